This is an optimization exercise on Yosys and OpenROAD, whose aim is small area and a short achievable clock period, not a production implementation.
At most, simulation tests tie the RTL to the original design; equivalence was not proved.
Order is by start time. A run may have started before the one above it ended, and the first run may already hold edits.
The series may have gaps, and a smaller design here may also do less where the tests do not look.
Function not checked in runs 6, 7 and 20: the RTL went through the layout flow alone.
Power figures rest on the tool's default switching activity, not on a simulated workload.

`run.sh`:
```
#!/bin/bash
# synth_recipe.tcl (not shown) runs the flow's synth.tcl, then flattens the netlist and writes it again
# the make line also repeats each setting of config.mk as NAME=value (left out here)
make -C /OpenROAD-flow-scripts/flow DESIGN_CONFIG=/design/flow/config.mk WORK_HOME=/design/flow/orfs CLKGATE_MAP_FILE= SYNTH_SCRIPT=/design/flow/synth_recipe.tcl finish
```
`config.mk`:
```
export PLATFORM = sky130hd
export DESIGN_NAME = tlb_sv32_plru
export DESIGN_NICKNAME = tlb_sv32_plru
export VERILOG_FILES = /design/flow/design.v
export SDC_FILE = /design/flow/constraint.sdc
export NUM_CORES = 4
export LEC_CHECK = 0
export CAP_MARGIN = 20
export CORE_MARGIN = 2
export CORE_UTILIZATION = 40
export SETUP_SLACK_MARGIN = 0.3
export SLEW_MARGIN = 20
```
`constraint.sdc`:
```
create_clock -name core_clock -period 8.5 [get_ports {clk_i}]
set_input_delay 1.7000 -clock core_clock [delete_from_list [all_inputs] [get_ports {clk_i}]]
set_output_delay 1.7000 -clock core_clock [all_outputs]
set_load 0.01 [all_outputs]
```
`design.v`:
```
module tlb_sv32_plru #(
  parameter int unsigned TLB_ENTRIES = 16,
  parameter int unsigned ASID_WIDTH  = 9
) (
  input  logic                  clk_i,
  input  logic                  rst_i,
  input  logic                  flush_i,
  input  logic [ASID_WIDTH-1:0] asid_to_be_flushed_i,
  input  logic [31:0]           vaddr_to_be_flushed_i,
  input  logic                  update_valid_i,
  input  logic                  update_is_4M_i,
  input  logic                  update_global_i,
  input  logic [19:0]           update_vpn_i,
  input  logic [ASID_WIDTH-1:0] update_asid_i,
  input  logic [31:0]           update_content_i,
  input  logic                  lu_access_i,
  input  logic [ASID_WIDTH-1:0] lu_asid_i,
  input  logic [31:0]           lu_vaddr_i,
  output logic                  lu_hit_o,
  output logic                  lu_is_4M_o,
  output logic [31:0]           lu_content_o,
  output logic [31:0]           hit_count_o,
  output logic [31:0]           miss_count_o,
  output logic                  full_o
);
  localparam int unsigned IDX_W = (TLB_ENTRIES > 1) ? $clog2(TLB_ENTRIES) : 1;
  localparam int unsigned NODES = TLB_ENTRIES - 1;
  function automatic logic [NODES-1:0] plru_touch(input logic [NODES-1:0] tree,
                                                  input logic [IDX_W-1:0] idx);
    logic [NODES-1:0] t;
    int unsigned      node;
    logic             b;
    t    = tree;
    node = 32'd0;
    for (int l = 0; l < int'(IDX_W); l++) begin
      b = idx[IDX_W-1-l];
      t[node[IDX_W-1:0]] = ~b;   
      node = 32'd2 * node + 32'd1 + 32'(b);
    end
    plru_touch = t;
  endfunction
  function automatic logic [IDX_W-1:0] plru_victim(input logic [NODES-1:0] tree);
    int unsigned node;
    int unsigned leaf;
    node = 32'd0;
    for (int l = 0; l < int'(IDX_W); l++) begin
      node = 32'd2 * node + 32'd1 + 32'(tree[node[IDX_W-1:0]]);
    end
    leaf = node - NODES;
    plru_victim = leaf[IDX_W-1:0];
  endfunction
  function automatic logic vpn_hit(input logic [19:0] vpn, input logic is_4m,
                                   input logic [31:0] vaddr);
    vpn_hit = (vpn[19:10] == vaddr[31:22]) && (is_4m || (vpn[9:0] == vaddr[21:12]));
  endfunction
  logic [TLB_ENTRIES-1:0] valid_r;
  logic [TLB_ENTRIES-1:0] is_4m_r;
  logic [TLB_ENTRIES-1:0] global_r;
  logic [19:0]            vpn_r     [TLB_ENTRIES];
  logic [ASID_WIDTH-1:0]  asid_r    [TLB_ENTRIES];
  logic [31:0]            content_r [TLB_ENTRIES];
  logic [NODES-1:0]       plru_r;
  logic [31:0]            hit_count_r;
  logic [31:0]            miss_count_r;
  logic                   full_r;
  logic [TLB_ENTRIES-1:0] match_s;
  logic [TLB_ENTRIES-1:0] flush_hit_s;
  logic [TLB_ENTRIES-1:0] valid_next_s;
  logic                   hit_any_s;
  logic                   lu_hit_s;
  logic [IDX_W-1:0]       win_idx_s;
  logic [IDX_W-1:0]       upd_slot_s;
  logic                   upd_en_s;
  logic [NODES-1:0]       plru_next_s;
  logic [31:0]            lu_content_s;
  logic                   lu_is_4m_s;
  assign upd_en_s = update_valid_i & ~flush_i;
  assign lu_hit_s = lu_access_i & hit_any_s;
  always_comb begin
    match_s   = '0;
    hit_any_s = 1'b0;
    win_idx_s = '0;
    for (int i = 0; i < int'(TLB_ENTRIES); i++) begin
      match_s[i] = valid_r[i] && (global_r[i] || (asid_r[i] == lu_asid_i)) &&
                   vpn_hit(vpn_r[i], is_4m_r[i], lu_vaddr_i);
    end
    for (int i = int'(TLB_ENTRIES) - 1; i >= 0; i--) begin
      if (match_s[i]) begin
        hit_any_s = 1'b1;
        win_idx_s = IDX_W'(i);
      end else begin
        hit_any_s = hit_any_s;
      end
    end
  end
  always_comb begin
    lu_content_s = 32'd0;
    lu_is_4m_s   = 1'b0;
    if (lu_hit_s) begin
      lu_content_s = content_r[win_idx_s];
      lu_is_4m_s   = is_4m_r[win_idx_s];
    end else begin
      lu_content_s = 32'd0;
      lu_is_4m_s   = 1'b0;
    end
  end
  always_comb begin
    logic             dup_found;
    logic             inv_found;
    logic [IDX_W-1:0] dup_idx;
    logic [IDX_W-1:0] inv_idx;
    dup_found = 1'b0;
    inv_found = 1'b0;
    dup_idx   = '0;
    inv_idx   = '0;
    for (int i = int'(TLB_ENTRIES) - 1; i >= 0; i--) begin
      if (valid_r[i] && (is_4m_r[i] == update_is_4M_i) && (asid_r[i] == update_asid_i) &&
          (vpn_r[i][19:10] == update_vpn_i[19:10]) &&
          (update_is_4M_i || (vpn_r[i][9:0] == update_vpn_i[9:0]))) begin
        dup_found = 1'b1;
        dup_idx   = IDX_W'(i);
      end else begin
        dup_found = dup_found;
      end
      if (!valid_r[i]) begin
        inv_found = 1'b1;
        inv_idx   = IDX_W'(i);
      end else begin
        inv_found = inv_found;
      end
    end
    if (dup_found) begin
      upd_slot_s = dup_idx;
    end else if (inv_found) begin
      upd_slot_s = inv_idx;
    end else begin
      upd_slot_s = plru_victim(plru_r);
    end
  end
  always_comb begin
    flush_hit_s  = '0;
    valid_next_s = valid_r;
    for (int i = 0; i < int'(TLB_ENTRIES); i++) begin
      if ((asid_to_be_flushed_i == '0) && (vaddr_to_be_flushed_i == 32'd0)) begin
        flush_hit_s[i] = 1'b1;
      end else if (asid_to_be_flushed_i == '0) begin
        flush_hit_s[i] = vpn_hit(vpn_r[i], is_4m_r[i], vaddr_to_be_flushed_i);
      end else if (vaddr_to_be_flushed_i == 32'd0) begin
        flush_hit_s[i] = !global_r[i] && (asid_r[i] == asid_to_be_flushed_i);
      end else begin
        flush_hit_s[i] = !global_r[i] && (asid_r[i] == asid_to_be_flushed_i) &&
                         vpn_hit(vpn_r[i], is_4m_r[i], vaddr_to_be_flushed_i);
      end
    end
    if (flush_i) begin
      valid_next_s = valid_r & ~flush_hit_s;
    end else if (update_valid_i) begin
      valid_next_s[upd_slot_s] = 1'b1;
    end else begin
      valid_next_s = valid_r;
    end
  end
  always_comb begin
    plru_next_s = plru_r;
    if (lu_hit_s) begin
      plru_next_s = plru_touch(plru_next_s, win_idx_s);
    end else begin
      plru_next_s = plru_next_s;
    end
    if (upd_en_s) begin
      plru_next_s = plru_touch(plru_next_s, upd_slot_s);
    end else begin
      plru_next_s = plru_next_s;
    end
  end
  always_ff @(posedge clk_i or posedge rst_i) begin
    if (rst_i) begin
      valid_r      <= '0;
      is_4m_r      <= '0;
      global_r     <= '0;
      plru_r       <= '0;
      hit_count_r  <= 32'd0;
      miss_count_r <= 32'd0;
      full_r       <= 1'b0;
      for (int i = 0; i < int'(TLB_ENTRIES); i++) begin
        vpn_r[i]     <= 20'd0;
        asid_r[i]    <= '0;
        content_r[i] <= 32'd0;
      end
    end else begin
      valid_r <= valid_next_s;
      plru_r  <= plru_next_s;
      full_r  <= &valid_next_s;
      if (upd_en_s) begin
        is_4m_r[upd_slot_s]   <= update_is_4M_i;
        global_r[upd_slot_s]  <= update_global_i;
        vpn_r[upd_slot_s]     <= update_vpn_i;
        asid_r[upd_slot_s]    <= update_asid_i;
        content_r[upd_slot_s] <= update_content_i;
      end else begin
        is_4m_r <= is_4m_r;
      end
      if (lu_access_i && lu_hit_s && (hit_count_r != 32'hFFFF_FFFF)) begin
        hit_count_r <= hit_count_r + 32'd1;
      end else begin
        hit_count_r <= hit_count_r;
      end
      if (lu_access_i && !lu_hit_s && (miss_count_r != 32'hFFFF_FFFF)) begin
        miss_count_r <= miss_count_r + 32'd1;
      end else begin
        miss_count_r <= miss_count_r;
      end
    end
  end
  assign lu_hit_o     = lu_hit_s;
  assign lu_is_4M_o   = lu_is_4m_s;
  assign lu_content_o = lu_content_s;
  assign hit_count_o  = hit_count_r;
  assign miss_count_o = miss_count_r;
  assign full_o       = full_r;
endmodule
```
==> reports/metrics.yaml, run 1 <==
die:
  core_area_um2: 163100
  io_pins: 249
  std_cell_rows: 148
  start_util_pct: 40.34
  die_x_um: 409.6
  dieArea_um2: 167800
  chipHeight_um: 409.6
cells_and_area:
  fill_cells: 14670
  final_area_um2: 79920
  layout_common_cells: "1104 x dfrtp_1, 1013 x mux2_2, 879 x xor2_1"
  final_common_cell: "dfrtp_1"
  multi_input_area_um2: 36730
  final_layout_size_suffix_gt1_share_pct: 31.79
  syn_to_final_growth_pct: 21.44
  nets: 6574
  regArea_um2: 27630
global_route:
  grt.overflow.total: 0
  grt_usage_pct: 28.84
  grt_max_degree: 178
  grt_pass1_wl_um: 358900
  first_global_vias: 50920
  antenna_found_initial: 9
detailed_routing:
  route.met3.wl_um: 21470
  dr.pass1.iters: 7
  wirelength_um: 247300
  wl_met2_um: 108800
  vias_per_cell: 5.935
  drt-met1-wl_um: 106700
  drtIter0Drc: 5538
  ant_nets: 0
  drc_errors: 0
  post_drt_wl_per_cell_um: 28.48
  top_layer: "met5"
  vias: 51520
synthesis:
  async_reset_ff_share_pct: 100.0
  synth_edf_count: 0
  synth_flop_cell: "dfrtp_1"
  synth.yosys.seq_area_share_pct: 41.98
  syn_nets: 6035
  synthCells: 5865
  postSynthAreaPerCell_um2: 11.22
  synth_seq_cells: 1104
  synthesis.area_um2: 65810
  synth_cell_types: 97
  yosysWarnings: 4
timing:
  slew-limit-headroom_pct: 16.47
  finClkSkew_ns: 0.03325
  setup_viol: 0
  worstMarginPinSlew_ns: 1.242
  fmax_mhz: 122.4
  setup_tns_ns: 0
  fin_crit_ns: 8.172
  fin_crit_sh_pct: 96.14
  hold_viol: 0
  drv_slew: 0
  rsz0062_at_grt: "true"
pwr:
  ir_drop_v: 0.0002479
  swShare_pct: 33.94
  powerDensity_nw_per_um2: 221.6
  intPower_mw: 11.70
  seqPwrFrac_pct: 41.1
  p_switching_mw: 6.010
  p_leak_nw: 36.79
  clkPwrFrac_pct: 32.8
  comb_power_share_pct: 26.1
worst_setup_path:
  crit_type: "primary input to output pin"
  end_kind: "output pin"
  crit_required_ns: 6.80
  worstPathArrival_ns: 6.47
  crit_fanout: 9
  start_kind: "primary input"
placement:
  routabilityCongestion: 1.001
  placed_cell_area_um2: 74100
  io_buffer_count: 236
  dpl.hpwl_um: 171600
run:
  max_cap_viol_count: 0
clock_tree:
  clk_pin_slew_ns: 0.05
  numCtsBuffers: 132
  htreeDepth: 4
  cts_root_buf: "clkbuf_16"
  cts.path.max_buffers: 3
  cts.sinks: 1104
  cts_tree: "done"
  clk_latency_ns: 0.81
worst_hold_path:
  hold_path.class: "flop to flop"
outcome:
  status: "no timing/DRC/antenna violations"
-- sequential cells by signal, indices dropped and copies added, names as in the netlist --
register and flops:
content_r 512, vpn_r 320, asid_r 144, hit_count_r 32
miss_count_r 32, global_r 16, is_4m_r 16, valid_r 16
plru_r 15, full_r 1
-- critical path, cell delays in order --
cell,delay (ns)
clkdlybuf4s50_1,0.45
buf_12,0.17
buf_12,0.14
xor2_1,0.16
nor4_2,0.26
a41oi_2,0.25
buf_4,0.21
nor4_2,0.25
buf_4,0.21
nor4_1,0.08
a221o_1,0.39
buf_6,0.15
a21oi_4,0.22
buf_12,0.15
clkbuf_16,0.16
nor3_4,0.07
buf_8,0.16
buf_4,0.14
a22o_1,0.18
a211o_1,0.31
nor2_2,0.10
nor2_1,0.05
clkdlybuf4s50_1,0.48
-- cells by family (layout without fill, tap and decap cells) --
logic type                 Yosys count  count (layout)  share of synthesized area [%]
xor gates and xnor gates          1480            1480                          19.72
and+or+nand+nor                   1119            1119                          9.468
DFF                               1104            1104                          41.98
muxes                             1078            1078                          18.34
AOI/OAI and AO/OA                  555             556                          6.335
buffers and inverters              509            1148                          3.774
adders and majority gates           20              20                         0.3803
other                                0               1                              0
-- stage by stage --
| stage | std cells | setup slack [ns] | power (mW) | utilization (%) | hold WS (ns) |
|---|---|---|---|---|---|
| floorplan | 5865 | -8.433 | 9.933 | - | 0.4706 |
| global placement | 8389 | -0.5850 | 11.63 | 45.42 | 0.4721 |
| detailed placement | 8389 | -0.5333 | 11.74 | 45.42 | 0.4815 |
| CTS | 8640 | 0.09708 | 17.60 | 48.44 | 0.4911 |
| global route | 8680 | 0.1892 | 18.38 | 48.99 | 0.5030 |
| finish | 8681 | 0.3280 | 17.71 | 48.99 | 0.4868 |
-- worst paths after layout --
kind                                                    from                           end  slack, ns  depth (start not counted)
worst max-delay path                          lu_vaddr_i[21]              lu_content_o[23]       0.33                         23
worst min-delay path            miss_count_r[22]$_DFFE_PP0P_  miss_count_r[22]$_DFFE_PP0P_       0.49                          1
worst max register to register     asid_r[13][8]$_DFFE_PP0P_              full_r$_DFF_PP0_       2.44                         16
worst min register to register  miss_count_r[22]$_DFFE_PP0P_  miss_count_r[22]$_DFFE_PP0P_       0.49                          1
max in group asynchronous                              rst_i       vpn_r[4][0]$_DFFE_PP0P_       5.28                          4
min in group asynchronous                              rst_i     asid_r[11][3]$_DFFE_PP0P_       1.34                          2
-- what timing repair did --
action / 4_1_cts / 5_1_grt
setup endpoints to repair: 33 / 33
cloned: 1 / 2
resized for setup: 99 / 126
setup buffers: 15 / 38
hold endpoints to repair: 0 / 0
hold buffers: 0 / 0
pin swaps: 9 / 47
-- Yosys cell counts (13+ instances only) --
cell	count	area share, %
a22oi_1	73	0.83
xor2_1	879	12
or3_1	50	0.48
and4_1	19	0.25
nand3_1	127	0.97
a221oi_1	18	0.24
o221ai_1	13	0.17
buf_4	29	0.33
ha_1	20	0.38
a32o_1	20	0.30
a31oi_1	23	0.22
a211oi_1	19	0.22
mux2i_1	64	0.97
and2_1	14	0.13
nor4_1	238	2.3
o21ai_0	84	0.64
nand2_1	177	1.0
dfrtp_1	1104	42
nor3_1	113	0.86
and3_1	31	0.29
nand2b_1	18	0.17
buf_6	39	0.67
buf_2	111	0.84
inv_1	36	0.21
a41oi_1	59	0.79
nand4_1	169	1.6
clkbuf_1	236	1.3
a21oi_1	65	0.49
a22o_1	29	0.39
nor2_1	99	0.56
mux2_2	1013	17
buf_1	51	0.29
xnor2_1	599	8.0
-- metal layers --
| metal | vias to the layer above | GRT usage (%) |
|---|---|---|
| met5 | - | 0 |
| met4 | 8 | 11.18 |
| met3 | 585 | 5.733 |
| met2 | 2345 | 43.46 |
| met1 | 26530 | 40.63 |
| li1 | 22050 | - |
-- power by group through the flow --
| stage | Clock, mW | Combinational, mW | Sequential [mW] |
|---|---|---|---|
| after global placement | 0 | 4.36 | 7.26 |
| after CTS | 5.89 | 4.49 | 7.22 |
| after floorplan | 0 | 3.01 | 6.92 |
| after global routing | 6.09 | 4.92 | 7.37 |
| after detailed placement | 0 | 4.44 | 7.30 |
| final | 5.81 | 4.62 | 7.28 |
-- area by class of cell --
class | instances | share of cell area, %
multi-input combinational | 4253 | 45.96
tap | 2175 | 3.405
clock inverter | 35 | 0.6388
sequential | 1104 | 34.57
clock buffer | 200 | 4.871
antenna | 1 | 0.003131
inverter | 41 | 0.2020
timing repair buffer | 872 | 10.35
==> inputs of run 2 (changes only) <==
==> design.v (replaced) <==
module tlb_sv32_plru #(
  parameter int unsigned TLB_ENTRIES = 16,
  parameter int unsigned ASID_WIDTH  = 9
) (
  input  logic                  clk_i,
  input  logic                  rst_i,
  input  logic                  flush_i,
  input  logic [ASID_WIDTH-1:0] asid_to_be_flushed_i,
  input  logic [31:0]           vaddr_to_be_flushed_i,
  input  logic                  update_valid_i,
  input  logic                  update_is_4M_i,
  input  logic                  update_global_i,
  input  logic [19:0]           update_vpn_i,
  input  logic [ASID_WIDTH-1:0] update_asid_i,
  input  logic [31:0]           update_content_i,
  input  logic                  lu_access_i,
  input  logic [ASID_WIDTH-1:0] lu_asid_i,
  input  logic [31:0]           lu_vaddr_i,
  output logic                  lu_hit_o,
  output logic                  lu_is_4M_o,
  output logic [31:0]           lu_content_o,
  output logic [31:0]           hit_count_o,
  output logic [31:0]           miss_count_o,
  output logic                  full_o
);
  localparam int unsigned N     = TLB_ENTRIES;
  localparam int unsigned IDX_W = (N > 1) ? $clog2(N) : 1;
  localparam int unsigned NODES = N - 1;
  function automatic logic [N-1:0] lowest_oh(input logic [N-1:0] v);
    logic [N-1:0] r;
    logic         seen;
    seen = 1'b0;
    for (int i = 0; i < int'(N); i++) begin
      r[i] = v[i] & ~seen;
      seen = seen | v[i];
    end
    lowest_oh = r;
  endfunction
  function automatic logic [N-1:0] plru_victim_oh(input logic [NODES-1:0] tree);
    logic [N-1:0] r;
    int unsigned  node;
    logic         on;
    for (int e = 0; e < int'(N); e++) begin
      node = 32'd0;
      on   = 1'b1;
      for (int l = 0; l < int'(IDX_W); l++) begin
        if (e[IDX_W-1-l]) begin
          on   = on & tree[node];
          node = 32'd2 * node + 32'd2;
        end else begin
          on   = on & ~tree[node];
          node = 32'd2 * node + 32'd1;
        end
      end
      r[e] = on;
    end
    plru_victim_oh = r;
  endfunction
  function automatic logic [NODES-1:0] plru_touch_oh(input logic [NODES-1:0] tree,
                                                     input logic [N-1:0]     oh);
    logic [NODES-1:0] t;
    int unsigned      lo, span;
    logic             l_any, r_any;
    t = tree;
    for (int n = 0; n < int'(NODES); n++) begin
      int unsigned lvl, first;
      lvl = 0;
      first = 0;
      for (int l = 0; l < int'(IDX_W); l++) begin
        if (n + 1 >= (1 << (l + 1))) begin
          lvl = l + 1;
        end
      end
      first = (1 << lvl) - 1;
      span  = N >> lvl;
      lo    = (n - first) * span;
      l_any = 1'b0;
      r_any = 1'b0;
      for (int e = 0; e < int'(N); e++) begin
        if (e >= lo && e < lo + span / 2) l_any = l_any | oh[e];
        if (e >= lo + span / 2 && e < lo + span) r_any = r_any | oh[e];
      end
      if (l_any | r_any) t[n] = l_any;
    end
    plru_touch_oh = t;
  endfunction
  logic [N-1:0]          valid_r;
  logic [N-1:0]          is_4m_r;
  logic [N-1:0]          global_r;
  logic [19:0]           vpn_r     [N];
  logic [ASID_WIDTH-1:0] asid_r    [N];
  logic [31:0]           content_r [N];
  logic [NODES-1:0]      plru_r;
  logic [31:0]           hit_count_r;
  logic [31:0]           miss_count_r;
  logic                  full_r;
  logic [N-1:0] lu_match_s;
  logic [N-1:0] lu_sel_s;
  logic         lu_hit_s;
  logic [31:0]  lu_content_s;
  logic         lu_is_4m_s;
  always_comb begin
    for (int i = 0; i < int'(N); i++) begin
      lu_match_s[i] = valid_r[i] && (global_r[i] || (asid_r[i] == lu_asid_i)) &&
                      (vpn_r[i][19:10] == lu_vaddr_i[31:22]) &&
                      (is_4m_r[i] || (vpn_r[i][9:0] == lu_vaddr_i[21:12]));
    end
    lu_sel_s = lowest_oh(lu_match_s) & {N{lu_access_i}};
    lu_hit_s = lu_access_i & (|lu_match_s);
    lu_content_s = 32'd0;
    lu_is_4m_s   = 1'b0;
    for (int i = 0; i < int'(N); i++) begin
      lu_content_s = lu_content_s | (content_r[i] & {32{lu_sel_s[i]}});
      lu_is_4m_s   = lu_is_4m_s | (is_4m_r[i] & lu_sel_s[i]);
    end
  end
  logic                  upd_en_s;
  logic [9:0]            cmp_hi_s;
  logic [9:0]            cmp_lo_s;
  logic [ASID_WIDTH-1:0] cmp_asid_s;
  logic                  fl_asid0_s;
  logic                  fl_addr0_s;
  logic [N-1:0]          c_addr_s;
  logic [N-1:0]          c_asid_s;
  logic [N-1:0]          dup_s;
  logic [N-1:0]          flush_hit_s;
  logic [N-1:0]          slot_s;
  logic [N-1:0]          valid_next_s;
  logic [NODES-1:0]      plru_next_s;
  assign upd_en_s   = update_valid_i & ~flush_i;
  assign cmp_hi_s   = flush_i ? vaddr_to_be_flushed_i[31:22] : update_vpn_i[19:10];
  assign cmp_lo_s   = flush_i ? vaddr_to_be_flushed_i[21:12] : update_vpn_i[9:0];
  assign cmp_asid_s = flush_i ? asid_to_be_flushed_i : update_asid_i;
  assign fl_asid0_s = (asid_to_be_flushed_i == '0);
  assign fl_addr0_s = (vaddr_to_be_flushed_i == 32'd0);
  always_comb begin
    for (int i = 0; i < int'(N); i++) begin
      c_addr_s[i]    = (vpn_r[i][19:10] == cmp_hi_s) &&
                       (is_4m_r[i] || (vpn_r[i][9:0] == cmp_lo_s));
      c_asid_s[i]    = (asid_r[i] == cmp_asid_s);
      dup_s[i]       = valid_r[i] && (is_4m_r[i] == update_is_4M_i) && c_asid_s[i] &&
                       c_addr_s[i];
      flush_hit_s[i] = (fl_addr0_s || c_addr_s[i]) &&
                       (fl_asid0_s || (!global_r[i] && c_asid_s[i]));
    end
  end
  logic [N-1:0] fallback_s;
  always_comb begin
    if (&valid_r) begin
      fallback_s = plru_victim_oh(plru_r);
    end else begin
      fallback_s = lowest_oh(~valid_r);
    end
    if (|dup_s) begin
      slot_s = lowest_oh(dup_s);
    end else begin
      slot_s = fallback_s;
    end
  end
  always_comb begin
    if (flush_i) begin
      valid_next_s = valid_r & ~flush_hit_s;
    end else if (update_valid_i) begin
      valid_next_s = valid_r | slot_s;
    end else begin
      valid_next_s = valid_r;
    end
    plru_next_s = plru_touch_oh(plru_touch_oh(plru_r, lu_sel_s),
                                slot_s & {N{upd_en_s}});
  end
  always_ff @(posedge clk_i or posedge rst_i) begin
    if (rst_i) begin
      valid_r      <= '0;
      plru_r       <= '0;
      hit_count_r  <= 32'd0;
      miss_count_r <= 32'd0;
      full_r       <= 1'b0;
    end else begin
      valid_r <= valid_next_s;
      plru_r  <= plru_next_s;
      full_r  <= &valid_next_s;
      if (lu_hit_s && (hit_count_r != 32'hFFFF_FFFF)) begin
        hit_count_r <= hit_count_r + 32'd1;
      end
      if (lu_access_i && !lu_hit_s && (miss_count_r != 32'hFFFF_FFFF)) begin
        miss_count_r <= miss_count_r + 32'd1;
      end
    end
  end
  always_ff @(posedge clk_i) begin
    for (int i = 0; i < int'(N); i++) begin
      if (upd_en_s && slot_s[i]) begin
        is_4m_r[i]   <= update_is_4M_i;
        global_r[i]  <= update_global_i;
        vpn_r[i]     <= update_vpn_i;
        asid_r[i]    <= update_asid_i;
        content_r[i] <= update_content_i;
      end
    end
  end
  assign lu_hit_o     = lu_hit_s;
  assign lu_is_4M_o   = lu_is_4m_s;
  assign lu_content_o = lu_content_s;
  assign hit_count_o  = hit_count_r;
  assign miss_count_o = miss_count_r;
  assign full_o       = full_r;
endmodule
--- a/config.mk
+++ b/config.mk
@@ -9,4 +9,4 @@
 export CORE_MARGIN = 2
 export CORE_UTILIZATION = 40
-export SETUP_SLACK_MARGIN = 0.3
+export SETUP_SLACK_MARGIN = 2.0
 export SLEW_MARGIN = 20
==> run 2 against run 1 <==
  * Clock skew is 0.00053 ns higher
  * Largest power group unchanged
  * Cell count is 31% lower
  * Wire length is 30% lower
  * Flip-flop and latch count stayed put
  * Non-clock buffer count is 208 lower
  * Still clean
==> reports/metrics.yaml, run 2 <==
timing:
  fin_crit_ns: 6.776
  rsz0062_at_grt: "true"
  finClkSkew_ns: 0.03378
  slew-limit-headroom_pct: 15.47
  setup_viol: 0
  worstMarginPinSlew_ns: 1.258
  fin_crit_sh_pct: 79.71
  fmax_mhz: 147.6
  setup_tns_ns: 0
  hold_viol: 0
  drv_slew: 0
  holdWs_ns: 0.4943
cells_and_area:
  antenna_cells: 0
  top_register: "content_r"
  syn_to_final_growth_pct: 26.25
  final_layout_size_suffix_gt1_share_pct: 21.50
  layout_common_cells: "1008 x edfxtp_1, 687 x xnor2_1, 300 x xor2_1"
  fill_cells: 10570
  largest_reg_flops: 512
  final_core_util_pct: 51.02
  final_common_cell: "edfxtp_1"
  nets: 4355
  reg_top3: "content_r (512), vpn_r (320), asid_r (144)"
die:
  dieArea_um2: 130200
  std_cell_rows: 130
  chipHeight_um: 360.9
  core_area_um2: 126100
  die_x_um: 360.9
  start_util_pct: 40.41
  io_pins: 249
worst_setup_path:
  r2r_cells: 11
  path_cells: "buf_8 -> buf_12 -> buf_4 -> xor2_2 -> nor3_2 -> a41oi_2 -> nor3_2 -> or3_4 -> or3_4 -> buf_8 -> nor4b_4 -> buf_12 -> buf_12 -> buf_8 -> a22oi_1 -> nand3_1 -> a221o_1 -> buf_2"
  cpPeakStageDelay_ns: 0.44
  reg2reg_slack_ns: 4.00
  crit_type: "primary input to output pin"
  crit_fanout: 7
  cp_slowest_cell: "or3_4"
  crit-reg2reg-capture: "plru_r[0]$_DFFE_PP0P_"
  end_kind: "output pin"
  r2r_start: "vpn_r[8][12]$_DFFE_PP_"
  start_kind: "primary input"
  crit_required_ns: 6.80
  worstPathArrival_ns: 5.08
clock_tree:
  htreeDepth: 3
  cts.path.max_buffers: 3
  clk_pin_slew_ns: 0.06
  clk_latency_ns: 0.77
  cts.sinks: 1104
  cts_root_buf: "clkbuf_16"
  numCtsBuffers: 118
  cts_tree: "done"
synthesis:
  synthesis.area_um2: 50940
  synth.yosys.seq_area_share_pct: 64.13
  synthCells: 3576
  synth_top_area_share_pct: 59.42
  synth_seq_cells: 1104
  postSynthAreaPerCell_um2: 14.25
  syn_nets: 3728
  synth_cell_types: 72
  synth_edf_count: 1008
  async_reset_ff_share_pct: 8.696
  yosysMostFrequentCell: "edfxtp_1"
  synth_flop_cell: "edfxtp_1"
  synthTopCellsByArea: "edfxtp_1 59%, xnor2_1 12%, xor2_1 5.4%, dfrtp_1 4.7%, nor4_1 2.1%"
  synth_area_leader_cell: "edfxtp_1"
  yosysWarnings: 4
  synth_common_cells: "1008 x edfxtp_1, 692 x xnor2_1, 314 x xor2_1"
global_route:
  grt.overflow.total: 0
  grt_max_degree: 65
  grt_pass1_wl_um: 245200
  antenna_found_initial: 11
  grt_usage_pct: 26.07
  first_global_vias: 34120
outcome:
  status: "no timing/DRC/antenna violations"
placement:
  routabilityCongestion: 0.9597
  io_buffer_count: 236
  dpl.hpwl_um: 111300
detailed_routing:
  drc_errors: 0
  vias_per_cell: 5.782
  drt-met1-wl_um: 69940
  wl_met2_um: 79960
  route.met3.wl_um: 14910
  top_layer: "met5"
  ant_nets: 0
  drtIter0Drc: 3894
  vias: 34440
  wirelength_um: 173000
  post_drt_wl_per_cell_um: 29.05
  dr.pass1.iters: 6
pwr:
  ir_drop_v: 0.0001885
  p_leak_nw: 21.26
  finalPower_mw: 12.92
  powerDensity_nw_per_um2: 200.9
worst_hold_path:
  hold_start: "hit_count_r[18]$_DFFE_PP0P_"
  min_to: "hit_count_r[18]$_DFFE_PP0P_"
  hold_path.class: "flop to flop"
  whs_path_depth: 1
run:
  max_cap_viol_count: 0
run 2: how the worst max path moves through the flow:
stage	start	end	slack, ns	cells past startpoint
3_3_place_gp	lu_vaddr_i[28]	lu_content_o[17]	0.13	16
4_1_cts	lu_vaddr_i[23]	lu_content_o[27]	1.80	18
5_1_grt	lu_asid_i[7]	lu_content_o[31]	1.64	19
6_report	lu_asid_i[7]	lu_content_o[28]	1.72	18
3_5_place_dp	lu_vaddr_i[13]	lu_content_o[7]	0.13	14
2_1_floorplan	flush_i	plru_r[0]$_DFFE_PP0P_	1.98	15
run 2: routing by layer:
| layer | vias up | global-route usage (%) |
|---|---|---|
| met5 | - | 0 |
| met2 | 1709 | 41.13 |
| met3 | 336 | 4.774 |
| li1 | 14860 | - |
| met4 | 12 | 11.67 |
| met1 | 17520 | 35.11 |
run 2: cells by family after synthesis:
kind of cell	count (synthesis)	share of synthesized area, %
buffers and inverters	191	1.970
multiplexers	31	1.309
AND/OR/NAND/NOR	840	9.068
flip-flops	1104	64.13
AO/OA/AOI/OAI	402	6.175
adder cells (fa/ha/maj)	2	0.04911
XOR/XNOR	1006	17.30
run 2: worst max-delay path: cells and delay by family:
family	cells	cell delay, ns
buf+inv	8	1.15
xor+xnor	1	0.13
compound gates	3	0.69
simple gates	6	1.40
run 2: what timing repair did:
action	CTS	global route
pin swaps	123	90
setup endpoints to repair	77	203
cloned	13	1
gates resized for setup	534	118
setup buffers	91	35
hold buffers	0	0
run 2: power breakdown:
part           total (mW)  internal (mW)  switching, mW
Combinational        1.44          0.578          0.863
Sequential           6.37           6.18          0.193
Clock                5.11           2.88           2.23
run 2: final cells by class:
cell class	instances	area, um2	share of cell area, %
tap	1650	2064	3.210
clock buffer	154	3128	4.864
multi-input combinational	2281	18660	29.02
clock inverter	70	683.2	1.062
inverter	34	143.9	0.2237
timing repair buffer	664	6960	10.82
sequential	1104	32670	50.80
run 2: stage by stage:
stage                     cells  setup slack [ns]  cell area [um2]
after floorplan            3576             1.981            50990
after global placement     5593            0.1347            57340
after detailed placement   5593            0.1265            57350
after CTS                  5921             1.797            63340
after global routing       5957             1.645            64320
final                      5957             1.725            64320
==> inputs of run 3 (changes only) <==
--- a/design.v
+++ b/design.v
@@ -100,4 +100,10 @@
   logic [31:0]  lu_content_s;
   logic         lu_is_4m_s;
+  localparam int unsigned GS = 4;
+  localparam int unsigned NG = N / GS;
+  logic [NG-1:0] grp_hit_s;
+  logic [NG-1:0] grp_sel_s;
+  logic [31:0]   grp_content_s [NG];
+  logic [NG-1:0] grp_is_4m_s;
   always_comb begin
     for (int i = 0; i < int'(N); i++) begin
@@ -106,11 +112,37 @@
                       (is_4m_r[i] || (vpn_r[i][9:0] == lu_vaddr_i[21:12]));
     end
-    lu_sel_s = lowest_oh(lu_match_s) & {N{lu_access_i}};
-    lu_hit_s = lu_access_i & (|lu_match_s);
+    for (int g = 0; g < int'(NG); g++) begin
+      logic seen;
+      seen = 1'b0;
+      grp_content_s[g] = 32'd0;
+      grp_is_4m_s[g]   = 1'b0;
+      for (int k = 0; k < int'(GS); k++) begin
+        lu_sel_s[g*GS+k]  = lu_match_s[g*GS+k] & ~seen;
+        seen              = seen | lu_match_s[g*GS+k];
+        grp_content_s[g]  = grp_content_s[g] | (content_r[g*GS+k] & {32{lu_sel_s[g*GS+k]}});
+        grp_is_4m_s[g]    = grp_is_4m_s[g] | (is_4m_r[g*GS+k] & lu_sel_s[g*GS+k]);
+      end
+      grp_hit_s[g] = seen;
+    end
+    begin
+      logic gseen;
+      gseen = 1'b0;
+      for (int g = 0; g < int'(NG); g++) begin
+        grp_sel_s[g] = grp_hit_s[g] & ~gseen & lu_access_i;
+        gseen        = gseen | grp_hit_s[g];
+      end
+    end
+    lu_hit_s  = lu_access_i & (|lu_match_s);
     lu_content_s = 32'd0;
     lu_is_4m_s   = 1'b0;
-    for (int i = 0; i < int'(N); i++) begin
-      lu_content_s = lu_content_s | (content_r[i] & {32{lu_sel_s[i]}});
-      lu_is_4m_s   = lu_is_4m_s | (is_4m_r[i] & lu_sel_s[i]);
+    for (int g = 0; g < int'(NG); g++) begin
+      lu_content_s = lu_content_s | (grp_content_s[g] & {32{grp_sel_s[g]}});
+      lu_is_4m_s   = lu_is_4m_s | (grp_is_4m_s[g] & grp_sel_s[g]);
+    end
+  end
+  logic [N-1:0] lu_win_s;
+  always_comb begin
+    for (int i = 0; i < int'(N); i++) begin
+      lu_win_s[i] = lu_sel_s[i] & grp_sel_s[i / GS];
     end
   end
@@ -166,5 +198,5 @@
       valid_next_s = valid_r;
     end
-    plru_next_s = plru_touch_oh(plru_touch_oh(plru_r, lu_sel_s),
+    plru_next_s = plru_touch_oh(plru_touch_oh(plru_r, lu_win_s),
                                 slot_s & {N{upd_en_s}});
   end
==> run 3 against run 2 <==
  * Register-to-register slack gained 0.23 ns
  * Non-clock buffer count fell by 24
  * Cell count is 5.3% higher
  * Largest power group unchanged
  * Global-route usage increased by 1.5 points
  * Critical path depth is 4 lower
  * Synthesized area up 2.5%
  * Die area increased by 2.4%
==> reports/metrics.yaml, run 3 <==
timing:
  fin_crit_ns: 6.517
  rsz0062_at_grt: "true"
  finClkSkew_ns: 0.07947
  slew-limit-headroom_pct: 16.49
  worstMarginPinSlew_ns: 1.236
  fmax_mhz: 153.5
  holdWs_ns: 0.4880
  drv_slew: 0
  fin_crit_sh_pct: 76.66
  setup_tns_ns: 0
  setup_viol: 0
  hold_viol: 0
synthesis:
  synth_cell_types: 81
  synth_edf_count: 1008
  synth.yosys.seq_area_share_pct: 62.59
  postSynthAreaPerCell_um2: 13.50
  yosysMostFrequentCell: "edfxtp_1"
  synthTopCellsByArea: "edfxtp_1 58%, xnor2_1 12%, xor2_1 5.1%, dfrtp_1 4.6%, a221oi_1 2.2%"
  synth_area_leader_cell: "edfxtp_1"
  synthesis.area_um2: 52200
  async_reset_ff_share_pct: 8.696
  synthCells: 3866
  synth_flop_cell: "edfxtp_1"
  synth_common_cells: "1008 x edfxtp_1, 704 x xnor2_1, 301 x xor2_1"
  synth_top_area_share_pct: 57.99
  syn_nets: 4018
  yosysWarnings: 5
  synth_seq_cells: 1104
worst_setup_path:
  crit_type: "primary input to output pin"
  start_kind: "primary input"
  end_kind: "output pin"
  crit_fanout: 7
  crit_required_ns: 6.80
  worstPathArrival_ns: 4.82
detailed_routing:
  vias: 36530
  drtIter0Drc: 4133
  post_drt_wl_per_cell_um: 29.69
  vias_per_cell: 5.825
  ant_nets: 0
  dr.pass1.iters: 8
  drc_errors: 0
  wirelength_um: 186200
global_route:
  grt_usage_pct: 27.60
  grt.overflow.total: 0
  first_global_vias: 35220
  antenna_found_initial: 14
  grt_pass1_wl_um: 261700
  grt_max_degree: 68
clock_tree:
  htreeDepth: 3
  cts_root_buf: "clkbuf_16"
  numCtsBuffers: 118
  cts.path.max_buffers: 3
  cts.sinks: 1104
  clk_latency_ns: 0.79
  cts.hold.buffers_added: 0
  clk_pin_slew_ns: 0.06
  cts_tree: "done"
cells_and_area:
  largest_reg_flops: 512
  layout_common_cells: "1008 x edfxtp_1, 702 x xnor2_1, 293 x xor2_1"
  multi_input_area_um2: 19700
  regArea_um2: 32670
  syn_to_final_growth_pct: 25.37
  fill_cells: 11040
  final_layout_size_suffix_gt1_share_pct: 19.22
  top_register: "content_r"
  final_common_cell: "edfxtp_1"
  nets: 4577
  reg_top3: "content_r (512), vpn_r (320), asid_r (144)"
die:
  dieArea_um2: 133400
  chipHeight_um: 365.3
  die_x_um: 365.3
  start_util_pct: 40.31
  io_pins: 249
  std_cell_rows: 132
  core_area_um2: 129500
worst_hold_path:
  hold_path.class: "flop to flop"
pwr:
  powerDensity_nw_per_um2: 195.8
  ir_drop_v: 0.0001922
  p_leak_nw: 21.10
run:
  max_cap_viol_count: 0
placement:
  io_buffer_count: 236
  dpl.hpwl_um: 109500
  routabilityCongestion: 0.9709
outcome:
  status: "no timing/DRC/antenna violations"
[run 3: cell count changes in the layout (fill, tap and decap cells not counted), sizes merged, moves of 50 or more]
| cell | change |
|---|---|
| a21oi | +131 |
| nand3 | +50 |
| buf | -53 |
| a221oi | +113 |
| nand2 | +79 |
| a22oi | -106 |
[run 3: final cells by class]
class                      count  share of cell area [%]
tap                         1742                   3.331
multi-input combinational   2522                   30.11
timing repair buffer         640                   10.75
clock inverter                63                  0.8240
sequential                  1104                   49.92
antenna                        2                0.007648
inverter                      39                  0.2333
clock buffer                 159                   4.826
[run 3: worst paths after layout]
check / endpoint / slack, ns / startpoint / depth (start not counted)
max reg2reg: content_r[0][0]$_DFFE_PP_ / 4.23 / valid_r[0]$_DFF_PP0_ / 9
max: lu_content_o[30] / 1.98 / lu_vaddr_i[14] / 14
max in group asynchronous: valid_r[13]$_DFF_PP0_ / 5.77 / rst_i / 3
min reg2reg: hit_count_r[4]$_DFFE_PP0P_ / 0.49 / hit_count_r[4]$_DFFE_PP0P_ / 1
min in group asynchronous: miss_count_r[5]$_DFFE_PP0P_ / 1.38 / rst_i / 2
min: hit_count_r[4]$_DFFE_PP0P_ / 0.49 / hit_count_r[4]$_DFFE_PP0P_ / 1
[run 3: worst max-delay path, cell delays in order]
cell	delay, ns
buf_2	0.15
bufbuf_16	0.30
xor2_2	0.17
nor4_2	0.09
a41oi_2	0.38
nor3b_4	0.10
or2_4	0.27
or3_4	0.40
nor3_4	0.28
nand2_4	0.12
buf_12	0.15
clkbuf_16	0.18
o221ai_2	0.22
clkdlybuf4s15_2	0.27
[run 3: kinds of logic after synthesis]
| group | Yosys count | synth area share, % |
|---|---|---|
| DFF | 1104 | 62.59 |
| xor gates and xnor gates | 1006 | 16.89 |
| and+or+nand+nor | 972 | 9.866 |
| AOI/OAI and AO/OA | 510 | 7.100 |
| buffers and inverters | 241 | 2.294 |
| muxes | 31 | 1.210 |
| adders and majority gates | 2 | 0.04793 |
[run 3: report_power, final]
group          total [mW]  internal (mW)  switching, mW
Clock                4.94           2.71           2.23
Sequential           6.37           6.18          0.185
Combinational        1.50          0.597          0.901
[run 3: per-stage QoR]
step	utilization (%)	instances	total power, mW	instance area (um2)	worst slack, ns
6_report	50.54	6271	12.81	65440	1.983
4_1_cts	50.17	6251	12.82	64960	1.948
5_1_grt	50.54	6270	13.18	65440	1.915
3_5_place_dp	44.90	5865	7.842	58140	0.5208
2_1_floorplan	-	3866	7.214	52250	1.871
3_3_place_gp	44.88	5864	7.829	58120	0.4880
[run 3: per-layer routing]
layer / share of wire (%) / wire, um / vias up / global-route usage (%)
li1: - / - / 15660 / -
met1: 40 / 74870 / 18420 / 37.08
met2: 46 / 84850 / 2022 / 43.73
met3: 9.7 / 18150 / 406 / 5.673
met4: 4.4 / 8194 / 20 / 11.20
met5: 0.074 / 137 / - / 0
[run 3: what timing repair did]
action,CTS,global route
resized for setup,445,112
pin swaps,76,53
cloned,28,1
setup endpoints to repair,34,39
setup buffers,136,17
==> inputs of run 4 (changes only) <==
--- a/config.mk
+++ b/config.mk
@@ -9,4 +9,5 @@
 export CORE_MARGIN = 2
 export CORE_UTILIZATION = 40
+export CTS_BUF_LIST = sky130_fd_sc_hd__clkbuf_4 sky130_fd_sc_hd__clkbuf_8
 export SETUP_SLACK_MARGIN = 2.0
 export SLEW_MARGIN = 20
==> run 4 against run 3 <==
  * Critical endpoint is now lu_is_4M_o
  * Non-clock buffer count grew 18
  * Clock power about the same
  * Still clean
  * Combinational power is essentially flat
  * Highest routed layer unchanged
  * Sequential power about the same
  * Register-to-register slack worse by 0.05 ns
==> reports/metrics.yaml, run 4 <==
outcome:
  status: "no timing/DRC/antenna violations"
clock_tree:
  clk_pin_slew_ns: 0.05
  clk_latency_ns: 0.98
  cts_root_buf: "clkbuf_8"
  cts.path.max_buffers: 3
  cts.hold.buffers_added: 0
  htreeDepth: 4
  numCtsBuffers: 189
  cts_tree: "done"
  cts.sinks: 1104
synthesis:
  synthCells: 3866
  synth_seq_cells: 1104
  synth_comb_area_leader: "XOR/XNOR gates"
  syn_nets: 4018
  yosysWarnings: 5
  synth_cell_types: 81
  synth_area_leader_cell: "edfxtp_1"
  synth-compound-area-share_pct: 7.100
  synth_edf_count: 1008
  postSynthAreaPerCell_um2: 13.50
  async_reset_ff_share_pct: 8.696
  synthAdderAreaFrac_pct: 0.04794
  synthMuxAreaShare_pct: 1.210
  synthTopCellsByArea: "edfxtp_1 58%, xnor2_1 12%, xor2_1 5.1%, dfrtp_1 4.6%, a221oi_1 2.2%"
  yosysMostFrequentCell: "edfxtp_1"
  synth_common_cells: "1008 x edfxtp_1, 704 x xnor2_1, 301 x xor2_1"
  synthesis.area_um2: 52200
  synth-xor-area-share_pct: 16.89
  synth_flop_cell: "edfxtp_1"
  synthSimpleGateAreaFrac_pct: 9.866
  synth.yosys.seq_area_share_pct: 62.59
  synth_top_area_share_pct: 57.99
worst_hold_path:
  hold_path.class: "flop to flop"
  min_to: "hit_count_r[4]$_DFFE_PP0P_"
  hold_start: "hit_count_r[4]$_DFFE_PP0P_"
  whs_path_depth: 1
global_route:
  grt_pass1_wl_um: 262200
  antenna_found_initial: 14
  grt_max_degree: 68
  first_global_vias: 35770
  grt_usage_pct: 27.67
  grt.overflow.total: 0
die:
  chipHeight_um: 365.3
  start_util_pct: 40.31
  core_area_um2: 129500
  io_pins: 249
  std_cell_rows: 132
  dieArea_um2: 133400
  die_x_um: 365.3
pwr:
  intPower_mw: 9.381
  p_leak_nw: 21.55
  swShare_pct: 26.90
  seqPwrFrac_pct: 49.7
  comb_power_share_pct: 11.8
  clkPwrFrac_pct: 38.6
  powerDensity_nw_per_um2: 194.8
  ir_drop_v: 0.0001687
  p_switching_mw: 3.453
detailed_routing:
  vias: 37100
  vias_per_cell: 5.788
  post_drt_wl_per_cell_um: 29.62
  drtIter0Drc: 4488
  wirelength_um: 189900
  drc_errors: 0
  dr.pass1.iters: 7
  ant_nets: 0
timing:
  fin_crit_ns: 6.498
  hold_viol: 0
  setup_tns_ns: 0
  fin_crit_sh_pct: 76.45
  setup_viol: 0
  fmax_mhz: 153.9
  holdWs_ns: 0.4891
  drv_slew: 0
  worstMarginPinSlew_ns: 1.058
  rsz0062_at_grt: "false"
  slew-limit-headroom_pct: 28.52
  finClkSkew_ns: 0.07757
cells_and_area:
  final_layout_size_suffix_gt1_share_pct: 22.25
  syn_to_final_growth_pct: 26.22
  largest_reg_flops: 512
  nets: 4667
  layout_common_cells: "1008 x edfxtp_1, 701 x xnor2_1, 297 x xor2_1"
  reg_top3: "content_r (512), vpn_r (320), asid_r (144)"
  final_common_cell: "edfxtp_1"
  top_register: "content_r"
worst_setup_path:
  critPathBufInv: 10
  cpPeakStageDelay_ns: 0.36
  start_kind: "primary input"
  r2r_cells: 11
  crit_fanout: 5
  r2r_start: "vpn_r[14][4]$_DFFE_PP_"
  path_cells: "clkbuf_4 -> bufbuf_16 -> xor2_1 -> nor4_2 -> a41oi_2 -> buf_6 -> nor3_4 -> buf_4 -> buf_12 -> nor4_4 -> buf_4 -> buf_12 -> buf_6 -> a221oi_4 -> o221ai_4 -> buf_6 -> buf_4"
  crit_type: "primary input to output pin"
  cpLargestDelayFamily: "buffers and inverters"
  crit-reg2reg-capture: "full_r$_DFF_PP0_"
  worstPathArrival_ns: 4.80
  cp_slowest_cell: "nor4_2"
  end_kind: "output pin"
  reg2reg_slack_ns: 4.18
  crit_required_ns: 6.80
placement:
  routabilityCongestion: 0.9709
  dpl.hpwl_um: 109500
  io_buffer_count: 236
run:
  max_cap_viol_count: 0
==> run 4: cell counts after synthesis <==
Identical to the previous run, type by type.
==> run 4: how the worst max path moves through the flow <==
| stage | start | endpoint | slack (ns) | cells after the start |
|---|---|---|---|---|
| floorplan | flush_i | plru_r[0]$_DFFE_PP0P_ | 1.87 | 14 |
| global placement | lu_asid_i[2] | lu_content_o[18] | 0.49 | 13 |
| detailed placement | lu_asid_i[2] | lu_content_o[16] | 0.52 | 14 |
| CTS | lu_vaddr_i[16] | lu_content_o[16] | 1.87 | 15 |
| global route | lu_vaddr_i[22] | lu_content_o[11] | 1.97 | 14 |
| finish | lu_asid_i[6] | lu_is_4M_o | 2.00 | 17 |
==> run 4: cell type report <==
class	instances	area, um2
antenna	3	7.507
clock buffer	259	3171
sequential	1104	32670
inverter	39	152.6
timing repair buffer	658	7317
fill	11010	63600
multi-input combinational	2523	19700
clock inverter	82	693.2
tap	1742	2180
==> run 4: through the flow <==
stage               instances  setup slack (ns)  area [um2]  utilization, %  power [mW]
detailed placement       5865            0.5208       58140           44.90       7.842
finish                   6410             2.002       65890           50.88       12.83
CTS                      6364             1.867       64970           50.17       12.83
floorplan                3866             1.871       52250               -       7.214
global placement         5864            0.4880       58120           44.88       7.829
global route             6408             1.966       65880           50.88       13.23
==> run 4: cell families after synthesis <==
| group | count (synthesis) |
|---|---|
| buffers and inverters | 241 |
| multiplexers | 31 |
| AND/OR/NAND/NOR | 972 |
| XOR/XNOR | 1006 |
| AO/OA/AOI/OAI | 510 |
| adder cells (fa/ha/maj) | 2 |
| flip-flops | 1104 |
==> run 4: what timing repair did <==
item	in CTS	in global routing
pin swaps	57	68
setup endpoints to repair	34	35
gates resized for setup	424	134
setup buffers	131	36
gates cloned	27	7
==> run 4: routing by layer <==
metal  wire [um]  track usage, %
met1       76060           36.71
met2       86100           43.19
met3       19250           6.800
met4        8370           11.89
met5         112               0
==> run 4: power by group through the flow <==
stage | logic (mW) | clock network [mW] | registers (mW)
floorplan | 0.790 | 0 | 6.42
global placement | 1.36 | 0 | 6.47
detailed placement | 1.37 | 0 | 6.47
CTS | 1.47 | 5.00 | 6.36
global route | 1.59 | 5.24 | 6.39
finish | 1.51 | 4.95 | 6.38
==> inputs of run 5 (changes only) <==
==> flow/run.sh (new file) <==
#!/bin/bash
# Standard ORFS layout with three changes: port buffers are plain buf_2 cells,
# the resizer may swap cells across footprints, and non-critical cells are
# downsized after global routing. Each tool's output goes to a log file here.
set -euo pipefail
bash standard.sh \
  "BUFFER_PORTS_ARGS=-buffer_cell sky130_fd_sc_hd__buf_2" \
  MATCH_CELL_FOOTPRINT=0 \
  RECOVER_POWER=100 \
  finish > make_finish.log 2>&1
cp -r orfs/logs/sky130hd/tlb_sv32_plru/base orfs_logs 2>/dev/null || true
==> standard.sh (new file) <==
#!/bin/bash
# synth_recipe.tcl (not shown) runs the flow's synth.tcl, then flattens the netlist and writes it again
# the make line also repeats each setting of config.mk as NAME=value (left out here)
make -C /OpenROAD-flow-scripts/flow DESIGN_CONFIG=/design/flow/config.mk WORK_HOME=/design/flow/orfs CLKGATE_MAP_FILE= SYNTH_SCRIPT=/design/flow/synth_recipe.tcl "${@:-finish}"
--- a/config.mk
+++ b/config.mk
@@ -9,5 +9,4 @@
 export CORE_MARGIN = 2
 export CORE_UTILIZATION = 40
-export CTS_BUF_LIST = sky130_fd_sc_hd__clkbuf_4 sky130_fd_sc_hd__clkbuf_8
 export SETUP_SLACK_MARGIN = 2.0
 export SLEW_MARGIN = 20
removed: run.sh
==> run 5 against run 4 <==
  * Combinational power down 11%
  * Synthesized area unchanged
  * Clock skew up 0.015 ns
  * Register-to-register slack worse by 0.52 ns
  * Via count down 4.2%
  * Cell count down 4.9%
  * Sequential power about the same
  * Critical path depth down 5
  * Clock power up 3%
  * First-iteration DRC count down 8.6%
  * Largest power group unchanged
  * Worst setup slack worse by 0.97 ns
  * Worst hold slack better by 0.00071 ns
  * The layout now fails its checks (capacitance limit, slew limit)
  * Critical path type is now primary input to flop
==> reports/metrics.yaml, run 5 <==
timing:
  drv_slew: 212
  holdWs_ns: 0.4898
  slew-limit-headroom_pct: -127.5
  hold_viol: 0
  finClkSkew_ns: 0.09270
  rsz0062_at_grt: "true"
  worstMarginPinSlew_ns: 3.413
  setup_tns_ns: 0
  fin_crit_sh_pct: 87.81
  setup_viol: 0
  fmax_mhz: 134.0
  fin_crit_ns: 7.464
die:
  die_x_um: 365.3
  chipHeight_um: 365.3
  start_util_pct: 40.31
  io_pins: 249
  core_area_um2: 129500
  std_cell_rows: 132
  dieArea_um2: 133400
global_route:
  grt_pass1_wl_um: 247500
  antenna_found_initial: 14
  first_global_vias: 34020
  grt.overflow.total: 0
  grt_usage_pct: 25.91
  grt_max_degree: 69
clock_tree:
  clk_latency_ns: 0.81
  clk_pin_slew_ns: 0.06
  cts_root_buf: "clkbuf_16"
  cts.path.max_buffers: 3
  cts.hold.buffers_added: 0
  cts.sinks: 1104
  cts_tree: "done"
  numCtsBuffers: 117
  htreeDepth: 3
synthesis:
  synth_flop_cell: "edfxtp_1"
  synthTopCellsByArea: "edfxtp_1 58%, xnor2_1 12%, xor2_1 5.1%, dfrtp_1 4.6%, a221oi_1 2.2%"
  synth.yosys.seq_area_share_pct: 62.59
  synthCells: 3866
  synth_comb_area_leader: "XOR/XNOR gates"
  synth_top_area_share_pct: 57.99
  synth-compound-area-share_pct: 7.100
  synth_seq_cells: 1104
  synth_edf_count: 1008
  synthMuxAreaShare_pct: 1.210
  syn_nets: 4018
  async_reset_ff_share_pct: 8.696
  synthesis.area_um2: 52200
  synth_cell_types: 81
  synth-xor-area-share_pct: 16.89
  yosysMostFrequentCell: "edfxtp_1"
  synthAdderAreaFrac_pct: 0.04794
  postSynthAreaPerCell_um2: 13.50
  yosysWarnings: 5
  synth_area_leader_cell: "edfxtp_1"
  synthSimpleGateAreaFrac_pct: 9.866
  synth_common_cells: "1008 x edfxtp_1, 704 x xnor2_1, 301 x xor2_1"
detailed_routing:
  vias_per_cell: 5.827
  drtIter0Drc: 4101
  dr.pass1.iters: 5
  wirelength_um: 178300
  drc_errors: 0
  ant_nets: 0
  post_drt_wl_per_cell_um: 29.25
  vias: 35530
worst_setup_path:
  r2r_start: "vpn_r[10][6]$_DFFE_PP_"
  start_kind: "primary input"
  crit-reg2reg-capture: "hit_count_r[17]$_DFFE_PP0P_"
  reg2reg_slack_ns: 3.66
  crit_required_ns: 8.85
  path_common_cell: "clkbuf_1"
  r2r_cells: 16
  path_cells: "clkbuf_1 -> mux2i_1 -> buf_4 -> xnor2_1 -> nor4_1 -> a41oi_1 -> nor3_1 -> nor4_2 -> nand3_1 -> nand3b_1 -> a21oi_4 -> clkbuf_1"
  worstPathArrival_ns: 7.81
  end_kind: "flop"
  cpPeakStageDelay_ns: 1.04
  crit_fanout: 17
  critPathBufInv: 3
  cpLargestDelayFamily: "buffers and inverters"
  cp_slowest_cell: "clkbuf_1"
  crit_type: "primary input to flop"
cells_and_area:
  nets: 4402
  final_layout_size_suffix_gt1_share_pct: 15.59
  layout_common_cells: "1008 x edfxtp_1, 704 x xnor2_1, 300 x xor2_1"
  top_register: "content_r"
  syn_to_final_growth_pct: 18.01
  largest_reg_flops: 512
  fill_cells: 11470
  final_common_cell: "edfxtp_1"
  instances_no_fill: 6097
  reg_top3: "content_r (512), vpn_r (320), asid_r (144)"
outcome:
  status: "failed layout checks"
  violations: "capacitance limit, slew limit"
pwr:
  powerDensity_nw_per_um2: 208.1
  p_leak_nw: 19.37
  ir_drop_v: 0.0002016
worst_hold_path:
  whs_path_depth: 1
  hold_path.class: "flop to flop"
  hold_start: "hit_count_r[24]$_DFFE_PP0P_"
  min_to: "hit_count_r[24]$_DFFE_PP0P_"
placement:
  io_buffer_count: 236
  routabilityCongestion: 0.9649
  dpl.hpwl_um: 107500
  post-place-cells: 5787
run:
  max_cap_viol_count: 9
==> run 5: metal layers <==
layer  wire (um)  vias up  track usage [%]
met2       81550     1851            40.66
met3       17460      395            5.483
met5          95        -                0
met4        7381       14            10.67
met1       71830    17990            34.97
li1            -    15280                -
==> run 5: kinds of logic (layout without fill, tap and decap cells) <==
| family | Yosys count | after routing |
|---|---|---|
| simple gates | 972 | 974 |
| mux | 31 | 31 |
| fa+ha+maj | 2 | 2 |
| xor+xnor | 1006 | 1006 |
| other cells | 0 | 5 |
| flops | 1104 | 1104 |
| compound gates | 510 | 510 |
| buf+inv | 241 | 723 |
==> run 5: layout make-up <==
| type | count | area [um2] | share of cell area (%) |
|---|---|---|---|
| multi-input combinational | 2523 | 19200 | 31.16 |
| sequential | 1104 | 32670 | 53.04 |
| timing repair buffer | 465 | 3578 | 5.809 |
| antenna | 5 | 12.51 | 0.02031 |
| tap | 1742 | 2180 | 3.538 |
| clock inverter | 73 | 754.5 | 1.225 |
| clock buffer | 146 | 3057 | 4.962 |
| inverter | 39 | 152.6 | 0.2478 |
==> run 5: worst max-delay path by stage <==
stage	cells past startpoint	from	endpoint	slack, ns
2_1_floorplan	14	flush_i	plru_r[0]$_DFFE_PP0P_	1.87
3_3_place_gp	12	lu_asid_i[7]	lu_content_o[24]	0.80
3_5_place_dp	12	lu_asid_i[7]	lu_content_o[24]	0.72
4_1_cts	13	lu_vaddr_i[18]	lu_content_o[20]	2.00
5_1_grt	14	lu_vaddr_i[18]	lu_content_o[8]	0.99
6_report	12	update_vpn_i[8]	vpn_r[6][5]$_DFFE_PP_	1.04
==> run 5: worst reg2reg max path, stage by stage, from the launching register on <==
cell      delay, ns
edfxtp_1       0.43
xor2_1         0.18
nor4_1         0.31
a41oi_1        0.25
clkbuf_1       0.27
nor4_1         0.24
clkbuf_1       0.54
buf_16         0.28
nor4_1         0.09
nand3_1        0.31
o21ai_0        0.18
buf_4          0.20
a21o_1         0.23
nor2_1         0.38
clkbuf_1       0.48
nand4_1        0.19
xnor2_1        0.16
==> run 5: through the flow <==
step	utilization, %	worst slack (ns)	cell area [um2]	total power [mW]
3_5_place_dp	43.29	0.7171	56060	7.753
4_1_cts	47.09	2.000	60980	12.83
2_1_floorplan	-	1.871	52250	7.214
6_report	47.57	1.036	61600	12.82
5_1_grt	47.57	0.9939	61590	13.17
3_3_place_gp	43.29	0.8040	56060	7.739
==> run 5: timing repair <==
action / CTS / global route
resized for setup: 191 / 81
endpoints found under the setup margin: 34 / 104
pin swaps: 17 / 29
gates cloned: 8 / 7
setup buffers: 17 / 53
==> run 5: where the power goes <==
group | switching (mW) | internal [mW] | leakage, nW | total (mW)
logic | 0.871 | 0.471 | 7.19 | 1.34
clock network | 2.26 | 2.84 | 1.87 | 5.11
registers | 0.180 | 6.19 | 10.3 | 6.37
==> inputs of run 6 (changes only) <==
--- a/design.v
+++ b/design.v
@@ -95,56 +95,55 @@
   logic [31:0]           miss_count_r;
   logic                  full_r;
-  logic [N-1:0] lu_match_s;
-  logic [N-1:0] lu_sel_s;
-  logic         lu_hit_s;
-  logic [31:0]  lu_content_s;
-  logic         lu_is_4m_s;
   localparam int unsigned GS = 4;
   localparam int unsigned NG = N / GS;
-  logic [NG-1:0] grp_hit_s;
-  logic [NG-1:0] grp_sel_s;
-  logic [31:0]   grp_content_s [NG];
-  logic [NG-1:0] grp_is_4m_s;
-  always_comb begin
-    for (int i = 0; i < int'(N); i++) begin
-      lu_match_s[i] = valid_r[i] && (global_r[i] || (asid_r[i] == lu_asid_i)) &&
-                      (vpn_r[i][19:10] == lu_vaddr_i[31:22]) &&
-                      (is_4m_r[i] || (vpn_r[i][9:0] == lu_vaddr_i[21:12]));
-    end
-    for (int g = 0; g < int'(NG); g++) begin
-      logic seen;
-      seen = 1'b0;
-      grp_content_s[g] = 32'd0;
-      grp_is_4m_s[g]   = 1'b0;
-      for (int k = 0; k < int'(GS); k++) begin
-        lu_sel_s[g*GS+k]  = lu_match_s[g*GS+k] & ~seen;
-        seen              = seen | lu_match_s[g*GS+k];
-        grp_content_s[g]  = grp_content_s[g] | (content_r[g*GS+k] & {32{lu_sel_s[g*GS+k]}});
-        grp_is_4m_s[g]    = grp_is_4m_s[g] | (is_4m_r[g*GS+k] & lu_sel_s[g*GS+k]);
-      end
-      grp_hit_s[g] = seen;
-    end
-    begin
-      logic gseen;
-      gseen = 1'b0;
-      for (int g = 0; g < int'(NG); g++) begin
-        grp_sel_s[g] = grp_hit_s[g] & ~gseen & lu_access_i;
-        gseen        = gseen | grp_hit_s[g];
-      end
-    end
-    lu_hit_s  = lu_access_i & (|lu_match_s);
-    lu_content_s = 32'd0;
-    lu_is_4m_s   = 1'b0;
-    for (int g = 0; g < int'(NG); g++) begin
-      lu_content_s = lu_content_s | (grp_content_s[g] & {32{grp_sel_s[g]}});
-      lu_is_4m_s   = lu_is_4m_s | (grp_is_4m_s[g] & grp_sel_s[g]);
-    end
-  end
-  logic [N-1:0] lu_win_s;
-  always_comb begin
-    for (int i = 0; i < int'(N); i++) begin
-      lu_win_s[i] = lu_sel_s[i] & grp_sel_s[i / GS];
-    end
-  end
+  logic [N-1:0]  lu_match_s;
+  logic [N-1:0]  lu_lsel_s;
+  logic [NG-1:0] lu_gsel_s;
+  logic [N-1:0]  lu_win_s;
+  logic          lu_hit_s;
+  logic [32:0]   grp_out_s [NG];
+  logic [32:0]   lu_out_s;
+  for (genvar i = 0; i < int'(N); i++) begin : g_match
+    tlb_lu_match #(.ASID_WIDTH(ASID_WIDTH)) u_match (
+      .valid_i (valid_r[i]),
+      .is_4m_i (is_4m_r[i]),
+      .global_i(global_r[i]),
+      .vpn_i   (vpn_r[i]),
+      .asid_i  (asid_r[i]),
+      .vpn_q_i (lu_vaddr_i[31:12]),
+      .asid_q_i(lu_asid_i),
+      .hit_o   (lu_match_s[i])
+    );
+  end
+  tlb_lu_prio u_prio (
+    .access_i(lu_access_i),
+    .match_i (lu_match_s),
+    .lsel_o  (lu_lsel_s),
+    .gsel_o  (lu_gsel_s),
+    .win_o   (lu_win_s),
+    .hit_o   (lu_hit_s)
+  );
+  for (genvar g = 0; g < int'(NG); g++) begin : g_gmux
+    tlb_lu_mux4 u_gmux (
+      .sel_i (lu_lsel_s[g*GS +: GS]),
+      .d0_i  ({is_4m_r[g*GS+0], content_r[g*GS+0]}),
+      .d1_i  ({is_4m_r[g*GS+1], content_r[g*GS+1]}),
+      .d2_i  ({is_4m_r[g*GS+2], content_r[g*GS+2]}),
+      .d3_i  ({is_4m_r[g*GS+3], content_r[g*GS+3]}),
+      .y_o   (grp_out_s[g])
+    );
+  end
+  tlb_lu_mux4 u_omux (
+    .sel_i (lu_gsel_s),
+    .d0_i  (grp_out_s[0]),
+    .d1_i  (grp_out_s[1]),
+    .d2_i  (grp_out_s[2]),
+    .d3_i  (grp_out_s[3]),
+    .y_o   (lu_out_s)
+  );
+  logic [31:0] lu_content_s;
+  logic        lu_is_4m_s;
+  assign lu_content_s = lu_out_s[31:0];
+  assign lu_is_4m_s   = lu_out_s[32];
   logic                  upd_en_s;
   logic [9:0]            cmp_hi_s;
@@ -238,2 +237,56 @@
   assign full_o       = full_r;
 endmodule
+module tlb_lu_match #(
+  parameter int unsigned ASID_WIDTH = 9
+) (
+  input  logic                  valid_i,
+  input  logic                  is_4m_i,
+  input  logic                  global_i,
+  input  logic [19:0]           vpn_i,
+  input  logic [ASID_WIDTH-1:0] asid_i,
+  input  logic [19:0]           vpn_q_i,
+  input  logic [ASID_WIDTH-1:0] asid_q_i,
+  output logic                  hit_o
+);
+  assign hit_o = valid_i && (vpn_i[19:10] == vpn_q_i[19:10]) &&
+                 (is_4m_i || (vpn_i[9:0] == vpn_q_i[9:0])) &&
+                 (global_i || (asid_i == asid_q_i));
+endmodule
+module tlb_lu_prio (
+  input  logic        access_i,
+  input  logic [15:0] match_i,
+  output logic [15:0] lsel_o,
+  output logic [3:0]  gsel_o,
+  output logic [15:0] win_o,
+  output logic        hit_o
+);
+  logic [3:0] grp;
+  always_comb begin
+    for (int g = 0; g < 4; g++) begin
+      lsel_o[4*g+0] = match_i[4*g+0];
+      lsel_o[4*g+1] = match_i[4*g+1] & ~match_i[4*g+0];
+      lsel_o[4*g+2] = match_i[4*g+2] & ~match_i[4*g+1] & ~match_i[4*g+0];
+      lsel_o[4*g+3] = match_i[4*g+3] & ~match_i[4*g+2] & ~match_i[4*g+1] & ~match_i[4*g+0];
+      grp[g]        = |match_i[4*g +: 4];
+    end
+    gsel_o[0] = access_i & grp[0];
+    gsel_o[1] = access_i & grp[1] & ~grp[0];
+    gsel_o[2] = access_i & grp[2] & ~grp[1] & ~grp[0];
+    gsel_o[3] = access_i & grp[3] & ~grp[2] & ~grp[1] & ~grp[0];
+    for (int i = 0; i < 16; i++) begin
+      win_o[i] = lsel_o[i] & gsel_o[i / 4];
+    end
+    hit_o = access_i & (|grp);
+  end
+endmodule
+module tlb_lu_mux4 (
+  input  logic [3:0]  sel_i,
+  input  logic [32:0] d0_i,
+  input  logic [32:0] d1_i,
+  input  logic [32:0] d2_i,
+  input  logic [32:0] d3_i,
+  output logic [32:0] y_o
+);
+  assign y_o = (d0_i & {33{sel_i[0]}}) | (d1_i & {33{sel_i[1]}}) |
+               (d2_i & {33{sel_i[2]}}) | (d3_i & {33{sel_i[3]}});
+endmodule
==> run.sh (new file) <==
#!/bin/bash
# synth_recipe.tcl (not shown) runs the flow's synth.tcl, then flattens the netlist and writes it again
# the make line also repeats each setting of config.mk as NAME=value (left out here)
make -C /OpenROAD-flow-scripts/flow DESIGN_CONFIG=/design/flow/config.mk WORK_HOME=/design/flow/orfs CLKGATE_MAP_FILE= SYNTH_SCRIPT=/design/flow/synth_recipe.tcl finish
--- a/config.mk
+++ b/config.mk
@@ -11,2 +11,3 @@
 export SETUP_SLACK_MARGIN = 2.0
 export SLEW_MARGIN = 20
+export SYNTH_HIERARCHICAL = 1
removed: flow/run.sh
removed: standard.sh
==> run 6 against run 5 <==
  * Now clean on timing, DRC and antenna
  * Flip-flop and latch count unchanged
  * Sequential power about the same
  * Cell area is 8.1% higher
  * Combinational power grew 8%
  * Worst setup slack better by 0.92 ns
  * Sequential share of layout area is 4.0 points lower
  * First-iteration DRC count shrank 10%
  * Total power grew 1.1%
  * Worst hold slack better by 0.00058 ns
  * Maximum frequency up 14%
==> reports/metrics.yaml, run 6 <==
worst_setup_path:
  crit_type: "primary input to output pin"
  crit_end: "lu_content_o[18]"
  crit_start: "lu_vaddr_i[28]"
  r2r_cells: 38
  start_kind: "primary input"
  worstPathArrival_ns: 4.84
  reg2reg_slack_ns: 2.93
  r2r_start: "asid_r[9][6]$_DFFE_PP_"
  crit-reg2reg-capture: "plru_r[5]$_DFFE_PP0P_"
  crit_required_ns: 6.80
  crit_fanout: 16
  end_kind: "output pin"
timing:
  hold_viol: 0
  fmax_mhz: 152.9
  holdWs_ns: 0.4904
  drv_slew: 0
  rsz0062_at_grt: "true"
  finClkSkew_ns: 0.08321
  fin_crit_sh_pct: 76.96
  slew-limit-headroom_pct: 22.98
  setup_viol: 0
  setup_tns_ns: 0
  worstMarginPinSlew_ns: 1.152
  fin_crit_ns: 6.542
cells_and_area:
  nets: 4471
  layout_common_cells: "1008 x edfxtp_1, 603 x xnor2_1, 385 x xor2_1"
  instances_no_fill: 6173
  fill_cells: 11090
  top_register: "content_r"
  largest_reg_flops: 512
  reg_top3: "content_r (512), vpn_r (320), asid_r (144)"
  syn_to_final_growth_pct: 25.21
  final_common_cell: "edfxtp_1"
  final_layout_size_suffix_gt1_share_pct: 24.66
global_route:
  first_global_vias: 34830
  grt_max_degree: 69
  busiest_layer: "met2"
  grt_pass1_wl_um: 256200
  grt.met1_usage_pct: 34.37
  antenna_found_initial: 7
  use_met2_pct: 42.14
  grt_usage_pct: 26.36
  grt.overflow.total: 0
  grt_use_met3_pct: 5.624
pwr:
  finalPower_mw: 12.96
  ir_drop_v: 0.0001835
  p_leak_nw: 22.19
  powerDensity_nw_per_um2: 194.6
synthesis:
  synthesis.area_um2: 53200
  synthTopCellsByArea: "edfxtp_1 57%, xnor2_1 9.9%, xor2_1 6.6%, dfrtp_1 4.5%, a22oi_2 3.5%"
  synth_seq_cells: 1104
  synth_cell_types: 78
  synth_common_cells: "1008 x edfxtp_1, 603 x xnor2_1, 402 x xor2_1"
  synth_edf_count: 1008
  synth.yosys.seq_area_share_pct: 61.41
  synth_top_area_share_pct: 56.89
  synth_flop_cell: "edfxtp_1"
  async_reset_ff_share_pct: 8.696
  synth_area_leader_cell: "edfxtp_1"
  postSynthAreaPerCell_um2: 14.57
  yosysWarnings: 15
  synthCells: 3651
  yosysMostFrequentCell: "edfxtp_1"
  syn_nets: 3803
detailed_routing:
  vias_per_cell: 5.748
  drc_errors: 0
  post_drt_wl_per_cell_um: 29.78
  drtIter0Drc: 3690
  vias: 35480
  ant_nets: 0
  dr.pass1.iters: 6
  wirelength_um: 183800
outcome:
  status: "no timing/DRC/antenna violations"
placement:
  io_buffer_count: 236
  dpl.hpwl_um: 110300
  routabilityCongestion: 1.006
  post-place-cells: 5730
clock_tree:
  clk_pin_slew_ns: 0.06
  cts_tree: "done"
  cts.sinks: 1104
  cts_root_buf: "clkbuf_16"
  clk_latency_ns: 0.79
  htreeDepth: 3
  cts.path.max_buffers: 3
  numCtsBuffers: 118
die:
  die_x_um: 368.7
  chipHeight_um: 368.7
  io_pins: 249
  start_util_pct: 40.37
  core_area_um2: 131800
  dieArea_um2: 135900
  std_cell_rows: 133
run:
  max_cap_viol_count: 0
worst_hold_path:
  hold_path.class: "flop to flop"
[run 6: worst max-delay path, stage by stage]
cell,delay [ns]
clkdlybuf4s50_1,0.49
buf_8,0.22
xnor2_1,0.11
nand4_1,0.22
nor4_1,0.10
buf_4,0.17
buf_12,0.12
nor4_4,0.49
nand4_4,0.19
nor2_4,0.15
buf_6,0.13
buf_8,0.13
buf_12,0.17
buf_6,0.12
a22oi_2,0.05
nand2_2,0.12
buf_6,0.12
[run 6: layout make-up]
| type | instances | area [um2] | share of cell area, % |
|---|---|---|---|
| sequential | 1104 | 32670 | 49.04 |
| multi-input combinational | 2391 | 20270 | 30.43 |
| timing repair buffer | 670 | 7483 | 11.23 |
| clock buffer | 155 | 3193 | 4.793 |
| tap | 1755 | 2196 | 3.296 |
| clock inverter | 62 | 649.4 | 0.9748 |
| inverter | 34 | 147.6 | 0.2216 |
| antenna | 2 | 5.005 | 0.007513 |
[run 6: per-module statistics from Yosys, one instance, submodules excluded, excerpt]
module | copies in the design | cell area (um2) | cells inside | flops+latches
tlb_lu_mux4 | 5 | 975.9 | 115 | 0
tlb_lu_prio | 1 | 369.1 | 53 | 0
tlb_sv32_plru | 1 | 42730 | 2399 | 1104
[run 6: how the worst min path moves through the flow]
stage | start | endpoint | slack, ns | depth (start not counted)
5_1_grt | miss_count_r[31]$_DFFE_PP0P_ | miss_count_r[31]$_DFFE_PP0P_ | 0.52 | 1
4_1_cts | hit_count_r[20]$_DFFE_PP0P_ | hit_count_r[20]$_DFFE_PP0P_ | 0.50 | 1
3_3_place_gp | miss_count_r[7]$_DFFE_PP0P_ | miss_count_r[7]$_DFFE_PP0P_ | 0.48 | 1
2_1_floorplan | hit_count_r[23]$_DFFE_PP0P_ | hit_count_r[23]$_DFFE_PP0P_ | 0.52 | 1
6_report | hit_count_r[20]$_DFFE_PP0P_ | hit_count_r[20]$_DFFE_PP0P_ | 0.49 | 1
3_5_place_dp | hit_count_r[20]$_DFFE_PP0P_ | hit_count_r[20]$_DFFE_PP0P_ | 0.49 | 1
[run 6: logic make-up (layout without fill, tap and decap cells)]
| kind of cell | count (synthesis) | count (layout) | synth area share [%] |
|---|---|---|---|
| AO/OA/AOI/OAI | 494 | 494 | 8.469 |
| XOR/XNOR | 1006 | 1006 | 16.57 |
| adder cells (fa/ha/maj) | 2 | 2 | 0.04703 |
| buffers and inverters | 159 | 921 | 3.034 |
| flip-flops | 1104 | 1104 | 61.41 |
| multiplexers | 31 | 31 | 1.270 |
| other | 0 | 2 | 0 |
| AND/OR/NAND/NOR | 855 | 858 | 9.198 |
[run 6: per-stage QoR]
stage	util (%)	cell area, um2	setup WS (ns)
2_1_floorplan	-	53250	1.350
3_3_place_gp	44.45	58580	0.4971
3_5_place_dp	44.45	58580	0.5163
4_1_cts	49.79	65620	1.985
5_1_grt	50.54	66610	1.882
6_report	50.54	66620	1.958
[run 6: where the power goes]
group / internal [mW] / total (mW) / leakage, nW / switching, mW
sequential: 6.18 / 6.37 / 10.3 / 0.193
combinational: 0.578 / 1.45 / 10.0 / 0.874
clock: 2.89 / 5.14 / 1.86 / 2.25
total: 9.65 / 13.0 / 22.2 / 3.31
[run 6: what timing repair did]
item                       4_1_cts  5_1_grt
setup buffers                  159       32
cloned                          29        4
setup endpoints to repair       35       51
resized for setup              455      141
pin swaps                      100       72
hold buffers                     0        0
[run 6: layer usage]
layer / vias to the layer above / wire (um)
met5: - / 49
met4: 8 / 9287
met3: 436 / 16330
met2: 1814 / 85000
met1: 18050 / 73150
li1: 15180 / -
==> inputs of run 7 (changes only) <==
--- a/design.v
+++ b/design.v
@@ -102,5 +102,4 @@
   logic [N-1:0]  lu_win_s;
   logic          lu_hit_s;
-  logic [32:0]   grp_out_s [NG];
   logic [32:0]   lu_out_s;
   for (genvar i = 0; i < int'(N); i++) begin : g_match
@@ -124,20 +123,11 @@
     .hit_o   (lu_hit_s)
   );
-  for (genvar g = 0; g < int'(NG); g++) begin : g_gmux
-    tlb_lu_mux4 u_gmux (
-      .sel_i (lu_lsel_s[g*GS +: GS]),
-      .d0_i  ({is_4m_r[g*GS+0], content_r[g*GS+0]}),
-      .d1_i  ({is_4m_r[g*GS+1], content_r[g*GS+1]}),
-      .d2_i  ({is_4m_r[g*GS+2], content_r[g*GS+2]}),
-      .d3_i  ({is_4m_r[g*GS+3], content_r[g*GS+3]}),
-      .y_o   (grp_out_s[g])
-    );
-  end
-  tlb_lu_mux4 u_omux (
-    .sel_i (lu_gsel_s),
-    .d0_i  (grp_out_s[0]),
-    .d1_i  (grp_out_s[1]),
-    .d2_i  (grp_out_s[2]),
-    .d3_i  (grp_out_s[3]),
+  logic [N*33-1:0] ent_s;
+  for (genvar i = 0; i < int'(N); i++) begin : g_ent
+    assign ent_s[i*33 +: 33] = {is_4m_r[i], content_r[i]};
+  end
+  tlb_lu_mux16 u_omux (
+    .sel_i (lu_win_s),
+    .d_i   (ent_s),
     .y_o   (lu_out_s)
   );
@@ -291,2 +281,14 @@
                (d2_i & {33{sel_i[2]}}) | (d3_i & {33{sel_i[3]}});
 endmodule
+module tlb_lu_mux16 (
+  input  logic [15:0] sel_i,
+  input  logic [16*33-1:0] d_i,
+  output logic [32:0] y_o
+);
+  always_comb begin
+    y_o = '0;
+    for (int i = 0; i < 16; i++) begin
+      y_o = y_o | (d_i[i*33 +: 33] & {33{sel_i[i]}});
+    end
+  end
+endmodule
==> run 7 against run 6 <==
  * Still clean
  * Critical path depth up 3
  * Synthesized area down 3.2%
  * Global-route usage grew 0.32 points
  * Utilization grew 0.93 points
  * Maximum frequency fell by 3.0%
  * Non-clock buffer count grew 47
  * Worst hold slack got worse by 0.0057 ns
  * Sequential power barely moved
  * Count of clock-buffer cells in the layout rose by 6
  * First-iteration DRC count increased by 0.24%
  * Via count decreased by 3.3%
  * Critical path type unchanged
==> reports/metrics.yaml, run 7 <==
outcome:
  status: "no timing/DRC/antenna violations"
placement:
  post-place-cells: 5436
  routabilityCongestion: 0.9595
  placed_cell_area_um2: 57460
  io_buffer_count: 236
  dpl.hpwl_um: 105900
die:
  start_util_pct: 40.32
  std_cell_rows: 131
  die_x_um: 362.8
  core_area_um2: 127700
  chipHeight_um: 362.8
  dieArea_um2: 131600
  io_pins: 249
global_route:
  grt_max_degree: 65
  grt_usage_pct: 26.67
  first_global_vias: 33350
  grt_pass1_wl_um: 249400
  antenna_found_initial: 12
  grt.overflow.total: 0
cells_and_area:
  nets: 4309
  layout_common_cells: "1008 x edfxtp_1, 603 x xnor2_1, 391 x xor2_1"
  reg_top3: "content_r (512), vpn_r (320), asid_r (144)"
  instances_no_fill: 5920
  syn_to_final_growth_pct: 27.66
  top_register: "content_r"
  largest_reg_flops: 512
  final_area_um2: 65720
  final_common_cell: "edfxtp_1"
  fill_cells: 10550
  final_layout_size_suffix_gt1_share_pct: 24.13
detailed_routing:
  vias_per_cell: 5.798
  vias: 34320
  ant_nets: 0
  drtIter0Drc: 3699
  post_drt_wl_per_cell_um: 30.25
  dr.pass1.iters: 8
  drc_errors: 0
  wirelength_um: 179100
worst_setup_path:
  cpPeakStageDelay_ns: 0.28
  path_cells: "buf_4 -> buf_12 -> buf_4 -> xor2_1 -> nor3_1 -> a41oi_2 -> nor4_4 -> buf_4 -> nor4_4 -> buf_4 -> nand4_4 -> nor4b_4 -> buf_6 -> buf_8 -> buf_12 -> buf_16 -> a22o_1 -> a221oi_2 -> nand4_1 -> buf_2"
  end_kind: "output pin"
  crit_fanout: 6
  path_common_cell: "buf_4"
  worstPathArrival_ns: 5.04
  crit_required_ns: 6.80
  crit-reg2reg-capture: "hit_count_r[29]$_DFFE_PP0P_"
  crit_type: "primary input to output pin"
  r2r_cells: 19
  reg2reg_slack_ns: 3.75
  r2r_start: "vpn_r[7][0]$_DFFE_PP_"
  start_kind: "primary input"
  cp_slowest_cell: "nor4_4"
clock_tree:
  cts.sinks: 1104
  cts_root_buf: "clkbuf_16"
  cts.path.max_buffers: 3
  clk_latency_ns: 0.76
  htreeDepth: 3
  cts.hold.buffers_added: 0
  cts_tree: "done"
  clk_pin_slew_ns: 0.06
  numCtsBuffers: 117
pwr:
  p_leak_nw: 21.98
  powerDensity_nw_per_um2: 195.6
  ir_drop_v: 0.0001883
worst_hold_path:
  hold_path.class: "flop to flop"
  hold_start: "miss_count_r[3]$_DFFE_PP0P_"
  min_to: "miss_count_r[3]$_DFFE_PP0P_"
  whs_path_depth: 1
timing:
  setup_viol: 0
  fin_crit_ns: 6.745
  worstMarginPinSlew_ns: 1.211
  fmax_mhz: 148.3
  setup_tns_ns: 0
  rsz0062_at_grt: "true"
  fin_crit_sh_pct: 79.35
  finClkSkew_ns: 0.05243
  hold_viol: 0
  slew-limit-headroom_pct: 18.23
  drv_slew: 0
run:
  max_cap_viol_count: 0
synthesis:
  postSynthAreaPerCell_um2: 15.04
  synthCells: 3423
  yosysWarnings: 15
  syn_nets: 3575
  synthesis.area_um2: 51480
## run 7: timing repair
action / CTS / global route
pin swaps: 147 / 95
gates resized for setup: 478 / 96
setup buffers: 146 / 82
setup endpoints to repair: 34 / 84
gates cloned: 31 / 5
## run 7: worst max path at each step
| stage | slack [ns] | cells after the start | endpoint | startpoint |
|---|---|---|---|---|
| floorplan | 1.35 | 11 | asid_r[1][0]$_DFFE_PP_ | flush_i |
| global placement | 0.56 | 15 | lu_content_o[6] | lu_asid_i[6] |
| detailed placement | 0.57 | 15 | lu_content_o[5] | lu_asid_i[2] |
| CTS | 1.78 | 20 | lu_content_o[10] | lu_vaddr_i[12] |
| global route | 1.65 | 17 | lu_content_o[27] | lu_vaddr_i[24] |
| finish | 1.76 | 20 | lu_content_o[31] | lu_asid_i[0] |
## run 7: layout make-up
| class | count | area [um2] | area share (%) |
|---|---|---|---|
| clock inverters | 57 | 498.0 | 0.7577 |
| repair buffers | 717 | 8013 | 12.19 |
| well taps | 1662 | 2079 | 3.164 |
| multi-input cells | 2185 | 19150 | 29.14 |
| diodes | 2 | 5.005 | 0.007615 |
| inverters | 32 | 130.1 | 0.1980 |
| clock buffers | 161 | 3174 | 4.830 |
| flip-flops and latches | 1104 | 32670 | 49.71 |
## run 7: critical path: cells and delay by family
family                 cells  cell delay, ns
buffers and inverters     10            1.51
AND/OR/NAND/NOR            6            0.94
AO/OA/AOI/OAI              3            0.69
XOR/XNOR                   1            0.16
## run 7: through the flow
stage               setup slack (ns)  hold WS, ns  power (mW)  util (%)
global route                   1.650       0.5060       13.21     51.47
detailed placement            0.5679       0.4820       7.818     45.00
global placement              0.5615       0.4764       7.804     45.00
finish                         1.755       0.4848       12.85     51.47
CTS                            1.784       0.4895       12.84     50.48
floorplan                      1.350       0.5159       7.147         -
## run 7: per-layer routing
metal	part of all wire [%]	routed length [um]	track usage [%]
met4	3.9	6932	10.23
met3	8.6	15430	5.896
met2	47	84340	43.32
met1	40	72290	34.84
met5	0.049	87	0
## run 7: where the power goes
group / internal, mW / switching, mW
registers: 6.18 / 0.207
clock network: 2.77 / 2.19
logic: 0.623 / 0.892
==> inputs of run 8 (changes only) <==
==> design.v: back to that of run 3 <==
--- a/config.mk
+++ b/config.mk
@@ -9,5 +9,4 @@
 export CORE_MARGIN = 2
 export CORE_UTILIZATION = 40
-export SETUP_SLACK_MARGIN = 2.0
+export SETUP_SLACK_MARGIN = 3.0
 export SLEW_MARGIN = 20
-export SYNTH_HIERARCHICAL = 1
==> run 8 against run 7 <==
  * Cell count increased by 9.1%
  * Utilization is 1.8 points higher
  * Worst setup slack better by 0.31 ns
  * Sequential share of layout area shrank 2.3 points
  * Register-to-register slack better by 0.62 ns
  * Global-route usage rose by 1.2 points
  * Via count increased by 9.0%
  * Sequential power about the same
  * First-iteration DRC count up 18%
  * Critical path type unchanged
  * Largest power group unchanged
==> reports/metrics.yaml, run 8 <==
outcome:
  status: "no timing/DRC/antenna violations"
detailed_routing:
  post_drt_wl_per_cell_um: 29.57
  wirelength_um: 191100
  vias_per_cell: 5.792
  drc_errors: 0
  ant_nets: 0
  dr.pass1.iters: 5
  vias: 37420
  drtIter0Drc: 4368
timing:
  hold_viol: 0
  worst_slack_ns: 2.061
  worstMarginPinSlew_ns: 1.154
  setup_viol: 0
  rsz0062_at_grt: "true"
  fmax_mhz: 155.3
  fin_crit_ns: 6.439
  holdWs_ns: 0.4859
  drv_slew: 0
  finClkSkew_ns: 0.03605
  slew-limit-headroom_pct: 22.83
  fin_crit_sh_pct: 75.76
  setup_tns_ns: 0
global_route:
  grt_max_degree: 68
  grt_usage_pct: 27.83
  grt_pass1_wl_um: 265100
  grt.overflow.total: 0
  first_global_vias: 36460
  antenna_found_initial: 14
synthesis:
  syn_nets: 4018
  synth_cell_types: 81
  yosysMostFrequentCell: "edfxtp_1"
  synth_area_leader_cell: "edfxtp_1"
  synth.yosys.seq_area_share_pct: 62.59
  synth_flop_cell: "edfxtp_1"
  synth_seq_cells: 1104
  async_reset_ff_share_pct: 8.696
  synthesis.area_um2: 52200
  synth_top_area_share_pct: 57.99
  synthCells: 3866
  synth_edf_count: 1008
  synthTopCellsByArea: "edfxtp_1 58%, xnor2_1 12%, xor2_1 5.1%, dfrtp_1 4.6%, a221oi_1 2.2%"
  postSynthAreaPerCell_um2: 13.50
  yosysWarnings: 5
  synth_common_cells: "1008 x edfxtp_1, 704 x xnor2_1, 301 x xor2_1"
die:
  dieArea_um2: 133400
  chipHeight_um: 365.3
  start_util_pct: 40.31
  core_area_um2: 129500
  std_cell_rows: 132
  die_x_um: 365.3
  io_pins: 249
placement:
  dpl.hpwl_um: 113700
  routabilityCongestion: 0.9631
  io_buffer_count: 236
  post-place-cells: 5902
  pre_cts_slack_ns: 0.3592
cells_and_area:
  regArea_um2: 32670
  syn_to_final_growth_pct: 32.04
  instances_no_fill: 6461
  reg_top3: "content_r (512), vpn_r (320), asid_r (144)"
  fill_cells: 10750
  top_register: "content_r"
  multi_input_area_um2: 21000
  layout_common_cells: "1008 x edfxtp_1, 690 x xnor2_1, 363 x buf_4"
  final_common_cell: "edfxtp_1"
  final_layout_size_suffix_gt1_share_pct: 25.56
  largest_reg_flops: 512
  nets: 4765
clock_tree:
  cts.sinks: 1104
  clk_latency_ns: 0.77
  clk_pin_slew_ns: 0.06
  cts.hold.buffers_added: 0
  cts_tree: "done"
  cts_root_buf: "clkbuf_16"
  cts.path.max_buffers: 3
  numCtsBuffers: 121
  htreeDepth: 3
worst_setup_path:
  reg2reg_slack_ns: 4.37
  start_kind: "primary input"
  crit_type: "primary input to output pin"
  end_kind: "output pin"
  crit_required_ns: 6.80
  worstPathArrival_ns: 4.74
  crit_fanout: 8
pwr:
  ir_drop_v: 0.0001775
  powerDensity_nw_per_um2: 189.0
  finalPower_mw: 13.02
  p_leak_nw: 22.66
worst_hold_path:
  hold_path.class: "flop to flop"
run:
  max_cap_viol_count: 0
[run 8: cell type report]
type	instances	share of cell area, %
antenna	5	0.01815
clock buffer	149	4.545
clock inverter	75	0.8296
inverter	39	0.2324
multi-input combinational	2523	30.47
sequential	1104	47.40
tap	1742	3.162
timing repair buffer	824	13.34
[run 8: worst paths after layout]
kind | from | endpoint | depth (start not counted)
worst max-delay path | lu_asid_i[5] | lu_content_o[13] | 17
worst min-delay path | miss_count_r[9]$_DFFE_PP0P_ | miss_count_r[9]$_DFFE_PP0P_ | 1
worst max register to register | valid_r[2]$_DFF_PP0_ | content_r[12][25]$_DFFE_PP_ | 8
worst min register to register | miss_count_r[9]$_DFFE_PP0P_ | miss_count_r[9]$_DFFE_PP0P_ | 1
max in group asynchronous | rst_i | plru_r[13]$_DFFE_PP0P_ | 3
min in group asynchronous | rst_i | miss_count_r[5]$_DFFE_PP0P_ | 2
[run 8: timing repair]
action,in CTS,in global routing
setup buffers,222,78
pin swaps,119,96
cloned,27,3
endpoints found under the setup margin,1125,771
gates resized for setup,690,168
[run 8: through the flow]
| step | util [%] | cell area [um2] |
|---|---|---|
| after floorplan | - | 52980 |
| final | 53.23 | 68930 |
| after global routing | 53.23 | 68920 |
| after detailed placement | 45.36 | 58740 |
| after global placement | 45.36 | 58740 |
| after CTS | 51.91 | 67220 |
[run 8: worst max-delay path, stage by stage]
cell	delay (ns)
buf_12	0.12
buf_12	0.14
buf_4	0.14
xor2_1	0.20
nor3_2	0.08
a41oi_2	0.20
buf_6	0.16
nor3b_4	0.06
or2_4	0.26
or3_4	0.36
nor3_4	0.25
nand2_4	0.21
buf_12	0.21
buf_12	0.13
o22a_1	0.23
o221ai_2	0.09
buf_2	0.16
[run 8: routing by layer]
layer  GRT usage [%]  vias to the layer above  wire length [um]
met1           36.84                    19020             74980
met2           43.52                     1959             87600
li1                -                    16030                 -
met5               0                        -               165
met3           6.956                      397             20080
met4           11.80                       14              8262
[run 8: power by group]
group          internal [mW]  switching, mW  leakage [nW]
logic                  0.663          0.944          10.5
registers               6.19          0.195          10.3
clock network           2.81           2.23          1.81
total                   9.66           3.36          22.7
[run 8: kinds of logic (layout without fill, tap and decap cells)]
group                    Yosys count  count (layout)  share of synthesized area, %
other                              0               5                             0
buffers and inverters            241            1087                         2.294
AND/OR/NAND/NOR                  972             973                         9.866
XOR/XNOR                        1006            1006                         16.89
adder cells (fa/ha/maj)            2               2                       0.04793
flip-flops                      1104            1104                         62.59
multiplexers                      31              31                         1.210
AO/OA/AOI/OAI                    510             511                         7.100
==> inputs of run 9 (changes only) <==
==> flow/run.sh (new file) <==
#!/bin/bash
# Standard ORFS layout with two changes: port buffers are plain buf_2 cells,
# and the resizer may swap cells across footprints. Each tool's output goes to a log file here.
set -euo pipefail
bash standard.sh \
  "BUFFER_PORTS_ARGS=-buffer_cell sky130_fd_sc_hd__buf_2" \
  MATCH_CELL_FOOTPRINT=0 \
  finish > make_finish.log 2>&1
cp -r orfs/logs/sky130hd/tlb_sv32_plru/base orfs_logs 2>/dev/null || true
==> standard.sh (new file) <==
#!/bin/bash
# synth_recipe.tcl (not shown) runs the flow's synth.tcl, then flattens the netlist and writes it again
# the make line also repeats each setting of config.mk as NAME=value (left out here)
make -C /OpenROAD-flow-scripts/flow DESIGN_CONFIG=/design/flow/config.mk WORK_HOME=/design/flow/orfs CLKGATE_MAP_FILE= SYNTH_SCRIPT=/design/flow/synth_recipe.tcl "${@:-finish}"
--- a/config.mk
+++ b/config.mk
@@ -9,4 +9,4 @@
 export CORE_MARGIN = 2
 export CORE_UTILIZATION = 40
-export SETUP_SLACK_MARGIN = 3.0
+export SETUP_SLACK_MARGIN = 2.0
 export SLEW_MARGIN = 20
removed: run.sh
==> run 9 against run 8 <==
  * Synthesized cell count unchanged
  * Non-clock buffer count decreased by 359
  * Register-to-register slack got worse by 0.27 ns
  * Global-route usage decreased by 1.9 points
  * Cell count decreased by 5.6%
  * Die area unchanged
  * Utilization decreased by 5.4 points
  * Clock power increased by 1%
  * Synthesized area unchanged
  * Worst setup slack got worse by 0.072 ns
  * Cell area decreased by 10%
  * Wire length decreased by 6.7%
  * Critical endpoint is now lu_content_o[10]
  * Highest routed layer unchanged
==> reports/metrics.yaml, run 9 <==
detailed_routing:
  dr.pass1.iters: 7
  vias_per_cell: 5.826
  drtIter0Drc: 4015
  ant_nets: 0
  drc_errors: 0
  vias: 35520
  wirelength_um: 178300
  post_drt_wl_per_cell_um: 29.25
worst_setup_path:
  cpPeakStageDelay_ns: 0.47
  cp_slowest_cell: "a41oi_2"
  crit_fanout: 6
  path_common_cell: "buf_4"
  start_kind: "primary input"
  end_kind: "output pin"
  r2r_start: "vpn_r[15][9]$_DFFE_PP_"
  crit_required_ns: 6.80
  crit_type: "primary input to output pin"
  path_cells: "buf_4 -> buf_12 -> buf_4 -> xor2_1 -> nor4_2 -> a41oi_2 -> nor3b_4 -> buf_6 -> nor4_4 -> nand3_2 -> nor3_4 -> nand2_4 -> buf_4 -> o221ai_2 -> buf_2"
  worstPathArrival_ns: 4.81
  crit_start: "lu_asid_i[6]"
global_route:
  grt_max_degree: 69
  grt.overflow.total: 0
  busiest_layer: "met2"
  use_met2_pct: 40.66
  grt_usage_pct: 25.91
  antenna_found_initial: 14
  first_global_vias: 34020
  grt.met1_usage_pct: 34.97
  grt_use_met3_pct: 5.483
  grt_pass1_wl_um: 247500
synthesis:
  synth_edf_count: 1008
  synth_flop_cell: "edfxtp_1"
  synth_common_cells: "1008 x edfxtp_1, 704 x xnor2_1, 301 x xor2_1"
  synthTopCellsByArea: "edfxtp_1 58%, xnor2_1 12%, xor2_1 5.1%, dfrtp_1 4.6%, a221oi_1 2.2%"
  synth_area_leader_cell: "edfxtp_1"
  synth_top_area_share_pct: 57.99
  synth_seq_cells: 1104
  synthesis.area_um2: 52200
  synthCells: 3866
  synth.yosys.seq_area_share_pct: 62.59
  async_reset_ff_share_pct: 8.696
  synth_cell_types: 81
  postSynthAreaPerCell_um2: 13.50
  yosysMostFrequentCell: "edfxtp_1"
  yosysWarnings: 5
  syn_nets: 4018
cells_and_area:
  final_layout_size_suffix_gt1_share_pct: 19.40
  largest_reg_flops: 512
  top_register: "content_r"
  final_core_util_pct: 47.84
  reg_top3: "content_r (512), vpn_r (320), asid_r (144)"
  syn_to_final_growth_pct: 18.67
  instances_no_fill: 6097
  nets: 4402
  layout_common_cells: "1008 x edfxtp_1, 704 x xnor2_1, 300 x xor2_1"
  final_common_cell: "edfxtp_1"
  fill_cells: 11390
pwr:
  finalPower_mw: 12.83
  seqPwrFrac_pct: 49.6
  p_leak_nw: 19.95
  comb_power_share_pct: 10.6
  ir_drop_v: 0.0002019
  intPower_mw: 9.513
  p_switching_mw: 3.317
  powerDensity_nw_per_um2: 207.1
  swShare_pct: 25.85
  clkPwrFrac_pct: 39.8
clock_tree:
  clk_latency_ns: 0.80
  cts.sinks: 1104
  cts.path.max_buffers: 3
  cts_root_buf: "clkbuf_16"
  cts_tree: "done"
  clk_pin_slew_ns: 0.06
  htreeDepth: 3
  numCtsBuffers: 117
timing:
  worstMarginPinSlew_ns: 1.144
  hold_viol: 0
  setup_tns_ns: 0
  drv_slew: 0
  fmax_mhz: 153.6
  slew-limit-headroom_pct: 22.73
  finClkSkew_ns: 0.09260
  setup_viol: 0
  rsz0062_at_grt: "true"
  fin_crit_sh_pct: 76.60
  fin_crit_ns: 6.511
die:
  io_pins: 249
  dieArea_um2: 133400
  core_area_um2: 129500
  die_x_um: 365.3
  chipHeight_um: 365.3
  start_util_pct: 40.31
  std_cell_rows: 132
placement:
  dpl.hpwl_um: 107500
  routabilityCongestion: 0.9649
  io_buffer_count: 236
  post-place-cells: 5787
run:
  max_cap_viol_count: 0
worst_hold_path:
  hold_path.class: "flop to flop"
  hold_start: "hit_count_r[24]$_DFFE_PP0P_"
outcome:
  status: "no timing/DRC/antenna violations"
run 9: cell counts after synthesis:
Identical to the previous run, type by type.
run 9: through the flow:
step	setup WS [ns]	area [um2]	hold WS, ns
global placement	0.8040	56060	0.4705
floorplan	1.871	52250	0.5150
global route	1.949	61940	0.5082
detailed placement	0.7171	56060	0.4783
CTS	2.000	60980	0.4903
finish	1.989	61940	0.4852
run 9: path summary, 6_finish.rpt:
check,endpoint,cells after the start,slack (ns)
max in group asynchronous,valid_r[1]$_DFF_PP0_,3,6.18
hold / removal,hit_count_r[24]$_DFFE_PP0P_,1,0.49
min in group asynchronous,miss_count_r[10]$_DFFE_PP0P_,2,1.04
setup / recovery,lu_content_o[10],15,1.99
hold reg to reg,hit_count_r[24]$_DFFE_PP0P_,1,0.49
setup reg to reg,content_r[4][29]$_DFFE_PP_,10,4.10
run 9: what timing repair did:
action                                  4_1_cts  5_1_grt
gates resized for setup                     191       81
endpoints found under the setup margin       34      104
pin swaps                                    17       29
hold buffers                                  0        0
setup buffers                                17       53
endpoints found under the hold margin         0        0
gates cloned                                  8        7
run 9: critical path, delay by kind of cell:
| kind | cells | cell delay [ns] |
|---|---|---|
| compound gates | 2 | 0.79 |
| buf+inv | 6 | 1.01 |
| simple gates | 6 | 1.13 |
| xor+xnor | 1 | 0.15 |
run 9: cell families (layout without fill, tap and decap cells):
group           count (synthesis)  after routing  share of synthesized area [%]
fa+ha+maj                       2              2                        0.04793
flops                        1104           1104                          62.59
other cells                     0              5                              0
xor+xnor                     1006           1006                          16.89
simple gates                  972            974                          9.866
mux                            31             31                          1.210
compound gates                510            510                          7.100
buf+inv                       241            723                          2.294
run 9: final cells by class:
type                       count  area (um2)  area share [%]
inverter                      39       153.9          0.2484
tap                         1742        2180           3.519
timing repair buffer         465        3817           6.163
antenna                        5       12.51         0.02020
clock buffer                 146        3057           4.935
multi-input combinational   2523       19300           31.15
sequential                  1104       32670           52.74
clock inverter                73       754.5           1.218
run 9: layer usage:
metal / routed length (um) / vias up
li1: - / 15290
met1: 71840 / 18000
met2: 81910 / 1844
met3: 17290 / 375
met4: 7192 / 14
met5: 108 / -
run 9: power by group through the flow:
stage	clock (mW)	combinational, mW	sequential [mW]
floorplan	0	0.790	6.42
global placement	0	1.28	6.46
detailed placement	0	1.29	6.47
CTS	5.16	1.32	6.36
global route	5.36	1.44	6.38
finish	5.11	1.36	6.37
==> inputs of run 10 (changes only) <==
--- a/config.mk
+++ b/config.mk
@@ -9,4 +9,6 @@
 export CORE_MARGIN = 2
 export CORE_UTILIZATION = 40
+export CTS_CLUSTER_DIAMETER = 60
+export CTS_CLUSTER_SIZE = 20
 export SETUP_SLACK_MARGIN = 2.0
 export SLEW_MARGIN = 20
==> run 10 against run 9 <==
  * Critical path type unchanged
  * Total power is 0.24% lower
  * Largest power group unchanged
  * Clock power decreased by 0.8%
  * Cell count is 0.23% lower
  * Via count grew 0.59%
  * Maximum frequency rose by 0.17%
  * Critical path depth unchanged
  * Global-route usage fell by 0.14 points
  * Critical endpoint is now lu_content_o[8]
  * First-iteration DRC count grew 1.1%
  * Wire length is 0.48% higher
  * Count of clock-buffer cells in the layout shrank 38
==> reports/metrics.yaml, run 10 <==
outcome:
  status: "no timing/DRC/antenna violations"
clock_tree:
  cts_root_buf: "clkbuf_16"
  htreeDepth: 3
  clk_latency_ns: 0.78
  clk_pin_slew_ns: 0.07
  numCtsBuffers: 102
  cts.sinks: 1104
  cts.hold.buffers_added: 0
  cts_tree: "done"
  cts.path.max_buffers: 3
worst_setup_path:
  crit_fanout: 7
  critPathBufInv: 7
  r2r_cells: 10
  cp_slowest_cell: "or3_4"
  cpPeakStageDelay_ns: 0.42
  cpLargestDelayFamily: "buffers and inverters"
  end_kind: "output pin"
  crit_type: "primary input to output pin"
  r2r_start: "valid_r[0]$_DFF_PP0_"
  worstPathArrival_ns: 4.80
  reg2reg_slack_ns: 4.18
  crit_required_ns: 6.80
  start_kind: "primary input"
  path_cells: "buf_6 -> buf_12 -> buf_12 -> xor2_1 -> nor3_1 -> a41oi_2 -> nor4_4 -> buf_4 -> or3_4 -> nor3_4 -> nand2_4 -> buf_2 -> buf_4 -> o221ai_2 -> buf_2"
  crit-reg2reg-capture: "content_r[5][0]$_DFFE_PP_"
global_route:
  first_global_vias: 33880
  grt_max_degree: 69
  grt.overflow.total: 0
  antenna_found_initial: 9
  grt_usage_pct: 25.77
  grt_pass1_wl_um: 246300
pwr:
  p_leak_nw: 19.94
  finalPower_mw: 12.80
  ir_drop_v: 0.0001947
  powerDensity_nw_per_um2: 206.5
die:
  dieArea_um2: 133400
  std_cell_rows: 132
  die_x_um: 365.3
  core_area_um2: 129500
  io_pins: 249
  start_util_pct: 40.31
  chipHeight_um: 365.3
detailed_routing:
  dr.pass1.iters: 5
  vias: 35730
  vias_per_cell: 5.874
  ant_nets: 0
  wirelength_um: 179200
  drc_errors: 0
  post_drt_wl_per_cell_um: 29.46
  drtIter0Drc: 4058
placement:
  post-place-cells: 5787
  placed_cell_area_um2: 56060
  io_buffer_count: 236
  dpl.hpwl_um: 107500
  routabilityCongestion: 0.9649
cells_and_area:
  syn_to_final_growth_pct: 18.73
  largest_reg_flops: 512
  final_common_cell: "edfxtp_1"
  instances_no_fill: 6083
  fill_cells: 11390
  top_register: "content_r"
  reg_top3: "content_r (512), vpn_r (320), asid_r (144)"
  final_layout_size_suffix_gt1_share_pct: 19.90
  layout_common_cells: "1008 x edfxtp_1, 704 x xnor2_1, 296 x xor2_1"
  final_area_um2: 61980
  nets: 4403
synthesis:
  synth_area_leader_cell: "edfxtp_1"
  synthesis.area_um2: 52200
  synth.yosys.seq_area_share_pct: 62.59
  synthTopCellsByArea: "edfxtp_1 58%, xnor2_1 12%, xor2_1 5.1%, dfrtp_1 4.6%, a221oi_1 2.2%"
  yosysWarnings: 5
  synth_common_cells: "1008 x edfxtp_1, 704 x xnor2_1, 301 x xor2_1"
  synth_edf_count: 1008
  synth_flop_cell: "edfxtp_1"
  synth_seq_cells: 1104
  synthCells: 3866
  postSynthAreaPerCell_um2: 13.50
  yosysMostFrequentCell: "edfxtp_1"
  synth_cell_types: 81
  synth_top_area_share_pct: 57.99
  syn_nets: 4018
  async_reset_ff_share_pct: 8.696
timing:
  finClkSkew_ns: 0.09564
  setup_tns_ns: 0
  slew-limit-headroom_pct: 23.70
  fmax_mhz: 153.8
  setup_viol: 0
  hold_viol: 0
  fin_crit_ns: 6.500
  fin_crit_sh_pct: 76.47
  worstMarginPinSlew_ns: 1.121
  rsz0062_at_grt: "true"
  drv_slew: 0
worst_hold_path:
  hold_start: "hit_count_r[24]$_DFFE_PP0P_"
  whs_path_depth: 1
  min_to: "hit_count_r[24]$_DFFE_PP0P_"
  hold_path.class: "flop to flop"
run:
  max_cap_viol_count: 0
==> run 10: how the worst max path moves through the flow <==
stage / start / endpoint / depth (start not counted)
2_1_floorplan: flush_i / plru_r[0]$_DFFE_PP0P_ / 14
3_3_place_gp: lu_asid_i[7] / lu_content_o[24] / 12
3_5_place_dp: lu_asid_i[7] / lu_content_o[24] / 12
4_1_cts: lu_vaddr_i[17] / lu_content_o[30] / 13
5_1_grt: lu_asid_i[3] / lu_content_o[28] / 15
6_report: lu_asid_i[4] / lu_content_o[8] / 15
==> run 10: kinds of logic after synthesis <==
family,count (synthesis),share of synthesized area (%)
buf+inv,241,2.294
flops,1104,62.59
compound gates,510,7.100
mux,31,1.210
simple gates,972,9.866
fa+ha+maj,2,0.04793
xor+xnor,1006,16.89
==> run 10: power breakdown <==
part	internal, mW	total, mW	switching (mW)
Clock	2.72	5.07	2.35
Sequential	6.18	6.36	0.181
Combinational	0.491	1.37	0.883
Total	9.38	12.8	3.41
==> run 10: routing by layer <==
layer  vias up  part of all wire (%)  track usage, %
met4        12                   3.8           9.497
met3       362                    10           5.527
li1      15280                     -               -
met2      1856                    46           40.73
met1     18220                    40           34.93
met5         -                 0.042               0
==> run 10: cell type report <==
cell class / instances / area (um2) / area share (%)
Antenna cell: 4 / 10.01 / 0.01615
Clock buffer: 108 / 2585 / 4.171
Inverter: 39 / 153.9 / 0.2483
Multi-Input combinational cell: 2522 / 19250 / 31.06
Sequential cell: 1104 / 32670 / 52.72
Tap cell: 1742 / 2180 / 3.517
Timing Repair Buffer: 482 / 3989 / 6.436
Clock inverter: 82 / 1136 / 1.833
==> run 10: worst register-to-register path, stage by stage, from the launching register on <==
cell and delay [ns]:
dfrtp_1 0.66, nand4_1 0.36, nor4_1 0.69, and3_1 0.41, nand2_1 0.11, nor3b_1 0.32
a22oi_1 0.18, o21ai_0 0.22, nand2_1 0.15, clkinv_2 0.50, buf_4 0.40
==> run 10: metrics by stage <==
stage / util (%) / setup WS, ns / hold WS, ns
2_1_floorplan: - / 1.871 / 0.5150
3_5_place_dp: 43.29 / 0.7171 / 0.4783
4_1_cts: 47.06 / 1.993 / 0.4922
3_3_place_gp: 43.29 / 0.8040 / 0.4705
6_report: 47.86 / 2.000 / 0.4886
5_1_grt: 47.86 / 1.950 / 0.5094
==> run 10: what timing repair did <==
action                                  CTS  global route
resized for setup                       186            76
setup buffers                            27            60
endpoints found under the setup margin   34           106
pin swaps                                18            29
gates cloned                              6             8
==> inputs of run 11 (changes only) <==
--- a/config.mk
+++ b/config.mk
@@ -9,6 +9,4 @@
 export CORE_MARGIN = 2
 export CORE_UTILIZATION = 40
-export CTS_CLUSTER_DIAMETER = 60
-export CTS_CLUSTER_SIZE = 20
-export SETUP_SLACK_MARGIN = 2.0
+export SETUP_SLACK_MARGIN = 1.5
 export SLEW_MARGIN = 20
==> run 11 against run 10 <==
  * Still clean on timing, DRC and antenna
  * Flip-flop and latch count did not move
  * Clock power barely moved
  * Non-clock buffer count decreased by 90
  * Synthesized cell count stayed put
  * Critical path type unchanged
==> reports/metrics.yaml, run 11 <==
outcome:
  status: "no timing/DRC/antenna violations"
worst_hold_path:
  hold_path.class: "flop to flop"
  hold_start: "hit_count_r[24]$_DFFE_PP0P_"
cells_and_area:
  nets: 4327
  fill_cells: 11560
  top_register: "content_r"
  largest_reg_flops: 512
  syn_to_final_growth_pct: 15.64
  final_common_cell: "edfxtp_1"
  final_area_um2: 60360
  layout_common_cells: "1008 x edfxtp_1, 704 x xnor2_1, 301 x xor2_1"
  instances_no_fill: 6023
  final_layout_size_suffix_gt1_share_pct: 16.42
  reg_top3: "content_r (512), vpn_r (320), asid_r (144)"
detailed_routing:
  wirelength_um: 171900
  drtIter0Drc: 3861
  ant_nets: 0
  drc_errors: 0
  vias_per_cell: 5.755
  dr.pass1.iters: 5
  post_drt_wl_per_cell_um: 28.55
  vias: 34660
placement:
  dpl.hpwl_um: 107500
  routabilityCongestion: 0.9649
  placed_cell_area_um2: 56060
  io_buffer_count: 236
  post-place-cells: 5787
synthesis:
  yosysWarnings: 5
  synth.yosys.seq_area_share_pct: 62.59
  syn_nets: 4018
  synth_cell_types: 81
  postSynthAreaPerCell_um2: 13.50
  synthCells: 3866
  synth_common_cells: "1008 x edfxtp_1, 704 x xnor2_1, 301 x xor2_1"
  synth_top_area_share_pct: 57.99
  synthTopCellsByArea: "edfxtp_1 58%, xnor2_1 12%, xor2_1 5.1%, dfrtp_1 4.6%, a221oi_1 2.2%"
  async_reset_ff_share_pct: 8.696
  yosysMostFrequentCell: "edfxtp_1"
  synth_seq_cells: 1104
  synthesis.area_um2: 52200
  synth_edf_count: 1008
  synth_flop_cell: "edfxtp_1"
  synth_area_leader_cell: "edfxtp_1"
die:
  die_x_um: 365.3
  io_pins: 249
  dieArea_um2: 133400
  start_util_pct: 40.31
  core_area_um2: 129500
  std_cell_rows: 132
  chipHeight_um: 365.3
clock_tree:
  cts.hold.buffers_added: 0
  numCtsBuffers: 117
  cts.path.max_buffers: 3
  clk_latency_ns: 0.81
  cts.sinks: 1104
  cts_tree: "done"
  clk_pin_slew_ns: 0.06
  htreeDepth: 3
  cts_root_buf: "clkbuf_16"
timing:
  fin_crit_sh_pct: 81.82
  drv_slew: 0
  rsz0062_at_grt: "true"
  setup_viol: 0
  fin_crit_ns: 6.955
  hold_viol: 0
  fmax_mhz: 143.8
  finClkSkew_ns: 0.09710
  worstMarginPinSlew_ns: 1.120
  setup_tns_ns: 0
  slew-limit-headroom_pct: 24.38
worst_setup_path:
  worstPathArrival_ns: 5.26
  crit_type: "primary input to output pin"
  r2r_start: "vpn_r[9][17]$_DFFE_PP_"
  start_kind: "primary input"
  crit_required_ns: 6.80
  crit_start: "lu_vaddr_i[27]"
  crit_fanout: 34
  end_kind: "output pin"
pwr:
  p_leak_nw: 19.30
  powerDensity_nw_per_um2: 211.7
  ir_drop_v: 0.0002015
run:
  max_cap_viol_count: 0
global_route:
  first_global_vias: 33770
  antenna_found_initial: 16
  grt_usage_pct: 25.25
  grt.overflow.total: 0
  grt_pass1_wl_um: 242300
  grt_max_degree: 69
[run 11: metrics by stage]
step	hold WS, ns	power (mW)	utilization, %	setup slack, ns
finish	0.4855	12.78	46.62	1.545
global route	0.5082	13.14	46.61	1.468
detailed placement	0.4783	7.753	43.29	0.7171
CTS	0.4903	12.81	46.41	1.500
global placement	0.4705	7.739	43.29	0.8040
floorplan	0.5150	7.214	-	1.871
[run 11: worst paths after layout]
| path | endpoint | slack [ns] | cells after the start |
|---|---|---|---|
| setup / recovery | lu_content_o[30] | 1.54 | 12 |
| hold / removal | hit_count_r[24]$_DFFE_PP0P_ | 0.49 | 1 |
| setup reg to reg | hit_count_r[17]$_DFFE_PP0P_ | 3.95 | 14 |
| hold reg to reg | hit_count_r[24]$_DFFE_PP0P_ | 0.49 | 1 |
| max in group asynchronous | valid_r[1]$_DFF_PP0_ | 6.19 | 3 |
| min in group asynchronous | miss_count_r[10]$_DFFE_PP0P_ | 1.04 | 2 |
[run 11: cells by family (layout without fill, tap and decap cells)]
family                     after synthesis  in the layout  share of synthesized area (%)
muxes                                   31             31                          1.210
adders and majority gates                2              2                        0.04793
and+or+nand+nor                        972            972                          9.866
other                                    0              6                              0
buffers and inverters                  241            650                          2.294
xor gates and xnor gates              1006           1006                          16.89
DFF                                   1104           1104                          62.59
AOI/OAI and AO/OA                      510            510                          7.100
[run 11: final cells by class]
type | instances | area (um2) | share of cell area (%)
Sequential cell | 1104 | 32670 | 54.12
Multi-Input combinational cell | 2521 | 18760 | 31.08
Clock buffer | 146 | 3057 | 5.064
Timing Repair Buffer | 392 | 2775 | 4.597
Tap cell | 1742 | 2180 | 3.611
Clock inverter | 73 | 754.5 | 1.250
Inverter | 39 | 152.6 | 0.2529
Antenna cell | 6 | 15.01 | 0.02487
[run 11: worst max-delay path: stages]
cell,delay [ns]
buf_2,0.55
xnor2_1,0.19
nand4_1,0.11
nor3_1,0.58
o221ai_1,0.44
nor2b_1,0.31
and4_2,0.35
nand2_2,0.13
buf_12,0.26
o22a_1,0.20
o221ai_1,0.16
buf_2,0.19
[run 11: metal layers]
layer  up-vias  part of all wire, %  track usage (%)
met5         -                0.059                0
met4        14                  4.0            9.667
met3       362                  8.4            5.030
met2      1615                   46            39.95
met1     17550                   42            34.30
li1      15120                    -                -
[run 11: power by group]
part | switching, mW | internal (mW) | total (mW)
clock | 2.26 | 2.84 | 5.10
combinational | 0.856 | 0.457 | 1.31
sequential | 0.179 | 6.18 | 6.36
total | 3.29 | 9.49 | 12.8
[run 11: timing repair]
| item | in CTS | in global routing |
|---|---|---|
| hold endpoints to repair | 0 | 0 |
| endpoints found under the setup margin | 34 | 32 |
| gates resized for setup | 45 | 41 |
| setup buffers | 4 | 4 |
| gates cloned | 1 | 1 |
| pin swaps | 6 | 4 |
==> inputs of run 12 (changes only) <==
--- a/design.v
+++ b/design.v
@@ -95,56 +95,57 @@
   logic [31:0]           miss_count_r;
   logic                  full_r;
-  logic [N-1:0] lu_match_s;
-  logic [N-1:0] lu_sel_s;
-  logic         lu_hit_s;
-  logic [31:0]  lu_content_s;
-  logic         lu_is_4m_s;
   localparam int unsigned GS = 4;
   localparam int unsigned NG = N / GS;
-  logic [NG-1:0] grp_hit_s;
-  logic [NG-1:0] grp_sel_s;
-  logic [31:0]   grp_content_s [NG];
-  logic [NG-1:0] grp_is_4m_s;
-  always_comb begin
-    for (int i = 0; i < int'(N); i++) begin
-      lu_match_s[i] = valid_r[i] && (global_r[i] || (asid_r[i] == lu_asid_i)) &&
-                      (vpn_r[i][19:10] == lu_vaddr_i[31:22]) &&
-                      (is_4m_r[i] || (vpn_r[i][9:0] == lu_vaddr_i[21:12]));
-    end
-    for (int g = 0; g < int'(NG); g++) begin
-      logic seen;
-      seen = 1'b0;
-      grp_content_s[g] = 32'd0;
-      grp_is_4m_s[g]   = 1'b0;
-      for (int k = 0; k < int'(GS); k++) begin
-        lu_sel_s[g*GS+k]  = lu_match_s[g*GS+k] & ~seen;
-        seen              = seen | lu_match_s[g*GS+k];
-        grp_content_s[g]  = grp_content_s[g] | (content_r[g*GS+k] & {32{lu_sel_s[g*GS+k]}});
-        grp_is_4m_s[g]    = grp_is_4m_s[g] | (is_4m_r[g*GS+k] & lu_sel_s[g*GS+k]);
-      end
-      grp_hit_s[g] = seen;
-    end
-    begin
-      logic gseen;
-      gseen = 1'b0;
-      for (int g = 0; g < int'(NG); g++) begin
-        grp_sel_s[g] = grp_hit_s[g] & ~gseen & lu_access_i;
-        gseen        = gseen | grp_hit_s[g];
-      end
-    end
-    lu_hit_s  = lu_access_i & (|lu_match_s);
-    lu_content_s = 32'd0;
-    lu_is_4m_s   = 1'b0;
-    for (int g = 0; g < int'(NG); g++) begin
-      lu_content_s = lu_content_s | (grp_content_s[g] & {32{grp_sel_s[g]}});
-      lu_is_4m_s   = lu_is_4m_s | (grp_is_4m_s[g] & grp_sel_s[g]);
-    end
-  end
-  logic [N-1:0] lu_win_s;
-  always_comb begin
-    for (int i = 0; i < int'(N); i++) begin
-      lu_win_s[i] = lu_sel_s[i] & grp_sel_s[i / GS];
-    end
-  end
+  logic [N-1:0]  lu_match_s;
+  logic [N-1:0]  lu_lsel_s;
+  logic [NG-1:0] lu_gsel_s;
+  logic [NG-1:0] lu_ngrp_s;
+  logic [N-1:0]  lu_win_s;
+  logic          lu_hit_s;
+  logic [32:0]   grp_out_s [NG];
+  logic [32:0]   lu_out_s;
+  for (genvar i = 0; i < int'(N); i++) begin : g_match
+    tlb_lu_match #(.ASID_WIDTH(ASID_WIDTH)) u_match (
+      .valid_i (valid_r[i]),
+      .is_4m_i (is_4m_r[i]),
+      .global_i(global_r[i]),
+      .vpn_i   (vpn_r[i]),
+      .asid_i  (asid_r[i]),
+      .vpn_q_i (lu_vaddr_i[31:12]),
+      .asid_q_i(lu_asid_i),
+      .hit_o   (lu_match_s[i])
+    );
+  end
+  tlb_lu_prio u_prio (
+    .access_i(lu_access_i),
+    .match_i (lu_match_s),
+    .lsel_o  (lu_lsel_s),
+    .gsel_o  (lu_gsel_s),
+    .ngrp_o  (lu_ngrp_s),
+    .win_o   (lu_win_s),
+    .hit_o   (lu_hit_s)
+  );
+  for (genvar g = 0; g < int'(NG); g++) begin : g_gmux
+    tlb_lu_mux4 u_gmux (
+      .sel_i (lu_lsel_s[g*GS +: GS]),
+      .d0_i  ({is_4m_r[g*GS+0], content_r[g*GS+0]}),
+      .d1_i  ({is_4m_r[g*GS+1], content_r[g*GS+1]}),
+      .d2_i  ({is_4m_r[g*GS+2], content_r[g*GS+2]}),
+      .d3_i  ({is_4m_r[g*GS+3], content_r[g*GS+3]}),
+      .y_o   (grp_out_s[g])
+    );
+  end
+  tlb_lu_pmux4 u_omux (
+    .nhit_i(lu_ngrp_s),
+    .d0_i  (grp_out_s[0]),
+    .d1_i  (grp_out_s[1]),
+    .d2_i  (grp_out_s[2]),
+    .d3_i  (grp_out_s[3]),
+    .y_o   (lu_out_s)
+  );
+  logic [31:0] lu_content_s;
+  logic        lu_is_4m_s;
+  assign lu_content_s = lu_out_s[31:0];
+  assign lu_is_4m_s   = lu_out_s[32];
   logic                  upd_en_s;
   logic [9:0]            cmp_hi_s;
@@ -238,2 +239,72 @@
   assign full_o       = full_r;
 endmodule
+module tlb_lu_match #(
+  parameter int unsigned ASID_WIDTH = 9
+) (
+  input  logic                  valid_i,
+  input  logic                  is_4m_i,
+  input  logic                  global_i,
+  input  logic [19:0]           vpn_i,
+  input  logic [ASID_WIDTH-1:0] asid_i,
+  input  logic [19:0]           vpn_q_i,
+  input  logic [ASID_WIDTH-1:0] asid_q_i,
+  output logic                  hit_o
+);
+  assign hit_o = valid_i && (vpn_i[19:10] == vpn_q_i[19:10]) &&
+                 (is_4m_i || (vpn_i[9:0] == vpn_q_i[9:0])) &&
+                 (global_i || (asid_i == asid_q_i));
+endmodule
+module tlb_lu_prio (
+  input  logic        access_i,
+  input  logic [15:0] match_i,
+  output logic [15:0] lsel_o,
+  output logic [3:0]  gsel_o,
+  output logic [3:0]  ngrp_o,
+  output logic [15:0] win_o,
+  output logic        hit_o
+);
+  logic [3:0] grp;
+  always_comb begin
+    for (int g = 0; g < 4; g++) begin
+      lsel_o[4*g+0] = access_i & match_i[4*g+0];
+      lsel_o[4*g+1] = access_i & match_i[4*g+1] & ~match_i[4*g+0];
+      lsel_o[4*g+2] = access_i & match_i[4*g+2] & ~match_i[4*g+1] & ~match_i[4*g+0];
+      lsel_o[4*g+3] = access_i & match_i[4*g+3] & ~match_i[4*g+2] & ~match_i[4*g+1] &
+                      ~match_i[4*g+0];
+      grp[g]        = |match_i[4*g +: 4];
+      ngrp_o[g]     = ~grp[g];
+    end
+    gsel_o[0] = access_i & grp[0];
+    gsel_o[1] = access_i & grp[1] & ~grp[0];
+    gsel_o[2] = access_i & grp[2] & ~grp[1] & ~grp[0];
+    gsel_o[3] = access_i & grp[3] & ~grp[2] & ~grp[1] & ~grp[0];
+    for (int i = 0; i < 16; i++) begin
+      win_o[i] = lsel_o[i] & gsel_o[i / 4];
+    end
+    hit_o = access_i & (|grp);
+  end
+endmodule
+module tlb_lu_mux4 (
+  input  logic [3:0]  sel_i,
+  input  logic [32:0] d0_i,
+  input  logic [32:0] d1_i,
+  input  logic [32:0] d2_i,
+  input  logic [32:0] d3_i,
+  output logic [32:0] y_o
+);
+  assign y_o = (d0_i & {33{sel_i[0]}}) | (d1_i & {33{sel_i[1]}}) |
+               (d2_i & {33{sel_i[2]}}) | (d3_i & {33{sel_i[3]}});
+endmodule
+module tlb_lu_pmux4 (
+  input  logic [3:0]  nhit_i,
+  input  logic [32:0] d0_i,
+  input  logic [32:0] d1_i,
+  input  logic [32:0] d2_i,
+  input  logic [32:0] d3_i,
+  output logic [32:0] y_o
+);
+  logic [32:0] lo, hi;
+  assign lo  = d0_i | (d1_i & {33{nhit_i[0]}});
+  assign hi  = d2_i | (d3_i & {33{nhit_i[2]}});
+  assign y_o = lo | (hi & {33{nhit_i[0] & nhit_i[1]}});
+endmodule
--- a/config.mk
+++ b/config.mk
@@ -9,4 +9,5 @@
 export CORE_MARGIN = 2
 export CORE_UTILIZATION = 40
-export SETUP_SLACK_MARGIN = 1.5
+export SETUP_SLACK_MARGIN = 2.0
 export SLEW_MARGIN = 20
+export SYNTH_HIERARCHICAL = 1
==> run 12 against run 11 <==
  * Still clean
  * First-iteration DRC count is 10% lower
  * Synthesized area is 1.2% higher
  * Largest power group unchanged
  * Global-route usage is 0.50 points lower
  * Critical path type unchanged
  * Cell count is 0.71% lower
==> reports/metrics.yaml, run 12 <==
outcome:
  status: "no timing/DRC/antenna violations"
cells_and_area:
  reg_top3: "content_r (512), vpn_r (320), asid_r (144)"
  final_area_um2: 61890
  top_register: "content_r"
  nets: 4270
  layout_common_cells: "1008 x edfxtp_1, 603 x xnor2_1, 401 x xor2_1"
  syn_to_final_growth_pct: 17.15
  largest_reg_flops: 512
  final_common_cell: "edfxtp_1"
  final_layout_size_suffix_gt1_share_pct: 23.14
pwr:
  comb_power_share_pct: 10.4
  seqPwrFrac_pct: 50.6
  ir_drop_v: 0.0001887
  powerDensity_nw_per_um2: 203.6
  p_leak_nw: 20.67
  clkPwrFrac_pct: 39.0
  intPower_mw: 9.357
  finalPower_mw: 12.60
  p_switching_mw: 3.245
  swShare_pct: 25.75
die:
  die_x_um: 367.4
  io_pins: 249
  chipHeight_um: 367.4
  std_cell_rows: 133
  core_area_um2: 131300
  start_util_pct: 40.24
  dieArea_um2: 135000
worst_setup_path:
  start_kind: "primary input"
  worstPathArrival_ns: 4.80
  end_kind: "output pin"
  crit_fanout: 12
  crit_type: "primary input to output pin"
  crit_required_ns: 6.80
timing:
  finClkSkew_ns: 0.04505
  drv_slew: 0
  fin_crit_ns: 6.504
  worst_slack_ns: 1.996
  worstMarginPinSlew_ns: 1.017
  fmax_mhz: 153.8
  setup_viol: 0
  rsz0062_at_grt: "true"
  fin_crit_sh_pct: 76.52
  slew-limit-headroom_pct: 31.59
  setup_tns_ns: 0
  hold_viol: 0
global_route:
  grt_max_degree: 65
  antenna_found_initial: 15
  grt.overflow.total: 0
  grt_use_met3_pct: 5.189
  grt.met1_usage_pct: 33.15
  busiest_layer: "met2"
  grt_usage_pct: 24.75
  use_met2_pct: 38.93
  first_global_vias: 33410
  grt_pass1_wl_um: 241500
worst_hold_path:
  hold_path.class: "flop to flop"
detailed_routing:
  drc_errors: 0
  drtIter0Drc: 3463
  post_drt_wl_per_cell_um: 28.61
  wirelength_um: 171100
  vias_per_cell: 5.681
  ant_nets: 0
  vias: 33970
  dr.pass1.iters: 6
clock_tree:
  htreeDepth: 3
  cts.sinks: 1104
  clk_latency_ns: 0.77
  clk_pin_slew_ns: 0.06
  cts.hold.buffers_added: 0
  numCtsBuffers: 116
  cts_root_buf: "clkbuf_16"
  cts.path.max_buffers: 3
  cts_tree: "done"
synthesis:
  yosysWarnings: 15
  synthesis.area_um2: 52830
  synthCells: 3647
  postSynthAreaPerCell_um2: 14.49
  syn_nets: 3799
placement:
  routabilityCongestion: 0.9433
  placed_cell_area_um2: 56310
  io_buffer_count: 236
  dpl.hpwl_um: 108800
  pre_cts_slack_ns: 1.020
run:
  max_cap_viol_count: 0
==> run 12: per-layer routing <==
layer	vias to the layer above	share of wire (%)
met5	-	0.063
met4	16	4.7
met3	369	8.2
met2	1550	46
met1	17230	41
li1	14810	-
==> run 12: metrics by stage <==
step | util (%) | std cells | hold WS [ns]
2_1_floorplan | - | 3647 | 0.5159
3_3_place_gp | 42.88 | 5668 | 0.4752
3_5_place_dp | 42.89 | 5668 | 0.4804
4_1_cts | 46.77 | 5949 | 0.4918
5_1_grt | 47.13 | 5974 | 0.4968
6_report | 47.14 | 5980 | 0.4854
==> run 12: worst paths after layout <==
| path | from | to | slack (ns) | cells past startpoint |
|---|---|---|---|---|
| max | lu_vaddr_i[19] | lu_content_o[27] | 2.00 | 15 |
| min | hit_count_r[18]$_DFFE_PP0P_ | hit_count_r[18]$_DFFE_PP0P_ | 0.49 | 1 |
| max in group asynchronous | rst_i | valid_r[10]$_DFF_PP0_ | 6.33 | 3 |
| min in group asynchronous | rst_i | hit_count_r[5]$_DFFE_PP0P_ | 0.98 | 2 |
| min reg2reg | hit_count_r[18]$_DFFE_PP0P_ | hit_count_r[18]$_DFFE_PP0P_ | 0.49 | 1 |
| max reg2reg | vpn_r[1][4]$_DFFE_PP_ | hit_count_r[29]$_DFFE_PP0P_ | 3.87 | 19 |
==> run 12: power groups by stage <==
stage | Combinational (mW) | Sequential, mW | Clock (mW)
2_1_floorplan | 0.722 | 6.43 | 0
3_3_place_gp | 1.23 | 6.47 | 0
3_5_place_dp | 1.24 | 6.48 | 0
4_1_cts | 1.28 | 6.36 | 4.97
5_1_grt | 1.40 | 6.39 | 5.18
6_report | 1.31 | 6.37 | 4.92
==> run 12: timing repair <==
action | in CTS | in global routing
resized for setup | 175 | 52
setup buffers | 54 | 22
pin swaps | 33 | 35
setup endpoints to repair | 86 | 343
gates cloned | 9 | 2
==> run 12: critical path: stages <==
cell     delay, ns
buf_6         0.18
buf_6         0.20
xor2_1        0.22
nor4_2        0.08
a41oi_2       0.49
nor4_1        0.09
buf_4         0.19
buf_4         0.14
buf_4         0.14
nor4_4        0.32
buf_12        0.20
nand2_8       0.17
buf_4         0.20
o21ai_1       0.27
buf_2         0.20
==> run 12: final cells by class <==
class / instances / area [um2]
diodes: 7 / 17.52
clock buffers: 155 / 3079
clock inverters: 63 / 566.8
fillers: 11470 / 69410
inverters: 33 / 177.7
multi-input cells: 2399 / 19650
flip-flops and latches: 1104 / 32670
well taps: 1755 / 2196
repair buffers: 463 / 3526
repair inverters: 1 / 8.758
==> inputs of run 13 (changes only) <==
--- a/config.mk
+++ b/config.mk
@@ -8,5 +8,6 @@
 export CAP_MARGIN = 20
 export CORE_MARGIN = 2
-export CORE_UTILIZATION = 40
+export CORE_UTILIZATION = 55
+export PLACE_DENSITY = 0.7
 export SETUP_SLACK_MARGIN = 2.0
 export SLEW_MARGIN = 20
==> run 13 against run 12 <==
  * Maximum frequency is 0.60% lower
  * Combinational power hardly changed
  * Sequential share of layout area is 0.63 points higher
  * Register-to-register slack worse by 0.26 ns
  * Sequential power hardly changed
  * Utilization is 17 points higher
  * Flip-flop and latch count stayed put
  * Global-route usage is 6.6 points higher
  * Critical path type is now primary input to flop
  * Largest cell class unchanged
==> reports/metrics.yaml, run 13 <==
detailed_routing:
  post_drt_wl_per_cell_um: 28.75
  drc_errors: 0
  vias_per_cell: 6.228
  drtIter0Drc: 3901
  vias: 34050
  wirelength_um: 157200
  ant_nets: 0
  dr.pass1.iters: 6
timing:
  slew-limit-headroom_pct: 26.33
  hold_viol: 0
  worst_slack_ns: 1.957
  fin_crit_sh_pct: 76.98
  holdWs_ns: 0.4851
  fin_crit_ns: 6.543
  finClkSkew_ns: 0.05491
  fmax_mhz: 152.8
  worstMarginPinSlew_ns: 1.102
  setup_tns_ns: 0
  setup_viol: 0
  drv_slew: 0
  rsz0062_at_grt: "true"
global_route:
  antenna_found_initial: 8
  grt_usage_pct: 31.33
  first_global_vias: 33450
  grt.overflow.total: 0
  grt_max_degree: 70
  grt_pass1_wl_um: 224200
die:
  std_cell_rows: 113
  start_util_pct: 55.52
  die_x_um: 313.9
  chipHeight_um: 313.9
  dieArea_um2: 98550
  core_area_um2: 95150
  io_pins: 249
pwr:
  ir_drop_v: 0.0002312
  clkPwrFrac_pct: 39.4
  seqPwrFrac_pct: 50.2
  swShare_pct: 24.83
  powerDensity_nw_per_um2: 207.5
  p_switching_mw: 3.152
  comb_power_share_pct: 10.4
  p_leak_nw: 20.62
  intPower_mw: 9.541
worst_hold_path:
  hold_path.class: "flop to flop"
clock_tree:
  cts.path.max_buffers: 3
  cts_tree: "done"
  numCtsBuffers: 112
  cts_root_buf: "clkbuf_16"
  clk_latency_ns: 0.75
  htreeDepth: 3
  cts.sinks: 1104
  clk_pin_slew_ns: 0.06
cells_and_area:
  top_register: "content_r"
  largest_reg_flops: 512
  syn_to_final_growth_pct: 15.76
  reg_top3: "content_r (512), vpn_r (320), asid_r (144)"
  final_area_um2: 61160
  fill_cells: 6921
  layout_common_cells: "1008 x edfxtp_1, 603 x xnor2_1, 402 x xor2_1"
  final_layout_size_suffix_gt1_share_pct: 22.79
  final_common_cell: "edfxtp_1"
  nets: 4256
placement:
  dpl.hpwl_um: 99690
  io_buffer_count: 236
  placed_cell_area_um2: 55270
  pre_cts_slack_ns: 0.8855
  routabilityCongestion: 1.001
synthesis:
  synthCells: 3647
  postSynthAreaPerCell_um2: 14.49
  yosysWarnings: 15
  syn_nets: 3799
  synthesis.area_um2: 52830
worst_setup_path:
  path_common_cell: "buf_4"
  crit_required_ns: 9.02
  path_cells: "buf_4 -> buf_4 -> mux2i_4 -> buf_4 -> xnor2_1 -> or3_1 -> nor2_1 -> nor4b_2 -> nor4_2 -> nand4_1 -> nor2_1 -> o21a_4 -> o21ai_1 -> nor4_1"
  cpPeakStageDelay_ns: 0.89
  end_kind: "flop"
  start_kind: "primary input"
  cp_slowest_cell: "mux2i_4"
  worstPathArrival_ns: 7.06
  crit_type: "primary input to flop"
  crit_fanout: 25
run:
  max_cap_viol_count: 0
outcome:
  status: "no timing/DRC/antenna violations"
-- run 13: per-layer routing --
metal | global-route usage (%) | vias up | share of wire [%] | wire, um
met3 | 5.997 | 344 | 8.7 | 13610
met2 | 49.69 | 1750 | 47 | 73260
met5 | 0 | - | 0.027 | 42
met4 | 15.90 | 8 | 5.4 | 8480
met1 | 41.43 | 17200 | 39 | 61760
li1 | - | 14750 | - | -
-- run 13: final timing paths --
| path | from | end | slack (ns) | depth (start not counted) |
|---|---|---|---|---|
| worst min register to register | hit_count_r[18]$_DFFE_PP0P_ | hit_count_r[18]$_DFFE_PP0P_ | 0.49 | 1 |
| max in group asynchronous | rst_i | valid_r[7]$_DFF_PP0_ | 6.25 | 3 |
| worst max-delay path | flush_i | full_r$_DFF_PP0_ | 1.96 | 14 |
| min in group asynchronous | rst_i | miss_count_r[14]$_DFFE_PP0P_ | 0.98 | 2 |
| worst min-delay path | hit_count_r[18]$_DFFE_PP0P_ | hit_count_r[18]$_DFFE_PP0P_ | 0.49 | 1 |
| worst max register to register | vpn_r[1][6]$_DFFE_PP_ | hit_count_r[29]$_DFFE_PP0P_ | 3.61 | 17 |
-- run 13: what timing repair did --
action                     4_1_cts  5_1_grt
gates cloned                     1        1
setup buffers                   21      107
gates resized for setup        126       62
setup endpoints to repair       37      160
pin swaps                       28       32
hold endpoints to repair         0        0
hold buffers                     0        0
-- run 13: worst max-delay path, delay by kind of cell --
family,cells,cell delay [ns]
AO/OA/AOI/OAI,2,0.71
XOR/XNOR,1,0.15
buffers and inverters,3,1.30
multiplexers,1,0.89
AND/OR/NAND/NOR,7,2.27
-- run 13: through the flow --
step	std cells	power, mW	utilization [%]
2_1_floorplan	3647	7.154	-
3_3_place_gp	5125	7.635	58.08
3_5_place_dp	5125	7.661	58.08
4_1_cts	5357	12.61	62.86
5_1_grt	5465	13.03	64.27
6_report	5467	12.69	64.27
-- run 13: layout make-up --
type	count	area (um2)	area share, %
diodes	2	5.005	0.008183
clock buffers	149	3053	4.992
clock inverters	61	695.7	1.138
inverters	33	172.7	0.2823
multi-input cells	2395	19520	31.91
flip-flops and latches	1104	32670	53.42
well taps	1265	1583	2.588
repair buffers	458	3461	5.659
-- run 13: power groups by stage --
| stage | Sequential (mW) | Clock (mW) | Combinational (mW) |
|---|---|---|---|
| finish | 6.37 | 5.00 | 1.32 |
| CTS | 6.36 | 5.04 | 1.21 |
| detailed placement | 6.47 | 0 | 1.19 |
| global placement | 6.47 | 0 | 1.17 |
| floorplan | 6.43 | 0 | 0.722 |
| global route | 6.38 | 5.25 | 1.40 |
==> inputs of run 14 (changes only) <==
--- a/config.mk
+++ b/config.mk
@@ -8,6 +8,6 @@
 export CAP_MARGIN = 20
 export CORE_MARGIN = 2
-export CORE_UTILIZATION = 55
-export PLACE_DENSITY = 0.7
+export CORE_UTILIZATION = 40
+export PLACE_DENSITY = 0.75
 export SETUP_SLACK_MARGIN = 2.0
 export SLEW_MARGIN = 20
==> run 14 against run 13 <==
  * The layout now fails its checks (capacitance limit, slew limit)
  * Synthesized cell count unchanged
  * Register-to-register slack worse by 0.19 ns
  * Cell count grew 8.6%
  * Non-clock buffer count decreased by 28
  * Clock power grew 2%
  * Flip-flop and latch count stayed put
  * Clock skew decreased by 0.018 ns
  * Combinational power barely moved
  * Worst hold slack got worse by 0.0037 ns
  * Sequential share of layout area is 0.24 points lower
  * Critical endpoint is now lu_content_o[29]
  * Largest cell class unchanged
==> reports/metrics.yaml, run 14 <==
die:
  chipHeight_um: 367.4
  io_pins: 249
  std_cell_rows: 133
  core_area_um2: 131300
  die_x_um: 367.4
  dieArea_um2: 135000
  start_util_pct: 40.24
detailed_routing:
  ant_nets: 0
  vias_per_cell: 5.801
  wirelength_um: 165100
  dr.pass1.iters: 8
  post_drt_wl_per_cell_um: 27.80
  drc_errors: 0
  drtIter0Drc: 4688
  vias: 34450
global_route:
  grt.overflow.total: 0
  grt_usage_pct: 23.35
  grt_max_degree: 67
  grt_pass1_wl_um: 230200
  first_global_vias: 33590
  antenna_found_initial: 18
placement:
  routabilityCongestion: 0.9835
  dpl.hpwl_um: 101600
  post-place-cells: 5632
  io_buffer_count: 236
worst_setup_path:
  crit_required_ns: 6.80
  start_kind: "primary input"
  end_kind: "output pin"
  cpLargestDelayFamily: "simple AND/OR/NAND/NOR gates"
  crit_type: "primary input to output pin"
  cp_slowest_cell: "and2_2"
  cpPeakStageDelay_ns: 0.51
  crit_fanout: 16
  worstPathArrival_ns: 4.80
  path_cells: "clkbuf_4 -> xor2_1 -> nor4_2 -> a41oi_2 -> nor4_4 -> buf_4 -> buf_12 -> and2_2 -> a22oi_1 -> nand2_1 -> a21oi_1 -> o21ai_2 -> buf_2"
  critPathBufInv: 4
cells_and_area:
  largest_reg_flops: 512
  nets: 4235
  syn_to_final_growth_pct: 16.29
  fill_cells: 11120
  top_register: "content_r"
  regArea_um2: 32670
  final_common_cell: "edfxtp_1"
  layout_common_cells: "1008 x edfxtp_1, 603 x xnor2_1, 402 x xor2_1"
  final_layout_size_suffix_gt1_share_pct: 22.19
  reg_top3: "content_r (512), vpn_r (320), asid_r (144)"
  multi_input_area_um2: 19400
  instances_no_fill: 5939
clock_tree:
  clk_latency_ns: 0.77
  htreeDepth: 3
  cts_root_buf: "clkbuf_16"
  cts.path.max_buffers: 3
  cts_tree: "done"
  cts.sinks: 1104
  numCtsBuffers: 112
  clk_pin_slew_ns: 0.06
outcome:
  status: "failed layout checks"
  violations: "capacitance limit, slew limit"
run:
  max_cap_viol_count: 1
timing:
  setup_viol: 0
  fin_crit_ns: 6.497
  fmax_mhz: 153.9
  setup_tns_ns: 0
  hold_viol: 0
  finClkSkew_ns: 0.03724
  fin_crit_sh_pct: 76.44
  holdWs_ns: 0.4815
  rsz0062_at_grt: "true"
  drv_slew: 4
  worstMarginPinSlew_ns: 1.832
  slew-limit-headroom_pct: -23.72
pwr:
  powerDensity_nw_per_um2: 207.6
  p_leak_nw: 20.51
  ir_drop_v: 0.0001865
synthesis:
  synthCells: 3647
  postSynthAreaPerCell_um2: 14.49
  syn_nets: 3799
  yosysWarnings: 15
  synthesis.area_um2: 52830
worst_hold_path:
  hold_path.class: "flop to flop"
[run 14: changes by cell type in the layout (fill, tap and decap cells not counted), sizes merged, moves of 2 or more]
| cell | previous run | this run |
|---|---|---|
| clkinvlp | 4 | 7 |
| buf | 450 | 424 |
| clkbuf | 157 | 142 |
| diode | 2 | 7 |
| clkinv | 45 | 52 |
| and2 | 23 | 26 |
| bufinv | 12 | 14 |
[run 14: routing by layer]
| metal | vias to the layer above | global-route usage (%) | share of wire [%] |
|---|---|---|---|
| li1 | 14710 | - | - |
| met3 | 411 | 5.270 | 11 |
| met5 | - | 0 | 0.074 |
| met4 | 8 | 12.33 | 5.4 |
| met2 | 2211 | 36.19 | 45 |
| met1 | 17120 | 30.54 | 38 |
[run 14: layout make-up]
cell class                 instances  share of cell area, %
sequential                      1104                  53.18
multi-input combinational       2402                  31.58
timing repair buffer             430                  5.210
clock buffer                     136                  4.792
tap                             1755                  3.574
clock inverter                    72                  1.377
inverter                          33                 0.2586
antenna                            7                0.02851
[run 14: worst paths after layout]
check	start	to	slack [ns]	cells after the start
hold / removal	miss_count_r[9]$_DFFE_PP0P_	miss_count_r[9]$_DFFE_PP0P_	0.48	1
min in group asynchronous	rst_i	hit_count_r[28]$_DFFE_PP0P_	0.94	2
setup / recovery	lu_asid_i[2]	lu_content_o[29]	2.00	13
setup reg to reg	valid_r[0]$_DFF_PP0_	vpn_r[0][11]$_DFFE_PP_	3.42	7
max in group asynchronous	rst_i	valid_r[14]$_DFF_PP0_	6.28	3
hold reg to reg	miss_count_r[9]$_DFFE_PP0P_	miss_count_r[9]$_DFFE_PP0P_	0.48	1
[run 14: power by group]
| group | total (mW) | switching [mW] | internal (mW) | leakage, nW |
|---|---|---|---|---|
| Sequential | 6.38 | 0.198 | 6.18 | 10.3 |
| Combinational | 1.30 | 0.835 | 0.461 | 8.35 |
| Clock | 5.08 | 2.20 | 2.88 | 1.83 |
[run 14: stage by stage]
stage | instance area (um2) | setup slack (ns) | util [%] | power [mW]
finish | 61440 | 2.003 | 46.79 | 12.75
global route | 61430 | 1.910 | 46.78 | 13.07
CTS | 60540 | 2.001 | 46.11 | 12.70
detailed placement | 56020 | 1.138 | 42.66 | 7.672
global placement | 55990 | 1.164 | 42.64 | 7.638
floorplan | 52880 | 1.350 | - | 7.154
[run 14: timing repair]
action,CTS,global route
gates resized for setup,113,60
cloned,5,4
setup buffers,20,62
hold buffers,0,0
endpoints found under the setup margin,44,247
pin swaps,18,24
hold endpoints to repair,0,0
==> inputs of run 15 (changes only) <==
==> flow/run.sh (replaced) <==
#!/bin/bash
# Standard ORFS layout with three changes: port buffers are plain buf_2 cells,
# the resizer may swap cells across footprints, and clock tree synthesis uses
# larger sink clusters without dummy loads. Each tool's output goes to a log
# file here.
set -euo pipefail
bash standard.sh \
  "BUFFER_PORTS_ARGS=-buffer_cell sky130_fd_sc_hd__buf_2" \
  MATCH_CELL_FOOTPRINT=0 \
  "CTS_ARGS=-sink_clustering_enable -repair_clock_nets -dont_use_dummy_load -sink_clustering_size 14 -sink_clustering_max_diameter 50 -sink_clustering_buffer sky130_fd_sc_hd__clkbuf_8" \
  finish > make_finish.log 2>&1
cp -r orfs/logs/sky130hd/tlb_sv32_plru/base orfs_logs 2>/dev/null || true
--- a/config.mk
+++ b/config.mk
@@ -9,5 +9,4 @@
 export CORE_MARGIN = 2
 export CORE_UTILIZATION = 40
-export PLACE_DENSITY = 0.75
 export SETUP_SLACK_MARGIN = 2.0
 export SLEW_MARGIN = 20
==> run 15 against run 14 <==
  * The run now finishes clean
  * Maximum frequency shrank 0.28%
  * Critical path type unchanged
  * Largest cell class unchanged
  * Flip-flop and latch count is the same
  * Critical endpoint is now lu_content_o[25]
  * Worst hold slack improved by 0.0025 ns
==> reports/metrics.yaml, run 15 <==
outcome:
  status: "no timing/DRC/antenna violations"
die:
  io_pins: 249
  core_area_um2: 131300
  start_util_pct: 40.24
  die_x_um: 367.4
  dieArea_um2: 135000
  chipHeight_um: 367.4
  std_cell_rows: 133
placement:
  post-place-cells: 5668
  placed_cell_area_um2: 56310
  routabilityCongestion: 0.9433
  dpl.hpwl_um: 108800
  io_buffer_count: 236
global_route:
  grt.overflow.total: 0
  grt_max_degree: 65
  first_global_vias: 33140
  grt_usage_pct: 24.75
  grt_pass1_wl_um: 240700
  antenna_found_initial: 16
detailed_routing:
  post_drt_wl_per_cell_um: 28.82
  drtIter0Drc: 3253
  vias: 33900
  wirelength_um: 170100
  ant_nets: 0
  vias_per_cell: 5.745
  drc_errors: 0
  dr.pass1.iters: 7
worst_hold_path:
  whs_path_depth: 1
  hold_start: "hit_count_r[18]$_DFFE_PP0P_"
  min_to: "hit_count_r[18]$_DFFE_PP0P_"
  hold_path.class: "flop to flop"
worst_setup_path:
  end_kind: "output pin"
  reg2reg_slack_ns: 3.84
  critPathBufInv: 6
  worstPathArrival_ns: 4.82
  cpLargestDelayFamily: "buffers and inverters"
  cpPeakStageDelay_ns: 0.44
  crit_fanout: 21
  crit_required_ns: 6.80
  r2r_cells: 17
  crit-reg2reg-capture: "hit_count_r[29]$_DFFE_PP0P_"
  start_kind: "primary input"
  path_cells: "buf_4 -> buf_4 -> xor2_1 -> nor4_2 -> a41oi_4 -> nor4_1 -> buf_4 -> nor4_4 -> buf_6 -> buf_12 -> a21oi_1 -> o21ai_1 -> buf_2"
  r2r_start: "asid_r[7][7]$_DFFE_PP_"
  cp_slowest_cell: "a41oi_4"
  path_common_cell: "buf_4"
  crit_type: "primary input to output pin"
cells_and_area:
  reg_top3: "content_r (512), vpn_r (320), asid_r (144)"
  nets: 4293
  final_layout_size_suffix_gt1_share_pct: 23.17
  layout_common_cells: "1008 x edfxtp_1, 603 x xnor2_1, 402 x xor2_1"
  final_core_util_pct: 45.81
  top_register: "content_r"
  instances_no_fill: 5901
  syn_to_final_growth_pct: 13.86
  final_area_um2: 60150
  largest_reg_flops: 512
  final_common_cell: "edfxtp_1"
synthesis:
  syn_nets: 3799
  postSynthAreaPerCell_um2: 14.49
  synthCells: 3647
  synthesis.area_um2: 52830
  yosysWarnings: 15
pwr:
  p_switching_mw: 2.836
  clkPwrFrac_pct: 29.0
  swShare_pct: 26.20
  seqPwrFrac_pct: 58.8
  intPower_mw: 7.987
  powerDensity_nw_per_um2: 179.9
  ir_drop_v: 0.0001319
  p_leak_nw: 19.91
  comb_power_share_pct: 12.2
timing:
  hold_viol: 0
  finClkSkew_ns: 0.09477
  fmax_mhz: 153.5
  slew-limit-headroom_pct: 34.20
  fin_crit_sh_pct: 76.65
  setup_viol: 0
  worstMarginPinSlew_ns: 0.9779
  rsz0062_at_grt: "true"
  drv_slew: 0
  setup_tns_ns: 0
  holdWs_ns: 0.4840
  fin_crit_ns: 6.516
clock_tree:
  cts_root_buf: "clkbuf_16"
  cts.sinks: 1104
  cts.path.max_buffers: 3
  cts_tree: "done"
  clk_pin_slew_ns: 0.05
  clk_latency_ns: 0.73
  htreeDepth: 3
  cts.hold.buffers_added: 0
  numCtsBuffers: 119
run:
  max_cap_viol_count: 0
-- run 15: power groups by stage --
stage          Combinational [mW]  Clock, mW  Sequential (mW)
6_report                     1.32       3.13             6.37
4_1_cts                      1.29       3.19             6.36
5_1_grt                      1.41       3.38             6.38
2_1_floorplan               0.722          0             6.43
3_5_place_dp                 1.24          0             6.48
3_3_place_gp                 1.23          0             6.47
-- run 15: metal layers --
layer | vias to the layer above | global-route usage [%] | routed length [um]
li1 | 14700 | - | -
met3 | 358 | 5.399 | 14050
met5 | - | 0 | 122
met1 | 17270 | 33.10 | 70490
met4 | 18 | 10.20 | 7792
met2 | 1561 | 38.99 | 77630
-- run 15: worst max path at each step --
stage / slack (ns) / cells past startpoint / to / startpoint
after floorplan: 1.35 / 11 / asid_r[1][0]$_DFFE_PP_ / flush_i
final: 1.98 / 13 / lu_content_o[25] / lu_vaddr_i[20]
after global routing: 1.93 / 14 / lu_is_4M_o / lu_asid_i[7]
after CTS: 1.90 / 12 / content_r[8][20]$_DFFE_PP_ / flush_i
after global placement: 1.07 / 11 / content_r[4][2]$_DFFE_PP_ / flush_i
after detailed placement: 1.02 / 14 / full_r$_DFF_PP0_ / flush_i
-- run 15: layout make-up --
type	count	area (um2)
Inverter	33	180.2
Sequential cell	1104	32670
Multi-Input combinational cell	2399	19680
Fill cell	11670	71150
Antenna cell	7	17.52
Clock buffer	119	1739
Timing Repair Buffer	484	3671
Tap cell	1755	2196
-- run 15: metrics by stage --
stage / setup WS [ns] / power [mW]
after global routing: 1.934 / 11.17
after global placement: 1.069 / 7.702
after floorplan: 1.350 / 7.154
after detailed placement: 1.020 / 7.719
final: 1.984 / 10.82
after CTS: 1.898 / 10.84
-- run 15: what timing repair did --
action,CTS,global route
pin swaps,29,27
resized for setup,161,65
cloned,9,0
setup buffers,61,37
endpoints found under the setup margin,112,350
-- run 15: worst register-to-register path: cells and delay by family (launching register included) --
kind / cells / cell delay (ns)
compound gates: 3 / 1.18
simple gates: 9 / 2.19
buf+inv: 3 / 0.53
flops: 1 / 0.42
xor+xnor: 2 / 0.29
==> inputs of run 16 (changes only) <==
--- a/flow/run.sh
+++ b/flow/run.sh
@@ -8,5 +8,5 @@
   "BUFFER_PORTS_ARGS=-buffer_cell sky130_fd_sc_hd__buf_2" \
   MATCH_CELL_FOOTPRINT=0 \
-  "CTS_ARGS=-sink_clustering_enable -repair_clock_nets -dont_use_dummy_load -sink_clustering_size 14 -sink_clustering_max_diameter 50 -sink_clustering_buffer sky130_fd_sc_hd__clkbuf_8" \
+  "CTS_ARGS=-sink_clustering_enable -repair_clock_nets -dont_use_dummy_load -sink_clustering_size 8 -sink_clustering_max_diameter 40 -sink_clustering_buffer sky130_fd_sc_hd__clkbuf_4" \
   finish > make_finish.log 2>&1
 cp -r orfs/logs/sky130hd/tlb_sv32_plru/base orfs_logs 2>/dev/null || true
==> run 16 against run 15 <==
  * Still clean
  * Via count is 0.76% higher
  * Utilization is 0.17 points lower
  * Non-clock buffer count is 15 lower
  * Flip-flop and latch count stayed put
  * Die area stayed put
  * Maximum frequency is 0.44% lower
  * Synthesized area stayed put
  * Total power is 1.1% lower
  * Critical path type unchanged
  * Largest cell class unchanged
==> reports/metrics.yaml, run 16 <==
pwr:
  p_leak_nw: 19.92
  clkPwrFrac_pct: 28.3
  p_switching_mw: 2.852
  powerDensity_nw_per_um2: 178.6
  comb_power_share_pct: 12.3
  ir_drop_v: 0.0001722
  seqPwrFrac_pct: 59.5
  intPower_mw: 7.850
  swShare_pct: 26.65
  finalPower_mw: 10.70
clock_tree:
  clk_pin_slew_ns: 0.09
  numCtsBuffers: 175
  cts_root_buf: "clkbuf_16"
  cts_tree: "done"
  cts.sinks: 1104
  cts.path.max_buffers: 3
  htreeDepth: 4
  cts.hold.buffers_added: 0
  clk_latency_ns: 0.77
worst_setup_path:
  reg2reg_slack_ns: 3.84
  start_kind: "primary input"
  cp_slowest_cell: "a41oi_1"
  worstPathArrival_ns: 4.84
  path_common_cell: "buf_4"
  end_kind: "output pin"
  crit_fanout: 10
  path_cells: "buf_6 -> buf_4 -> xor2_1 -> nor4_1 -> a41oi_1 -> nor4_4 -> buf_4 -> and3b_1 -> a22oi_1 -> nand2_1 -> a21oi_1 -> o21ai_0 -> buf_4 -> buf_2"
  crit_required_ns: 6.80
  r2r_start: "asid_r[7][5]$_DFFE_PP_"
  r2r_cells: 17
  crit_type: "primary input to output pin"
  crit-reg2reg-capture: "hit_count_r[29]$_DFFE_PP0P_"
  cpPeakStageDelay_ns: 0.46
timing:
  setup_viol: 0
  worstMarginPinSlew_ns: 0.9870
  setup_tns_ns: 0
  fin_crit_sh_pct: 76.99
  rsz0062_at_grt: "true"
  drv_slew: 0
  holdWs_ns: 0.4896
  fin_crit_ns: 6.544
  finClkSkew_ns: 0.1021
  hold_viol: 0
  slew-limit-headroom_pct: 34.20
  fmax_mhz: 152.8
global_route:
  grt.overflow.total: 0
  grt_pass1_wl_um: 243200
  grt_max_degree: 65
  antenna_found_initial: 12
  grt_usage_pct: 25.04
  first_global_vias: 33580
cells_and_area:
  final_layout_size_suffix_gt1_share_pct: 23.86
  nets: 4337
  syn_to_final_growth_pct: 13.45
  layout_common_cells: "1008 x edfxtp_1, 603 x xnor2_1, 401 x xor2_1"
  instances_no_fill: 5940
  reg_top3: "content_r (512), vpn_r (320), asid_r (144)"
  final_core_util_pct: 45.65
  top_register: "content_r"
  final_common_cell: "edfxtp_1"
  largest_reg_flops: 512
  fill_cells: 11690
detailed_routing:
  drc_errors: 0
  vias: 34160
  wirelength_um: 172200
  post_drt_wl_per_cell_um: 28.98
  drtIter0Drc: 3724
  ant_nets: 0
  vias_per_cell: 5.751
  dr.pass1.iters: 5
die:
  io_pins: 249
  chipHeight_um: 367.4
  std_cell_rows: 133
  start_util_pct: 40.24
  die_x_um: 367.4
  core_area_um2: 131300
  dieArea_um2: 135000
placement:
  io_buffer_count: 236
  dpl.hpwl_um: 108800
  post-place-cells: 5668
  routabilityCongestion: 0.9433
synthesis:
  synthCells: 3647
  postSynthAreaPerCell_um2: 14.49
  synthesis.area_um2: 52830
  syn_nets: 3799
  yosysWarnings: 15
worst_hold_path:
  hold_start: "hit_count_r[18]$_DFFE_PP0P_"
  hold_path.class: "flop to flop"
  whs_path_depth: 1
  min_to: "hit_count_r[18]$_DFFE_PP0P_"
outcome:
  status: "no timing/DRC/antenna violations"
run:
  max_cap_viol_count: 0
run 16: power by group through the flow:
| stage | Sequential, mW | Combinational, mW | Clock, mW |
|---|---|---|---|
| floorplan | 6.43 | 0.722 | 0 |
| global placement | 6.47 | 1.23 | 0 |
| detailed placement | 6.48 | 1.24 | 0 |
| CTS | 6.35 | 1.29 | 3.11 |
| global route | 6.38 | 1.40 | 3.30 |
| finish | 6.36 | 1.31 | 3.03 |
run 16: critical path: cells and delay by family:
family | cells | cell delay [ns]
AOI/OAI and AO/OA | 4 | 0.87
xor gates and xnor gates | 1 | 0.17
buffers and inverters | 5 | 0.91
and+or+nand+nor | 4 | 1.18
run 16: timing repair:
action,in CTS,in global routing
setup endpoints to repair,86,308
resized for setup,190,47
setup buffers,61,20
cloned,11,3
endpoints found under the hold margin,0,0
pin swaps,41,31
run 16: area by class of cell:
class	instances	area [um2]	area share, %
Clock buffer	175	1612	2.689
Tap cell	1755	2196	3.664
Multi-Input combinational cell	2400	19640	32.78
Inverter	33	202.7	0.3382
Timing Repair inverter	2	17.52	0.02923
Timing Repair Buffer	469	3585	5.981
Antenna cell	2	5.005	0.008351
Sequential cell	1104	32670	54.51
run 16: worst max path at each step:
stage	cells after the start	startpoint	to	slack, ns
2_1_floorplan	11	flush_i	asid_r[1][0]$_DFFE_PP_	1.35
3_3_place_gp	11	flush_i	content_r[4][2]$_DFFE_PP_	1.07
3_5_place_dp	14	flush_i	full_r$_DFF_PP0_	1.02
4_1_cts	15	lu_vaddr_i[18]	lu_content_o[25]	1.96
5_1_grt	15	lu_vaddr_i[19]	lu_is_4M_o	1.95
6_report	14	lu_vaddr_i[20]	lu_is_4M_o	1.96
run 16: through the flow:
| stage | setup slack (ns) | cell area, um2 |
|---|---|---|
| detailed placement | 1.020 | 56310 |
| CTS | 1.963 | 59510 |
| finish | 1.956 | 59930 |
| global placement | 1.069 | 56300 |
| global route | 1.946 | 59930 |
| floorplan | 1.350 | 52880 |
run 16: metal layers:
metal	vias to the layer above	wire length [um]	GRT usage [%]
li1	14850	-	-
met1	17400	71200	33.58
met2	1559	78530	39.23
met3	342	14520	5.155
met4	14	7814	11.14
met5	-	97	0
==> inputs of run 17 (changes only) <==
--- a/flow/run.sh
+++ b/flow/run.sh
@@ -8,5 +8,5 @@
   "BUFFER_PORTS_ARGS=-buffer_cell sky130_fd_sc_hd__buf_2" \
   MATCH_CELL_FOOTPRINT=0 \
-  "CTS_ARGS=-sink_clustering_enable -repair_clock_nets -dont_use_dummy_load -sink_clustering_size 8 -sink_clustering_max_diameter 40 -sink_clustering_buffer sky130_fd_sc_hd__clkbuf_4" \
+  "CTS_ARGS=-sink_clustering_enable -repair_clock_nets -dont_use_dummy_load -sink_clustering_size 14 -sink_clustering_max_diameter 50 -sink_clustering_buffer sky130_fd_sc_hd__clkbuf_8" \
   finish > make_finish.log 2>&1
 cp -r orfs/logs/sky130hd/tlb_sv32_plru/base orfs_logs 2>/dev/null || true
--- a/config.mk
+++ b/config.mk
@@ -9,5 +9,5 @@
 export CORE_MARGIN = 2
 export CORE_UTILIZATION = 40
-export SETUP_SLACK_MARGIN = 2.0
+export SETUP_SLACK_MARGIN = 2.3
 export SLEW_MARGIN = 20
 export SYNTH_HIERARCHICAL = 1
==> run 17 against run 16 <==
  * The layout now fails its checks (capacitance limit, slew limit)
  * Register-to-register slack got worse by 0.82 ns
  * Critical path type unchanged
  * Utilization rose by 2.1 points
  * Sequential power is essentially flat
  * Via count up 1.6%
==> reports/metrics.yaml, run 17 <==
outcome:
  status: "failed layout checks"
  violations: "capacitance limit, slew limit"
placement:
  placed_cell_area_um2: 56380
  dpl.hpwl_um: 108000
  pre_cts_slack_ns: 0.9218
  routabilityCongestion: 0.9728
  io_buffer_count: 236
worst_hold_path:
  hold_path.class: "flop to flop"
clock_tree:
  cts_tree: "done"
  numCtsBuffers: 120
  clk_pin_slew_ns: 0.07
  cts_root_buf: "clkbuf_16"
  clk_latency_ns: 0.72
  cts.path.max_buffers: 3
  htreeDepth: 3
  cts.sinks: 1104
synthesis:
  postSynthAreaPerCell_um2: 14.49
  synthesis.area_um2: 52830
  syn_nets: 3799
  synthCells: 3647
  yosysWarnings: 15
worst_setup_path:
  crit_required_ns: 6.80
  path_cells: "buf_16 -> xor2_1 -> nor4_1 -> a41oi_1 -> nor4_4 -> and3b_4 -> clkbuf_16 -> a22oi_2 -> nand2_1 -> a21oi_2 -> o21ai_2 -> buf_2"
  start_kind: "primary input"
  crit_type: "primary input to output pin"
  crit_fanout: 11
  cpPeakStageDelay_ns: 0.47
  end_kind: "output pin"
  cp_slowest_cell: "nor4_1"
  worstPathArrival_ns: 4.56
timing:
  fin_crit_sh_pct: 73.67
  finClkSkew_ns: 0.07485
  hold_viol: 0
  drv_slew: 4
  holdWs_ns: 0.4810
  worstMarginPinSlew_ns: 2.383
  rsz0062_at_grt: "true"
  worst_slack_ns: 2.238
  slew-limit-headroom_pct: -60.93
  setup_tns_ns: 0
  fin_crit_ns: 6.262
  setup_viol: 0
  fmax_mhz: 159.7
pwr:
  p_switching_mw: 2.879
  clkPwrFrac_pct: 28.9
  swShare_pct: 26.30
  finalPower_mw: 10.95
  p_leak_nw: 21.07
  seqPwrFrac_pct: 58.1
  intPower_mw: 8.068
  powerDensity_nw_per_um2: 174.6
  comb_power_share_pct: 13.0
  ir_drop_v: 0.0001399
cells_and_area:
  syn_to_final_growth_pct: 18.67
  final_common_cell: "edfxtp_1"
  final_layout_size_suffix_gt1_share_pct: 27.43
  reg_top3: "content_r (512), vpn_r (320), asid_r (144)"
  top_register: "content_r"
  antenna_cells: 0
  largest_reg_flops: 512
  layout_common_cells: "1008 x edfxtp_1, 598 x xnor2_1, 392 x xor2_1"
  nets: 4434
  final_area_um2: 62690
global_route:
  grt_usage_pct: 25.23
  grt_max_degree: 68
  grt_pass1_wl_um: 245600
  antenna_found_initial: 12
  first_global_vias: 33740
  grt.overflow.total: 0
detailed_routing:
  drtIter0Drc: 3779
  vias_per_cell: 5.748
  ant_nets: 0
  wirelength_um: 176500
  dr.pass1.iters: 6
  drc_errors: 0
  vias: 34690
  post_drt_wl_per_cell_um: 29.25
die:
  start_util_pct: 40.24
  die_x_um: 367.4
  chipHeight_um: 367.4
  core_area_um2: 131300
  dieArea_um2: 135000
  io_pins: 249
  std_cell_rows: 133
run:
  max_cap_viol_count: 1
==> run 17: path summary, 6_finish.rpt <==
path / startpoint / end / slack (ns) / cells past startpoint
setup / recovery: lu_asid_i[7] / lu_content_o[15] / 2.24 / 12
hold / removal: hit_count_r[23]$_DFFE_PP0P_ / hit_count_r[23]$_DFFE_PP0P_ / 0.48 / 1
setup reg to reg: valid_r[3]$_DFF_PP0_ / full_r$_DFF_PP0_ / 3.02 / 11
hold reg to reg: hit_count_r[23]$_DFFE_PP0P_ / hit_count_r[23]$_DFFE_PP0P_ / 0.48 / 1
max in group asynchronous: rst_i / valid_r[1]$_DFF_PP0_ / 6.19 / 3
min in group asynchronous: rst_i / hit_count_r[7]$_DFFE_PP0P_ / 1.05 / 2
==> run 17: area by class of cell <==
type,count,area (um2)
clock buffer,120,1753
timing repair buffer,624,5758
fill,11500,68600
inverter,33,193.9
tap,1755,2196
sequential,1104,32670
multi-input combinational,2399,20120
==> run 17: power by group through the flow <==
stage / logic (mW) / registers [mW] / clock network (mW)
6_report: 1.42 / 6.36 / 3.16
5_1_grt: 1.50 / 6.38 / 3.41
4_1_cts: 1.34 / 6.36 / 3.21
3_5_place_dp: 1.25 / 6.47 / 0
3_3_place_gp: 1.24 / 6.46 / 0
2_1_floorplan: 0.725 / 6.43 / 0
==> run 17: worst max-delay path: cells and delay by family <==
family | cells | cell delay, ns
AO/OA/AOI/OAI | 4 | 0.56
AND/OR/NAND/NOR | 4 | 1.48
XOR/XNOR | 1 | 0.17
buffers and inverters | 3 | 0.60
==> run 17: through the flow <==
stage | instances | util [%]
final | 6035 | 47.75
after global placement | 5665 | 42.93
after floorplan | 3647 | -
after global routing | 6035 | 47.75
after CTS | 5932 | 46.58
after detailed placement | 5666 | 42.94
==> run 17: repair_timing <==
action	in CTS	in global routing
gates cloned	13	7
hold buffers	0	0
gates resized for setup	321	112
setup endpoints to repair	179	188
setup buffers	133	96
pin swaps	89	81
==> run 17: metal layers <==
layer | share of wire, % | global-route usage, %
met3 | 8.7 | 5.217
met2 | 45 | 39.62
met1 | 41 | 33.58
met4 | 5.1 | 11.57
met5 | 0.051 | 0
==> inputs of run 18 (changes only) <==
==> flow/run.sh (replaced) <==
#!/bin/bash
# Standard ORFS layout with four changes: port buffers are plain buf_2 cells,
# the resizer may swap cells across footprints, clock tree synthesis uses
# larger sink clusters of clkbuf_8 without dummy loads, and the lookup ports
# are kept together on one edge (flow/io.tcl). Each tool's output goes to a
# log file here.
set -euo pipefail
bash standard.sh \
  "BUFFER_PORTS_ARGS=-buffer_cell sky130_fd_sc_hd__buf_2" \
  MATCH_CELL_FOOTPRINT=0 \
  "CTS_ARGS=-sink_clustering_enable -repair_clock_nets -dont_use_dummy_load -sink_clustering_size 14 -sink_clustering_max_diameter 50 -sink_clustering_buffer sky130_fd_sc_hd__clkbuf_8" \
  "PRE_IO_PLACEMENT_TCL=$PWD/flow/io.tcl" \
  finish > make_finish.log 2>&1
cp -r orfs/logs/sky130hd/tlb_sv32_plru/base orfs_logs 2>/dev/null || true
==> flow/io.tcl (new file) <==
# Keep the combinational lookup's ports (its inputs and its outputs) together
# on the bottom edge so that the lookup path does not cross the die.
set lu_pins {}
foreach p [get_ports {lu_vaddr_i[*] lu_asid_i[*] lu_access_i lu_content_o[*] lu_is_4M_o lu_hit_o}] {
  lappend lu_pins [get_full_name $p]
}
set_io_pin_constraint -pin_names $lu_pins -region bottom:*
--- a/config.mk
+++ b/config.mk
@@ -9,5 +9,5 @@
 export CORE_MARGIN = 2
 export CORE_UTILIZATION = 40
-export SETUP_SLACK_MARGIN = 2.3
+export SETUP_SLACK_MARGIN = 2.0
 export SLEW_MARGIN = 20
 export SYNTH_HIERARCHICAL = 1
==> run 18 against run 17 <==
  * Critical path type unchanged
  * Critical path depth did not move
  * Largest power group unchanged
  * Highest routed layer unchanged
  * Worst hold slack improved by 0.0018 ns
  * The run now finishes clean
  * Global-route usage grew 0.16 points
==> reports/metrics.yaml, run 18 <==
outcome:
  status: "no timing/DRC/antenna violations"
cells_and_area:
  regArea_um2: 32670
  nets: 4256
  layout_common_cells: "1008 x edfxtp_1, 603 x xnor2_1, 402 x xor2_1"
  largest_reg_flops: 512
  final_layout_size_suffix_gt1_share_pct: 22.45
  final_common_cell: "edfxtp_1"
  fill_cells: 11670
  syn_to_final_growth_pct: 13.59
  reg_top3: "content_r (512), vpn_r (320), asid_r (144)"
  multi_input_area_um2: 19660
  top_register: "content_r"
worst_setup_path:
  crit_fanout: 18
  worstPathArrival_ns: 4.79
  crit_type: "primary input to output pin"
  path_cells: "buf_4 -> buf_4 -> xnor2_1 -> a41oi_2 -> nor4_1 -> buf_4 -> nor4_4 -> nand2_8 -> buf_4 -> o21ai_1 -> buf_4 -> buf_2"
  path_common_cell: "buf_4"
  start_kind: "primary input"
  cp_slowest_cell: "a41oi_2"
  crit_required_ns: 6.80
  cpPeakStageDelay_ns: 0.53
  end_kind: "output pin"
detailed_routing:
  ant_nets: 0
  drc_errors: 0
  vias: 33550
  vias_per_cell: 5.715
  post_drt_wl_per_cell_um: 29.89
  dr.pass1.iters: 6
  wirelength_um: 175500
  drtIter0Drc: 3716
timing:
  drv_slew: 0
  fin_crit_sh_pct: 76.38
  worstMarginPinSlew_ns: 1.029
  fmax_mhz: 154.0
  fin_crit_ns: 6.493
  setup_viol: 0
  setup_tns_ns: 0
  hold_viol: 0
  holdWs_ns: 0.4827
  rsz0062_at_grt: "true"
  slew-limit-headroom_pct: 29.90
  finClkSkew_ns: 0.09588
pwr:
  swShare_pct: 26.23
  p_switching_mw: 2.841
  comb_power_share_pct: 12.2
  seqPwrFrac_pct: 58.8
  powerDensity_nw_per_um2: 180.5
  intPower_mw: 7.989
  p_leak_nw: 19.74
  ir_drop_v: 0.0001481
  clkPwrFrac_pct: 29.1
clock_tree:
  cts.hold.buffers_added: 0
  htreeDepth: 3
  cts.path.max_buffers: 3
  cts_tree: "done"
  cts.sinks: 1104
  cts_root_buf: "clkbuf_16"
  numCtsBuffers: 120
  clk_latency_ns: 0.73
  clk_pin_slew_ns: 0.06
synthesis:
  yosysWarnings: 15
  syn_nets: 3799
  synthCells: 3647
  postSynthAreaPerCell_um2: 14.49
  synthesis.area_um2: 52830
global_route:
  grt.overflow.total: 0
  first_global_vias: 33010
  grt_usage_pct: 25.40
  antenna_found_initial: 21
  grt_max_degree: 72
  grt_pass1_wl_um: 244400
die:
  io_pins: 249
  std_cell_rows: 133
  dieArea_um2: 135000
  start_util_pct: 40.24
  chipHeight_um: 367.4
  die_x_um: 367.4
  core_area_um2: 131300
placement:
  dpl.hpwl_um: 108500
  io_buffer_count: 236
  routabilityCongestion: 0.9835
worst_hold_path:
  hold_path.class: "flop to flop"
run:
  max_cap_viol_count: 0
[run 18: cell types whose count changed in the layout (fill, tap and decap cells not counted), moves of 8 or more]
cell | before | now
diode_2 | 0 | 14
buf_4 | 266 | 159
clkbuf_16 | 22 | 12
buf_6 | 38 | 25
buf_8 | 14 | 6
a21oi_2 | 48 | 12
o21ai_1 | 17 | 26
a21oi_1 | 35 | 71
buf_2 | 203 | 211
buf_12 | 74 | 38
xor2_1 | 392 | 402
[run 18: layout make-up]
| cell class | count | area share [%] |
|---|---|---|
| Antenna cell | 14 | 0.05838 |
| Sequential cell | 1104 | 54.45 |
| Clock buffer | 120 | 2.921 |
| Inverter | 33 | 0.2648 |
| Multi-Input combinational cell | 2398 | 32.76 |
| Timing Repair Buffer | 447 | 5.890 |
| Tap cell | 1755 | 3.659 |
[run 18: per-stage QoR]
stage	power [mW]	utilization, %	std cells	area (um2)	worst slack [ns]
after floorplan	7.154	-	3647	52880	1.350
final	10.83	45.70	5871	60010	2.007
after global placement	7.692	42.78	5642	56160	0.8270
after global routing	11.18	45.70	5870	60010	1.912
after CTS	10.84	45.23	5823	59390	1.908
after detailed placement	7.713	42.80	5643	56190	0.8056
[run 18: layer usage]
layer | vias up | routed length (um) | track usage [%]
met1 | 17080 | 68950 | 31.91
met5 | - | 55 | 0
met2 | 1476 | 82790 | 40.94
li1 | 14620 | - | -
met4 | 8 | 10350 | 14.07
met3 | 372 | 13330 | 5.246
[run 18: critical path: cells and delay by family]
kind	cells	cell delay, ns
compound gates	2	0.73
xor+xnor	1	0.11
simple gates	3	0.83
buf+inv	6	1.36
[run 18: worst paths after layout]
| kind | startpoint | endpoint | slack (ns) | cells past startpoint |
|---|---|---|---|---|
| worst max-delay path | lu_vaddr_i[17] | lu_is_4M_o | 2.01 | 12 |
| worst max register to register | vpn_r[11][7]$_DFFE_PP_ | hit_count_r[29]$_DFFE_PP0P_ | 3.44 | 15 |
| worst min-delay path | hit_count_r[23]$_DFFE_PP0P_ | hit_count_r[23]$_DFFE_PP0P_ | 0.48 | 1 |
| max in group asynchronous | rst_i | valid_r[10]$_DFF_PP0_ | 6.19 | 3 |
| worst min register to register | hit_count_r[23]$_DFFE_PP0P_ | hit_count_r[23]$_DFFE_PP0P_ | 0.48 | 1 |
| min in group asynchronous | rst_i | hit_count_r[11]$_DFFE_PP0P_ | 0.97 | 2 |
[run 18: what timing repair did]
action	4_1_cts	5_1_grt
setup buffers	54	30
cloned	6	3
resized for setup	173	64
pin swaps	36	33
endpoints found under the setup margin	140	122
[run 18: power groups by stage]
stage          sequential (mW)  combinational (mW)  clock (mW)
6_report                  6.37                1.32        3.15
4_1_cts                   6.36                1.28        3.20
3_3_place_gp              6.47                1.22           0
5_1_grt                   6.38                1.40        3.39
2_1_floorplan             6.43               0.722           0
3_5_place_dp              6.48                1.24           0
==> inputs of run 19 (changes only) <==
--- a/config.mk
+++ b/config.mk
@@ -9,4 +9,5 @@
 export CORE_MARGIN = 2
 export CORE_UTILIZATION = 40
+export GPL_TIMING_DRIVEN = 0
 export SETUP_SLACK_MARGIN = 2.0
 export SLEW_MARGIN = 20
==> run 19 against run 18 <==
  * Critical endpoint is now lu_content_o[25]
  * Critical path depth is 1 higher
  * Global-route usage is 1.3 points lower
  * Synthesized area unchanged
  * Cell area hardly changed
  * Largest power group unchanged
  * Cell count fell by 0.70%
==> reports/metrics.yaml, run 19 <==
outcome:
  status: "no timing/DRC/antenna violations"
timing:
  setup_viol: 0
  fin_crit_sh_pct: 76.47
  worstMarginPinSlew_ns: 1.149
  drv_slew: 0
  fin_crit_ns: 6.500
  holdWs_ns: 0.4867
  worst_slack_ns: 2.000
  setup_tns_ns: 0
  fmax_mhz: 153.8
  finClkSkew_ns: 0.06685
  slew-limit-headroom_pct: 22.30
  rsz0062_at_grt: "true"
  hold_viol: 0
worst_setup_path:
  start_kind: "primary input"
  end_kind: "output pin"
  worstPathArrival_ns: 4.80
  crit_fanout: 16
  r2r_cells: 17
  crit_type: "primary input to output pin"
  r2r_start: "vpn_r[7][6]$_DFFE_PP_"
  crit_required_ns: 6.80
  reg2reg_slack_ns: 3.69
  crit-reg2reg-capture: "hit_count_r[29]$_DFFE_PP0P_"
placement:
  post-place-cells: 5686
  pre_cts_slack_ns: 0.8517
  routabilityCongestion: 0.9715
  dpl.hpwl_um: 115400
  placed_cell_area_um2: 57320
  io_buffer_count: 235
die:
  dieArea_um2: 135000
  start_util_pct: 40.24
  std_cell_rows: 133
  die_x_um: 367.4
  core_area_um2: 131300
  io_pins: 249
  chipHeight_um: 367.4
cells_and_area:
  largest_reg_flops: 512
  final_layout_size_suffix_gt1_share_pct: 20.84
  layout_common_cells: "1008 x edfxtp_1, 603 x xnor2_1, 401 x xor2_1"
  instances_no_fill: 5830
  reg_top3: "content_r (512), vpn_r (320), asid_r (144)"
  final_area_um2: 60050
  top_register: "content_r"
  nets: 4219
  syn_to_final_growth_pct: 13.67
  final_common_cell: "edfxtp_1"
global_route:
  antenna_found_initial: 18
  first_global_vias: 32660
  grt_usage_pct: 24.06
  grt_pass1_wl_um: 235300
  grt.met1_usage_pct: 31.05
  busiest_layer: "met2"
  grt_use_met3_pct: 4.343
  use_met2_pct: 39.21
  grt.overflow.total: 0
  grt_max_degree: 71
detailed_routing:
  wirelength_um: 165300
  vias: 32610
  post_drt_wl_per_cell_um: 28.35
  vias_per_cell: 5.593
  dr.pass1.iters: 5
  drc_errors: 0
  ant_nets: 0
  drtIter0Drc: 3403
worst_hold_path:
  hold_path.class: "flop to flop"
  min_to: "hit_count_r[8]$_DFFE_PP0P_"
  hold_start: "hit_count_r[8]$_DFFE_PP0P_"
  whs_path_depth: 1
clock_tree:
  cts_root_buf: "clkbuf_16"
  cts_tree: "done"
  cts.hold.buffers_added: 0
  clk_pin_slew_ns: 0.05
  clk_latency_ns: 0.72
  cts.path.max_buffers: 3
  htreeDepth: 3
  numCtsBuffers: 120
  cts.sinks: 1104
synthesis:
  synthesis.area_um2: 52830
  yosysWarnings: 15
  postSynthAreaPerCell_um2: 14.49
  synthCells: 3647
  syn_nets: 3799
run:
  max_cap_viol_count: 0
pwr:
  powerDensity_nw_per_um2: 180.2
  ir_drop_v: 0.0001478
  p_leak_nw: 19.68
## run 19: cell types whose count changed in the layout (fill, tap and decap cells not counted), moves of 6 or more
cell | before | now
buf_4 | 159 | 22
buf_6 | 25 | 95
buf_8 | 6 | 19
buf_16 | 2 | 14
nor4_1 | 123 | 134
nor4_2 | 57 | 47
o21ai_4 | 2 | 10
clkbuf_1 | 0 | 7
buf_2 | 211 | 217
o21ai_2 | 10 | 4
## run 19: cell type report
class / count / area [um2]
Fill cell: 11560 / 71250
Sequential cell: 1104 / 32670
Multi-Input combinational cell: 2393 / 19470
Timing Repair Buffer: 298 / 2405
Tap cell: 1755 / 2196
Clock buffer: 120 / 1753
Buffer: 117 / 1389
Inverter: 33 / 136.4
Antenna cell: 10 / 25.02
## run 19: worst max-delay path, stage by stage
cell     delay (ns)
buf_6          0.17
xor2_1         0.19
nor4_1         0.49
a41oi_2        0.46
nor4_4         0.38
and3_1         0.26
buf_6          0.22
buf_6          0.22
a22oi_2        0.07
nand2_1        0.09
a21oi_1        0.07
o21ai_1        0.23
buf_2          0.21
## run 19: how the worst max path moves through the flow
stage                                      endpoint  slack [ns]      startpoint  cells past startpoint
final                              lu_content_o[25]        2.00  lu_vaddr_i[18]                     13
after global routing               lu_content_o[18]        1.95  lu_vaddr_i[22]                     15
after CTS                          lu_content_o[13]        2.00  lu_vaddr_i[19]                     14
after detailed placement  content_r[6][2]$_DFFE_PP_        0.85         flush_i                     16
after global placement    content_r[1][2]$_DFFE_PP_       -2.59         flush_i                     10
after floorplan              asid_r[1][0]$_DFFE_PP_        1.35         flush_i                     11
## run 19: metal layers
| layer | routed length, um | vias to the layer above |
|---|---|---|
| li1 | - | 14540 |
| met1 | 67580 | 16520 |
| met2 | 78180 | 1212 |
| met3 | 11040 | 334 |
| met4 | 8463 | 8 |
| met5 | 46 | - |
## run 19: repair_timing
| action | in CTS | in global routing |
|---|---|---|
| pin swaps | 10 | 20 |
| setup buffers | 5 | 8 |
| resized for setup | 128 | 51 |
| cloned | 0 | 1 |
| endpoints found under the setup margin | 78 | 50 |
## run 19: metrics by stage
stage / power [mW] / util (%)
floorplan: 7.154 / -
global placement: 7.698 / 42.84
detailed placement: 7.743 / 43.65
CTS: 10.87 / 45.46
global route: 11.17 / 45.73
finish: 10.82 / 45.74
## run 19: power breakdown
group	leakage (nW)	internal [mW]	switching, mW
clock	0.909	1.35	1.81
sequential	10.3	6.17	0.190
combinational	8.43	0.473	0.834
total	19.7	7.99	2.83
==> inputs of run 20 (changes only) <==
--- a/design.v
+++ b/design.v
@@ -107,4 +107,5 @@
   for (genvar i = 0; i < int'(N); i++) begin : g_match
     tlb_lu_match #(.ASID_WIDTH(ASID_WIDTH)) u_match (
+      .access_i(lu_access_i),
       .valid_i (valid_r[i]),
       .is_4m_i (is_4m_r[i]),
@@ -118,5 +119,4 @@
   end
   tlb_lu_prio u_prio (
-    .access_i(lu_access_i),
     .match_i (lu_match_s),
     .lsel_o  (lu_lsel_s),
@@ -242,4 +242,5 @@
   parameter int unsigned ASID_WIDTH = 9
 ) (
+  input  logic                  access_i,
   input  logic                  valid_i,
   input  logic                  is_4m_i,
@@ -251,10 +252,9 @@
   output logic                  hit_o
 );
-  assign hit_o = valid_i && (vpn_i[19:10] == vpn_q_i[19:10]) &&
+  assign hit_o = access_i && valid_i && (vpn_i[19:10] == vpn_q_i[19:10]) &&
                  (is_4m_i || (vpn_i[9:0] == vpn_q_i[9:0])) &&
                  (global_i || (asid_i == asid_q_i));
 endmodule
 module tlb_lu_prio (
-  input  logic        access_i,
   input  logic [15:0] match_i,
   output logic [15:0] lsel_o,
@@ -267,20 +267,19 @@
   always_comb begin
     for (int g = 0; g < 4; g++) begin
-      lsel_o[4*g+0] = access_i & match_i[4*g+0];
-      lsel_o[4*g+1] = access_i & match_i[4*g+1] & ~match_i[4*g+0];
-      lsel_o[4*g+2] = access_i & match_i[4*g+2] & ~match_i[4*g+1] & ~match_i[4*g+0];
-      lsel_o[4*g+3] = access_i & match_i[4*g+3] & ~match_i[4*g+2] & ~match_i[4*g+1] &
-                      ~match_i[4*g+0];
+      lsel_o[4*g+0] = match_i[4*g+0];
+      lsel_o[4*g+1] = match_i[4*g+1] & ~match_i[4*g+0];
+      lsel_o[4*g+2] = match_i[4*g+2] & ~match_i[4*g+1] & ~match_i[4*g+0];
+      lsel_o[4*g+3] = match_i[4*g+3] & ~match_i[4*g+2] & ~match_i[4*g+1] & ~match_i[4*g+0];
       grp[g]        = |match_i[4*g +: 4];
       ngrp_o[g]     = ~grp[g];
     end
-    gsel_o[0] = access_i & grp[0];
-    gsel_o[1] = access_i & grp[1] & ~grp[0];
-    gsel_o[2] = access_i & grp[2] & ~grp[1] & ~grp[0];
-    gsel_o[3] = access_i & grp[3] & ~grp[2] & ~grp[1] & ~grp[0];
+    gsel_o[0] = grp[0];
+    gsel_o[1] = grp[1] & ~grp[0];
+    gsel_o[2] = grp[2] & ~grp[1] & ~grp[0];
+    gsel_o[3] = grp[3] & ~grp[2] & ~grp[1] & ~grp[0];
     for (int i = 0; i < 16; i++) begin
       win_o[i] = lsel_o[i] & gsel_o[i / 4];
     end
-    hit_o = access_i & (|grp);
+    hit_o = |grp;
   end
 endmodule
==> run 20 against run 19 <==
  * Clock power grew 7.6%
  * Utilization grew 0.38 points
  * Critical endpoint is now lu_content_o[24]
  * Worst setup slack gained 0.0041 ns
  * Cell count grew 0.26%
  * Total power grew 2.4%
  * Sequential share of layout area shrank 0.45 points
  * Maximum frequency is essentially flat
  * First-iteration DRC count shrank 1.6%
==> reports/metrics.yaml, run 20 <==
outcome:
  status: "no timing/DRC/antenna violations"
placement:
  pre_cts_slack_ns: 0.6635
  routabilityCongestion: 0.9730
  post-place-cells: 5693
  placed_cell_area_um2: 57330
  io_buffer_count: 235
  dpl.hpwl_um: 116800
cells_and_area:
  final_area_um2: 60550
  top_register: "content_r"
  multi_input_area_um2: 19580
  final_core_util_pct: 46.12
  final_layout_size_suffix_gt1_share_pct: 21.56
  instances_no_fill: 5845
  largest_reg_flops: 512
  layout_common_cells: "1008 x edfxtp_1, 635 x xnor2_1, 370 x xor2_1"
  syn_to_final_growth_pct: 14.47
  regArea_um2: 32670
  antenna_cells: 0
  fill_cells: 11600
  reg_top3: "content_r (512), vpn_r (320), asid_r (144)"
  nets: 4244
  final_common_cell: "edfxtp_1"
timing:
  slew-limit-headroom_pct: 18.38
  rsz0062_at_grt: "false"
  finClkSkew_ns: 0.06902
  worst_slack_ns: 2.004
  drv_slew: 0
  fmax_mhz: 153.9
  fin_crit_ns: 6.496
  setup_viol: 0
  hold_viol: 0
  setup_tns_ns: 0
  holdWs_ns: 0.4845
  worstMarginPinSlew_ns: 1.208
  fin_crit_sh_pct: 76.42
worst_setup_path:
  path_cells: "buf_8 -> xor2_1 -> nor4_1 -> a41oi_1 -> nor4_4 -> nor4b_4 -> buf_6 -> buf_6 -> a22oi_2 -> nand2_1 -> a21oi_1 -> o21ai_4 -> buf_2"
  cpPeakStageDelay_ns: 0.49
  end_kind: "output pin"
  crit_type: "primary input to output pin"
  start_kind: "primary input"
  crit_fanout: 16
  crit_required_ns: 6.80
  cp_slowest_cell: "nor4_4"
  r2r_cells: 12
  worstPathArrival_ns: 4.80
  path_common_cell: "buf_6"
synthesis:
  synthesis.area_um2: 52900
  yosysWarnings: 15
  syn_nets: 3805
  postSynthAreaPerCell_um2: 14.48
  synthCells: 3653
global_route:
  grt.overflow.total: 0
  grt_usage_pct: 24.88
  antenna_found_initial: 11
  grt_max_degree: 62
  first_global_vias: 32690
  grt_pass1_wl_um: 239600
detailed_routing:
  post_drt_wl_per_cell_um: 29.16
  drtIter0Drc: 3349
  ant_nets: 0
  dr.pass1.iters: 5
  drc_errors: 0
  vias_per_cell: 5.626
  wirelength_um: 170500
  vias: 32890
die:
  io_pins: 249
  die_x_um: 367.6
  std_cell_rows: 133
  chipHeight_um: 367.6
  start_util_pct: 40.29
  dieArea_um2: 135200
  core_area_um2: 131300
clock_tree:
  htreeDepth: 4
  clk_pin_slew_ns: 0.09
  cts_tree: "done"
  numCtsBuffers: 132
  cts_root_buf: "clkbuf_16"
  cts.sinks: 1104
  cts.path.max_buffers: 3
  clk_latency_ns: 0.75
run:
  max_cap_viol_count: 0
pwr:
  p_leak_nw: 19.87
  finalPower_mw: 11.08
  powerDensity_nw_per_um2: 183.0
  ir_drop_v: 0.0002375
worst_hold_path:
  whs_path_depth: 1
  hold_path.class: "flop to flop"
[run 20: routing by layer]
layer  wire, um  up-vias  global-route usage, %
met5         32        -                      0
met4       9517        4                  12.73
met3      12000      344                  4.634
met2      80140     1343                  39.95
met1      68760    16590                  32.13
li1           -    14600                      -
[run 20: path summary, 6_finish.rpt]
path,from,slack [ns],endpoint
setup reg to reg,valid_r[3]$_DFF_PP0_,3.54,content_r[7][16]$_DFFE_PP_
hold reg to reg,hit_count_r[18]$_DFFE_PP0P_,0.48,hit_count_r[18]$_DFFE_PP0P_
max in group asynchronous,rst_i,6.80,valid_r[14]$_DFF_PP0_
setup / recovery,lu_asid_i[7],2.00,lu_content_o[24]
min in group asynchronous,rst_i,0.93,miss_count_r[22]$_DFFE_PP0P_
hold / removal,hit_count_r[18]$_DFFE_PP0P_,0.48,hit_count_r[18]$_DFFE_PP0P_
[run 20: layout make-up]
cell class	count	share of cell area (%)
tap	1755	3.626
timing repair buffer	305	4.174
inverter	31	0.2211
buffer	124	2.374
clock buffer	132	3.317
sequential	1104	53.96
multi-input combinational	2394	32.33
[run 20: where the power goes]
group          switching [mW]  leakage (nW)  internal (mW)
Combinational           0.843          8.50          0.482
Sequential              0.193          10.3           6.17
Clock                    1.83          1.04           1.55
Total                    2.87          19.9           8.21
[run 20: worst max-delay path: cells and delay by family]
kind                   cells  cell delay, ns
AO/OA/AOI/OAI              4            0.83
XOR/XNOR                   1            0.18
buffers and inverters      4            0.78
AND/OR/NAND/NOR            4            1.27
[run 20: timing repair]
action	CTS	global route
endpoints found under the setup margin	75	31
pin swaps	21	18
gates resized for setup	197	41
hold buffers	0	0
setup buffers	18	2
==> inputs of run 21 (changes only) <==
--- a/design.v
+++ b/design.v
@@ -107,5 +107,4 @@
   for (genvar i = 0; i < int'(N); i++) begin : g_match
     tlb_lu_match #(.ASID_WIDTH(ASID_WIDTH)) u_match (
-      .access_i(lu_access_i),
       .valid_i (valid_r[i]),
       .is_4m_i (is_4m_r[i]),
@@ -119,4 +118,5 @@
   end
   tlb_lu_prio u_prio (
+    .access_i(lu_access_i),
     .match_i (lu_match_s),
     .lsel_o  (lu_lsel_s),
@@ -242,5 +242,4 @@
   parameter int unsigned ASID_WIDTH = 9
 ) (
-  input  logic                  access_i,
   input  logic                  valid_i,
   input  logic                  is_4m_i,
@@ -252,9 +251,10 @@
   output logic                  hit_o
 );
-  assign hit_o = access_i && valid_i && (vpn_i[19:10] == vpn_q_i[19:10]) &&
+  assign hit_o = valid_i && (vpn_i[19:10] == vpn_q_i[19:10]) &&
                  (is_4m_i || (vpn_i[9:0] == vpn_q_i[9:0])) &&
                  (global_i || (asid_i == asid_q_i));
 endmodule
 module tlb_lu_prio (
+  input  logic        access_i,
   input  logic [15:0] match_i,
   output logic [15:0] lsel_o,
@@ -267,19 +267,20 @@
   always_comb begin
     for (int g = 0; g < 4; g++) begin
-      lsel_o[4*g+0] = match_i[4*g+0];
-      lsel_o[4*g+1] = match_i[4*g+1] & ~match_i[4*g+0];
-      lsel_o[4*g+2] = match_i[4*g+2] & ~match_i[4*g+1] & ~match_i[4*g+0];
-      lsel_o[4*g+3] = match_i[4*g+3] & ~match_i[4*g+2] & ~match_i[4*g+1] & ~match_i[4*g+0];
+      lsel_o[4*g+0] = access_i & match_i[4*g+0];
+      lsel_o[4*g+1] = access_i & match_i[4*g+1] & ~match_i[4*g+0];
+      lsel_o[4*g+2] = access_i & match_i[4*g+2] & ~match_i[4*g+1] & ~match_i[4*g+0];
+      lsel_o[4*g+3] = access_i & match_i[4*g+3] & ~match_i[4*g+2] & ~match_i[4*g+1] &
+                      ~match_i[4*g+0];
       grp[g]        = |match_i[4*g +: 4];
       ngrp_o[g]     = ~grp[g];
     end
-    gsel_o[0] = grp[0];
-    gsel_o[1] = grp[1] & ~grp[0];
-    gsel_o[2] = grp[2] & ~grp[1] & ~grp[0];
-    gsel_o[3] = grp[3] & ~grp[2] & ~grp[1] & ~grp[0];
+    gsel_o[0] = access_i & grp[0];
+    gsel_o[1] = access_i & grp[1] & ~grp[0];
+    gsel_o[2] = access_i & grp[2] & ~grp[1] & ~grp[0];
+    gsel_o[3] = access_i & grp[3] & ~grp[2] & ~grp[1] & ~grp[0];
     for (int i = 0; i < 16; i++) begin
       win_o[i] = lsel_o[i] & gsel_o[i / 4];
     end
-    hit_o = |grp;
+    hit_o = access_i & (|grp);
   end
 endmodule
--- a/config.mk
+++ b/config.mk
@@ -10,5 +10,5 @@
 export CORE_UTILIZATION = 40
 export GPL_TIMING_DRIVEN = 0
-export SETUP_SLACK_MARGIN = 2.0
+export SETUP_SLACK_MARGIN = 1.9
 export SLEW_MARGIN = 20
 export SYNTH_HIERARCHICAL = 1
==> run 21 against run 20 <==
  * Still clean on timing, DRC and antenna
  * Via count shrank 0.91%
  * Total power fell by 2.3%
  * Wire length shrank 3.2%
  * Cell count down 0.26%
  * Critical path depth down 1
  * Global-route usage shrank 0.82 points
  * Worst hold slack better by 0.0025 ns
  * Non-clock buffer count fell by 17
  * Combinational power barely moved
  * Sequential share of layout area increased by 0.69 points
  * Maximum frequency shrank 2.7%
  * Largest power group unchanged
  * Highest routed layer unchanged
==> reports/metrics.yaml, run 21 <==
die:
  chipHeight_um: 367.4
  io_pins: 249
  die_x_um: 367.4
  dieArea_um2: 135000
  std_cell_rows: 133
  start_util_pct: 40.24
  core_area_um2: 131300
detailed_routing:
  drtIter0Drc: 3343
  vias: 32590
  post_drt_wl_per_cell_um: 28.30
  drc_errors: 0
  ant_nets: 0
  vias_per_cell: 5.589
  dr.pass1.iters: 5
  wirelength_um: 165000
placement:
  routabilityCongestion: 0.9715
  io_buffer_count: 235
  dpl.hpwl_um: 115400
  pre_cts_slack_ns: 0.8517
  placed_cell_area_um2: 57320
  post-place-cells: 5686
clock_tree:
  clk_latency_ns: 0.72
  cts_tree: "done"
  cts_root_buf: "clkbuf_16"
  numCtsBuffers: 120
  cts.sinks: 1104
  clk_pin_slew_ns: 0.05
  cts.path.max_buffers: 3
  htreeDepth: 3
pwr:
  p_leak_nw: 19.60
  finalPower_mw: 10.82
  ir_drop_v: 0.0001482
  powerDensity_nw_per_um2: 181.0
global_route:
  grt.overflow.total: 0
  grt_usage_pct: 24.06
  antenna_found_initial: 21
  grt_pass1_wl_um: 235200
  first_global_vias: 32600
  grt_max_degree: 71
worst_setup_path:
  reg2reg_slack_ns: 3.65
  start_kind: "primary input"
  crit_fanout: 16
  crit_type: "primary input to output pin"
  worstPathArrival_ns: 4.97
  crit_required_ns: 6.80
  end_kind: "output pin"
timing:
  holdWs_ns: 0.4871
  worst_slack_ns: 1.826
  finClkSkew_ns: 0.06522
  setup_tns_ns: 0
  rsz0062_at_grt: "true"
  slew-limit-headroom_pct: 23.50
  fin_crit_sh_pct: 78.52
  fin_crit_ns: 6.674
  setup_viol: 0
  fmax_mhz: 149.8
  hold_viol: 0
  drv_slew: 0
  worstMarginPinSlew_ns: 1.132
synthesis:
  syn_nets: 3799
  synthCells: 3647
  yosysWarnings: 15
  synthesis.area_um2: 52830
  postSynthAreaPerCell_um2: 14.49
outcome:
  status: "no timing/DRC/antenna violations"
run:
  max_cap_viol_count: 0
cells_and_area:
  final_core_util_pct: 45.54
  top_register: "content_r"
  final_area_um2: 59790
  instances_no_fill: 5830
  largest_reg_flops: 512
  reg_top3: "content_r (512), vpn_r (320), asid_r (144)"
  layout_common_cells: "1008 x edfxtp_1, 603 x xnor2_1, 402 x xor2_1"
  final_layout_size_suffix_gt1_share_pct: 20.38
  final_common_cell: "edfxtp_1"
  syn_to_final_growth_pct: 13.18
  fill_cells: 11590
  nets: 4216
worst_hold_path:
  hold_path.class: "flop to flop"
==> run 21: worst paths after layout <==
path,end,start,depth (start not counted)
setup / recovery,lu_content_o[17],lu_vaddr_i[17],12
min in group asynchronous,hit_count_r[22]$_DFFE_PP0P_,rst_i,2
setup reg to reg,hit_count_r[29]$_DFFE_PP0P_,vpn_r[7][4]$_DFFE_PP_,17
hold / removal,hit_count_r[8]$_DFFE_PP0P_,hit_count_r[8]$_DFFE_PP0P_,1
max in group asynchronous,valid_r[14]$_DFF_PP0_,rst_i,3
hold reg to reg,hit_count_r[8]$_DFFE_PP0P_,hit_count_r[8]$_DFFE_PP0P_,1
==> run 21: timing repair <==
action | CTS | global route
cloned | 0 | 0
resized for setup | 109 | 21
setup endpoints to repair | 69 | 31
hold buffers | 0 | 0
setup buffers | 4 | 7
pin swaps | 12 | 11
==> run 21: cell type report <==
| class | instances | area, um2 | share of cell area, % |
|---|---|---|---|
| Inverter | 33 | 136.4 | 0.2281 |
| Multi-Input combinational cell | 2393 | 19360 | 32.37 |
| Tap cell | 1755 | 2196 | 3.673 |
| Sequential cell | 1104 | 32670 | 54.64 |
| Antenna cell | 13 | 32.53 | 0.05441 |
| Timing Repair Buffer | 295 | 2278 | 3.811 |
| Clock buffer | 120 | 1753 | 2.932 |
| Buffer | 117 | 1368 | 2.287 |
==> run 21: report_power, final <==
part | switching [mW] | internal (mW)
logic | 0.831 | 0.469
registers | 0.191 | 6.17
clock network | 1.81 | 1.35
==> run 21: routing by layer <==
metal	GRT usage, %	wire length [um]	share of wire [%]	vias up
met5	0	48	0.029	-
met4	11.30	8588	5.2	8
met3	4.305	10980	6.7	355
met2	39.24	77870	47	1232
met1	31.07	67510	41	16470
li1	-	-	-	14520
==> run 21: critical path, cell delays in order <==
cell	delay [ns]
clkbuf_4	0.43
xnor2_1	0.20
a41oi_4	0.47
nor4_4	0.10
buf_4	0.19
buf_12	0.13
nor4_4	0.36
buf_6	0.26
nand2_4	0.20
buf_6	0.23
o21ai_2	0.43
buf_2	0.22
==> inputs of run 22 (changes only) <==
--- a/config.mk
+++ b/config.mk
@@ -10,5 +10,5 @@
 export CORE_UTILIZATION = 40
 export GPL_TIMING_DRIVEN = 0
-export SETUP_SLACK_MARGIN = 1.9
+export SETUP_SLACK_MARGIN = 2.2
 export SLEW_MARGIN = 20
 export SYNTH_HIERARCHICAL = 1
==> run 22 against run 21 <==
  * Largest cell class unchanged
  * Still clean
  * Register-to-register slack improved by 0.16 ns
  * First-iteration DRC count fell by 1.0%
  * Clock power about the same
  * Maximum frequency is 5.3% higher
  * Non-clock buffer count rose by 35
  * Sequential power hardly changed
  * Worst setup slack improved by 0.33 ns
  * Sequential share of layout area down 1.3 points
==> reports/metrics.yaml, run 22 <==
clock_tree:
  clk_pin_slew_ns: 0.07
  htreeDepth: 3
  cts_tree: "done"
  cts.hold.buffers_added: 0
  cts_root_buf: "clkbuf_16"
  cts.path.max_buffers: 3
  clk_latency_ns: 0.71
  cts.sinks: 1104
  numCtsBuffers: 119
placement:
  io_buffer_count: 235
  routabilityCongestion: 0.9641
  dpl.hpwl_um: 115700
detailed_routing:
  ant_nets: 0
  vias_per_cell: 5.641
  vias: 33040
  wirelength_um: 167200
  drtIter0Drc: 3308
  drc_errors: 0
  dr.pass1.iters: 5
  post_drt_wl_per_cell_um: 28.54
pwr:
  swShare_pct: 26.23
  seqPwrFrac_pct: 58.6
  comb_power_share_pct: 12.4
  clkPwrFrac_pct: 28.9
  p_leak_nw: 20.08
  powerDensity_nw_per_um2: 177.3
  intPower_mw: 8.006
  ir_drop_v: 0.0001567
  p_switching_mw: 2.847
global_route:
  grt_max_degree: 73
  antenna_found_initial: 17
  grt_pass1_wl_um: 236300
  first_global_vias: 32740
  grt.overflow.total: 0
  grt_usage_pct: 24.21
timing:
  hold_viol: 0
  rsz0062_at_grt: "true"
  setup_viol: 0
  worstMarginPinSlew_ns: 1.077
  fmax_mhz: 157.8
  holdWs_ns: 0.4880
  fin_crit_ns: 6.339
  fin_crit_sh_pct: 74.58
  drv_slew: 0
  slew-limit-headroom_pct: 27.19
  finClkSkew_ns: 0.1028
worst_setup_path:
  cp_slowest_cell: "nor4_1"
  crit_start: "lu_asid_i[7]"
  crit_type: "primary input to output pin"
  cpPeakStageDelay_ns: 0.48
  r2r_start: "valid_r[3]$_DFF_PP0_"
  path_cells: "buf_8 -> xor2_1 -> nor4_1 -> a41oi_1 -> nor4_4 -> and3_4 -> buf_6 -> buf_8 -> a22oi_2 -> nand2_1 -> a21oi_2 -> o21ai_4 -> buf_6"
  end_kind: "output pin"
  critPathBufInv: 4
  start_kind: "primary input"
  cpLargestDelayFamily: "simple AND/OR/NAND/NOR gates"
  crit_required_ns: 6.80
  crit_fanout: 16
  worstPathArrival_ns: 4.64
worst_hold_path:
  hold_path.class: "flop to flop"
  hold_start: "hit_count_r[31]$_DFFE_PP0P_"
die:
  std_cell_rows: 133
  core_area_um2: 131300
  chipHeight_um: 367.4
  die_x_um: 367.4
  start_util_pct: 40.24
  io_pins: 249
  dieArea_um2: 135000
cells_and_area:
  final_layout_size_suffix_gt1_share_pct: 23.56
  layout_common_cells: "1008 x edfxtp_1, 599 x xnor2_1, 396 x xor2_1"
  syn_to_final_growth_pct: 15.89
  top_register: "content_r"
  final_core_util_pct: 46.63
  reg_top3: "content_r (512), vpn_r (320), asid_r (144)"
  largest_reg_flops: 512
  final_common_cell: "edfxtp_1"
  nets: 4250
synthesis:
  syn_nets: 3799
  postSynthAreaPerCell_um2: 14.49
  synthesis.area_um2: 52830
  yosysWarnings: 15
  synthCells: 3647
outcome:
  status: "no timing/DRC/antenna violations"
run:
  max_cap_viol_count: 0
## run 22: layout make-up
class | count | area, um2
sequential | 1104 | 32670
timing repair buffer | 330 | 2944
inverter | 33 | 136.4
multi-input combinational | 2393 | 20030
fill | 11590 | 70070
buffer | 117 | 1490
antenna | 6 | 15.01
clock buffer | 119 | 1739
tap | 1755 | 2196
## run 22: stage by stage
step           instance area [um2]  setup WS [ns]  power, mW  cells  TNS (ns)
3_5_place_dp                 57420         0.7016      7.753   5690         0
4_1_cts                      60640          2.108      10.87   5843         0
6_report                     61220          2.161      10.85   5857         0
2_1_floorplan                52940          1.411      7.157   3647         0
3_3_place_gp                 56320         -2.778      7.703   5637   -424.66
5_1_grt                      61220          2.076      11.20   5857         0
## run 22: routing by layer
| metal | GRT usage [%] | part of all wire [%] | up-vias |
|---|---|---|---|
| met4 | 10.71 | 4.9 | 8 |
| met2 | 39.84 | 48 | 1297 |
| li1 | - | - | 14580 |
| met1 | 31.18 | 41 | 16810 |
| met5 | 0 | 0.028 | - |
| met3 | 4.424 | 6.8 | 343 |
## run 22: final timing paths
path                                               end  slack [ns]  depth (start not counted)
max in group asynchronous  miss_count_r[3]$_DFFE_PP0P_        6.82                          3
min in group asynchronous  hit_count_r[11]$_DFFE_PP0P_        0.97                          2
max reg2reg                           full_r$_DFF_PP0_        3.81                         11
min                        hit_count_r[31]$_DFFE_PP0P_        0.49                          1
max                                   lu_content_o[20]        2.16                         13
min reg2reg                hit_count_r[31]$_DFFE_PP0P_        0.49                          1
## run 22: power groups by stage
stage / sequential (mW) / combinational, mW / clock (mW)
floorplan: 6.43 / 0.725 / 0
global placement: 6.50 / 1.21 / 0
detailed placement: 6.47 / 1.28 / 0
CTS: 6.36 / 1.32 / 3.20
global route: 6.38 / 1.43 / 3.39
finish: 6.36 / 1.35 / 3.14
## run 22: worst reg2reg max path: stages (launching register included)
cell     delay [ns]
dfrtp_1        0.61
nand4_1        0.25
nor4_1         0.59
nand3_1        0.32
or3_1          0.44
nor3b_1        0.39
a21oi_1        0.14
nor2_1         0.14
o21a_4         0.55
buf_16         0.32
o21ai_1        0.12
nor4_1         0.60
## run 22: what timing repair did
action	CTS	global route
setup endpoints to repair	77	43
gates resized for setup	244	83
pin swaps	44	42
cloned	3	3
setup buffers	31	5
==> inputs of run 23 (changes only) <==
--- a/flow/run.sh
+++ b/flow/run.sh
@@ -9,5 +9,5 @@
   "BUFFER_PORTS_ARGS=-buffer_cell sky130_fd_sc_hd__buf_2" \
   MATCH_CELL_FOOTPRINT=0 \
-  "CTS_ARGS=-sink_clustering_enable -repair_clock_nets -dont_use_dummy_load -sink_clustering_size 14 -sink_clustering_max_diameter 50 -sink_clustering_buffer sky130_fd_sc_hd__clkbuf_8" \
+  "CTS_ARGS=-sink_clustering_enable -repair_clock_nets -dont_use_dummy_load -sink_clustering_size 17 -sink_clustering_max_diameter 50 -sink_clustering_buffer sky130_fd_sc_hd__clkbuf_8" \
   "PRE_IO_PLACEMENT_TCL=$PWD/flow/io.tcl" \
   finish > make_finish.log 2>&1
--- a/config.mk
+++ b/config.mk
@@ -10,5 +10,5 @@
 export CORE_UTILIZATION = 40
 export GPL_TIMING_DRIVEN = 0
-export SETUP_SLACK_MARGIN = 2.2
+export SETUP_SLACK_MARGIN = 2.0
 export SLEW_MARGIN = 20
 export SYNTH_HIERARCHICAL = 1
==> run 23 against run 22 <==
  * Worst setup slack got worse by 0.16 ns
  * Cell area decreased by 2.1%
  * Clock power about the same
  * Utilization decreased by 0.99 points
  * Count of clock-buffer cells in the layout decreased by 1
  * Non-clock buffer count decreased by 33
  * Worst hold slack got worse by 0.0013 ns
  * Wire length decreased by 1.3%
  * Clock skew decreased by 0.019 ns
  * Total power decreased by 0.56%
  * Critical path type unchanged
  * Highest routed layer unchanged
==> reports/metrics.yaml, run 23 <==
global_route:
  grt.overflow.total: 0
  busiest_layer: "met2"
  use_met2_pct: 39.15
  grt.met1_usage_pct: 30.98
  first_global_vias: 32750
  grt_max_degree: 71
  antenna_found_initial: 19
  grt_use_met3_pct: 4.419
  grt_pass1_wl_um: 235400
  grt_usage_pct: 24.06
worst_setup_path:
  crit_fanout: 16
  crit-reg2reg-capture: "hit_count_r[29]$_DFFE_PP0P_"
  end_kind: "output pin"
  r2r_start: "vpn_r[7][6]$_DFFE_PP_"
  worstPathArrival_ns: 4.80
  reg2reg_slack_ns: 3.73
  crit_required_ns: 6.80
  crit_type: "primary input to output pin"
  r2r_cells: 17
  start_kind: "primary input"
timing:
  rsz0062_at_grt: "true"
  fin_crit_sh_pct: 76.44
  finClkSkew_ns: 0.08395
  slew-limit-headroom_pct: 19.48
  setup_viol: 0
  drv_slew: 0
  hold_viol: 0
  fin_crit_ns: 6.497
  fmax_mhz: 153.9
  worstMarginPinSlew_ns: 1.191
detailed_routing:
  dr.pass1.iters: 7
  drc_errors: 0
  ant_nets: 0
  post_drt_wl_per_cell_um: 28.32
  vias: 32660
  wirelength_um: 165000
  drtIter0Drc: 3291
  vias_per_cell: 5.605
worst_hold_path:
  hold_path.class: "flop to flop"
  min_to: "hit_count_r[8]$_DFFE_PP0P_"
  whs_path_depth: 1
  hold_start: "hit_count_r[8]$_DFFE_PP0P_"
pwr:
  swShare_pct: 26.14
  ir_drop_v: 0.0001561
  finalPower_mw: 10.79
  seqPwrFrac_pct: 59.0
  clkPwrFrac_pct: 28.9
  powerDensity_nw_per_um2: 180.1
  comb_power_share_pct: 12.1
  intPower_mw: 7.971
  p_switching_mw: 2.821
  p_leak_nw: 19.64
cells_and_area:
  top_register: "content_r"
  final_layout_size_suffix_gt1_share_pct: 20.73
  multi_input_area_um2: 19480
  fill_cells: 11570
  regArea_um2: 32670
  largest_reg_flops: 512
  layout_common_cells: "1008 x edfxtp_1, 603 x xnor2_1, 402 x xor2_1"
  nets: 4216
  final_common_cell: "edfxtp_1"
  reg_top3: "content_r (512), vpn_r (320), asid_r (144)"
  instances_no_fill: 5826
  syn_to_final_growth_pct: 13.43
synthesis:
  postSynthAreaPerCell_um2: 14.49
  yosysWarnings: 15
  synthCells: 3647
  synthesis.area_um2: 52830
  syn_nets: 3799
die:
  core_area_um2: 131300
  start_util_pct: 40.24
  std_cell_rows: 133
  dieArea_um2: 135000
  chipHeight_um: 367.4
  die_x_um: 367.4
  io_pins: 249
outcome:
  status: "no timing/DRC/antenna violations"
clock_tree:
  cts.path.max_buffers: 3
  numCtsBuffers: 118
  clk_latency_ns: 0.71
  cts_root_buf: "clkbuf_16"
  htreeDepth: 3
  cts_tree: "done"
  cts.hold.buffers_added: 0
  cts.sinks: 1104
  clk_pin_slew_ns: 0.05
placement:
  post-place-cells: 5686
  routabilityCongestion: 0.9715
  dpl.hpwl_um: 115400
  io_buffer_count: 235
run:
  max_cap_viol_count: 0
[run 23: changes by cell type in the layout (fill, tap and decap cells not counted), moves of 11 or more]
| cell | change |
|---|---|
| buf_16 | -12 |
| o21ai_2 | -11 |
| a21oi_1 | +28 |
| buf_2 | +11 |
| a21oi_2 | -27 |
| nor4_1 | +16 |
| o21ai_1 | +13 |
| buf_4 | -16 |
[run 23: worst max-delay path by stage]
stage	startpoint	end	slack, ns	cells after the start
detailed placement	flush_i	content_r[6][2]$_DFFE_PP_	0.85	16
floorplan	flush_i	asid_r[1][0]$_DFFE_PP_	1.35	11
finish	lu_vaddr_i[14]	lu_content_o[20]	2.00	13
global route	lu_vaddr_i[13]	lu_content_o[18]	1.95	15
global placement	flush_i	content_r[1][2]$_DFFE_PP_	-2.59	10
CTS	lu_vaddr_i[19]	lu_content_o[13]	2.00	14
[run 23: layout make-up]
cell class,instances,area share [%]
antenna,9,0.03758
tap,1755,3.664
buffer,117,2.282
sequential,1104,54.52
timing repair buffer,297,3.890
clock buffer,118,2.879
multi-input combinational,2393,32.50
inverter,33,0.2276
[run 23: routing by layer]
layer,up-vias,share of wire [%]
met2,1308,47
met4,10,5.2
met3,327,7.0
li1,14530,-
met5,-,0.035
met1,16480,40
[run 23: power by group through the flow]
| stage | clock, mW | combinational, mW | sequential, mW |
|---|---|---|---|
| 2_1_floorplan | 0 | 0.722 | 6.43 |
| 3_3_place_gp | 0 | 1.20 | 6.49 |
| 3_5_place_dp | 0 | 1.27 | 6.47 |
| 4_1_cts | 3.19 | 1.30 | 6.36 |
| 5_1_grt | 3.36 | 1.39 | 6.38 |
| 6_report | 3.12 | 1.31 | 6.36 |
[run 23: timing repair]
item / CTS / global route
setup buffers: 9 / 4
endpoints found under the setup margin: 79 / 50
pin swaps: 14 / 20
gates resized for setup: 129 / 37
[run 23: through the flow]
step | hold slack (ns) | cell area (um2) | util, % | setup WS (ns) | TNS, ns
3_5_place_dp | 0.4776 | 57320 | 43.65 | 0.8517 | 0
5_1_grt | 0.5077 | 59920 | 45.64 | 1.949 | 0
6_report | 0.4867 | 59930 | 45.64 | 2.003 | 0
2_1_floorplan | 0.5159 | 52880 | - | 1.350 | 0
3_3_place_gp | 0.4761 | 56250 | 42.84 | -2.587 | -550.02
4_1_cts | 0.4913 | 59700 | 45.47 | 2.002 | 0
[run 23: critical path: stages]
cell,delay (ns)
buf_6,0.24
xor2_1,0.22
nor4_2,0.09
a41oi_4,0.52
nor4_4,0.07
buf_4,0.18
buf_4,0.15
nor4_4,0.35
buf_6,0.26
nand2_4,0.20
buf_6,0.25
o21ai_4,0.31
buf_2,0.20
==> inputs of run 24 (changes only) <==
--- a/design.v
+++ b/design.v
@@ -95,5 +95,5 @@
   logic [31:0]           miss_count_r;
   logic                  full_r;
-  localparam int unsigned GS = 4;
+  localparam int unsigned GS = 8;
   localparam int unsigned NG = N / GS;
   logic [N-1:0]  lu_match_s;
@@ -127,21 +127,15 @@
   );
   for (genvar g = 0; g < int'(NG); g++) begin : g_gmux
-    tlb_lu_mux4 u_gmux (
+    logic [GS*33-1:0] grp_in_s;
+    for (genvar k = 0; k < int'(GS); k++) begin : g_in
+      assign grp_in_s[k*33 +: 33] = {is_4m_r[g*GS+k], content_r[g*GS+k]};
+    end
+    tlb_lu_mux8 u_gmux (
       .sel_i (lu_lsel_s[g*GS +: GS]),
-      .d0_i  ({is_4m_r[g*GS+0], content_r[g*GS+0]}),
-      .d1_i  ({is_4m_r[g*GS+1], content_r[g*GS+1]}),
-      .d2_i  ({is_4m_r[g*GS+2], content_r[g*GS+2]}),
-      .d3_i  ({is_4m_r[g*GS+3], content_r[g*GS+3]}),
+      .d_i   (grp_in_s),
       .y_o   (grp_out_s[g])
     );
   end
-  tlb_lu_pmux4 u_omux (
-    .nhit_i(lu_ngrp_s),
-    .d0_i  (grp_out_s[0]),
-    .d1_i  (grp_out_s[1]),
-    .d2_i  (grp_out_s[2]),
-    .d3_i  (grp_out_s[3]),
-    .y_o   (lu_out_s)
-  );
+  assign lu_out_s = grp_out_s[0] | (grp_out_s[1] & {33{lu_ngrp_s[0]}});
   logic [31:0] lu_content_s;
   logic        lu_is_4m_s;
@@ -259,52 +253,39 @@
   input  logic [15:0] match_i,
   output logic [15:0] lsel_o,
-  output logic [3:0]  gsel_o,
-  output logic [3:0]  ngrp_o,
+  output logic [1:0]  gsel_o,
+  output logic [1:0]  ngrp_o,
   output logic [15:0] win_o,
   output logic        hit_o
 );
-  logic [3:0] grp;
+  logic [1:0] grp;
   always_comb begin
-    for (int g = 0; g < 4; g++) begin
-      lsel_o[4*g+0] = access_i & match_i[4*g+0];
-      lsel_o[4*g+1] = access_i & match_i[4*g+1] & ~match_i[4*g+0];
-      lsel_o[4*g+2] = access_i & match_i[4*g+2] & ~match_i[4*g+1] & ~match_i[4*g+0];
-      lsel_o[4*g+3] = access_i & match_i[4*g+3] & ~match_i[4*g+2] & ~match_i[4*g+1] &
-                      ~match_i[4*g+0];
-      grp[g]        = |match_i[4*g +: 4];
-      ngrp_o[g]     = ~grp[g];
+    for (int g = 0; g < 2; g++) begin
+      logic seen;
+      seen = 1'b0;
+      for (int k = 0; k < 8; k++) begin
+        lsel_o[8*g+k] = access_i & match_i[8*g+k] & ~seen;
+        seen          = seen | match_i[8*g+k];
+      end
+      grp[g]    = seen;
+      ngrp_o[g] = ~seen;
     end
     gsel_o[0] = access_i & grp[0];
     gsel_o[1] = access_i & grp[1] & ~grp[0];
-    gsel_o[2] = access_i & grp[2] & ~grp[1] & ~grp[0];
-    gsel_o[3] = access_i & grp[3] & ~grp[2] & ~grp[1] & ~grp[0];
     for (int i = 0; i < 16; i++) begin
-      win_o[i] = lsel_o[i] & gsel_o[i / 4];
+      win_o[i] = lsel_o[i] & gsel_o[i / 8];
     end
     hit_o = access_i & (|grp);
   end
 endmodule
-module tlb_lu_mux4 (
-  input  logic [3:0]  sel_i,
-  input  logic [32:0] d0_i,
-  input  logic [32:0] d1_i,
-  input  logic [32:0] d2_i,
-  input  logic [32:0] d3_i,
-  output logic [32:0] y_o
-);
-  assign y_o = (d0_i & {33{sel_i[0]}}) | (d1_i & {33{sel_i[1]}}) |
-               (d2_i & {33{sel_i[2]}}) | (d3_i & {33{sel_i[3]}});
-endmodule
-module tlb_lu_pmux4 (
-  input  logic [3:0]  nhit_i,
-  input  logic [32:0] d0_i,
-  input  logic [32:0] d1_i,
-  input  logic [32:0] d2_i,
-  input  logic [32:0] d3_i,
-  output logic [32:0] y_o
+module tlb_lu_mux8 (
+  input  logic [7:0]      sel_i,
+  input  logic [8*33-1:0] d_i,
+  output logic [32:0]     y_o
 );
-  logic [32:0] lo, hi;
-  assign lo  = d0_i | (d1_i & {33{nhit_i[0]}});
-  assign hi  = d2_i | (d3_i & {33{nhit_i[2]}});
-  assign y_o = lo | (hi & {33{nhit_i[0] & nhit_i[1]}});
+  always_comb begin
+    y_o = '0;
+    for (int k = 0; k < 8; k++) begin
+      y_o = y_o | (d_i[k*33 +: 33] & {33{sel_i[k]}});
+    end
+  end
 endmodule
--- a/flow/run.sh
+++ b/flow/run.sh
@@ -9,5 +9,5 @@
   "BUFFER_PORTS_ARGS=-buffer_cell sky130_fd_sc_hd__buf_2" \
   MATCH_CELL_FOOTPRINT=0 \
-  "CTS_ARGS=-sink_clustering_enable -repair_clock_nets -dont_use_dummy_load -sink_clustering_size 17 -sink_clustering_max_diameter 50 -sink_clustering_buffer sky130_fd_sc_hd__clkbuf_8" \
+  "CTS_ARGS=-sink_clustering_enable -repair_clock_nets -dont_use_dummy_load -sink_clustering_size 14 -sink_clustering_max_diameter 50 -sink_clustering_buffer sky130_fd_sc_hd__clkbuf_8" \
   "PRE_IO_PLACEMENT_TCL=$PWD/flow/io.tcl" \
   finish > make_finish.log 2>&1
==> run 24 against run 23 <==
  * Still clean on timing, DRC and antenna
  * Sequential share of layout area up 0.72 points
  * Synthesized cell count fell by 1.9%
  * Total power barely moved
  * Critical path type unchanged
  * Critical endpoint is now lu_content_o[27]
  * Largest power group unchanged
==> reports/metrics.yaml, run 24 <==
outcome:
  status: "no timing/DRC/antenna violations"
cells_and_area:
  instances_no_fill: 5679
  layout_common_cells: "1008 x edfxtp_1, 618 x xnor2_1, 383 x xor2_1"
  syn_to_final_growth_pct: 14.48
  nets: 4161
  final_common_cell: "edfxtp_1"
  final_layout_size_suffix_gt1_share_pct: 18.57
  reg_top3: "content_r (512), vpn_r (320), asid_r (144)"
  top_register: "content_r"
  largest_reg_flops: 512
  final_core_util_pct: 46.26
pwr:
  clkPwrFrac_pct: 28.7
  comb_power_share_pct: 12.5
  ir_drop_v: 0.0001639
  p_leak_nw: 19.09
  seqPwrFrac_pct: 58.9
  powerDensity_nw_per_um2: 182.5
  swShare_pct: 26.04
  p_switching_mw: 2.809
  intPower_mw: 7.981
detailed_routing:
  post_drt_wl_per_cell_um: 29.25
  drtIter0Drc: 3634
  wirelength_um: 166100
  vias_per_cell: 5.746
  drc_errors: 0
  vias: 32630
  dr.pass1.iters: 5
  ant_nets: 0
timing:
  worst_slack_ns: 1.949
  slew-limit-headroom_pct: 25.04
  setup_viol: 0
  setup_tns_ns: 0
  fin_crit_sh_pct: 77.07
  finClkSkew_ns: 0.1054
  fmax_mhz: 152.7
  hold_viol: 0
  rsz0062_at_grt: "true"
  fin_crit_ns: 6.551
  drv_slew: 0
  holdWs_ns: 0.4969
  worstMarginPinSlew_ns: 1.109
clock_tree:
  htreeDepth: 3
  cts.path.max_buffers: 3
  clk_latency_ns: 0.73
  cts.sinks: 1104
  cts_root_buf: "clkbuf_16"
  clk_pin_slew_ns: 0.08
  cts_tree: "done"
  cts.hold.buffers_added: 0
  numCtsBuffers: 117
worst_setup_path:
  path_cells: "buf_12 -> xor2_1 -> nor4_2 -> a41oi_2 -> nor4_4 -> buf_4 -> buf_6 -> and3b_2 -> buf_12 -> buf_12 -> a22oi_2 -> nand4_1 -> a21o_1 -> buf_2"
  path_common_cell: "buf_12"
  cp_slowest_cell: "nor4_2"
  crit_fanout: 16
  worstPathArrival_ns: 4.85
  cpPeakStageDelay_ns: 0.44
  reg2reg_slack_ns: 3.30
  start_kind: "primary input"
  crit_required_ns: 6.80
  end_kind: "output pin"
  crit_type: "primary input to output pin"
synthesis:
  yosysWarnings: 16
  synthCells: 3579
  syn_nets: 3731
  postSynthAreaPerCell_um2: 14.44
  synthesis.area_um2: 51660
global_route:
  first_global_vias: 32340
  grt_max_degree: 58
  grt.overflow.total: 0
  grt_usage_pct: 24.92
  grt_pass1_wl_um: 234800
  antenna_found_initial: 18
die:
  std_cell_rows: 131
  dieArea_um2: 132000
  die_x_um: 363.4
  io_pins: 249
  core_area_um2: 127800
  chipHeight_um: 363.4
  start_util_pct: 40.41
placement:
  post-place-cells: 5532
  pre_cts_slack_ns: 0.4172
  routabilityCongestion: 0.9651
  dpl.hpwl_um: 116800
  io_buffer_count: 235
run:
  max_cap_viol_count: 0
worst_hold_path:
  hold_path.class: "flop to flop"
-- run 24: power by group through the flow --
stage / logic [mW] / registers [mW] / clock network (mW)
5_1_grt: 1.43 / 6.37 / 3.34
2_1_floorplan: 0.719 / 6.43 / 0
3_5_place_dp: 1.29 / 6.46 / 0
6_report: 1.35 / 6.35 / 3.09
3_3_place_gp: 1.21 / 6.48 / 0
4_1_cts: 1.33 / 6.34 / 3.15
-- run 24: cell type report --
cell class | count | area [um2]
Clock buffer | 117 | 1712
Fill cell | 11240 | 68710
Buffer | 112 | 1089
Antenna cell | 10 | 25.02
Inverter | 38 | 152.6
Multi-Input combinational cell | 2325 | 18820
Timing Repair Buffer | 311 | 2590
Sequential cell | 1104 | 32670
Tap cell | 1662 | 2079
-- run 24: timing repair --
item | 4_1_cts | 5_1_grt
gates resized for setup | 161 | 52
gates cloned | 0 | 1
endpoints found under the setup margin | 68 | 74
setup buffers | 13 | 6
endpoints found under the hold margin | 0 | 0
pin swaps | 24 | 32
-- run 24: path summary, 6_finish.rpt --
check	start	depth (start not counted)	endpoint
hold / removal	miss_count_r[19]$_DFFE_PP0P_	1	miss_count_r[19]$_DFFE_PP0P_
max in group asynchronous	rst_i	3	valid_r[11]$_DFF_PP0_
setup reg to reg	vpn_r[9][0]$_DFFE_PP_	16	hit_count_r[27]$_DFFE_PP0P_
hold reg to reg	miss_count_r[19]$_DFFE_PP0P_	1	miss_count_r[19]$_DFFE_PP0P_
min in group asynchronous	rst_i	2	miss_count_r[21]$_DFFE_PP0P_
setup / recovery	lu_vaddr_i[12]	14	lu_content_o[27]
-- run 24: metal layers --
| metal | share of wire [%] | track usage, % |
|---|---|---|
| met5 | 0.025 | 0 |
| met1 | 41 | 32.26 |
| met3 | 7.3 | 4.448 |
| met2 | 47 | 40.62 |
| met4 | 5.5 | 11.78 |
-- run 24: critical path, delay by kind of cell --
| kind | cells | cell delay [ns] |
|---|---|---|
| compound gates | 3 | 0.80 |
| buf+inv | 6 | 0.97 |
| xor+xnor | 1 | 0.18 |
| simple gates | 4 | 1.18 |
-- run 24: stage by stage --
step | power [mW] | cell area [um2]
2_1_floorplan | 7.148 | 51810
3_3_place_gp | 7.693 | 55070
3_5_place_dp | 7.756 | 56230
4_1_cts | 10.82 | 58760
5_1_grt | 11.14 | 59130
6_report | 10.79 | 59140
==> inputs of run 25 (changes only) <==
--- a/flow/run.sh
+++ b/flow/run.sh
@@ -9,5 +9,5 @@
   "BUFFER_PORTS_ARGS=-buffer_cell sky130_fd_sc_hd__buf_2" \
   MATCH_CELL_FOOTPRINT=0 \
-  "CTS_ARGS=-sink_clustering_enable -repair_clock_nets -dont_use_dummy_load -sink_clustering_size 14 -sink_clustering_max_diameter 50 -sink_clustering_buffer sky130_fd_sc_hd__clkbuf_8" \
+  "CTS_ARGS=-sink_clustering_enable -repair_clock_nets -dont_use_dummy_load -sink_clustering_size 17 -sink_clustering_max_diameter 50 -sink_clustering_buffer sky130_fd_sc_hd__clkbuf_8" \
   "PRE_IO_PLACEMENT_TCL=$PWD/flow/io.tcl" \
   finish > make_finish.log 2>&1
==> run 25 against run 24 <==
  * Still clean on timing, DRC and antenna
  * Highest routed layer unchanged
  * Clock power shrank 2%
  * Synthesized area did not move
  * Utilization hardly changed
  * Largest power group unchanged
  * Via count increased by 0.56%
==> reports/metrics.yaml, run 25 <==
synthesis:
  postSynthAreaPerCell_um2: 14.44
  yosysWarnings: 16
  syn_nets: 3731
  synthCells: 3579
  synthesis.area_um2: 51660
timing:
  drv_slew: 0
  fin_crit_ns: 6.562
  worstMarginPinSlew_ns: 1.229
  fmax_mhz: 152.4
  finClkSkew_ns: 0.1040
  fin_crit_sh_pct: 77.20
  setup_viol: 0
  rsz0062_at_grt: "false"
  slew-limit-headroom_pct: 16.88
  hold_viol: 0
pwr:
  ir_drop_v: 0.0001586
  powerDensity_nw_per_um2: 181.6
  clkPwrFrac_pct: 28.2
  comb_power_share_pct: 12.6
  finalPower_mw: 10.73
  p_switching_mw: 2.800
  seqPwrFrac_pct: 59.2
  swShare_pct: 26.09
  p_leak_nw: 19.05
  intPower_mw: 7.931
worst_setup_path:
  worstPathArrival_ns: 6.96
  path_cells: "buf_6 -> mux2i_4 -> buf_2 -> xnor2_1 -> nor4_1 -> nand4_1 -> nor4b_1 -> nor4_2 -> and3_1 -> clkbuf_1 -> o211ai_1 -> inv_4 -> buf_16"
  cp_slowest_cell: "nor4b_1"
  r2r_start: "vpn_r[9][0]$_DFFE_PP_"
  cpLargestDelayFamily: "simple AND/OR/NAND/NOR gates"
  reg2reg_slack_ns: 3.32
  start_kind: "primary input"
  crit_cells: 13
  critPathBufInv: 5
  end_kind: "flop"
  crit_fanout: 41
  crit_start: "flush_i"
  crit-reg2reg-capture: "miss_count_r[30]$_DFFE_PP0P_"
  r2r_cells: 17
  crit_type: "primary input to flop"
  crit_required_ns: 8.89
  cpPeakStageDelay_ns: 1.17
worst_hold_path:
  whs_path_depth: 1
  hold_path.class: "flop to flop"
  hold_start: "miss_count_r[19]$_DFFE_PP0P_"
  min_to: "miss_count_r[19]$_DFFE_PP0P_"
die:
  chipHeight_um: 363.4
  start_util_pct: 40.41
  io_pins: 249
  dieArea_um2: 132000
  std_cell_rows: 131
  core_area_um2: 127800
  die_x_um: 363.4
cells_and_area:
  largest_reg_flops: 512
  final_core_util_pct: 46.22
  multi_input_area_um2: 18850
  final_area_um2: 59090
  reg_top3: "content_r (512), vpn_r (320), asid_r (144)"
  layout_common_cells: "1008 x edfxtp_1, 618 x xnor2_1, 381 x xor2_1"
  fill_cells: 11240
  final_common_cell: "edfxtp_1"
  top_register: "content_r"
  nets: 4155
  regArea_um2: 32670
  final_layout_size_suffix_gt1_share_pct: 18.60
  syn_to_final_growth_pct: 14.38
global_route:
  first_global_vias: 32320
  grt.overflow.total: 0
  grt_max_degree: 58
  antenna_found_initial: 17
  grt_pass1_wl_um: 234500
  grt_usage_pct: 24.88
run:
  max_cap_viol_count: 0
detailed_routing:
  drtIter0Drc: 3741
  wirelength_um: 166300
  drc_errors: 0
  post_drt_wl_per_cell_um: 29.33
  ant_nets: 0
  vias_per_cell: 5.788
  dr.pass1.iters: 9
  vias: 32810
placement:
  routabilityCongestion: 0.9651
  placed_cell_area_um2: 56230
  dpl.hpwl_um: 116800
  io_buffer_count: 235
clock_tree:
  cts_tree: "done"
  htreeDepth: 3
  cts.sinks: 1104
  cts.path.max_buffers: 3
  clk_pin_slew_ns: 0.08
  cts_root_buf: "clkbuf_16"
  numCtsBuffers: 112
  clk_latency_ns: 0.73
outcome:
  status: "no timing/DRC/antenna violations"
[run 25: changes by cell type in the layout (fill, tap and decap cells not counted), sizes merged]
cell | previous run | this run
clkbuf | 135 | 130
buf | 405 | 404
diode | 10 | 6
[run 25: area by class of cell]
| cell class | count | share of cell area (%) |
|---|---|---|
| Sequential cell | 1104 | 55.29 |
| Multi-Input combinational cell | 2325 | 31.91 |
| Timing Repair Buffer | 310 | 4.383 |
| Tap cell | 1662 | 3.519 |
| Clock buffer | 112 | 2.780 |
| Buffer | 112 | 1.840 |
| Inverter | 38 | 0.2583 |
| Antenna cell | 6 | 0.02541 |
[run 25: stage by stage]
stage	hold WS, ns	TNS [ns]	setup WS, ns	cells
finish	0.4986	0	1.938	5669
detailed placement	0.4880	0	0.4172	5532
global placement	0.4747	-600.28	-1.988	5476
floorplan	0.5194	0	1.813	3579
global route	0.5163	0	2.001	5668
CTS	0.4977	0	1.996	5657
[run 25: routing by layer]
metal	global-route usage [%]	vias to the layer above	routed length (um)	share of wire, %
met5	0	-	53	0.032
met4	11.91	10	8374	5.0
met3	4.532	323	12510	7.5
met2	40.51	1405	78220	47
met1	32.12	16620	67100	40
li1	-	14450	-	-
[run 25: what timing repair did]
action | CTS | global route
cloned | 0 | 1
setup buffers | 13 | 5
gates resized for setup | 161 | 59
pin swaps | 24 | 28
hold buffers | 0 | 0
setup endpoints to repair | 69 | 80
[run 25: worst max path at each step]
stage,endpoint,slack [ns]
final,content_r[12][24]$_DFFE_PP_,1.94
after global routing,lu_content_o[9],2.00
after CTS,lu_content_o[28],2.00
after detailed placement,lu_content_o[24],0.42
after global placement,full_r$_DFF_PP0_,-1.99
after floorplan,full_r$_DFF_PP0_,1.81
[run 25: power groups by stage]
stage                     Combinational [mW]  Clock [mW]  Sequential, mW
after detailed placement                1.29           0            6.46
after global placement                  1.21           0            6.48
final                                   1.35        3.03            6.35
after CTS                               1.33        3.08            6.34
after floorplan                        0.719           0            6.43
after global routing                    1.44        3.26            6.37
[run 25: worst register-to-register path, cell delays in order, from the launching register on]
cell and delay (ns):
edfxtp_1 0.44, xor2_1 0.25, nor4_4 0.10, a41oi_4 0.40, nor4_4 0.09, buf_4 0.18
buf_6 0.13, or4_4 0.53, o41a_1 0.63, inv_1 0.22, nand2_1 0.09, a31oi_1 0.57
nand2b_1 0.21, or2_2 0.31, clkbuf_1 0.19, nor4_1 0.34, nand4_1 0.18, xnor2_1 0.15

-- separate check: timing with driven ports --
The results above use ideal ports. As a check the final layouts listed here were re-extracted and re-timed, cells and wires unchanged.
Step 1: set_driving_cell puts a clkbuf_16 on clk_i and a buf_2 on each other input, an assumption about the parent block.
Step 2 moves the port delays by t, midway between the first and last clock arrival at a register: inputs arrive t later, outputs are due t later. That takes back most of the time a late clock gives input paths.
Three values: ideal ports, drivers, drivers and shift; two values: the first two.
| run | shift t [ns] | slack for setup (ns) | worst setup path after step 2 | slew violations |
|---|---|---|---|---|
| run 1 | 0.871 | 0.328 / 0.304 / 0.304 | input to output | 0 / 0 |
| run 2 | 0.818 | 1.724 / 1.672 / 1.185 | input to register | 0 / 0 |
| run 3 | 0.826 | 1.983 / 1.898 / 1.492 | input to register | 0 / 0 |
| run 4 | 1.015 | 2.002 / 1.979 / 1.416 | input to register | 0 / 0 |
| run 5 | 0.837 | 1.036 / 1.010 / 0.237 | input to register | 212 / 230 |
| run 6 | 0.823 | 1.958 / 1.920 / 1.219 | input to register | 0 / 0 |
| run 7 | 0.806 | 1.755 / 1.715 / 1.180 | input to register | 0 / 0 |
| run 8 | 0.824 | 2.061 / 1.989 / 1.989 | input to output | 0 / 0 |
| run 9 | 0.835 | 1.989 / 1.943 / 1.212 | input to register | 0 / 0 |
| run 10 | 0.816 | 2.000 / 1.942 / 1.445 | input to register | 0 / 0 |
| run 11 | 0.836 | 1.545 / 1.499 / 1.140 | input to register | 0 / 0 |
| run 12 | 0.818 | 1.996 / 1.934 / 1.323 | input to register | 0 / 0 |
| run 13 | 0.789 | 1.957 / 1.984 / 1.214 | input to register | 0 / 0 |
| run 14 | 0.820 | 2.003 / 1.982 / 1.399 | input to register | 4 / 4 |
| run 15 | 0.753 | 1.984 / 1.935 / 1.268 | input to register | 0 / 0 |
| run 16 | 0.792 | 1.956 / 1.894 / 1.331 | input to register | 0 / 0 |
| run 17 | 0.756 | 2.238 / 2.131 / 1.534 | input to register | 4 / 4 |
| run 18 | 0.756 | 2.007 / 1.917 / 1.339 | input to register | 0 / 0 |
| run 19 | 0.760 | 2.000 / 1.897 / 1.392 | input to register | 0 / 0 |
| run 20 | 0.788 | 2.004 / 1.824 / 1.258 | input to register | 0 / 0 |
| run 21 | 0.764 | 1.826 / 1.728 / 1.246 | input to register | 0 / 0 |
| run 22 | 0.739 | 2.161 / 2.028 / 1.444 | input to register | 0 / 0 |
| run 23 | 0.760 | 2.003 / 1.859 / 1.405 | input to register | 0 / 0 |
| run 24 | 0.750 | 1.949 / 1.857 / 1.282 | input to register | 0 / 0 |
| run 25 | 0.749 | 1.938 / 1.842 / 1.148 | input to register | 0 / 0 |
The drivers bring new slew violations in run 5. The setup slack of run 5, which loses most, moves by -0.026 ns with the drivers and by -0.799 ns with both steps.
